What follows belongs to an exercise in optimizing a design on an open flow for small area, a short achievable clock period and few clock cycles per item; a production flow would make more cautious choices. At most, simulation tests tie the RTL to the original design; equivalence was not proved. Order is by start time. A run may have started before the one above it ended, and the first run may already hold edits. Some runs may be left out. An edit can pass the tests and still lose a function that they never use. For runs 4 and 5, only the layout was checked, not whether the RTL still works.

`flow/config.mk`:
```
export PLATFORM = sky130hd
export DESIGN_NAME = playfair_byte_cipher_16x16
export DESIGN_NICKNAME = playfair_byte_cipher_16x16
export VERILOG_FILES = /design/flow/design.v
export SDC_FILE = /design/flow/constraint.sdc
export NUM_CORES = 4
export LEC_CHECK = 0
export CAP_MARGIN = 20
export CORE_MARGIN = 2
export CORE_UTILIZATION = 45
export PLACE_DENSITY = 0.6
export SLEW_MARGIN = 20
```
`flow/constraint.sdc`:
```
create_clock -name core_clock -period 8.0 [get_ports {clk_i}]
set_input_delay 1.6000 -clock core_clock [delete_from_list [all_inputs] [get_ports {clk_i}]]
set_output_delay 1.6000 -clock core_clock [all_outputs]
set_load 0.01 [all_outputs]
```
`flow/design.v`:
```
package pfc_pkg;
  localparam int GridSide  = 16;
  localparam int SideW     = $clog2(GridSide);
  localparam int CellCount = GridSide * GridSide;
  localparam int CellW     = $clog2(CellCount);
  localparam int SymW      = 8;
  localparam int SymCount  = 1 << SymW;
  localparam int FillW     = CellW + 1;
  localparam int OpW       = 2;
  localparam int CfgIdxW   = 1;
  localparam int CfgDataW  = 8;
  localparam int SlotCount = 4;
  localparam int SlotW     = $clog2(SlotCount);
  localparam logic [SideW-1:0] StepFwd  = SideW'(1);
  localparam logic [SideW-1:0] StepBack = SideW'(GridSide - 1);
  typedef enum logic [OpW-1:0] {
    OP_KEY    = 2'd0,
    OP_FINISH = 2'd1,
    OP_DATA   = 2'd2
  } op_e;
  localparam logic [CfgIdxW-1:0] RegMarker = 1'b0;
  localparam logic [CfgIdxW-1:0] RegDir    = 1'b1;
  typedef struct packed {
    logic accept;       
    logic fill_step;    
    logic look_a;       
    logic look_b;       
    logic grid_a;       
    logic grid_b;       
    logic grid_c;       
    logic next_pair;    
    logic emit_step;    
    logic push_empty;   
  } pfc_cmd_t;
  typedef struct packed {
    logic start_fill;
    logic start_pair;
    logic fill_last;
    logic more_pair;
    logic emit_go;
    logic emit_last;
    logic empty_needed;
    logic out_free;
  } pfc_stat_t;
endpackage
module pfc_ram #(
  parameter int Width = 8,
  parameter int Depth = 256
) (
  input  logic                     clk_i,
  input  logic                     we_i,
  input  logic [$clog2(Depth)-1:0] waddr_i,
  input  logic [Width-1:0]         wdata_i,
  input  logic [$clog2(Depth)-1:0] raddr_i,
  output logic [Width-1:0]         rdata_o
);
  logic [Width-1:0] mem_q [Depth];
  logic [Width-1:0] rdata_q;
  always_ff @(posedge clk_i) begin
    if (we_i) begin
      mem_q[waddr_i] <= wdata_i;
    end
    rdata_q <= mem_q[raddr_i];
  end
  assign rdata_o = rdata_q;
endmodule
module pfc_ctrl (
  input  logic                clk_i,
  input  logic                rst_ni,
  input  logic                s_valid_i,
  output logic                s_ready_o,
  input  pfc_pkg::pfc_stat_t  stat_i,
  output pfc_pkg::pfc_cmd_t   cmd_o
);
  typedef enum logic [7:0] {
    ST_IDLE  = 8'b0000_0001,
    ST_FILL  = 8'b0000_0010,
    ST_CA    = 8'b0000_0100,
    ST_CB    = 8'b0000_1000,
    ST_GA    = 8'b0001_0000,
    ST_GB    = 8'b0010_0000,
    ST_GC    = 8'b0100_0000,
    ST_EMIT  = 8'b1000_0000
  } state_e;
  state_e state_q, state_d;
  logic   empty_q, empty_d;    
  always_comb begin
    state_d = state_q;
    empty_d = empty_q;
    cmd_o   = '0;
    s_ready_o = (state_q == ST_IDLE) && !empty_q;
    case (state_q)
      ST_IDLE: begin
        if (empty_q) begin
          if (stat_i.out_free) begin
            cmd_o.push_empty = 1'b1;
            empty_d = 1'b0;
          end
        end else if (s_valid_i) begin
          cmd_o.accept = 1'b1;
          if (stat_i.start_fill) begin
            state_d = ST_FILL;
          end else if (stat_i.start_pair) begin
            state_d = ST_CA;
          end
        end
      end
      ST_FILL: begin
        cmd_o.fill_step = 1'b1;
        if (stat_i.fill_last) begin
          state_d = ST_IDLE;
        end
      end
      ST_CA: begin
        cmd_o.look_a = 1'b1;
        state_d = ST_CB;
      end
      ST_CB: begin
        cmd_o.look_b = 1'b1;
        state_d = ST_GA;
      end
      ST_GA: begin
        cmd_o.grid_a = 1'b1;
        state_d = ST_GB;
      end
      ST_GB: begin
        cmd_o.grid_b = 1'b1;
        state_d = ST_GC;
      end
      ST_GC: begin
        cmd_o.grid_c = 1'b1;
        if (stat_i.more_pair) begin
          cmd_o.next_pair = 1'b1;
          state_d = ST_CA;
        end else begin
          state_d = ST_EMIT;
        end
      end
      ST_EMIT: begin
        if (stat_i.emit_go) begin
          cmd_o.emit_step = 1'b1;
          if (stat_i.emit_last) begin
            empty_d = stat_i.empty_needed;
            state_d = ST_IDLE;
          end
        end
      end
      default: begin
        state_d = ST_IDLE;
      end
    endcase
  end
  always_ff @(posedge clk_i or negedge rst_ni) begin
    if (!rst_ni) begin
      state_q <= ST_IDLE;
      empty_q <= 1'b0;
    end else begin
      state_q <= state_d;
      empty_q <= empty_d;
    end
  end
endmodule
module pfc_dp (
  input  logic                              clk_i,
  input  logic                              rst_ni,
  input  logic                              cfg_we_i,
  input  logic [pfc_pkg::CfgIdxW-1:0]       cfg_idx_i,
  input  logic [pfc_pkg::CfgDataW-1:0]      cfg_data_i,
  input  logic [pfc_pkg::OpW-1:0]           in_op_i,
  input  logic [pfc_pkg::SymW-1:0]          in_byte_i,
  input  logic                              in_eom_i,
  input  pfc_pkg::pfc_cmd_t                 cmd_i,
  output pfc_pkg::pfc_stat_t                stat_o,
  output logic                              out_valid_o,
  input  logic                              out_ready_i,
  output logic [pfc_pkg::SymW-1:0]          out_byte_o,
  output logic                              out_present_o,
  output logic                              out_final_o
);
  localparam int SymW  = pfc_pkg::SymW;
  localparam int CellW = pfc_pkg::CellW;
  localparam int SideW = pfc_pkg::SideW;
  logic [SymW-1:0] marker_q;
  logic            dir_q;
  logic [pfc_pkg::SymCount-1:0] used_q;
  logic [pfc_pkg::FillW-1:0]    fill_ptr_q;
  logic                         key_done_q;
  logic [SymW-1:0]              fill_sym_q;
  logic            pend_valid_q;
  logic [SymW-1:0] pend_sym_q;
  logic [SymW-1:0] a0_q, b0_q, a1_q;
  logic            second_q;
  logic            eom_q;
  logic            pair_idx_q;
  logic [CellW-1:0] ca_q;
  logic [CellW-1:0] cell_b_q;
  logic [SymW-1:0]                  slot_q [pfc_pkg::SlotCount];
  logic [pfc_pkg::SlotCount-1:0]    keep_q;
  logic [pfc_pkg::SlotW-1:0]        emit_idx_q;
  logic            out_valid_q;
  logic [SymW-1:0] out_byte_q;
  logic            out_present_q;
  logic            out_final_q;
  logic             cos_we, grid_we;
  logic [SymW-1:0]  cos_waddr;
  logic [CellW-1:0] grid_waddr;
  logic [CellW-1:0] cos_wdata;
  logic [SymW-1:0]  grid_wdata;
  logic [SymW-1:0]  cos_raddr;
  logic [CellW-1:0] grid_raddr;
  logic [CellW-1:0] cos_rdata;
  logic [SymW-1:0]  grid_rdata;
  logic            is_key, is_finish, is_data;
  logic            key_place, fill_place, grid_free;
  logic            pair_now;
  logic [SymW-1:0] cur_a, cur_b;
  logic [SideW-1:0] step;
  logic [SideW-1:0] ra, ka, rb, kb, nra, nka, nrb, nkb;
  logic [CellW-1:0] cell_a, cell_b;
  logic            keep_byte;
  logic [pfc_pkg::SlotW-1:0] slot_lo;
  logic [pfc_pkg::SlotCount-1:0] later_mask;
  logic            out_free;
  logic            emit_push, emit_final;
  assign is_key    = (in_op_i == pfc_pkg::OP_KEY);
  assign is_finish = (in_op_i == pfc_pkg::OP_FINISH);
  assign is_data   = (in_op_i == pfc_pkg::OP_DATA);
  assign grid_free = !fill_ptr_q[CellW];
  assign key_place  = cmd_i.accept && is_key && !key_done_q && grid_free &&
                      !used_q[in_byte_i];
  assign fill_place = cmd_i.fill_step && grid_free && !used_q[fill_sym_q];
  assign pair_now   = is_data && key_done_q && (pend_valid_q || in_eom_i);
  assign cos_we     = key_place || fill_place;
  assign grid_we    = cos_we;
  assign cos_waddr  = cmd_i.fill_step ? fill_sym_q : in_byte_i;
  assign grid_wdata = cos_waddr;
  assign cos_wdata  = fill_ptr_q[CellW-1:0];
  assign grid_waddr = fill_ptr_q[CellW-1:0];
  assign cur_a     = pair_idx_q ? a1_q : a0_q;
  assign cur_b     = pair_idx_q ? marker_q : b0_q;
  assign cos_raddr = cmd_i.look_a ? cur_a : cur_b;
  always_comb begin
    step = dir_q ? pfc_pkg::StepBack : pfc_pkg::StepFwd;
    ra   = ca_q[CellW-1:SideW];
    ka   = ca_q[SideW-1:0];
    rb   = cos_rdata[CellW-1:SideW];
    kb   = cos_rdata[SideW-1:0];
    nra  = ra;
    nka  = ka;
    nrb  = rb;
    nkb  = kb;
    if (ra == rb) begin
      nka = ka + step;
      nkb = kb + step;
    end else if (ka == kb) begin
      nra = ra + step;
      nrb = rb + step;
    end else begin
      nka = kb;
      nkb = ka;
    end
    cell_a = {nra, nka};
    cell_b = {nrb, nkb};
  end
  assign grid_raddr = cmd_i.grid_a ? cell_a : cell_b_q;
  pfc_ram #(.Width(CellW), .Depth(pfc_pkg::SymCount)) u_cos_ram (
    .clk_i   (clk_i),
    .we_i    (cos_we),
    .waddr_i (cos_waddr),
    .wdata_i (cos_wdata),
    .raddr_i (cos_raddr),
    .rdata_o (cos_rdata)
  );
  pfc_ram #(.Width(SymW), .Depth(pfc_pkg::CellCount)) u_grid_ram (
    .clk_i   (clk_i),
    .we_i    (grid_we),
    .waddr_i (grid_waddr),
    .wdata_i (grid_wdata),
    .raddr_i (grid_raddr),
    .rdata_o (grid_rdata)
  );
  assign keep_byte = !(dir_q && (grid_rdata == marker_q));
  assign slot_lo   = {pair_idx_q, cmd_i.grid_c};
  assign out_free   = !out_valid_q || out_ready_i;
  assign later_mask = pfc_pkg::SlotCount'({pfc_pkg::SlotCount{1'b1}} << emit_idx_q) &
                      ~(pfc_pkg::SlotCount'(1) << emit_idx_q);
  assign emit_final = eom_q && ((keep_q & later_mask) == '0);
  assign emit_push  = cmd_i.emit_step && keep_q[emit_idx_q];
  assign stat_o.start_fill   = is_finish && !key_done_q;
  assign stat_o.start_pair   = pair_now;
  assign stat_o.fill_last    = (fill_sym_q == SymW'(pfc_pkg::SymCount - 1));
  assign stat_o.more_pair    = second_q && !pair_idx_q;
  assign stat_o.emit_go      = !keep_q[emit_idx_q] || out_free;
  assign stat_o.emit_last    = (emit_idx_q == pfc_pkg::SlotW'(pfc_pkg::SlotCount - 1));
  assign stat_o.empty_needed = eom_q && (keep_q == '0);
  assign stat_o.out_free     = out_free;
  always_ff @(posedge clk_i or negedge rst_ni) begin
    if (!rst_ni) begin
      marker_q     <= '0;
      dir_q        <= 1'b0;
      used_q       <= '0;
      fill_ptr_q   <= '0;
      key_done_q   <= 1'b0;
      fill_sym_q   <= '0;
      pend_valid_q <= 1'b0;
      pend_sym_q   <= '0;
      second_q     <= 1'b0;
      eom_q        <= 1'b0;
      pair_idx_q   <= 1'b0;
      keep_q       <= '0;
      emit_idx_q   <= '0;
      out_valid_q  <= 1'b0;
    end else begin
      if (cfg_we_i) begin
        case (cfg_idx_i)
          pfc_pkg::RegMarker: marker_q <= cfg_data_i;
          pfc_pkg::RegDir:    dir_q    <= cfg_data_i[0];
          default: ;
        endcase
      end
      if (key_place) begin
        used_q[in_byte_i] <= 1'b1;
        fill_ptr_q        <= fill_ptr_q + 1'b1;
      end
      if (cmd_i.accept && stat_o.start_fill) begin
        fill_sym_q <= '0;
      end
      if (cmd_i.fill_step) begin
        fill_sym_q <= fill_sym_q + 1'b1;
        if (fill_place) begin
          used_q[fill_sym_q] <= 1'b1;
          fill_ptr_q         <= fill_ptr_q + 1'b1;
        end
        if (stat_o.fill_last) begin
          key_done_q <= 1'b1;
        end
      end
      if (cmd_i.accept && is_data && key_done_q) begin
        pair_idx_q <= 1'b0;
        emit_idx_q <= '0;
        keep_q     <= '0;
        eom_q      <= in_eom_i;
        second_q   <= 1'b0;
        pend_sym_q <= in_byte_i;
        if (!pend_valid_q) begin
          pend_valid_q <= !in_eom_i;
        end else if (pend_sym_q == in_byte_i) begin
          second_q     <= in_eom_i;
          pend_valid_q <= !in_eom_i;
        end else begin
          pend_valid_q <= 1'b0;
        end
      end
      if (cmd_i.next_pair) begin
        pair_idx_q <= 1'b1;
      end
      if (cmd_i.grid_b || cmd_i.grid_c) begin
        keep_q[slot_lo] <= keep_byte;
      end
      if (cmd_i.emit_step) begin
        emit_idx_q <= emit_idx_q + 1'b1;
      end
      if (emit_push || cmd_i.push_empty) begin
        out_valid_q <= 1'b1;
      end else if (out_ready_i) begin
        out_valid_q <= 1'b0;
      end
    end
  end
  always_ff @(posedge clk_i) begin
    if (cmd_i.accept && pair_now) begin
      a1_q <= in_byte_i;
      if (!pend_valid_q) begin
        a0_q <= in_byte_i;
        b0_q <= marker_q;
      end else if (pend_sym_q == in_byte_i) begin
        a0_q <= pend_sym_q;
        b0_q <= marker_q;
      end else begin
        a0_q <= pend_sym_q;
        b0_q <= in_byte_i;
      end
    end
    if (cmd_i.look_b) begin
      ca_q <= cos_rdata;
    end
    if (cmd_i.grid_a) begin
      cell_b_q <= cell_b;
    end
    if (cmd_i.grid_b || cmd_i.grid_c) begin
      slot_q[slot_lo] <= grid_rdata;
    end
    if (emit_push) begin
      out_byte_q    <= slot_q[emit_idx_q];
      out_present_q <= 1'b1;
      out_final_q   <= emit_final;
    end else if (cmd_i.push_empty) begin
      out_byte_q    <= '0;
      out_present_q <= 1'b0;
      out_final_q   <= 1'b1;
    end
  end
  assign out_valid_o   = out_valid_q;
  assign out_byte_o    = out_byte_q;
  assign out_present_o = out_present_q;
  assign out_final_o   = out_final_q;
endmodule
module playfair_byte_cipher_16x16 (
  input  logic                         clk_i,
  input  logic                         rst_ni,
  input  logic                         cfg_we_i,
  input  logic [pfc_pkg::CfgIdxW-1:0]  cfg_idx_i,
  input  logic [pfc_pkg::CfgDataW-1:0] cfg_data_i,
  input  logic                         s_axis_tvalid,
  output logic                         s_axis_tready,
  input  logic [7:0]                   s_axis_tdata,   
  input  logic [pfc_pkg::OpW-1:0]      s_axis_tuser,   
  input  logic                         s_axis_tlast,   
  output logic                         m_axis_tvalid,
  input  logic                         m_axis_tready,
  output logic [7:0]                   m_axis_tdata,   
  output logic                         m_axis_tuser,   
  output logic                         m_axis_tlast    
);
  pfc_pkg::pfc_cmd_t  cmd;
  pfc_pkg::pfc_stat_t stat;
  pfc_ctrl u_ctrl (
    .clk_i     (clk_i),
    .rst_ni    (rst_ni),
    .s_valid_i (s_axis_tvalid),
    .s_ready_o (s_axis_tready),
    .stat_i    (stat),
    .cmd_o     (cmd)
  );
  pfc_dp u_dp (
    .clk_i         (clk_i),
    .rst_ni        (rst_ni),
    .cfg_we_i      (cfg_we_i),
    .cfg_idx_i     (cfg_idx_i),
    .cfg_data_i    (cfg_data_i),
    .in_op_i       (s_axis_tuser),
    .in_byte_i     (s_axis_tdata),
    .in_eom_i      (s_axis_tlast),
    .cmd_i         (cmd),
    .stat_o        (stat),
    .out_valid_o   (m_axis_tvalid),
    .out_ready_i   (m_axis_tready),
    .out_byte_o    (m_axis_tdata),
    .out_present_o (m_axis_tuser),
    .out_final_o   (m_axis_tlast)
  );
endmodule
```
`flow/run.sh`:
```
#!/bin/bash
# synth_recipe.tcl (not shown) runs the flow's synth.tcl, then flattens the netlist and writes it again
# the make line also repeats each setting of config.mk as NAME=value (left out here)
make -C /OpenROAD-flow-scripts/flow DESIGN_CONFIG=/design/flow/config.mk WORK_HOME=/design/flow/orfs CLKGATE_MAP_FILE= SYNTH_SCRIPT=/design/flow/synth_recipe.tcl finish
```
==> results of run 1 <==
[cell families (layout without fill, tap and decap cells)]
logic type | after synthesis | in the layout | share of synthesized area [%]
compound gates | 2481 | 2481 | 8.10
xor+xnor | 59 | 59 | 0.281
fa+ha+maj | 33 | 33 | 0.241
buf+inv | 1059 | 1730 | 2.24
flops | 4505 | 4505 | 72.5
mux | 490 | 490 | 4.15
other cells | 0 | 9 | 0
simple gates | 5236 | 5236 | 12.5
[layer usage]
| metal | vias up | GRT usage [%] | part of all wire [%] |
|---|---|---|---|
| li1 | 52900 | - | - |
| met1 | 61500 | 38.2 | 41 |
| met2 | 6650 | 41.4 | 46 |
| met3 | 1043 | 5.19 | 9.9 |
| met4 | 14 | 9.34 | 3.7 |
| met5 | - | 0 | 0.015 |
[synth_stat cells, drive strengths merged (23+ instances only)]
library cell,instances,area (um^2)
ha,29,363
o22ai,43,269
mux2i,243,2430
mux4,216,4860
dfrtp,310,7760
nand3,1080,5410
a31oi,56,350
a21o,23,173
mux2,31,349
nand2,2975,11200
a21oi,1366,6840
nor2,183,694
o21ai,292,1460
nor2b,24,150
edfxtp,4177,125000
xnor2,38,333
nor3,556,2780
a211oi,259,1940
a32o,27,270
o41ai,54,473
clkbuf,737,2770
and3,187,1170
inv,39,146
a32oi,26,228
a221oi,261,2290
buf,282,1210
nor4,115,732
[worst paths after layout]
check | to | depth (start not counted)
setup / recovery | u_dp.u_grid_ram.rdata_q[3] | 12
hold / removal | u_dp.used_q[246] | 2
setup reg to reg | u_dp.u_grid_ram.rdata_q[3] | 12
hold reg to reg | u_dp.used_q[246] | 2
max in group asynchronous | u_dp.fill_ptr_q[2] | 2
min in group asynchronous | u_dp.marker_q[5] | 1
[registers in the layout, summed over array words and instances (netlist names), 9 cells and up]
signal and count:
u_dp.u_cos_ram.mem_q 2048, u_dp.u_grid_ram.mem_q 2048, u_dp.used_q 256, u_dp.slot_q 32, u_dp.fill_ptr_q 9
[area by class of cell]
type,count,area [um^2]
fillers,34300,197000
flip-flops and latches,4505,134000
multi-input cells,8299,46900
clock buffers,541,11900
repair buffers,852,7280
well taps,5428,6790
clock inverters,297,3010
inverters,40,210
diodes,9,22.5
[per-stage QoR]
stage          util (%)  cell area [um^2]
4_1_cts            51.5            210000
2_1_floorplan         -            184000
3_3_place_gp       47.9            195000
3_5_place_dp       47.9            195000
5_1_grt            51.6            210000
6_report           51.6            210000
[tightest hold or removal path, cell delays in order (launching register included)]
cell                      delay [ns]
sky130_fd_sc_hd__dfrtp_1        0.36
sky130_fd_sc_hd__a21oi_1        0.04
sky130_fd_sc_hd__o21ai_0        0.06
==> flow_summary.html, run 1 <==
<table>
<tr><th>Metric</th><th>Value</th></tr>
<tr><th colspan="2">Synth</th></tr>
<tr><td>Netlist cell types</td><td>73</td></tr>
<tr><td>Post-synth EDFFs</td><td>4177</td></tr>
<tr><td>Primary flip-flop cell chosen by synthesis mapping</td><td>sky130_fd_sc_hd__edfxtp_1</td></tr>
<tr><td>Sequential cell area fraction in the yosys report</td><td>72.5%</td></tr>
<tr><td>YS warnings</td><td>3</td></tr>
<tr><td>Register bit total from synthesis</td><td>4505</td></tr>
<tr><td>Avg Cell Area, Syn</td><td>13.3 um^2</td></tr>
<tr><td>Mapped Cells</td><td>13900</td></tr>
<tr><td>Post-synth ARST share</td><td>6.90%</td></tr>
<tr><td>Total nets after synthesis</td><td>13900</td></tr>
<tr><td>Post-Syn Area</td><td>184000 um^2</td></tr>
<tr><th colspan="2">CTS</th></tr>
<tr><td>Count of hold buffers inserted by post-cts repair</td><td>0</td></tr>
<tr><td>TritonCTS buffer count</td><td>450</td></tr>
<tr><td>Clock Pin Slew Worst Setup and Hold Paths</td><td>0.06 ns</td></tr>
<tr><td>Clock tree from TritonCTS</td><td>done</td></tr>
<tr><td>Clk Latency, worst-skew pair</td><td>1.03 ns</td></tr>
<tr><td>Deepest level of the CTS H-tree</td><td>5</td></tr>
<tr><td>Buffers inserted during post-CTS setup optimization</td><td>0</td></tr>
<tr><td># resized after CTS</td><td>0</td></tr>
<tr><td>Count of clock tree sinks</td><td>4505</td></tr>
<tr><td>Clock Tree Buf Depth</td><td>4</td></tr>
<tr><td>Root buffer cell</td><td>sky130_fd_sc_hd__clkbuf_16</td></tr>
<tr><th colspan="2">Timing</th></tr>
<tr><td>Fraction of the cycle the final worst path needs</td><td>81.6%</td></tr>
<tr><td>Setup slack after layout</td><td>1.47 ns</td></tr>
<tr><td>Final critical delay including setup and external delays</td><td>6.53 ns</td></tr>
<tr><td>Final-report setup violation count</td><td>0</td></tr>
<tr><td>Number of slew-limit violations in the final report</td><td>0</td></tr>
<tr><td>Pin slew with the least headroom to its limit</td><td>1.29 ns</td></tr>
<tr><td>Setup repair after global routing missed its margin</td><td>no</td></tr>
<tr><td>Smallest hold slack</td><td>0.491 ns</td></tr>
<tr><td>Sum of negative setup slack</td><td>0 ns</td></tr>
<tr><td>Final number of hold-violating endpoints</td><td>0</td></tr>
<tr><td>Worst max-slew margin expressed relative to the limit</td><td>14.3%</td></tr>
<tr><td>Worst Skew</td><td>0.113 ns</td></tr>
<tr><td>Max Freq</td><td>0.153 GHz</td></tr>
<tr><th colspan="2">Min path</th></tr>
<tr><td>Path class of the lowest-slack min-delay path</td><td>flop to flop</td></tr>
<tr><td>Start point of the worst min-delay path</td><td>u_dp.used_q[246]</td></tr>
<tr><th colspan="2">Critical path</th></tr>
<tr><td>Critical path capture point type</td><td>flop</td></tr>
<tr><td>Type of the worst setup path</td><td>flop to flop</td></tr>
<tr><td>Maximum net fanout on the critical path</td><td>59</td></tr>
<tr><td>Signal arrival time at the worst endpoint</td><td>7.38 ns</td></tr>
<tr><td>WP data required</td><td>8.86 ns</td></tr>
<tr><td>Buffers and inverters on the worst path</td><td>3</td></tr>
<tr><td>Startpoint of the worst-slack reg-to-reg timing path</td><td>u_ctrl.state_q[5]</td></tr>
<tr><td>Crit path launch type</td><td>flop</td></tr>
<tr><td>Kind of cell with the highest combined delay on the critical path</td><td>simple AND/OR/NAND/NOR gates</td></tr>
<tr><td>Origin of the worst setup path</td><td>u_ctrl.state_q[5]</td></tr>
<tr><td>Largest stage delay on the critical path</td><td>0.97 ns</td></tr>
<tr><td>Flop-to-flop setup slack</td><td>1.47 ns</td></tr>
<tr><td>Worst-path cell chain</td><td>nor4b_1 -&gt; nand2_1 -&gt; a211o_1 -&gt; buf_4 -&gt; nand2_4 -&gt; buf_12 -&gt; buf_12 -&gt; nand2_1 -&gt; a221oi_1 -&gt; o31ai_1 -&gt; a41oi_1 -&gt; or4_1</td></tr>
<tr><td>Slowest stage cell, crit path</td><td>sky130_fd_sc_hd__a41oi_1</td></tr>
<tr><th colspan="2">Die</th></tr>
<tr><td>Starting density of the core</td><td>45.3%</td></tr>
<tr><td>Area enclosed by the die boundary</td><td>414000 um^2</td></tr>
<tr><td>Horizontal extent of the die</td><td>644 um</td></tr>
<tr><td>Rows</td><td>234</td></tr>
<tr><td>Count of pins on the block boundary</td><td>37</td></tr>
<tr><td>Vertical die dimension</td><td>644 um</td></tr>
<tr><td>Core area</td><td>407000 um^2</td></tr>
<tr><th colspan="2">Routing</th></tr>
<tr><td>Detailed-route wire length</td><td>571000 um</td></tr>
<tr><td>Routed via count divided by cell count</td><td>6.11</td></tr>
<tr><td>Iteration-0 DRC count of the detailed router</td><td>16300</td></tr>
<tr><td>Vias after detailed routing</td><td>122000</td></tr>
<tr><td>Average wire per standard cell</td><td>28.6 um</td></tr>
<tr><td>Pre-antenna DRT Iters</td><td>8</td></tr>
<tr><td>DRC Markers</td><td>0</td></tr>
<tr><td>Post-detailed-route count of antenna-violating nets</td><td>0</td></tr>
<tr><th colspan="2">Cells and area</th></tr>
<tr><td>Commonest non-fill, non-tap cell in the layout</td><td>sky130_fd_sc_hd__edfxtp_1</td></tr>
<tr><td>Area growth syn-to-layout</td><td>13.9%</td></tr>
<tr><td>Proportion of layout cells with a drive suffix above 1</td><td>12.9%</td></tr>
<tr><td>Total number of nets in the final design</td><td>14200</td></tr>
<tr><td>Highest-count cells in the layout ignoring fill and taps</td><td>sky130_fd_sc_hd__edfxtp_1 (4177), sky130_fd_sc_hd__nand2_1 (2933), sky130_fd_sc_hd__a21oi_1 (1366)</td></tr>
<tr><td>Number of non-filler instances in the completed layout</td><td>20000</td></tr>
<tr><th colspan="2">Global route</th></tr>
<tr><td>GRT Resource Usage Total</td><td>26.8%</td></tr>
<tr><td>Gr ovfl total</td><td>0</td></tr>
<tr><td>Number of antenna violations at the first check in global routing</td><td>26</td></tr>
<tr><td>Pin count of the biggest net entering global routing</td><td>186</td></tr>
<tr><td>Via count of the first global-routing pass</td><td>116000</td></tr>
<tr><td>Wire length of the first global-routing pass</td><td>821000 um</td></tr>
<tr><th colspan="2">Flow run</th></tr>
<tr><td>Max Cap Violations</td><td>0</td></tr>
<tr><th colspan="2">Place</th></tr>
<tr><td>DP HPWL</td><td>341000 um</td></tr>
<tr><td>Routability congestion estimate from global placement</td><td>0.890</td></tr>
<tr><td>Cell count after placement</td><td>19100</td></tr>
<tr><td>Worst setup slack after placement</td><td>0.624 ns</td></tr>
<tr><td>Count of input and output buffers</td><td>36</td></tr>
<tr><th colspan="2">Status</th></tr>
<tr><td>Status</td><td>timing/DRC/antenna clean</td></tr>
</table>
Testbench counts, summed over its fixed seeds: cycles 28,027, items 4,096.
Power of run 1 is not shown: the default activity estimate is doubtful for this run.
==> run 2, diff against run 1 <==
==> flow/design.v (replaced) <==
package pfc_pkg;
  localparam int GridSide  = 16;
  localparam int SideW     = $clog2(GridSide);
  localparam int CellCount = GridSide * GridSide;
  localparam int CellW     = $clog2(CellCount);
  localparam int SymW      = 8;
  localparam int SymCount  = 1 << SymW;
  localparam int OpW       = 2;
  localparam int CfgIdxW   = 1;
  localparam int CfgDataW  = 8;
  localparam int FillLanes = 16;    
  localparam logic [OpW-1:0] OpKey    = 2'd0;
  localparam logic [OpW-1:0] OpFinish = 2'd1;
  localparam logic [OpW-1:0] OpData   = 2'd2;
endpackage
module pfc_ram (
  input  logic         clk_i,
  input  logic         rst_ni,
  input  logic [7:0]   sel_i,        
  input  logic         key_we_i,     
  input  logic         fill_i,       
  input  logic [3:0]   blk_i,
  input  logic [7:0]   ptr_i,        
  output logic         key_new_o,    
  output logic [4:0]   fill_cnt_o,   
  output logic [7:0]   pos_o,
  input  logic [7:0]   cell_i,
  output logic [7:0]   sym_o
);
  localparam int Lanes = pfc_pkg::FillLanes;
  logic [255:0]     used_q;
  logic [255:0]     plane_q [8];      
  logic [255:0]     dec;
  logic [15:0]      blk_dec;
  logic [255:0]     blk_sel;
  logic [255:0]     we;
  logic [255:0]     match;
  logic [Lanes-1:0] blk_free;
  logic [7:0]       lane_d [Lanes];
  logic [4:0]       cnt [Lanes+1];
  assign dec     = 256'(1) << sel_i;
  assign blk_dec = 16'(1) << blk_i;
  for (genvar b = 0; b < 16; b++) begin : g_blk
    assign blk_sel[b*Lanes +: Lanes] = {Lanes{blk_dec[b]}};
  end
  assign blk_free = Lanes'((~used_q >> {blk_i, 4'd0}));
  assign cnt[0]   = '0;
  for (genvar i = 0; i < Lanes; i++) begin : g_lane
    assign cnt[i+1]  = cnt[i] + 5'(blk_free[i]);
    assign lane_d[i] = fill_i ? (ptr_i + 8'(cnt[i])) : ptr_i;
  end
  assign fill_cnt_o = cnt[Lanes];
  assign we        = ~used_q & (({256{key_we_i}} & dec) | ({256{fill_i}} & blk_sel));
  assign key_new_o = |(dec & ~used_q);
  always_ff @(posedge clk_i or negedge rst_ni) begin
    if (!rst_ni) begin
      used_q <= '0;
    end else begin
      used_q <= used_q | we;
    end
  end
  for (genvar s = 0; s < 256; s++) begin : g_ent
    logic [7:0] cell_q;
    always_ff @(posedge clk_i) begin
      if (we[s]) cell_q <= lane_d[s % Lanes];
    end
    for (genvar b = 0; b < 8; b++) begin : g_bit
      assign plane_q[b][s] = cell_q[b];
    end
    assign match[s] = (cell_q == cell_i);
  end
  for (genvar b = 0; b < 8; b++) begin : g_out
    logic [255:0] sym_bit;
    for (genvar s = 0; s < 256; s++) begin : g_s
      assign sym_bit[s] = s[b];
    end
    assign pos_o[b] = |(dec & plane_q[b]);
    assign sym_o[b] = |(match & sym_bit);
  end
endmodule
module playfair_byte_cipher_16x16 (
  input  logic                         clk_i,
  input  logic                         rst_ni,
  input  logic                         cfg_we_i,
  input  logic [pfc_pkg::CfgIdxW-1:0]  cfg_idx_i,
  input  logic [pfc_pkg::CfgDataW-1:0] cfg_data_i,
  input  logic                         s_axis_tvalid,
  output logic                         s_axis_tready,
  input  logic [7:0]                   s_axis_tdata,   
  input  logic [pfc_pkg::OpW-1:0]      s_axis_tuser,   
  input  logic                         s_axis_tlast,   
  output logic                         m_axis_tvalid,
  input  logic                         m_axis_tready,
  output logic [7:0]                   m_axis_tdata,   
  output logic                         m_axis_tuser,   
  output logic                         m_axis_tlast    
);
  logic [7:0] marker_q;
  logic       dir_q;
  always_ff @(posedge clk_i or negedge rst_ni) begin
    if (!rst_ni) begin
      marker_q <= '0;
      dir_q    <= 1'b0;
    end else if (cfg_we_i) begin
      if (cfg_idx_i == 1'b0) marker_q <= cfg_data_i;
      else                   dir_q    <= cfg_data_i[0];
    end
  end
  logic       in_v_q, sk_v_q;
  logic [1:0] in_op_q, sk_op_q;
  logic [7:0] in_b_q, sk_b_q;
  logic       in_l_q, sk_l_q;
  logic       in_take;     
  logic       acc;
  assign s_axis_tready = !sk_v_q;
  assign acc = s_axis_tvalid && !sk_v_q;
  always_ff @(posedge clk_i or negedge rst_ni) begin
    if (!rst_ni) begin
      in_v_q <= 1'b0;
      sk_v_q <= 1'b0;
    end else begin
      if (!in_v_q || in_take) begin
        in_v_q <= sk_v_q || acc;
        sk_v_q <= 1'b0;
      end else if (acc) begin
        sk_v_q <= 1'b1;
      end
    end
  end
  always_ff @(posedge clk_i) begin
    if (!in_v_q || in_take) begin
      if (sk_v_q) begin
        in_op_q <= sk_op_q;
        in_b_q  <= sk_b_q;
        in_l_q  <= sk_l_q;
      end else begin
        in_op_q <= s_axis_tuser;
        in_b_q  <= s_axis_tdata;
        in_l_q  <= s_axis_tlast;
      end
    end
    if (!sk_v_q) begin
      sk_op_q <= s_axis_tuser;
      sk_b_q  <= s_axis_tdata;
      sk_l_q  <= s_axis_tlast;
    end
  end
  logic       key_done_q, fill_q;
  logic [3:0] blk_q;
  logic [8:0] ptr_q;
  logic       key_new;
  logic [4:0] fill_cnt;
  logic [7:0] pos;
  logic [7:0] cam_sym;
  logic       pipe_en;
  logic       s_v_q, s_key_q, s_second_q, s_final_q;
  logic [7:0] s_sym_q;
  logic       p_v_q, p_second_q, p_final_q;
  logic [7:0] p_pos_q;
  logic [7:0] pa_q;
  logic       t_v_q, t_r1_q, t_final_q;
  logic [7:0] t_cell_q, t_cb_q;
  logic       q1_v_q, q1_r1_q, q1_final_q;
  logic [7:0] q1_b_q;
  logic       q2_v_q, q2_r1_q, q2_final_q, q2_keep_q;
  logic [7:0] q2_b_q;
  logic       pend_v_q;    
  logic [7:0] pend_q;
  logic       half_q;      
  logic       issue, iss_second, iss_final, iss_key;
  logic [7:0] iss_sym;
  logic       is_key, is_fin, is_data;
  assign is_key  = (in_op_q == pfc_pkg::OpKey);
  assign is_fin  = (in_op_q == pfc_pkg::OpFinish);
  assign is_data = (in_op_q == pfc_pkg::OpData);
  always_comb begin
    issue      = 1'b0;
    iss_second = 1'b0;
    iss_final  = 1'b0;
    iss_key    = 1'b0;
    iss_sym    = in_b_q;
    in_take    = 1'b0;
    if (in_v_q && pipe_en && !fill_q) begin
      if (!key_done_q) begin
        in_take = 1'b1;
        if (is_key) begin
          issue   = 1'b1;
          iss_key = 1'b1;
        end
      end else if (!is_data) begin
        in_take = 1'b1;
      end else begin
        issue = 1'b1;
        if (pend_v_q && pend_q == in_b_q) begin
          iss_sym    = marker_q;       
          iss_second = 1'b1;
        end else if (pend_v_q) begin
          iss_second = 1'b1;           
          iss_final  = in_l_q;
          in_take    = 1'b1;
        end else if (!half_q) begin
          in_take    = !in_l_q;        
        end else begin
          iss_sym    = marker_q;       
          iss_second = 1'b1;
          iss_final  = 1'b1;
          in_take    = 1'b1;
        end
      end
    end
  end
  always_ff @(posedge clk_i or negedge rst_ni) begin
    if (!rst_ni) begin
      key_done_q <= 1'b0;
      fill_q     <= 1'b0;
      blk_q      <= '0;
      ptr_q      <= '0;
      pend_v_q   <= 1'b0;
      half_q     <= 1'b0;
    end else begin
      if (s_v_q && s_key_q && key_new && !ptr_q[8]) begin
        ptr_q <= ptr_q + 9'd1;
      end
      if (in_v_q && pipe_en && !fill_q && !key_done_q && is_fin) begin
        fill_q <= 1'b1;
        blk_q  <= '0;
      end
      if (fill_q) begin
        ptr_q <= ptr_q + 9'(fill_cnt);
        blk_q <= blk_q + 4'd1;
        if (blk_q == 4'hf) begin
          fill_q     <= 1'b0;
          key_done_q <= 1'b1;
        end
      end
      if (issue && !iss_key) begin
        if (iss_second) begin
          pend_v_q <= 1'b0;
        end else if (in_l_q) begin
          half_q <= 1'b1;
        end else begin
          pend_v_q <= 1'b1;
        end
        if (iss_final) half_q <= 1'b0;
      end
    end
  end
  always_ff @(posedge clk_i) begin
    if (issue && !iss_key && !iss_second) pend_q <= in_b_q;
  end
  pfc_ram u_tab (
    .clk_i      (clk_i),
    .rst_ni     (rst_ni),
    .sel_i      (s_sym_q),
    .key_we_i   (s_v_q && s_key_q && !ptr_q[8]),
    .fill_i     (fill_q),
    .blk_i      (blk_q),
    .ptr_i      (ptr_q[7:0]),
    .key_new_o  (key_new),
    .fill_cnt_o (fill_cnt),
    .pos_o      (pos),
    .cell_i     (t_cell_q),
    .sym_o      (cam_sym)
  );
  logic [3:0] step, ra, ka, rb, kb, nra, nka, nrb, nkb;
  always_comb begin
    step = dir_q ? 4'hf : 4'h1;
    ra   = pa_q[7:4];
    ka   = pa_q[3:0];
    rb   = p_pos_q[7:4];
    kb   = p_pos_q[3:0];
    nra  = ra;
    nka  = ka;
    nrb  = rb;
    nkb  = kb;
    if (ra == rb) begin
      nka = ka + step;
      nkb = kb + step;
    end else if (ka == kb) begin
      nra = ra + step;
      nrb = rb + step;
    end else begin
      nka = kb;
      nkb = ka;
    end
  end
  logic       q1_keep;
  logic       emit;
  logic       emit_user, emit_last;
  assign q1_keep = !(dir_q && q1_b_q == marker_q);
  always_comb begin
    emit      = 1'b0;
    emit_user = 1'b1;
    emit_last = 1'b0;
    if (q2_v_q) begin
      if (q2_final_q && q2_r1_q) begin
        if (q2_keep_q) begin
          emit      = 1'b1;
          emit_last = !q1_keep;
        end else if (!q1_keep) begin
          emit      = 1'b1;
          emit_user = 1'b0;
          emit_last = 1'b1;
        end
      end else if (q2_final_q) begin
        emit      = q2_keep_q;
        emit_last = 1'b1;
      end else begin
        emit      = q2_keep_q;
      end
    end
  end
  always_ff @(posedge clk_i or negedge rst_ni) begin
    if (!rst_ni) begin
      s_v_q  <= 1'b0;
      p_v_q  <= 1'b0;
      t_v_q  <= 1'b0;
      q1_v_q <= 1'b0;
      q2_v_q <= 1'b0;
    end else if (pipe_en) begin
      s_v_q  <= issue;
      p_v_q  <= s_v_q && !s_key_q;
      t_v_q  <= (p_v_q && p_second_q) || (t_v_q && t_r1_q);
      q1_v_q <= t_v_q;
      q2_v_q <= q1_v_q;
    end
  end
  always_ff @(posedge clk_i) begin
    if (pipe_en) begin
      s_sym_q    <= iss_sym;
      s_key_q    <= iss_key;
      s_second_q <= iss_second;
      s_final_q  <= iss_final;
      p_pos_q    <= pos;
      p_second_q <= s_second_q;
      p_final_q  <= s_final_q;
      if (p_v_q && !p_second_q) pa_q <= p_pos_q;
      if (p_v_q && p_second_q) begin
        t_cell_q  <= {nra, nka};
        t_cb_q    <= {nrb, nkb};
        t_r1_q    <= 1'b1;
        t_final_q <= p_final_q;
      end else begin
        t_cell_q  <= t_cb_q;
        t_r1_q    <= 1'b0;
      end
      q1_b_q     <= cam_sym;
      q1_r1_q    <= t_r1_q;
      q1_final_q <= t_final_q;
      q2_b_q     <= q1_b_q;
      q2_r1_q    <= q1_r1_q;
      q2_final_q <= q1_final_q;
      q2_keep_q  <= q1_keep;
    end
  end
  logic       o_v_q, o_u_q, o_l_q, k_v_q, k_u_q, k_l_q;
  logic [7:0] o_b_q, k_b_q;
  assign pipe_en = !k_v_q;
  always_ff @(posedge clk_i or negedge rst_ni) begin
    if (!rst_ni) begin
      o_v_q <= 1'b0;
      k_v_q <= 1'b0;
    end else begin
      if (k_v_q) begin
        if (m_axis_tready) k_v_q <= 1'b0;
      end else if (emit) begin
        if (o_v_q && !m_axis_tready) k_v_q <= 1'b1;
        else                         o_v_q <= 1'b1;
      end else if (m_axis_tready) begin
        o_v_q <= 1'b0;
      end
    end
  end
  always_ff @(posedge clk_i) begin
    if (k_v_q) begin
      if (m_axis_tready) begin
        o_b_q <= k_b_q;
        o_u_q <= k_u_q;
        o_l_q <= k_l_q;
      end
    end else if (emit) begin
      if (o_v_q && !m_axis_tready) begin
        k_b_q <= q2_b_q;
        k_u_q <= emit_user;
        k_l_q <= emit_last;
      end else begin
        o_b_q <= q2_b_q;
        o_u_q <= emit_user;
        o_l_q <= emit_last;
      end
    end
  end
  assign m_axis_tvalid = o_v_q;
  assign m_axis_tdata  = o_b_q;
  assign m_axis_tuser  = o_u_q;
  assign m_axis_tlast  = o_l_q;
endmodule
==> run 2 against run 1 <==
  * The run now fails in global routing (5_1_grt)
  * Area after synthesis fell by 33%
  * Synthesized cell count fell by 31%
==> flow_summary.html, run 2 <==
<table>
<tr><th>Metric</th><th>Value</th></tr>
<tr><th colspan="2">Status</th></tr>
<tr><td>Log Error</td><td>[ERROR GRT-0116] Global routing finished with congestion. Check the congestion regions in the DRC Viewer.</td></tr>
<tr><td>Status</td><td>aborted with a tool error</td></tr>
<tr><td>Stage where the flow stopped</td><td>global routing (5_1_grt)</td></tr>
<tr><th colspan="2">Synth</th></tr>
<tr><td>Most area-hungry cell type in the Yosys netlist</td><td>sky130_fd_sc_hd__edfxtp_1</td></tr>
<tr><td>Most instantiated library cell after synthesis</td><td>sky130_fd_sc_hd__edfxtp_1</td></tr>
<tr><td>Register bit total from synthesis</td><td>2457 (-45%)</td></tr>
<tr><td>YS warnings</td><td>5 (+2)</td></tr>
<tr><td>Leading post-synthesis cells by instance count</td><td>sky130_fd_sc_hd__edfxtp_1 (2155), sky130_fd_sc_hd__xor2_1 (1168), sky130_fd_sc_hd__xnor2_1 (1031)</td></tr>
<tr><td>Post-synth EDFFs</td><td>2155 (-48%)</td></tr>
<tr><td>Post-synth ARST share</td><td>11.8% (+4.9 points)</td></tr>
<tr><td>Avg Cell Area, Syn</td><td>12.8 um^2 (-3.3%)</td></tr>
<tr><td>Post-Syn Area</td><td>124000 um^2 (-33%)</td></tr>
<tr><td>Sequential cell area fraction in the yosys report</td><td>58.4% (-14 points)</td></tr>
<tr><td>Primary flip-flop cell chosen by synthesis mapping</td><td>sky130_fd_sc_hd__edfxtp_1</td></tr>
<tr><td>Total nets after synthesis</td><td>9788 (-30%)</td></tr>
<tr><td>Fraction of post-synthesis cell area in the top cell type by area</td><td>52.4% (-16 points)</td></tr>
<tr><td>Netlist cell types</td><td>82 (+12%)</td></tr>
<tr><td>Cell types occupying the most area after synthesis</td><td>sky130_fd_sc_hd__edfxtp_1 (52%), sky130_fd_sc_hd__xor2_1 (8.3%), sky130_fd_sc_hd__xnor2_1 (7.3%), sky130_fd_sc_hd__dfrtp_1 (5.9%), sky130_fd_sc_hd__nand4_1 (2.2%)</td></tr>
<tr><td>Mapped Cells</td><td>9629 (-31%)</td></tr>
<tr><th colspan="2">Die</th></tr>
<tr><td>Rows</td><td>192 (-18%)</td></tr>
<tr><td>Vertical die dimension</td><td>528 um (-18%)</td></tr>
<tr><td>Count of pins on the block boundary</td><td>37 (unchanged)</td></tr>
<tr><td>Starting density of the core</td><td>45.2% (-0.061 points)</td></tr>
<tr><td>Horizontal extent of the die</td><td>528 um (-18%)</td></tr>
<tr><th colspan="2">Place</th></tr>
<tr><td>DP HPWL</td><td>824000 um (+140%)</td></tr>
<tr><td>Routability congestion estimate from global placement</td><td>1.60 (+80%)</td></tr>
<tr><td>Cell count after placement</td><td>13900 (-28%)</td></tr>
<tr><td>Count of input and output buffers</td><td>36 (unchanged)</td></tr>
<tr><th colspan="2">CTS</th></tr>
<tr><td>TritonCTS buffer count</td><td>285 (-37%)</td></tr>
<tr><td>Root buffer cell</td><td>sky130_fd_sc_hd__clkbuf_16</td></tr>
<tr><td>Clock Tree Buf Depth</td><td>4 (unchanged)</td></tr>
<tr><td>Deepest level of the CTS H-tree</td><td>5 (unchanged)</td></tr>
<tr><td>Count of clock tree sinks</td><td>2457 (-45%)</td></tr>
<tr><td>Count of hold buffers inserted by post-cts repair</td><td>0 (unchanged)</td></tr>
<tr><th colspan="2">Global route</th></tr>
<tr><td>Gr ovfl total</td><td>1584</td></tr>
<tr><td>Wire length of the first global-routing pass</td><td>1560000 um</td></tr>
<tr><td>GRT Resource Usage Total</td><td>84.6%</td></tr>
<tr><td>Pin count of the biggest net entering global routing</td><td>123</td></tr>
<tr><td>Via count of the first global-routing pass</td><td>134000</td></tr>
</table>
-- run 2: worst min-delay path by stage --
stage                     slack, ns       start          to  cells past startpoint
after global placement         0.41  s_second_q  p_second_q                      0
after floorplan                0.40   s_final_q   p_final_q                      0
after detailed placement       0.40   s_final_q   p_final_q                      0
after CTS                      0.42   s_final_q   p_final_q                      0
-- run 2: repair_timing --
item	CTS
setup buffers	13
gates resized for setup	34
endpoints found under the setup margin	250
cloned	1
endpoints found under the hold margin	0
pin swaps	12
-- run 2: cells by family after synthesis --
logic type      after synthesis  synth area share (%)
simple gates               2440                  10.1
mux                         144                  2.02
xor+xnor                   2216                  15.9
buf+inv                     517                  1.83
fa+ha+maj                   134                  1.48
flops                      2457                  58.4
compound gates             1721                  10.2
-- run 2: layer usage --
layer | track usage [%] | GRT overflow
met2 | 92.4 | 494
met5 | 66.9 | 39
met4 | 76.2 | 393
met1 | 86.7 | 289
met3 | 78.6 | 369
-- run 2: metrics by stage --
stage	instance area (um^2)	worst slack [ns]	hold slack, ns	utilization [%]	setup TNS, ns
4_1_cts	146000	-0.153	0.418	53.6	-1.09
2_1_floorplan	124000	0.00290	0.400	-	0
3_3_place_gp	137000	-1.12	0.406	50.0	-87.17
3_5_place_dp	137000	-0.793	0.405	50.1	-75.06
Testbench counts for the RTL of run 2, summed over its fixed seeds: cycles 5,597, items 4,096.
==> run 3, diff against run 2 <==
--- a/flow/design.v
+++ b/flow/design.v
@@ -18,11 +18,12 @@
   input  logic         rst_ni,
   input  logic [7:0]   sel_i,        
   input  logic         key_we_i,     
+  input  logic         key_new_i,    
+  input  logic [7:0]   look_i,       
+  output logic         look_used_o,
   input  logic         fill_i,       
-  input  logic [3:0]   blk_i,
-  input  logic [7:0]   ptr_i,        
-  output logic         key_new_o,    
-  output logic [4:0]   fill_cnt_o,   
+  output logic         busy_o,       
+  output logic         done_o,       
   output logic [7:0]   pos_o,
   input  logic [7:0]   cell_i,
   output logic [7:0]   sym_o
@@ -30,28 +31,79 @@
   localparam int Lanes = pfc_pkg::FillLanes;
   logic [255:0]     used_q;
   logic [255:0]     plane_q [8];      
+  logic [8:0]       ptr_q;            
   logic [255:0]     dec;
-  logic [15:0]      blk_dec;
-  logic [255:0]     blk_sel;
   logic [255:0]     we;
   logic [255:0]     match;
-  logic [Lanes-1:0] blk_free;
+  logic             rv_q, cv_q, wv_q, done_q;
+  logic [3:0]       rblk_q, cblk_q, wblk_q;
+  logic [Lanes-1:0] cfree_q;
+  logic [3:0]       cnt_q [Lanes];    
+  logic [4:0]       tot_q;
+  logic [Lanes-1:0] rfree;
+  logic [4:0]       pre [5][Lanes];   
+  logic [15:0]      wblk_dec;
+  logic [255:0]     wblk_sel;
   logic [7:0]       lane_d [Lanes];
-  logic [4:0]       cnt [Lanes+1];
-  assign dec     = 256'(1) << sel_i;
-  assign blk_dec = 16'(1) << blk_i;
+  assign dec      = 256'(1) << sel_i;
+  assign wblk_dec = 16'(1) << wblk_q;
   for (genvar b = 0; b < 16; b++) begin : g_blk
-    assign blk_sel[b*Lanes +: Lanes] = {Lanes{blk_dec[b]}};
+    assign wblk_sel[b*Lanes +: Lanes] = {Lanes{wblk_dec[b] & wv_q}};
   end
-  assign blk_free = Lanes'((~used_q >> {blk_i, 4'd0}));
-  assign cnt[0]   = '0;
+  assign rfree = Lanes'((~used_q >> {rblk_q, 4'd0}));
+  for (genvar i = 0; i < Lanes; i++) begin : g_pre0
+    assign pre[0][i] = 5'(cfree_q[i]);
+  end
+  for (genvar l = 0; l < 4; l++) begin : g_lvl
+    for (genvar i = 0; i < Lanes; i++) begin : g_i
+      if (i & (1 << l)) begin : g_add
+        assign pre[l+1][i] = pre[l][i] + pre[l][((i >> l) << l) - 1];
+      end else begin : g_pass
+        assign pre[l+1][i] = pre[l][i];
+      end
+    end
+  end
+  always_ff @(posedge clk_i or negedge rst_ni) begin
+    if (!rst_ni) begin
+      rv_q   <= 1'b0;
+      rblk_q <= '0;
+      cv_q   <= 1'b0;
+      wv_q   <= 1'b0;
+      done_q <= 1'b0;
+      ptr_q  <= '0;
+    end else begin
+      if (fill_i) begin
+        rv_q   <= 1'b1;
+        rblk_q <= '0;
+      end else if (rv_q) begin
+        rblk_q <= rblk_q + 4'd1;
+        if (rblk_q == 4'hf) rv_q <= 1'b0;
+      end
+      cv_q <= rv_q;
+      wv_q <= cv_q;
+      if (wv_q) begin
+        ptr_q <= ptr_q + 9'(tot_q);
+        if (wblk_q == 4'hf) done_q <= 1'b1;
+      end else if (key_we_i && key_new_i && !ptr_q[8]) begin
+        ptr_q <= ptr_q + 9'd1;
+      end
+    end
+  end
+  always_ff @(posedge clk_i) begin
+    cfree_q <= rfree;
+    cblk_q <= rblk_q;
+    wblk_q <= cblk_q;
+    tot_q  <= pre[4][Lanes-1];
+    cnt_q[0] <= '0;
+    for (int i = 1; i < Lanes; i++) cnt_q[i] <= 4'(pre[4][i-1]);
+  end
+  assign busy_o = rv_q || cv_q || wv_q;
+  assign done_o = done_q;
   for (genvar i = 0; i < Lanes; i++) begin : g_lane
-    assign cnt[i+1]  = cnt[i] + 5'(blk_free[i]);
-    assign lane_d[i] = fill_i ? (ptr_i + 8'(cnt[i])) : ptr_i;
+    assign lane_d[i] = ptr_q[7:0] + 8'(cnt_q[i] & {4{wv_q}});
   end
-  assign fill_cnt_o = cnt[Lanes];
-  assign we        = ~used_q & (({256{key_we_i}} & dec) | ({256{fill_i}} & blk_sel));
-  assign key_new_o = |(dec & ~used_q);
+  assign we          = ~used_q & (({256{key_we_i && !ptr_q[8]}} & dec) | wblk_sel);
+  assign look_used_o = used_q[look_i];
   always_ff @(posedge clk_i or negedge rst_ni) begin
     if (!rst_ni) begin
       used_q <= '0;
@@ -145,15 +197,12 @@
       sk_l_q  <= s_axis_tlast;
     end
   end
-  logic       key_done_q, fill_q;
-  logic [3:0] blk_q;
-  logic [8:0] ptr_q;
-  logic       key_new;
-  logic [4:0] fill_cnt;
+  logic       key_done, fill_busy, fill_start;
   logic [7:0] pos;
   logic [7:0] cam_sym;
   logic       pipe_en;
-  logic       s_v_q, s_key_q, s_second_q, s_final_q;
+  logic       s_v_q, s_key_q, s_new_q, s_second_q, s_final_q;
+  logic       look_used;
   logic [7:0] s_sym_q;
   logic       p_v_q, p_second_q, p_final_q;
   logic [7:0] p_pos_q;
@@ -180,8 +229,8 @@
     iss_key    = 1'b0;
     iss_sym    = in_b_q;
     in_take    = 1'b0;
-    if (in_v_q && pipe_en && !fill_q) begin
-      if (!key_done_q) begin
+    if (in_v_q && pipe_en && !fill_busy) begin
+      if (!key_done) begin
         in_take = 1'b1;
         if (is_key) begin
           issue   = 1'b1;
@@ -211,28 +260,9 @@
   end
   always_ff @(posedge clk_i or negedge rst_ni) begin
     if (!rst_ni) begin
-      key_done_q <= 1'b0;
-      fill_q     <= 1'b0;
-      blk_q      <= '0;
-      ptr_q      <= '0;
       pend_v_q   <= 1'b0;
       half_q     <= 1'b0;
     end else begin
-      if (s_v_q && s_key_q && key_new && !ptr_q[8]) begin
-        ptr_q <= ptr_q + 9'd1;
-      end
-      if (in_v_q && pipe_en && !fill_q && !key_done_q && is_fin) begin
-        fill_q <= 1'b1;
-        blk_q  <= '0;
-      end
-      if (fill_q) begin
-        ptr_q <= ptr_q + 9'(fill_cnt);
-        blk_q <= blk_q + 4'd1;
-        if (blk_q == 4'hf) begin
-          fill_q     <= 1'b0;
-          key_done_q <= 1'b1;
-        end
-      end
       if (issue && !iss_key) begin
         if (iss_second) begin
           pend_v_q <= 1'b0;
@@ -245,6 +275,7 @@
       end
     end
   end
+  assign fill_start = in_v_q && pipe_en && !fill_busy && !key_done && is_fin;
   always_ff @(posedge clk_i) begin
     if (issue && !iss_key && !iss_second) pend_q <= in_b_q;
   end
@@ -252,12 +283,13 @@
     .clk_i      (clk_i),
     .rst_ni     (rst_ni),
     .sel_i      (s_sym_q),
-    .key_we_i   (s_v_q && s_key_q && !ptr_q[8]),
-    .fill_i     (fill_q),
-    .blk_i      (blk_q),
-    .ptr_i      (ptr_q[7:0]),
-    .key_new_o  (key_new),
-    .fill_cnt_o (fill_cnt),
+    .key_we_i   (s_v_q && s_key_q),
+    .key_new_i  (s_new_q),
+    .look_i     (in_b_q),
+    .look_used_o(look_used),
+    .fill_i     (fill_start),
+    .busy_o     (fill_busy),
+    .done_o     (key_done),
     .pos_o      (pos),
     .cell_i     (t_cell_q),
     .sym_o      (cam_sym)
@@ -329,6 +361,7 @@
     if (pipe_en) begin
       s_sym_q    <= iss_sym;
       s_key_q    <= iss_key;
+      s_new_q    <= !look_used && !(s_v_q && s_key_q && s_sym_q == in_b_q);
       s_second_q <= iss_second;
       s_final_q  <= iss_final;
       p_pos_q    <= pos;
--- a/flow/config.mk
+++ b/flow/config.mk
@@ -7,6 +7,7 @@
 export LEC_CHECK = 0
 export CAP_MARGIN = 20
 export CORE_MARGIN = 2
-export CORE_UTILIZATION = 45
-export PLACE_DENSITY = 0.6
+export CORE_UTILIZATION = 30
+export PLACE_DENSITY = 0.4
+export SETUP_SLACK_MARGIN = 4.5
 export SLEW_MARGIN = 20
==> run 3 against run 2 <==
  * Area after synthesis is 4.1% higher
  * The flow again stops in global routing (5_1_grt)
  * Synthesized cell count up 4.1%
==> flow_summary.html, run 3 <==
<table>
<tr><th>Metric</th><th>Value</th></tr>
<tr><th colspan="2">Status</th></tr>
<tr><td>Status</td><td>aborted with a tool error</td></tr>
<tr><td>Stage where the flow stopped</td><td>global routing (5_1_grt)</td></tr>
<tr><td>Log Error</td><td>[ERROR GRT-0116] Global routing finished with congestion. Check the congestion regions in the DRC Viewer.</td></tr>
<tr><th colspan="2">Synth</th></tr>
<tr><td>Most instantiated library cell after synthesis</td><td>sky130_fd_sc_hd__edfxtp_1</td></tr>
<tr><td>Mapped Cells</td><td>10000 (+4.1%)</td></tr>
<tr><td>YS warnings</td><td>6 (+1)</td></tr>
<tr><td>Most area-hungry cell type in the Yosys netlist</td><td>sky130_fd_sc_hd__edfxtp_1</td></tr>
<tr><td>Primary flip-flop cell chosen by synthesis mapping</td><td>sky130_fd_sc_hd__edfxtp_1</td></tr>
<tr><td>Post-synth ARST share</td><td>11.5% (-0.32 points)</td></tr>
<tr><td>Sequential cell area fraction in the yosys report</td><td>57.5% (-0.95 points)</td></tr>
<tr><td>Avg Cell Area, Syn</td><td>12.8 um^2 (about the same)</td></tr>
<tr><td>Post-Syn Area</td><td>129000 um^2 (+4.1%)</td></tr>
<tr><td>Netlist cell types</td><td>85 (+3.7%)</td></tr>
<tr><td>Total nets after synthesis</td><td>10200 (+4.1%)</td></tr>
<tr><td>Leading post-synthesis cells by instance count</td><td>sky130_fd_sc_hd__edfxtp_1 (2156), sky130_fd_sc_hd__xnor2_1 (1435), sky130_fd_sc_hd__xor2_1 (769)</td></tr>
<tr><td>Post-synth EDFFs</td><td>2156 (+0.046%)</td></tr>
<tr><td>Cell types occupying the most area after synthesis</td><td>sky130_fd_sc_hd__edfxtp_1 (50%), sky130_fd_sc_hd__xnor2_1 (9.8%), sky130_fd_sc_hd__dfrtp_1 (5.7%), sky130_fd_sc_hd__xor2_1 (5.2%), sky130_fd_sc_hd__a22oi_1 (2.9%)</td></tr>
<tr><td>Fraction of post-synthesis cell area in the top cell type by area</td><td>50.3% (-2.0 points)</td></tr>
<tr><td>Register bit total from synthesis</td><td>2542 (+3.5%)</td></tr>
<tr><th colspan="2">Global route</th></tr>
<tr><td>Wire length of the first global-routing pass</td><td>1990000 um</td></tr>
<tr><td>GRT Resource Usage Total</td><td>72.5%</td></tr>
<tr><td>Via count of the first global-routing pass</td><td>140000</td></tr>
<tr><td>Pin count of the biggest net entering global routing</td><td>113</td></tr>
<tr><td>Gr ovfl total</td><td>214</td></tr>
<tr><th colspan="2">CTS</th></tr>
<tr><td>TritonCTS buffer count</td><td>307 (+7.7%)</td></tr>
<tr><td>Deepest level of the CTS H-tree</td><td>5 (unchanged)</td></tr>
<tr><td>Count of clock tree sinks</td><td>2542 (+3.5%)</td></tr>
<tr><td>Count of hold buffers inserted by post-cts repair</td><td>0 (unchanged)</td></tr>
<tr><td>Clock Tree Buf Depth</td><td>4 (unchanged)</td></tr>
<tr><td>Root buffer cell</td><td>sky130_fd_sc_hd__clkbuf_16</td></tr>
<tr><th colspan="2">Die</th></tr>
<tr><td>Rows</td><td>240 (+25%)</td></tr>
<tr><td>Horizontal extent of the die</td><td>659 um (+25%)</td></tr>
<tr><td>Count of pins on the block boundary</td><td>37 (unchanged)</td></tr>
<tr><td>Vertical die dimension</td><td>659 um (+25%)</td></tr>
<tr><td>Starting density of the core</td><td>30.1% (-15 points)</td></tr>
<tr><th colspan="2">Place</th></tr>
<tr><td>DP HPWL</td><td>1100000 um (+33%)</td></tr>
<tr><td>Count of input and output buffers</td><td>36 (unchanged)</td></tr>
<tr><td>Routability congestion estimate from global placement</td><td>1.43 (-11%)</td></tr>
</table>
## run 3: per-layer routing
metal,GRT overflow,track usage [%]
met1,2,72.9
met2,125,80.8
met3,1,67.5
met4,86,66.2
met5,0,51.6
## run 3: how the worst max path moves through the flow
| stage | endpoint | slack, ns |
|---|---|---|
| 4_1_cts | p_pos_q[0] | 3.25 |
| 3_3_place_gp | p_pos_q[0] | 0.17 |
| 2_1_floorplan | u_tab.tot_q[2] | 4.00 |
| 3_5_place_dp | p_pos_q[0] | 1.95 |
## run 3: through the flow
step                setup slack [ns]  hold WS [ns]  instance area [um^2]  instances  utilization, %
floorplan                       4.00         0.310                129000      10000               -
global placement               0.165         0.316                143000      16000            33.6
detailed placement              1.95         0.312                144000      16100            33.8
CTS                             3.25         0.319                163000      17000            38.3
## run 3: cell families after synthesis
family | Yosys count | share of synthesized area, %
multiplexers | 240 | 3.26
XOR/XNOR | 2204 | 15.0
AO/OA/AOI/OAI | 1512 | 8.53
buffers and inverters | 769 | 2.71
flip-flops | 2542 | 57.5
adder cells (fa/ha/maj) | 143 | 1.65
AND/OR/NAND/NOR | 2614 | 11.4
## run 3: timing repair
item	4_1_cts
endpoints found under the setup margin	2659
setup buffers	282
pin swaps	219
resized for setup	1016
cloned	50
Testbench counts for the RTL of run 3, summed over its fixed seeds: cycles 5,613, items 4,096.
==> run 4, diff against run 3 <==
--- a/flow/design.v
+++ b/flow/design.v
@@ -16,7 +16,8 @@
 module pfc_ram (
   input  logic         clk_i,
   input  logic         rst_ni,
-  input  logic [7:0]   sel_i,        
+  input  logic [15:0]  sel_hi_i,     
+  input  logic [15:0]  sel_lo_i,     
   input  logic         key_we_i,     
   input  logic         key_new_i,    
   input  logic [7:0]   look_i,       
@@ -37,30 +38,42 @@
   logic [255:0]     match;
   logic             rv_q, cv_q, wv_q, done_q;
   logic [3:0]       rblk_q, cblk_q, wblk_q;
-  logic [Lanes-1:0] cfree_q;
+  logic [Lanes-1:0] rfree, cfree_q;
+  logic [2:0]       rqt [4];          
+  logic [2:0]       cqt_q [4];
+  logic [3:0]       qpre [4];         
+  logic [3:0]       cnt [Lanes];      
   logic [3:0]       cnt_q [Lanes];    
-  logic [4:0]       tot_q;
-  logic [Lanes-1:0] rfree;
-  logic [4:0]       pre [5][Lanes];   
+  logic [4:0]       tot, tot_q;
   logic [15:0]      wblk_dec;
   logic [255:0]     wblk_sel;
+  logic [3:0]       ptr_hi1;
   logic [7:0]       lane_d [Lanes];
-  assign dec      = 256'(1) << sel_i;
+  for (genvar s = 0; s < 256; s++) begin : g_dec
+    assign dec[s] = sel_hi_i[s / 16] & sel_lo_i[s % 16];
+  end
   assign wblk_dec = 16'(1) << wblk_q;
   for (genvar b = 0; b < 16; b++) begin : g_blk
     assign wblk_sel[b*Lanes +: Lanes] = {Lanes{wblk_dec[b] & wv_q}};
   end
   assign rfree = Lanes'((~used_q >> {rblk_q, 4'd0}));
-  for (genvar i = 0; i < Lanes; i++) begin : g_pre0
-    assign pre[0][i] = 5'(cfree_q[i]);
+  for (genvar j = 0; j < 4; j++) begin : g_rq
+    assign rqt[j] = 3'(rfree[4*j]) + 3'(rfree[4*j+1]) + 3'(rfree[4*j+2]) + 3'(rfree[4*j+3]);
   end
-  for (genvar l = 0; l < 4; l++) begin : g_lvl
-    for (genvar i = 0; i < Lanes; i++) begin : g_i
-      if (i & (1 << l)) begin : g_add
-        assign pre[l+1][i] = pre[l][i] + pre[l][((i >> l) << l) - 1];
-      end else begin : g_pass
-        assign pre[l+1][i] = pre[l][i];
-      end
+  assign qpre[0] = '0;
+  assign qpre[1] = 4'(cqt_q[0]);
+  assign qpre[2] = 4'(cqt_q[0]) + 4'(cqt_q[1]);
+  assign qpre[3] = qpre[2] + 4'(cqt_q[2]);
+  assign tot     = 5'(qpre[3]) + 5'(cqt_q[3]);
+  for (genvar k = 0; k < Lanes; k++) begin : g_cnt
+    if (k % 4 == 0) begin : g_q0
+      assign cnt[k] = qpre[k/4];
+    end else if (k % 4 == 1) begin : g_q1
+      assign cnt[k] = qpre[k/4] + 4'(cfree_q[k-1]);
+    end else if (k % 4 == 2) begin : g_q2
+      assign cnt[k] = qpre[k/4] + 4'(cfree_q[k-1]) + 4'(cfree_q[k-2]);
+    end else begin : g_q3
+      assign cnt[k] = qpre[k/4] + 4'(cfree_q[k-1]) + 4'(cfree_q[k-2]) + 4'(cfree_q[k-3]);
     end
   end
   always_ff @(posedge clk_i or negedge rst_ni) begin
@@ -91,16 +104,19 @@
   end
   always_ff @(posedge clk_i) begin
     cfree_q <= rfree;
-    cblk_q <= rblk_q;
-    wblk_q <= cblk_q;
-    tot_q  <= pre[4][Lanes-1];
-    cnt_q[0] <= '0;
-    for (int i = 1; i < Lanes; i++) cnt_q[i] <= 4'(pre[4][i-1]);
+    for (int j = 0; j < 4; j++) cqt_q[j] <= rqt[j];
+    cblk_q  <= rblk_q;
+    wblk_q  <= cblk_q;
+    tot_q   <= tot;
+    for (int k = 0; k < Lanes; k++) cnt_q[k] <= cv_q ? cnt[k] : 4'd0;
   end
   assign busy_o = rv_q || cv_q || wv_q;
   assign done_o = done_q;
+  assign ptr_hi1 = ptr_q[7:4] + 4'd1;
   for (genvar i = 0; i < Lanes; i++) begin : g_lane
-    assign lane_d[i] = ptr_q[7:0] + 8'(cnt_q[i] & {4{wv_q}});
+    logic [4:0] lo;
+    assign lo        = {1'b0, ptr_q[3:0]} + {1'b0, cnt_q[i]};
+    assign lane_d[i] = {lo[4] ? ptr_hi1 : ptr_q[7:4], lo[3:0]};
   end
   assign we          = ~used_q & (({256{key_we_i && !ptr_q[8]}} & dec) | wblk_sel);
   assign look_used_o = used_q[look_i];
@@ -121,13 +137,29 @@
     end
     assign match[s] = (cell_q == cell_i);
   end
-  for (genvar b = 0; b < 8; b++) begin : g_out
-    logic [255:0] sym_bit;
-    for (genvar s = 0; s < 256; s++) begin : g_s
-      assign sym_bit[s] = s[b];
+  logic [7:0] bank_pos [16];
+  logic [3:0] bank_lo  [16];
+  logic [15:0] bank_hit;
+  for (genvar h = 0; h < 16; h++) begin : g_bank
+    always_comb begin
+      bank_pos[h] = '0;
+      bank_lo[h]  = '0;
+      for (int k = 0; k < 16; k++) begin
+        bank_pos[h] = bank_pos[h] | ({plane_q[7][16*h+k], plane_q[6][16*h+k], plane_q[5][16*h+k],
+                                      plane_q[4][16*h+k], plane_q[3][16*h+k], plane_q[2][16*h+k],
+                                      plane_q[1][16*h+k], plane_q[0][16*h+k]} & {8{sel_lo_i[k]}});
+        bank_lo[h]  = bank_lo[h] | (4'(k) & {4{match[16*h+k]}});
+      end
+    end
+    assign bank_hit[h] = |match[16*h +: 16];
+  end
+  always_comb begin
+    pos_o = '0;
+    sym_o = '0;
+    for (int h = 0; h < 16; h++) begin
+      pos_o = pos_o | (bank_pos[h] & {8{sel_hi_i[h]}});
+      sym_o = sym_o | {4'(h) & {4{bank_hit[h]}}, bank_lo[h]};
     end
-    assign pos_o[b] = |(dec & plane_q[b]);
-    assign sym_o[b] = |(match & sym_bit);
   end
 endmodule
 module playfair_byte_cipher_16x16 (
@@ -203,7 +235,7 @@
   logic       pipe_en;
   logic       s_v_q, s_key_q, s_new_q, s_second_q, s_final_q;
   logic       look_used;
-  logic [7:0] s_sym_q;
+  logic [15:0] s_hi_q, s_lo_q;    
   logic       p_v_q, p_second_q, p_final_q;
   logic [7:0] p_pos_q;
   logic [7:0] pa_q;
@@ -282,7 +314,8 @@
   pfc_ram u_tab (
     .clk_i      (clk_i),
     .rst_ni     (rst_ni),
-    .sel_i      (s_sym_q),
+    .sel_hi_i   (s_hi_q),
+    .sel_lo_i   (s_lo_q),
     .key_we_i   (s_v_q && s_key_q),
     .key_new_i  (s_new_q),
     .look_i     (in_b_q),
@@ -359,9 +392,10 @@
   end
   always_ff @(posedge clk_i) begin
     if (pipe_en) begin
-      s_sym_q    <= iss_sym;
+      s_hi_q     <= 16'(1) << iss_sym[7:4];
+      s_lo_q     <= 16'(1) << iss_sym[3:0];
       s_key_q    <= iss_key;
-      s_new_q    <= !look_used && !(s_v_q && s_key_q && s_sym_q == in_b_q);
+      s_new_q    <= !look_used && !(s_v_q && s_key_q && s_hi_q[in_b_q[7:4]] && s_lo_q[in_b_q[3:0]]);
       s_second_q <= iss_second;
       s_final_q  <= iss_final;
       p_pos_q    <= pos;
--- a/flow/config.mk
+++ b/flow/config.mk
@@ -8,6 +8,6 @@
 export CAP_MARGIN = 20
 export CORE_MARGIN = 2
 export CORE_UTILIZATION = 30
+export MIN_ROUTING_LAYER = met2
 export PLACE_DENSITY = 0.4
-export SETUP_SLACK_MARGIN = 4.5
 export SLEW_MARGIN = 20
==> run 4 against run 3 <==
  * The run again fails in global routing (5_1_grt)
  * Synthesized cell count decreased by 6.5%
  * Area after synthesis down 1.5%
==> flow_summary.html, run 4 <==
<table>
<tr><th>Metric</th><th>Value</th></tr>
<tr><th colspan="2">CTS</th></tr>
<tr><td>Root buffer cell</td><td>sky130_fd_sc_hd__clkbuf_16</td></tr>
<tr><td>Count of clock tree sinks</td><td>2573 (+1.2%)</td></tr>
<tr><td>Count of hold buffers inserted by post-cts repair</td><td>0 (unchanged)</td></tr>
<tr><td>TritonCTS buffer count</td><td>323 (+5.2%)</td></tr>
<tr><td>Clock Tree Buf Depth</td><td>4 (unchanged)</td></tr>
<tr><td>Deepest level of the CTS H-tree</td><td>5 (unchanged)</td></tr>
<tr><td>Buffers inserted during post-CTS setup optimization</td><td>0 (-100%)</td></tr>
<tr><td># resized after CTS</td><td>0 (-100%)</td></tr>
<tr><th colspan="2">Die</th></tr>
<tr><td>Count of pins on the block boundary</td><td>37 (unchanged)</td></tr>
<tr><td>Rows</td><td>238 (-0.83%)</td></tr>
<tr><td>Vertical die dimension</td><td>654 um (-0.76%)</td></tr>
<tr><td>Horizontal extent of the die</td><td>654 um (-0.76%)</td></tr>
<tr><td>Starting density of the core</td><td>30.1% (about the same)</td></tr>
<tr><th colspan="2">Status</th></tr>
<tr><td>Log Error</td><td>[ERROR GRT-0116] Global routing finished with congestion. Check the congestion regions in the DRC Viewer.</td></tr>
<tr><td>Status</td><td>aborted with a tool error</td></tr>
<tr><td>Stage where the flow stopped</td><td>global routing (5_1_grt)</td></tr>
<tr><th colspan="2">Synth</th></tr>
<tr><td>Fraction of post-synthesis cell area in the top cell type by area</td><td>51.7% (+1.3 points)</td></tr>
<tr><td>Cell types occupying the most area after synthesis</td><td>sky130_fd_sc_hd__edfxtp_1 (52%), sky130_fd_sc_hd__xor2_1 (8.0%), sky130_fd_sc_hd__xnor2_1 (7.1%), sky130_fd_sc_hd__dfrtp_1 (5.8%), sky130_fd_sc_hd__a221oi_1 (3.0%)</td></tr>
<tr><td>Leading post-synthesis cells by instance count</td><td>sky130_fd_sc_hd__edfxtp_1 (2180), sky130_fd_sc_hd__xor2_1 (1157), sky130_fd_sc_hd__xnor2_1 (1026)</td></tr>
<tr><td>Most instantiated library cell after synthesis</td><td>sky130_fd_sc_hd__edfxtp_1</td></tr>
<tr><td>Sequential cell area fraction in the yosys report</td><td>59.0% (+1.6 points)</td></tr>
<tr><td>Register bit total from synthesis</td><td>2573 (+1.2%)</td></tr>
<tr><td>Post-synth EDFFs</td><td>2180 (+1.1%)</td></tr>
<tr><td>YS warnings</td><td>11 (+5)</td></tr>
<tr><td>Avg Cell Area, Syn</td><td>13.5 um^2 (+5.3%)</td></tr>
<tr><td>Most area-hungry cell type in the Yosys netlist</td><td>sky130_fd_sc_hd__edfxtp_1</td></tr>
<tr><td>Netlist cell types</td><td>68 (-20%)</td></tr>
<tr><td>Post-Syn Area</td><td>127000 um^2 (-1.5%)</td></tr>
<tr><td>Total nets after synthesis</td><td>9533 (-6.5%)</td></tr>
<tr><td>Mapped Cells</td><td>9371 (-6.5%)</td></tr>
<tr><td>Primary flip-flop cell chosen by synthesis mapping</td><td>sky130_fd_sc_hd__edfxtp_1</td></tr>
<tr><td>Post-synth ARST share</td><td>11.4% (-0.14 points)</td></tr>
<tr><th colspan="2">Place</th></tr>
<tr><td>Routability congestion estimate from global placement</td><td>1.23 (-14%)</td></tr>
<tr><td>DP HPWL</td><td>703000 um (-36%)</td></tr>
<tr><td>Count of input and output buffers</td><td>36 (unchanged)</td></tr>
<tr><th colspan="2">Global route</th></tr>
<tr><td>Gr ovfl total</td><td>98</td></tr>
<tr><td>Via count of the first global-routing pass</td><td>155000</td></tr>
<tr><td>Pin count of the biggest net entering global routing</td><td>124</td></tr>
<tr><td>GRT Resource Usage Total</td><td>76.2%</td></tr>
<tr><td>Wire length of the first global-routing pass</td><td>1410000 um</td></tr>
</table>
run 4: worst min-delay path by stage:
| stage | start | endpoint | slack [ns] | depth (start not counted) |
|---|---|---|---|---|
| 4_1_cts | u_tab.cblk_q[0] | u_tab.wblk_q[0] | 0.33 | 0 |
| 3_5_place_dp | u_tab.cblk_q[0] | u_tab.wblk_q[0] | 0.32 | 0 |
| 3_3_place_gp | u_tab.cblk_q[0] | u_tab.wblk_q[0] | 0.31 | 0 |
| 2_1_floorplan | u_tab.cblk_q[0] | u_tab.wblk_q[0] | 0.31 | 0 |
run 4: metal layers:
metal | GRT usage (%) | overflow
met5 | 67.0 | 15
met3 | 84.3 | 78
met4 | 58.9 | 2
met1 | - | -
met2 | 78.9 | 3
run 4: cells by family after synthesis:
| group | share of synthesized area, % |
|---|---|
| fa+ha+maj | 1.57 |
| compound gates | 9.75 |
| buf+inv | 3.40 |
| mux | 3.24 |
| xor+xnor | 15.1 |
| flops | 59.0 |
| simple gates | 7.92 |
run 4: stage by stage:
stage          std cells  instance area, um^2  worst slack (ns)  util [%]
2_1_floorplan       9371               127000              4.21         -
3_3_place_gp       15000               137000             0.386      32.6
3_5_place_dp       15000               138000              1.99      32.8
4_1_cts            15600               148000              1.97      35.2
==> run 5, diff against run 4 <==
--- a/flow/config.mk
+++ b/flow/config.mk
@@ -8,6 +8,8 @@
 export CAP_MARGIN = 20
 export CORE_MARGIN = 2
 export CORE_UTILIZATION = 30
+export CTS_CLUSTER_SIZE = 24
 export MIN_ROUTING_LAYER = met2
 export PLACE_DENSITY = 0.4
+export SETUP_SLACK_MARGIN = 3.5
 export SLEW_MARGIN = 20
==> run 5 against run 4 <==
  * The run again fails in global routing (5_1_grt)
  * Area after synthesis did not move
  * Synthesized cell count did not move
==> flow_summary.html, run 5 <==
<table>
<tr><th>Metric</th><th>Value</th></tr>
<tr><th colspan="2">Status</th></tr>
<tr><td>Status</td><td>aborted with a tool error</td></tr>
<tr><td>Stage where the flow stopped</td><td>global routing (5_1_grt)</td></tr>
<tr><td>Log Error</td><td>[ERROR GRT-0116] Global routing finished with congestion. Check the congestion regions in the DRC Viewer.</td></tr>
<tr><th colspan="2">Synth</th></tr>
<tr><td>Cell types occupying the most area after synthesis</td><td>sky130_fd_sc_hd__edfxtp_1 (52%), sky130_fd_sc_hd__xor2_1 (8.0%), sky130_fd_sc_hd__xnor2_1 (7.1%), sky130_fd_sc_hd__dfrtp_1 (5.8%), sky130_fd_sc_hd__a221oi_1 (3.0%)</td></tr>
<tr><td>Mapped Cells</td><td>9371 (unchanged)</td></tr>
<tr><td>Most area-hungry cell type in the Yosys netlist</td><td>sky130_fd_sc_hd__edfxtp_1</td></tr>
<tr><td>YS warnings</td><td>11 (unchanged)</td></tr>
<tr><td>Post-synth ARST share</td><td>11.4% (unchanged)</td></tr>
<tr><td>Netlist cell types</td><td>68 (unchanged)</td></tr>
<tr><td>Leading post-synthesis cells by instance count</td><td>sky130_fd_sc_hd__edfxtp_1 (2180), sky130_fd_sc_hd__xor2_1 (1157), sky130_fd_sc_hd__xnor2_1 (1026)</td></tr>
<tr><td>Register bit total from synthesis</td><td>2573 (unchanged)</td></tr>
<tr><td>Avg Cell Area, Syn</td><td>13.5 um^2 (unchanged)</td></tr>
<tr><td>Post-Syn Area</td><td>127000 um^2 (unchanged)</td></tr>
<tr><td>Primary flip-flop cell chosen by synthesis mapping</td><td>sky130_fd_sc_hd__edfxtp_1</td></tr>
<tr><td>Fraction of post-synthesis cell area in the top cell type by area</td><td>51.7% (unchanged)</td></tr>
<tr><td>Post-synth EDFFs</td><td>2180 (unchanged)</td></tr>
<tr><td>Most instantiated library cell after synthesis</td><td>sky130_fd_sc_hd__edfxtp_1</td></tr>
<tr><td>Sequential cell area fraction in the yosys report</td><td>59.0% (unchanged)</td></tr>
<tr><td>Total nets after synthesis</td><td>9533 (unchanged)</td></tr>
<tr><th colspan="2">CTS</th></tr>
<tr><td>Count of hold buffers inserted by post-cts repair</td><td>0 (unchanged)</td></tr>
<tr><td>Root buffer cell</td><td>sky130_fd_sc_hd__clkbuf_16</td></tr>
<tr><td>Count of clock tree sinks</td><td>2573 (unchanged)</td></tr>
<tr><td>Deepest level of the CTS H-tree</td><td>5 (unchanged)</td></tr>
<tr><td>Clock Tree Buf Depth</td><td>4 (unchanged)</td></tr>
<tr><td>TritonCTS buffer count</td><td>323 (unchanged)</td></tr>
<tr><th colspan="2">Die</th></tr>
<tr><td>Starting density of the core</td><td>30.1% (unchanged)</td></tr>
<tr><td>Vertical die dimension</td><td>654 um (unchanged)</td></tr>
<tr><td>Count of pins on the block boundary</td><td>37 (unchanged)</td></tr>
<tr><td>Horizontal extent of the die</td><td>654 um (unchanged)</td></tr>
<tr><td>Rows</td><td>238 (unchanged)</td></tr>
<tr><th colspan="2">Global route</th></tr>
<tr><td>Pin count of the biggest net entering global routing</td><td>124</td></tr>
<tr><td>Wire length of the first global-routing pass</td><td>1490000 um</td></tr>
<tr><td>Via count of the first global-routing pass</td><td>161000</td></tr>
<tr><td>GRT Resource Usage Total</td><td>79.2%</td></tr>
<tr><td>Gr ovfl total</td><td>285</td></tr>
<tr><th colspan="2">Place</th></tr>
<tr><td>Count of input and output buffers</td><td>36 (unchanged)</td></tr>
<tr><td>DP HPWL</td><td>703000 um (unchanged)</td></tr>
<tr><td>Routability congestion estimate from global placement</td><td>1.23 (unchanged)</td></tr>
</table>
run 5: cell counts after synthesis:
No cell type changed its count.
run 5: cells by family after synthesis:
logic type / count (synthesis) / share of synthesized area [%]
buffers and inverters: 742 / 3.40
DFF: 2573 / 59.0
and+or+nand+nor: 1867 / 7.92
muxes: 226 / 3.24
AOI/OAI and AO/OA: 1643 / 9.75
adders and majority gates: 137 / 1.57
xor gates and xnor gates: 2183 / 15.1
run 5: metal layers:
layer	GRT usage (%)	overflow
met5	67.4	30
met4	62.8	9
met3	86.7	234
met2	82.1	12
met1	-	-
run 5: repair_timing:
action,CTS
endpoints found under the setup margin,30
pin swaps,11
cloned,10
setup buffers,16
gates resized for setup,81
run 5: worst max-delay path by stage:
stage / endpoint / cells after the start
2_1_floorplan: pend_q[0] / 4
3_3_place_gp: q1_b_q[3] / 12
3_5_place_dp: q1_b_q[6] / 12
4_1_cts: q1_b_q[0] / 11
run 5: stage by stage:
stage                     worst slack, ns  hold WS [ns]  util [%]  instance area, um^2  std cells
after floorplan                      4.21         0.310         -               127000       9371
after global placement              0.386         0.312      32.6               137000      15000
after detailed placement             1.99         0.318      32.8               138000      15000
after CTS                            3.39         0.333      35.4               149000      15600
==> run 6, diff against run 5 <==
--- a/flow/design.v
+++ b/flow/design.v
@@ -27,7 +27,8 @@
   output logic         done_o,       
   output logic [7:0]   pos_o,
   input  logic [7:0]   cell_i,
-  output logic [7:0]   sym_o
+  output logic [15:0]  hit_o,
+  output logic [63:0]  hi_o
 );
   localparam int Lanes = pfc_pkg::FillLanes;
   logic [255:0]     used_q;
@@ -137,28 +138,31 @@
     end
     assign match[s] = (cell_q == cell_i);
   end
-  logic [7:0] bank_pos [16];
-  logic [3:0] bank_lo  [16];
+  logic [7:0]  bank_pos [16];
+  logic [3:0]  bank_hi  [16];
   logic [15:0] bank_hit;
-  for (genvar h = 0; h < 16; h++) begin : g_bank
+  for (genvar k = 0; k < 16; k++) begin : g_bank
     always_comb begin
-      bank_pos[h] = '0;
-      bank_lo[h]  = '0;
-      for (int k = 0; k < 16; k++) begin
-        bank_pos[h] = bank_pos[h] | ({plane_q[7][16*h+k], plane_q[6][16*h+k], plane_q[5][16*h+k],
+      bank_pos[k] = '0;
+      bank_hi[k]  = '0;
+      for (int h = 0; h < 16; h++) begin
+        bank_pos[k] = bank_pos[k] | ({plane_q[7][16*h+k], plane_q[6][16*h+k], plane_q[5][16*h+k],
                                       plane_q[4][16*h+k], plane_q[3][16*h+k], plane_q[2][16*h+k],
-                                      plane_q[1][16*h+k], plane_q[0][16*h+k]} & {8{sel_lo_i[k]}});
-        bank_lo[h]  = bank_lo[h] | (4'(k) & {4{match[16*h+k]}});
+                                      plane_q[1][16*h+k], plane_q[0][16*h+k]} & {8{sel_hi_i[h]}});
+        bank_hi[k]  = bank_hi[k] | (4'(h) & {4{match[16*h+k]}});
       end
     end
-    assign bank_hit[h] = |match[16*h +: 16];
+    always_comb begin
+      bank_hit[k] = 1'b0;
+      for (int h = 0; h < 16; h++) bank_hit[k] = bank_hit[k] | match[16*h+k];
+    end
+    assign hit_o[k]       = bank_hit[k];
+    assign hi_o[4*k +: 4] = bank_hi[k];
   end
   always_comb begin
     pos_o = '0;
-    sym_o = '0;
-    for (int h = 0; h < 16; h++) begin
-      pos_o = pos_o | (bank_pos[h] & {8{sel_hi_i[h]}});
-      sym_o = sym_o | {4'(h) & {4{bank_hit[h]}}, bank_lo[h]};
+    for (int k = 0; k < 16; k++) begin
+      pos_o = pos_o | (bank_pos[k] & {8{sel_lo_i[k]}});
     end
   end
 endmodule
@@ -231,7 +235,10 @@
   end
   logic       key_done, fill_busy, fill_start;
   logic [7:0] pos;
-  logic [7:0] cam_sym;
+  logic [7:0]  cam_sym;
+  logic [15:0] hit, m_hit_q;
+  logic [63:0] hi, m_hi_q;
+  logic        m_v_q, m_r1_q, m_final_q;
   logic       pipe_en;
   logic       s_v_q, s_key_q, s_new_q, s_second_q, s_final_q;
   logic       look_used;
@@ -325,7 +332,8 @@
     .done_o     (key_done),
     .pos_o      (pos),
     .cell_i     (t_cell_q),
-    .sym_o      (cam_sym)
+    .hit_o      (hit),
+    .hi_o       (hi)
   );
   logic [3:0] step, ra, ka, rb, kb, nra, nka, nrb, nkb;
   always_comb begin
@@ -349,6 +357,12 @@
       nkb = ka;
     end
   end
+  always_comb begin
+    cam_sym = '0;
+    for (int h = 0; h < 16; h++) begin
+      cam_sym = cam_sym | ({m_hi_q[4*h +: 4], 4'(h)} & {8{m_hit_q[h]}});
+    end
+  end
   logic       q1_keep;
   logic       emit;
   logic       emit_user, emit_last;
@@ -380,13 +394,15 @@
       s_v_q  <= 1'b0;
       p_v_q  <= 1'b0;
       t_v_q  <= 1'b0;
+      m_v_q  <= 1'b0;
       q1_v_q <= 1'b0;
       q2_v_q <= 1'b0;
     end else if (pipe_en) begin
       s_v_q  <= issue;
       p_v_q  <= s_v_q && !s_key_q;
       t_v_q  <= (p_v_q && p_second_q) || (t_v_q && t_r1_q);
-      q1_v_q <= t_v_q;
+      m_v_q  <= t_v_q;
+      q1_v_q <= m_v_q;
       q2_v_q <= q1_v_q;
     end
   end
@@ -411,9 +427,13 @@
         t_cell_q  <= t_cb_q;
         t_r1_q    <= 1'b0;
       end
+      m_hit_q    <= hit;
+      m_hi_q     <= hi;
+      m_r1_q     <= t_r1_q;
+      m_final_q  <= t_final_q;
       q1_b_q     <= cam_sym;
-      q1_r1_q    <= t_r1_q;
-      q1_final_q <= t_final_q;
+      q1_r1_q    <= m_r1_q;
+      q1_final_q <= m_final_q;
       q2_b_q     <= q1_b_q;
       q2_r1_q    <= q1_r1_q;
       q2_final_q <= q1_final_q;
--- a/flow/config.mk
+++ b/flow/config.mk
@@ -6,10 +6,10 @@
 export NUM_CORES = 4
 export LEC_CHECK = 0
 export CAP_MARGIN = 20
+export CELL_PAD_IN_SITES_DETAIL_PLACEMENT = 1
+export CELL_PAD_IN_SITES_GLOBAL_PLACEMENT = 2
 export CORE_MARGIN = 2
 export CORE_UTILIZATION = 30
-export CTS_CLUSTER_SIZE = 24
-export MIN_ROUTING_LAYER = met2
 export PLACE_DENSITY = 0.4
-export SETUP_SLACK_MARGIN = 3.5
+export SETUP_SLACK_MARGIN = 5
 export SLEW_MARGIN = 20
==> run 6 against run 5 <==
  * The run now finishes clean
  * Area after synthesis grew 1.3%
  * Synthesized cell count up 1.8%
==> flow_summary.html, run 6 <==
<table>
<tr><th>Metric</th><th>Value</th></tr>
<tr><th colspan="2">Die</th></tr>
<tr><td>Rows</td><td>240 (+0.84%)</td></tr>
<tr><td>Count of pins on the block boundary</td><td>37 (unchanged)</td></tr>
<tr><td>Area enclosed by the die boundary</td><td>433000 um^2</td></tr>
<tr><td>Core area</td><td>427000 um^2</td></tr>
<tr><td>Starting density of the core</td><td>30.1% (-0.047 points)</td></tr>
<tr><td>Vertical die dimension</td><td>658 um (+0.66%)</td></tr>
<tr><td>Horizontal extent of the die</td><td>658 um (+0.66%)</td></tr>
<tr><th colspan="2">CTS</th></tr>
<tr><td>Deepest level of the CTS H-tree</td><td>5 (unchanged)</td></tr>
<tr><td>Clk Latency, worst-skew pair</td><td>1.00 ns</td></tr>
<tr><td>Clock tree from TritonCTS</td><td>done</td></tr>
<tr><td>Root buffer cell</td><td>sky130_fd_sc_hd__clkbuf_16</td></tr>
<tr><td>Clock Pin Slew Worst Setup and Hold Paths</td><td>0.06 ns</td></tr>
<tr><td>Count of clock tree sinks</td><td>2656 (+3.2%)</td></tr>
<tr><td>TritonCTS buffer count</td><td>337 (+4.3%)</td></tr>
<tr><td>Clock Tree Buf Depth</td><td>4 (unchanged)</td></tr>
<tr><th colspan="2">Synth</th></tr>
<tr><td>Area fraction in and, or, nand and nor cells after synthesis</td><td>7.77% (-0.14 points)</td></tr>
<tr><td>Netlist cell types</td><td>61 (-10%)</td></tr>
<tr><td>Portion of netlist area occupied by mux cells</td><td>3.23% (-0.0033 points)</td></tr>
<tr><td>Primary flip-flop cell chosen by synthesis mapping</td><td>sky130_fd_sc_hd__edfxtp_1</td></tr>
<tr><td>Xor and xnor fraction of the mapped netlist area</td><td>14.9% (-0.14 points)</td></tr>
<tr><td>Share of the synthesized area in compound gates (AO/OA/AOI/OAI)</td><td>9.87% (+0.12 points)</td></tr>
<tr><td>Mapped Cells</td><td>9538 (+1.8%)</td></tr>
<tr><td>Adder and majority cell fraction of the synthesized area</td><td>1.55% (-0.020 points)</td></tr>
<tr><td>Avg Cell Area, Syn</td><td>13.5 um^2 (-0.45%)</td></tr>
<tr><td>Post-Syn Area</td><td>128000 um^2 (+1.3%)</td></tr>
<tr><td>Cell types occupying the most area after synthesis</td><td>sky130_fd_sc_hd__edfxtp_1 (53%), sky130_fd_sc_hd__xor2_1 (7.5%), sky130_fd_sc_hd__xnor2_1 (7.4%), sky130_fd_sc_hd__dfrtp_1 (5.7%), sky130_fd_sc_hd__mux4_2 (2.6%)</td></tr>
<tr><td>Sequential cell area fraction in the yosys report</td><td>60.2% (+1.2 points)</td></tr>
<tr><td>Most area-hungry cell type in the Yosys netlist</td><td>sky130_fd_sc_hd__edfxtp_1</td></tr>
<tr><td>YS warnings</td><td>11 (unchanged)</td></tr>
<tr><td>Total nets after synthesis</td><td>9700 (+1.8%)</td></tr>
<tr><td>Leading post-synthesis cells by instance count</td><td>sky130_fd_sc_hd__edfxtp_1 (2262), sky130_fd_sc_hd__xor2_1 (1100), sky130_fd_sc_hd__xnor2_1 (1091)</td></tr>
<tr><td>Fraction of post-synthesis cell area in the top cell type by area</td><td>52.9% (+1.2 points)</td></tr>
<tr><td>Post-synth EDFFs</td><td>2262 (+3.8%)</td></tr>
<tr><td>Register bit total from synthesis</td><td>2656 (+3.2%)</td></tr>
<tr><td>Post-synth ARST share</td><td>11.1% (-0.32 points)</td></tr>
<tr><td>Most instantiated library cell after synthesis</td><td>sky130_fd_sc_hd__edfxtp_1</td></tr>
<tr><td>Combinational family with the most area after synthesis</td><td>XOR/XNOR gates</td></tr>
<tr><th colspan="2">Global route</th></tr>
<tr><td>Gr ovfl total</td><td>0</td></tr>
<tr><td>Number of antenna violations at the first check in global routing</td><td>70</td></tr>
<tr><td>Wire length of the first global-routing pass</td><td>969000 um</td></tr>
<tr><td>Via count of the first global-routing pass</td><td>94300</td></tr>
<tr><td>GRT Resource Usage Total</td><td>33.6%</td></tr>
<tr><td>Pin count of the biggest net entering global routing</td><td>126</td></tr>
<tr><th colspan="2">Critical path</th></tr>
<tr><td>Worst-path cell chain</td><td>buf_12 -&gt; buf_12 -&gt; a221oi_1 -&gt; nand4_1 -&gt; a22oi_1 -&gt; and4_1 -&gt; nand4_1</td></tr>
<tr><td>Crit path launch type</td><td>flop</td></tr>
<tr><td>Flop-to-flop setup slack</td><td>4.48 ns</td></tr>
<tr><td>Signal arrival time at the worst endpoint</td><td>4.19 ns</td></tr>
<tr><td>Slowest stage cell, crit path</td><td>sky130_fd_sc_hd__a221oi_1</td></tr>
<tr><td>Startpoint of the worst-slack reg-to-reg timing path</td><td>s_hi_q[15]</td></tr>
<tr><td>Capture instance of the worst register-to-register path</td><td>p_pos_q[0]</td></tr>
<tr><td>WP data required</td><td>8.67 ns</td></tr>
<tr><td>Kind of cell with the highest combined delay on the critical path</td><td>compound AO/OA/AOI/OAI gates</td></tr>
<tr><td>Largest stage delay on the critical path</td><td>0.71 ns</td></tr>
<tr><td>Length in cells of the worst reg-to-reg path</td><td>7</td></tr>
<tr><td>Critical path capture point type</td><td>flop</td></tr>
<tr><td>Buffers and inverters on the worst path</td><td>2</td></tr>
<tr><td>Type of the worst setup path</td><td>flop to flop</td></tr>
<tr><td>Maximum net fanout on the critical path</td><td>45</td></tr>
<tr><th colspan="2">Cells and area</th></tr>
<tr><td>Largest register by flop count</td><td>u_tab.g_ent.cell_q</td></tr>
<tr><td>Filler Cell Count</td><td>43700</td></tr>
<tr><td>Total number of nets in the final design</td><td>10300</td></tr>
<tr><td>Area growth syn-to-layout</td><td>22.3%</td></tr>
<tr><td>Proportion of layout cells with a drive suffix above 1</td><td>19.1%</td></tr>
<tr><td>Highest-count cells in the layout ignoring fill and taps</td><td>sky130_fd_sc_hd__edfxtp_1 (2262), sky130_fd_sc_hd__xor2_1 (1095), sky130_fd_sc_hd__xnor2_1 (1051)</td></tr>
<tr><td>Biggest regs</td><td>u_tab.g_ent.cell_q (2048), u_tab.used_q (256), m_hi_q (64)</td></tr>
<tr><td>Commonest non-fill, non-tap cell in the layout</td><td>sky130_fd_sc_hd__edfxtp_1</td></tr>
<tr><td>Largest register FFs</td><td>2048</td></tr>
<tr><th colspan="2">Routing</th></tr>
<tr><td>Post-detailed-route count of antenna-violating nets</td><td>0</td></tr>
<tr><td>Iteration-0 DRC count of the detailed router</td><td>12200</td></tr>
<tr><td>Routed via count divided by cell count</td><td>5.86</td></tr>
<tr><td>Detailed-route wire length</td><td>763000 um</td></tr>
<tr><td>Average wire per standard cell</td><td>47.5 um</td></tr>
<tr><td>Vias after detailed routing</td><td>94200</td></tr>
<tr><td>DRC Markers</td><td>0</td></tr>
<tr><td>Pre-antenna DRT Iters</td><td>6</td></tr>
<tr><th colspan="2">Timing</th></tr>
<tr><td>Setup repair after global routing missed its margin</td><td>yes</td></tr>
<tr><td>Fraction of the cycle the final worst path needs</td><td>44.0%</td></tr>
<tr><td>Final critical delay including setup and external delays</td><td>3.52 ns</td></tr>
<tr><td>Pin slew with the least headroom to its limit</td><td>1.22 ns</td></tr>
<tr><td>Smallest hold slack</td><td>0.325 ns</td></tr>
<tr><td>Worst max-slew margin expressed relative to the limit</td><td>18.6%</td></tr>
<tr><td>Sum of negative setup slack</td><td>0 ns</td></tr>
<tr><td>Max Freq</td><td>0.284 GHz</td></tr>
<tr><td>Worst Skew</td><td>0.0461 ns</td></tr>
<tr><td>Final-report setup violation count</td><td>0</td></tr>
<tr><td>Final number of hold-violating endpoints</td><td>0</td></tr>
<tr><td>Number of slew-limit violations in the final report</td><td>0</td></tr>
<tr><th colspan="2">Min path</th></tr>
<tr><td>Worst hold path stage count</td><td>0</td></tr>
<tr><td>Worst min-delay path endpoint</td><td>u_tab.wblk_q[0]</td></tr>
<tr><td>Start point of the worst min-delay path</td><td>u_tab.cblk_q[0]</td></tr>
<tr><td>Path class of the lowest-slack min-delay path</td><td>flop to flop</td></tr>
<tr><th colspan="2">Place</th></tr>
<tr><td>DP HPWL</td><td>512000 um (-27%)</td></tr>
<tr><td>Count of input and output buffers</td><td>36 (unchanged)</td></tr>
<tr><td>Routability congestion estimate from global placement</td><td>0.934 (-24%)</td></tr>
<tr><th colspan="2">Flow run</th></tr>
<tr><td>Max Cap Violations</td><td>0</td></tr>
<tr><th colspan="2">Status</th></tr>
<tr><td>Status</td><td>timing/DRC/antenna clean</td></tr>
</table>
run 6: kinds of logic (layout without fill, tap and decap cells):
kind of cell	count (synthesis)	count (layout)
AOI/OAI and AO/OA	1725	1725
xor gates and xnor gates	2191	2191
adders and majority gates	137	137
buffers and inverters	734	1568
DFF	2656	2656
muxes	222	222
other	0	21
and+or+nand+nor	1873	1873
run 6: how the worst max path moves through the flow:
stage	cells past startpoint	from	to
4_1_cts	9	s_hi_q[2]	p_pos_q[0]
5_1_grt	8	s_hi_q[8]	p_pos_q[0]
3_3_place_gp	10	s_hi_q[0]	p_pos_q[5]
3_5_place_dp	8	s_hi_q[0]	p_pos_q[4]
2_1_floorplan	8	k_v_q	s_hi_q[12]
6_report	7	s_hi_q[15]	p_pos_q[0]
run 6: cell type report:
type	instances	area [um^2]	area share (%)
clock buffers	444	9260	5.90
flip-flops and latches	2656	77300	49.3
clock inverters	171	1600	1.02
multi-input cells	6148	50900	32.4
repair buffers	843	10300	6.57
well taps	5687	7120	4.53
inverters	110	435	0.277
diodes	21	52.6	0.0335
run 6: worst reg2reg max path, stage by stage (launching register included):
cell and delay, ns:
sky130_fd_sc_hd__edfxtp_1 0.47, sky130_fd_sc_hd__buf_12 0.23, sky130_fd_sc_hd__buf_12 0.40, sky130_fd_sc_hd__a221oi_1 0.71, sky130_fd_sc_hd__nand4_1 0.71, sky130_fd_sc_hd__a22oi_1 0.38
sky130_fd_sc_hd__and4_1 0.24, sky130_fd_sc_hd__nand4_1 0.07
run 6: metal layers:
| metal | global-route usage [%] | share of wire, % | up-vias | wire length, um |
|---|---|---|---|---|
| met2 | 54.1 | 46 | 4147 | 350000 |
| met1 | 45.0 | 43 | 51500 | 324000 |
| met5 | 0 | 0.031 | - | 233 |
| li1 | - | - | 37400 | - |
| met4 | 14.1 | 5.2 | 30 | 39600 |
| met3 | 5.12 | 6.4 | 1088 | 48500 |
run 6: what timing repair did:
| action | CTS | global route |
|---|---|---|
| hold endpoints to repair | 0 | 0 |
| pin swaps | 97 | 65 |
| setup buffers | 169 | 81 |
| hold buffers | 0 | 0 |
| gates resized for setup | 598 | 183 |
| endpoints found under the setup margin | 2825 | 434 |
| gates cloned | 38 | 26 |
run 6: per-stage QoR:
| step | instances | cell area (um^2) | setup WS [ns] | util, % |
|---|---|---|---|---|
| 2_1_floorplan | 9538 | 129000 | 3.83 | - |
| 3_3_place_gp | 15100 | 138000 | 2.12 | 32.3 |
| 3_5_place_dp | 15100 | 138000 | 3.28 | 32.4 |
| 4_1_cts | 16000 | 155000 | 4.55 | 36.3 |
| 5_1_grt | 16100 | 157000 | 4.47 | 36.8 |
| 6_report | 16100 | 157000 | 4.48 | 36.8 |
Testbench counts for the RTL of run 6, summed over its fixed seeds: cycles 5,621, items 4,096.
Power of run 6 is not shown: the default activity estimate is doubtful for this run.
==> run 7, diff against run 6 <==
--- a/flow/config.mk
+++ b/flow/config.mk
@@ -9,7 +9,7 @@
 export CELL_PAD_IN_SITES_DETAIL_PLACEMENT = 1
 export CELL_PAD_IN_SITES_GLOBAL_PLACEMENT = 2
 export CORE_MARGIN = 2
-export CORE_UTILIZATION = 30
-export PLACE_DENSITY = 0.4
+export CORE_UTILIZATION = 35
+export PLACE_DENSITY = 0.45
 export SETUP_SLACK_MARGIN = 5
 export SLEW_MARGIN = 20
==> run 7 against run 6 <==
  * Synthesized cell count unchanged
  * Sequential share of layout area is 0.49 points higher
  * Maximum frequency down 2.4%
  * Critical endpoint is now p_pos_q[2]
==> flow_summary.html, run 7 <==
<table>
<tr><th>Metric</th><th>Value</th></tr>
<tr><th colspan="2">Critical path</th></tr>
<tr><td>Kind of cell with the highest combined delay on the critical path</td><td>compound AO/OA/AOI/OAI gates</td></tr>
<tr><td>Slowest stage cell, crit path</td><td>sky130_fd_sc_hd__a22oi_2</td></tr>
<tr><td>Critical path capture point type</td><td>flop</td></tr>
<tr><td>Worst-path cell chain</td><td>buf_12 -&gt; buf_12 -&gt; a221oi_4 -&gt; nand4_1 -&gt; a22oi_2 -&gt; and4_1 -&gt; nand4_1</td></tr>
<tr><td>Type of the worst setup path</td><td>flop to flop</td></tr>
<tr><td>Startpoint of the worst-slack reg-to-reg timing path</td><td>s_hi_q[6]</td></tr>
<tr><td>Maximum net fanout on the critical path</td><td>25 (-44%)</td></tr>
<tr><td>Largest stage delay on the critical path</td><td>0.82 ns (+0.11 ns)</td></tr>
<tr><td>WP data required</td><td>8.69 ns (+0.02 ns)</td></tr>
<tr><td>Origin of the worst setup path</td><td>s_hi_q[6]</td></tr>
<tr><td>Crit path launch type</td><td>flop</td></tr>
<tr><td>Buffers and inverters on the worst path</td><td>2 (unchanged)</td></tr>
<tr><td>Signal arrival time at the worst endpoint</td><td>4.30 ns (+0.11 ns)</td></tr>
<tr><th colspan="2">Synth</th></tr>
<tr><td>Post-synth EDFFs</td><td>2262 (unchanged)</td></tr>
<tr><td>Mapped Cells</td><td>9538 (unchanged)</td></tr>
<tr><td>Primary flip-flop cell chosen by synthesis mapping</td><td>sky130_fd_sc_hd__edfxtp_1</td></tr>
<tr><td>Post-Syn Area</td><td>128000 um^2 (unchanged)</td></tr>
<tr><td>Sequential cell area fraction in the yosys report</td><td>60.2% (unchanged)</td></tr>
<tr><td>Fraction of post-synthesis cell area in the top cell type by area</td><td>52.9% (unchanged)</td></tr>
<tr><td>Most instantiated library cell after synthesis</td><td>sky130_fd_sc_hd__edfxtp_1</td></tr>
<tr><td>Netlist cell types</td><td>61 (unchanged)</td></tr>
<tr><td>Avg Cell Area, Syn</td><td>13.5 um^2 (unchanged)</td></tr>
<tr><td>Total nets after synthesis</td><td>9700 (unchanged)</td></tr>
<tr><td>YS warnings</td><td>11 (unchanged)</td></tr>
<tr><td>Cell types occupying the most area after synthesis</td><td>sky130_fd_sc_hd__edfxtp_1 (53%), sky130_fd_sc_hd__xor2_1 (7.5%), sky130_fd_sc_hd__xnor2_1 (7.4%), sky130_fd_sc_hd__dfrtp_1 (5.7%), sky130_fd_sc_hd__mux4_2 (2.6%)</td></tr>
<tr><td>Leading post-synthesis cells by instance count</td><td>sky130_fd_sc_hd__edfxtp_1 (2262), sky130_fd_sc_hd__xor2_1 (1100), sky130_fd_sc_hd__xnor2_1 (1091)</td></tr>
<tr><td>Most area-hungry cell type in the Yosys netlist</td><td>sky130_fd_sc_hd__edfxtp_1</td></tr>
<tr><td>Register bit total from synthesis</td><td>2656 (unchanged)</td></tr>
<tr><td>Post-synth ARST share</td><td>11.1% (unchanged)</td></tr>
<tr><th colspan="2">Global route</th></tr>
<tr><td>Via count of the first global-routing pass</td><td>94600 (+0.31%)</td></tr>
<tr><td>Wire length of the first global-routing pass</td><td>948000 um (-2.1%)</td></tr>
<tr><td>Gr ovfl total</td><td>0 (unchanged)</td></tr>
<tr><td>Pin count of the biggest net entering global routing</td><td>123 (-2.4%)</td></tr>
<tr><td>Number of antenna violations at the first check in global routing</td><td>72 (+2.9%)</td></tr>
<tr><td>GRT Resource Usage Total</td><td>38.3% (+4.8 points)</td></tr>
<tr><th colspan="2">Cells and area</th></tr>
<tr><td>Area growth syn-to-layout</td><td>21.1%</td></tr>
<tr><td>Biggest regs</td><td>u_tab.g_ent.cell_q (2048), u_tab.used_q (256), m_hi_q (64)</td></tr>
<tr><td>Fin util</td><td>42.6% (+5.8 points)</td></tr>
<tr><td>Largest register FFs</td><td>2048 (unchanged)</td></tr>
<tr><td>Commonest non-fill, non-tap cell in the layout</td><td>sky130_fd_sc_hd__edfxtp_1</td></tr>
<tr><td>Highest-count cells in the layout ignoring fill and taps</td><td>sky130_fd_sc_hd__edfxtp_1 (2262), sky130_fd_sc_hd__xor2_1 (1095), sky130_fd_sc_hd__xnor2_1 (1070)</td></tr>
<tr><td>Largest register by flop count</td><td>u_tab.g_ent.cell_q</td></tr>
<tr><td>Total number of nets in the final design</td><td>10200 (-0.56%)</td></tr>
<tr><td>Number of non-filler instances in the completed layout</td><td>15100 (-5.8%)</td></tr>
<tr><td>Proportion of layout cells with a drive suffix above 1</td><td>18.8% (-0.34 points)</td></tr>
<tr><th colspan="2">CTS</th></tr>
<tr><td>Count of clock tree sinks</td><td>2656 (unchanged)</td></tr>
<tr><td>Clock Tree Buf Depth</td><td>4 (unchanged)</td></tr>
<tr><td>Clock Pin Slew Worst Setup and Hold Paths</td><td>0.06 ns (about the same)</td></tr>
<tr><td>Clk Latency, worst-skew pair</td><td>0.97 ns (-0.03 ns)</td></tr>
<tr><td>Count of hold buffers inserted by post-cts repair</td><td>0 (unchanged)</td></tr>
<tr><td>Root buffer cell</td><td>sky130_fd_sc_hd__clkbuf_16</td></tr>
<tr><td>Clock tree from TritonCTS</td><td>done</td></tr>
<tr><td>TritonCTS buffer count</td><td>323 (-4.2%)</td></tr>
<tr><td>Deepest level of the CTS H-tree</td><td>5 (unchanged)</td></tr>
<tr><th colspan="2">Routing</th></tr>
<tr><td>Pre-antenna DRT Iters</td><td>6 (unchanged)</td></tr>
<tr><td>Iteration-0 DRC count of the detailed router</td><td>13500 (+11%)</td></tr>
<tr><td>Detailed-route wire length</td><td>741000 um (-2.9%)</td></tr>
<tr><td>Routed via count divided by cell count</td><td>6.36 (+8.6%)</td></tr>
<tr><td>Post-detailed-route count of antenna-violating nets</td><td>0 (unchanged)</td></tr>
<tr><td>Vias after detailed routing</td><td>96300 (+2.2%)</td></tr>
<tr><td>Average wire per standard cell</td><td>48.9 um (+3.1%)</td></tr>
<tr><td>DRC Markers</td><td>0 (unchanged)</td></tr>
<tr><th colspan="2">Min path</th></tr>
<tr><td>Start point of the worst min-delay path</td><td>u_tab.cblk_q[2]</td></tr>
<tr><td>Path class of the lowest-slack min-delay path</td><td>flop to flop</td></tr>
<tr><th colspan="2">Timing</th></tr>
<tr><td>Worst max-slew margin expressed relative to the limit</td><td>18.9% (+0.28 points)</td></tr>
<tr><td>Smallest hold slack</td><td>0.327 ns (+0.00112 ns)</td></tr>
<tr><td>Setup repair after global routing missed its margin</td><td>yes</td></tr>
<tr><td>Final critical delay including setup and external delays</td><td>3.61 ns (+0.0866 ns)</td></tr>
<tr><td>Pin slew with the least headroom to its limit</td><td>1.21 ns (-0.0101 ns)</td></tr>
<tr><td>Final-report setup violation count</td><td>0 (unchanged)</td></tr>
<tr><td>Number of slew-limit violations in the final report</td><td>0 (unchanged)</td></tr>
<tr><td>Final number of hold-violating endpoints</td><td>0 (unchanged)</td></tr>
<tr><td>Sum of negative setup slack</td><td>0 ns (unchanged)</td></tr>
<tr><td>Fraction of the cycle the final worst path needs</td><td>45.1% (+1.1 points)</td></tr>
<tr><td>Max Freq</td><td>0.277 GHz (-2.4%)</td></tr>
<tr><td>Worst Skew</td><td>0.0511 ns (+0.00496 ns)</td></tr>
<tr><th colspan="2">Place</th></tr>
<tr><td>Routability congestion estimate from global placement</td><td>0.953 (+2.1%)</td></tr>
<tr><td>Count of input and output buffers</td><td>36 (unchanged)</td></tr>
<tr><td>DP HPWL</td><td>484000 um (-5.5%)</td></tr>
<tr><td>Cell count after placement</td><td>14200 (-6.0%)</td></tr>
<tr><th colspan="2">Die</th></tr>
<tr><td>Count of pins on the block boundary</td><td>37 (unchanged)</td></tr>
<tr><td>Starting density of the core</td><td>35.1% (+5.1 points)</td></tr>
<tr><td>Core area</td><td>365000 um^2 (-14%)</td></tr>
<tr><td>Rows</td><td>222 (-7.5%)</td></tr>
<tr><td>Vertical die dimension</td><td>610 um (-7.4%)</td></tr>
<tr><td>Horizontal extent of the die</td><td>610 um (-7.4%)</td></tr>
<tr><td>Area enclosed by the die boundary</td><td>372000 um^2 (-14%)</td></tr>
<tr><th colspan="2">Flow run</th></tr>
<tr><td>Max Cap Violations</td><td>0 (unchanged)</td></tr>
<tr><th colspan="2">Status</th></tr>
<tr><td>Status</td><td>timing/DRC/antenna clean</td></tr>
</table>
==> run 7: worst paths after layout <==
check | end | depth (start not counted) | slack, ns
max in group asynchronous | u_tab.wv_q | 2 | 5.53
setup reg to reg | p_pos_q[2] | 7 | 4.39
hold reg to reg | u_tab.wblk_q[2] | 0 | 0.33
setup / recovery | p_pos_q[2] | 7 | 4.39
min in group asynchronous | marker_q[0] | 1 | 0.65
hold / removal | u_tab.wblk_q[2] | 0 | 0.33
==> run 7: per-stage QoR <==
| stage | instance area, um^2 | worst slack (ns) |
|---|---|---|
| 6_report | 155000 | 4.39 |
| 5_1_grt | 155000 | 4.56 |
| 4_1_cts | 153000 | 4.56 |
| 3_5_place_dp | 137000 | 3.45 |
| 3_3_place_gp | 136000 | 2.62 |
| 2_1_floorplan | 129000 | 3.83 |
==> run 7: layer usage <==
metal	track usage [%]	vias up	part of all wire, %	wire [um]
met5	0	-	0.025	184
met4	18.5	26	6.0	44600
met3	7.72	1301	8.8	65400
met2	58.6	5558	44	326000
met1	52.0	52200	41	305000
li1	-	37300	-	-
==> run 7: cell families (layout without fill, tap and decap cells) <==
family                   count (synthesis)  in the layout  synth area share [%]
AO/OA/AOI/OAI                         1725           1725                  9.87
XOR/XNOR                              2191           2191                  14.9
adder cells (fa/ha/maj)                137            137                  1.55
buffers and inverters                  734           1499                  2.43
flip-flops                            2656           2656                  60.2
multiplexers                           222            222                  3.23
other                                    0             21                     0
AND/OR/NAND/NOR                       1873           1873                  7.77
==> run 7: cell type report <==
type / count / area [um^2]
clock buffers: 429 / 8990
flip-flops and latches: 2656 / 77300
well taps: 4816 / 6030
multi-input cells: 6148 / 50900
repair buffers: 800 / 10300
clock inverters: 160 / 1430
diodes: 21 / 52.6
inverters: 110 / 440
fillers: 36400 / 210000
==> run 7: worst register-to-register path, stage by stage, from the launching register on <==
cell	delay, ns
sky130_fd_sc_hd__edfxtp_1	0.48
sky130_fd_sc_hd__buf_12	0.21
sky130_fd_sc_hd__buf_12	0.24
sky130_fd_sc_hd__a221oi_4	0.44
sky130_fd_sc_hd__nand4_1	0.71
sky130_fd_sc_hd__a22oi_2	0.84
sky130_fd_sc_hd__and4_1	0.31
sky130_fd_sc_hd__nand4_1	0.10
==> run 7: what timing repair did <==
action / 4_1_cts / 5_1_grt
setup buffers: 147 / 83
cloned: 60 / 18
gates resized for setup: 587 / 243
pin swaps: 83 / 79
endpoints found under the setup margin: 2247 / 431
Power of run 7 is not shown: the default activity estimate is doubtful for this run.
==> run 8, diff against run 7 <==
--- a/flow/design.v
+++ b/flow/design.v
@@ -25,7 +25,7 @@
   input  logic         fill_i,       
   output logic         busy_o,       
   output logic         done_o,       
-  output logic [7:0]   pos_o,
+  output logic [31:0]  grp_o,
   input  logic [7:0]   cell_i,
   output logic [15:0]  hit_o,
   output logic [63:0]  hi_o
@@ -159,10 +159,12 @@
     assign hit_o[k]       = bank_hit[k];
     assign hi_o[4*k +: 4] = bank_hi[k];
   end
-  always_comb begin
-    pos_o = '0;
-    for (int k = 0; k < 16; k++) begin
-      pos_o = pos_o | (bank_pos[k] & {8{sel_lo_i[k]}});
+  for (genvar g = 0; g < 4; g++) begin : g_grp
+    always_comb begin
+      grp_o[8*g +: 8] = '0;
+      for (int k = 4*g; k < 4*g+4; k++) begin
+        grp_o[8*g +: 8] = grp_o[8*g +: 8] | (bank_pos[k] & {8{sel_lo_i[k]}});
+      end
     end
   end
 endmodule
@@ -234,7 +236,8 @@
     end
   end
   logic       key_done, fill_busy, fill_start;
-  logic [7:0] pos;
+  logic [31:0] grp, p1_grp_q;
+  logic        p1_v_q, p1_second_q, p1_final_q;
   logic [7:0]  cam_sym;
   logic [15:0] hit, m_hit_q;
   logic [63:0] hi, m_hi_q;
@@ -330,7 +333,7 @@
     .fill_i     (fill_start),
     .busy_o     (fill_busy),
     .done_o     (key_done),
-    .pos_o      (pos),
+    .grp_o      (grp),
     .cell_i     (t_cell_q),
     .hit_o      (hit),
     .hi_o       (hi)
@@ -392,6 +395,7 @@
   always_ff @(posedge clk_i or negedge rst_ni) begin
     if (!rst_ni) begin
       s_v_q  <= 1'b0;
+      p1_v_q <= 1'b0;
       p_v_q  <= 1'b0;
       t_v_q  <= 1'b0;
       m_v_q  <= 1'b0;
@@ -399,7 +403,8 @@
       q2_v_q <= 1'b0;
     end else if (pipe_en) begin
       s_v_q  <= issue;
-      p_v_q  <= s_v_q && !s_key_q;
+      p1_v_q <= s_v_q && !s_key_q;
+      p_v_q  <= p1_v_q;
       t_v_q  <= (p_v_q && p_second_q) || (t_v_q && t_r1_q);
       m_v_q  <= t_v_q;
       q1_v_q <= m_v_q;
@@ -414,9 +419,12 @@
       s_new_q    <= !look_used && !(s_v_q && s_key_q && s_hi_q[in_b_q[7:4]] && s_lo_q[in_b_q[3:0]]);
       s_second_q <= iss_second;
       s_final_q  <= iss_final;
-      p_pos_q    <= pos;
-      p_second_q <= s_second_q;
-      p_final_q  <= s_final_q;
+      p1_grp_q    <= grp;
+      p1_second_q <= s_second_q;
+      p1_final_q  <= s_final_q;
+      p_pos_q    <= p1_grp_q[7:0] | p1_grp_q[15:8] | p1_grp_q[23:16] | p1_grp_q[31:24];
+      p_second_q <= p1_second_q;
+      p_final_q  <= p1_final_q;
       if (p_v_q && !p_second_q) pa_q <= p_pos_q;
       if (p_v_q && p_second_q) begin
         t_cell_q  <= {nra, nka};
--- a/flow/config.mk
+++ b/flow/config.mk
@@ -9,7 +9,7 @@
 export CELL_PAD_IN_SITES_DETAIL_PLACEMENT = 1
 export CELL_PAD_IN_SITES_GLOBAL_PLACEMENT = 2
 export CORE_MARGIN = 2
-export CORE_UTILIZATION = 35
-export PLACE_DENSITY = 0.45
+export CORE_UTILIZATION = 30
+export PLACE_DENSITY = 0.4
 export SETUP_SLACK_MARGIN = 5
 export SLEW_MARGIN = 20
==> run 8 against run 7 <==
  * Die area rose by 18%
  * Final cell count rose by 6.1%
  * Sequential share of layout area rose by 0.84 points
  * Clock skew fell by 0.013 ns
  * Count of clock-buffer cells in the layout rose by 15
  * Still clean
==> flow_summary.html, run 8 <==
<table>
<tr><th>Metric</th><th>Value</th></tr>
<tr><th colspan="2">Cells and area</th></tr>
<tr><td>Largest register FFs</td><td>2048 (unchanged)</td></tr>
<tr><td>Proportion of layout cells with a drive suffix above 1</td><td>16.3% (-2.5 points)</td></tr>
<tr><td>Largest register by flop count</td><td>u_tab.g_ent.cell_q</td></tr>
<tr><td>Biggest regs</td><td>u_tab.g_ent.cell_q (2048), u_tab.used_q (256), m_hi_q (64)</td></tr>
<tr><td>Fin util</td><td>35.9% (-6.6 points)</td></tr>
<tr><td>Commonest non-fill, non-tap cell in the layout</td><td>sky130_fd_sc_hd__edfxtp_1</td></tr>
<tr><td>Highest-count cells in the layout ignoring fill and taps</td><td>sky130_fd_sc_hd__edfxtp_1 (2296), sky130_fd_sc_hd__xnor2_1 (1069), sky130_fd_sc_hd__xor2_1 (1058)</td></tr>
<tr><td>Area growth syn-to-layout</td><td>19.1%</td></tr>
<tr><td>Total number of nets in the final design</td><td>10200 (-0.31%)</td></tr>
<tr><th colspan="2">Die</th></tr>
<tr><td>Rows</td><td>241 (+8.6%)</td></tr>
<tr><td>Vertical die dimension</td><td>662 um (+8.7%)</td></tr>
<tr><td>Starting density of the core</td><td>30.2% (-5.0 points)</td></tr>
<tr><td>Count of pins on the block boundary</td><td>37 (unchanged)</td></tr>
<tr><td>Area enclosed by the die boundary</td><td>439000 um^2 (+18%)</td></tr>
<tr><td>Horizontal extent of the die</td><td>662 um (+8.7%)</td></tr>
<tr><td>Core area</td><td>431000 um^2 (+18%)</td></tr>
<tr><th colspan="2">Critical path</th></tr>
<tr><td>Kind of cell with the highest combined delay on the critical path</td><td>flip-flops</td></tr>
<tr><td>Buffers and inverters on the worst path</td><td>1 (-1)</td></tr>
<tr><td>Largest stage delay on the critical path</td><td>0.42 ns (-0.40 ns)</td></tr>
<tr><td>Worst-path cell chain</td><td>buf_2</td></tr>
<tr><td>Flop-to-flop setup slack</td><td>4.88 ns (+0.49 ns)</td></tr>
<tr><td>Slowest stage cell, crit path</td><td>sky130_fd_sc_hd__edfxtp_1</td></tr>
<tr><td>Capture instance of the worst register-to-register path</td><td>s_new_q</td></tr>
<tr><td>Startpoint of the worst-slack reg-to-reg timing path</td><td>in_b_q[1]</td></tr>
<tr><td>Critical path capture point type</td><td>primary output</td></tr>
<tr><td>Maximum net fanout on the critical path</td><td>1 (-96%)</td></tr>
<tr><td>Signal arrival time at the worst endpoint</td><td>1.55 ns (-2.75 ns)</td></tr>
<tr><td>Type of the worst setup path</td><td>flop to primary output</td></tr>
<tr><td>Length in cells of the worst reg-to-reg path</td><td>7 (unchanged)</td></tr>
<tr><td>WP data required</td><td>6.40 ns (-2.29 ns)</td></tr>
<tr><td>Crit path launch type</td><td>flop</td></tr>
<tr><th colspan="2">Global route</th></tr>
<tr><td>Via count of the first global-routing pass</td><td>93600 (-1.1%)</td></tr>
<tr><td>GRT Resource Usage Total</td><td>30.9% (-7.5 points)</td></tr>
<tr><td>Wire length of the first global-routing pass</td><td>922000 um (-2.8%)</td></tr>
<tr><td>Gr ovfl total</td><td>0 (unchanged)</td></tr>
<tr><td>Number of antenna violations at the first check in global routing</td><td>63 (-13%)</td></tr>
<tr><td>Pin count of the biggest net entering global routing</td><td>90 (-27%)</td></tr>
<tr><th colspan="2">Timing</th></tr>
<tr><td>Pin slew with the least headroom to its limit</td><td>1.21 ns (-0.00312 ns)</td></tr>
<tr><td>Worst max-slew margin expressed relative to the limit</td><td>19.5% (+0.61 points)</td></tr>
<tr><td>Setup repair after global routing missed its margin</td><td>yes</td></tr>
<tr><td>Fraction of the cycle the final worst path needs</td><td>39.3% (-5.8 points)</td></tr>
<tr><td>Final-report setup violation count</td><td>0 (unchanged)</td></tr>
<tr><td>Final number of hold-violating endpoints</td><td>0 (unchanged)</td></tr>
<tr><td>Final critical delay including setup and external delays</td><td>3.15 ns (-0.461 ns)</td></tr>
<tr><td>Sum of negative setup slack</td><td>0 ns (unchanged)</td></tr>
<tr><td>Setup slack after layout</td><td>4.85 ns (+0.461 ns)</td></tr>
<tr><td>Number of slew-limit violations in the final report</td><td>0 (unchanged)</td></tr>
<tr><td>Max Freq</td><td>0.318 GHz (+15%)</td></tr>
<tr><td>Worst Skew</td><td>0.0385 ns (-0.0126 ns)</td></tr>
<tr><th colspan="2">CTS</th></tr>
<tr><td>Deepest level of the CTS H-tree</td><td>5 (unchanged)</td></tr>
<tr><td>Root buffer cell</td><td>sky130_fd_sc_hd__clkbuf_16</td></tr>
<tr><td>TritonCTS buffer count</td><td>337 (+4.3%)</td></tr>
<tr><td>Count of hold buffers inserted by post-cts repair</td><td>0 (unchanged)</td></tr>
<tr><td>Clock Pin Slew Worst Setup and Hold Paths</td><td>0.06 ns (about the same)</td></tr>
<tr><td>Clk Latency, worst-skew pair</td><td>0.98 ns (about the same)</td></tr>
<tr><td>Clock Tree Buf Depth</td><td>4 (unchanged)</td></tr>
<tr><td>Clock tree from TritonCTS</td><td>done</td></tr>
<tr><td>Count of clock tree sinks</td><td>2691 (+1.3%)</td></tr>
<tr><th colspan="2">Synth</th></tr>
<tr><td>Total nets after synthesis</td><td>9859 (+1.6%)</td></tr>
<tr><td>Primary flip-flop cell chosen by synthesis mapping</td><td>sky130_fd_sc_hd__edfxtp_1</td></tr>
<tr><td>Cell types occupying the most area after synthesis</td><td>sky130_fd_sc_hd__edfxtp_1 (53%), sky130_fd_sc_hd__xnor2_1 (7.6%), sky130_fd_sc_hd__xor2_1 (7.2%), sky130_fd_sc_hd__dfrtp_1 (5.7%), sky130_fd_sc_hd__a22oi_1 (3.6%)</td></tr>
<tr><td>Post-synth EDFFs</td><td>2296 (+1.5%)</td></tr>
<tr><td>Register bit total from synthesis</td><td>2691 (+1.3%)</td></tr>
<tr><td>Post-synth ARST share</td><td>11.0% (-0.11 points)</td></tr>
<tr><td>Most area-hungry cell type in the Yosys netlist</td><td>sky130_fd_sc_hd__edfxtp_1</td></tr>
<tr><td>Leading post-synthesis cells by instance count</td><td>sky130_fd_sc_hd__edfxtp_1 (2296), sky130_fd_sc_hd__xnor2_1 (1124), sky130_fd_sc_hd__xor2_1 (1065)</td></tr>
<tr><td>Netlist cell types</td><td>71 (+16%)</td></tr>
<tr><td>Sequential cell area fraction in the yosys report</td><td>60.2% (about the same)</td></tr>
<tr><td>Fraction of post-synthesis cell area in the top cell type by area</td><td>53.0% (+0.095 points)</td></tr>
<tr><td>Mapped Cells</td><td>9697 (+1.7%)</td></tr>
<tr><td>Most instantiated library cell after synthesis</td><td>sky130_fd_sc_hd__edfxtp_1</td></tr>
<tr><td>YS warnings</td><td>11 (unchanged)</td></tr>
<tr><td>Avg Cell Area, Syn</td><td>13.4 um^2 (-0.34%)</td></tr>
<tr><td>Post-Syn Area</td><td>130000 um^2 (+1.3%)</td></tr>
<tr><th colspan="2">Routing</th></tr>
<tr><td>Average wire per standard cell</td><td>44.3 um (-9.4%)</td></tr>
<tr><td>Routed via count divided by cell count</td><td>5.78 (-9.2%)</td></tr>
<tr><td>Top Metal Used</td><td>met5</td></tr>
<tr><td>Detailed-route wire length</td><td>712000 um (-3.9%)</td></tr>
<tr><td>Met2 Routed Length</td><td>327000 um (+0.32%)</td></tr>
<tr><td>Metal-1 WL</td><td>325000 um (+6.7%)</td></tr>
<tr><td>Vias after detailed routing</td><td>92800 (-3.6%)</td></tr>
<tr><td>Iteration-0 DRC count of the detailed router</td><td>10500 (-22%)</td></tr>
<tr><td>Amount of wire on met3 after detailed routing</td><td>38900 um (-40%)</td></tr>
<tr><td>Post-detailed-route count of antenna-violating nets</td><td>0 (unchanged)</td></tr>
<tr><td>Pre-antenna DRT Iters</td><td>7 (+1)</td></tr>
<tr><td>DRC Markers</td><td>0 (unchanged)</td></tr>
<tr><th colspan="2">Place</th></tr>
<tr><td>DP HPWL</td><td>480000 um (-0.95%)</td></tr>
<tr><td>Count of input and output buffers</td><td>36 (unchanged)</td></tr>
<tr><td>Routability congestion estimate from global placement</td><td>0.879 (-7.8%)</td></tr>
<tr><td>Worst setup slack after placement</td><td>3.61 ns (+0.153 ns)</td></tr>
<tr><th colspan="2">Min path</th></tr>
<tr><td>Worst min-delay path endpoint</td><td>u_tab.wblk_q[3]</td></tr>
<tr><td>Start point of the worst min-delay path</td><td>u_tab.cblk_q[3]</td></tr>
<tr><td>Worst hold path stage count</td><td>0 (unchanged)</td></tr>
<tr><td>Path class of the lowest-slack min-delay path</td><td>flop to flop</td></tr>
<tr><th colspan="2">Flow run</th></tr>
<tr><td>Max Cap Violations</td><td>0 (unchanged)</td></tr>
<tr><th colspan="2">Status</th></tr>
<tr><td>Status</td><td>timing/DRC/antenna clean</td></tr>
</table>
[run 8: area by class of cell]
class | instances | area [um^2]
fillers | 44400 | 276000
flip-flops and latches | 2691 | 78400
multi-input cells | 6272 | 51100
clock buffers | 444 | 9300
well taps | 5710 | 7140
repair buffers | 595 | 7070
clock inverters | 165 | 1320
inverters | 110 | 424
diodes | 78 | 195
[run 8: timing repair]
item                                     CTS  global route
endpoints found under the setup margin  3232           610
setup buffers                             81            52
pin swaps                                 40            27
cloned                                    13            25
hold endpoints to repair                   0             0
gates resized for setup                  526           148
[run 8: how the worst max path moves through the flow]
stage                         from                         end  slack [ns]  cells after the start
floorplan                    k_v_q                   s_lo_q[1]        3.11                      9
global placement         in_b_q[2]                   s_hi_q[1]        3.45                      8
detailed placement  u_tab.ptr_q[1]  u_tab.g_ent[180].cell_q[6]        3.61                      8
CTS                          o_u_q                m_axis_tuser        4.75                      1
global route                 o_u_q                m_axis_tuser        4.78                      1
finish                    o_b_q[4]             m_axis_tdata[4]        4.85                      1
[run 8: through the flow]
step,hold WS [ns],std cells,area (um^2)
floorplan,0.310,9697,130000
global placement,0.310,15200,139000
detailed placement,0.314,15200,139000
CTS,0.315,15900,153000
global route,0.319,16000,155000
finish,0.309,16100,155000
[run 8: logic make-up after synthesis]
logic type,after synthesis,share of synthesized area [%]
xor gates and xnor gates,2190,14.8
buffers and inverters,735,2.53
DFF,2691,60.2
muxes,236,3.37
adders and majority gates,137,1.53
and+or+nand+nor,1972,8.04
AOI/OAI and AO/OA,1736,9.56
[run 8: worst register-to-register path, stage by stage, from the launching register on]
cell                       delay (ns)
sky130_fd_sc_hd__edfxtp_1        0.50
sky130_fd_sc_hd__buf_4           0.50
sky130_fd_sc_hd__mux4_2          0.67
sky130_fd_sc_hd__mux2i_1         0.68
sky130_fd_sc_hd__a22oi_1         0.16
sky130_fd_sc_hd__nand4_1         0.16
sky130_fd_sc_hd__o311a_1         0.16
sky130_fd_sc_hd__o311a_1         0.16
[run 8: routing by layer]
metal  up-vias  global-route usage (%)
li1      37400                       -
met3       764                    3.70
met1     51000                    44.3
met2      3695                    49.2
met5         -                       0
met4        10                    8.31
Testbench counts for the RTL of run 8, summed over its fixed seeds: cycles 5,629, items 4,096.
Power of run 8 is not shown: the default activity estimate is doubtful for this run.
==> run 9, diff against run 8 <==
--- a/flow/config.mk
+++ b/flow/config.mk
@@ -10,6 +10,8 @@
 export CELL_PAD_IN_SITES_GLOBAL_PLACEMENT = 2
 export CORE_MARGIN = 2
 export CORE_UTILIZATION = 30
+export CTS_CLUSTER_DIAMETER = 100
+export CTS_CLUSTER_SIZE = 16
 export PLACE_DENSITY = 0.4
-export SETUP_SLACK_MARGIN = 5
+export SETUP_SLACK_MARGIN = 4.6
 export SLEW_MARGIN = 20
==> run 9 against run 8 <==
  * Worst hold slack improved by 0.026 ns
  * Critical path depth up 7
  * Clock skew up 0.020 ns
  * Design area down 5.4%
  * Via count fell by 1.7%
  * Largest cell class unchanged
  * Worst setup slack got worse by 0.42 ns
  * Sequential cell count unchanged
  * Highest routed layer unchanged
  * Sequential share of layout area grew 2.9 points
  * Non-clock buffer count is 111 lower
  * Synthesized cell count unchanged
  * Still clean
==> flow_summary.html, run 9 <==
<table>
<tr><th>Metric</th><th>Value</th></tr>
<tr><th colspan="2">Critical path</th></tr>
<tr><td>Worst-path cell chain</td><td>buf_4 -&gt; buf_16 -&gt; xor2_1 -&gt; nor4_2 -&gt; a22oi_1 -&gt; nor3b_1 -&gt; and2_1 -&gt; nand4_1</td></tr>
<tr><td>Slowest stage cell, crit path</td><td>sky130_fd_sc_hd__edfxtp_1</td></tr>
<tr><td>Buffers and inverters on the worst path</td><td>2 (+1)</td></tr>
<tr><td>WP data required</td><td>8.61 ns (+2.21 ns)</td></tr>
<tr><td>Critical path capture point type</td><td>flop</td></tr>
<tr><td>Origin of the worst setup path</td><td>t_cell_q[2]</td></tr>
<tr><td>Type of the worst setup path</td><td>flop to flop</td></tr>
<tr><td>Kind of cell with the highest combined delay on the critical path</td><td>simple AND/OR/NAND/NOR gates</td></tr>
<tr><td>Maximum net fanout on the critical path</td><td>67 (+66)</td></tr>
<tr><td>Signal arrival time at the worst endpoint</td><td>4.19 ns (+2.64 ns)</td></tr>
<tr><td>Endpoint of the worst setup timing path</td><td>m_hit_q[15]</td></tr>
<tr><td>Capture instance of the worst register-to-register path</td><td>m_hit_q[15]</td></tr>
<tr><td>Flop-to-flop setup slack</td><td>4.43 ns (-0.45 ns)</td></tr>
<tr><td>Startpoint of the worst-slack reg-to-reg timing path</td><td>t_cell_q[2]</td></tr>
<tr><td>Critical path depth in cells</td><td>8 (+7)</td></tr>
<tr><td>Length in cells of the worst reg-to-reg path</td><td>8 (+1)</td></tr>
<tr><td>Largest stage delay on the critical path</td><td>0.54 ns (+0.12 ns)</td></tr>
<tr><td>Crit path launch type</td><td>flop</td></tr>
<tr><th colspan="2">Cells and area</th></tr>
<tr><td>Proportion of layout cells with a drive suffix above 1</td><td>10.6% (-5.7 points)</td></tr>
<tr><td>Summed area of non-filler cells in the final layout</td><td>147000 um^2 (-5.4%)</td></tr>
<tr><td>Filler Cell Count</td><td>45000 (+1.2%)</td></tr>
<tr><td>Largest register by flop count</td><td>u_tab.g_ent.cell_q</td></tr>
<tr><td>Biggest regs</td><td>u_tab.g_ent.cell_q (2048), u_tab.used_q (256), m_hi_q (64)</td></tr>
<tr><td>Area growth syn-to-layout</td><td>12.7%</td></tr>
<tr><td>Largest register FFs</td><td>2048 (unchanged)</td></tr>
<tr><td>Highest-count cells in the layout ignoring fill and taps</td><td>sky130_fd_sc_hd__edfxtp_1 (2296), sky130_fd_sc_hd__xnor2_1 (1074), sky130_fd_sc_hd__xor2_1 (1062)</td></tr>
<tr><td>Fin util</td><td>34.0% (-1.9 points)</td></tr>
<tr><td>Commonest non-fill, non-tap cell in the layout</td><td>sky130_fd_sc_hd__edfxtp_1</td></tr>
<tr><td>Total number of nets in the final design</td><td>9916 (-2.5%)</td></tr>
<tr><th colspan="2">Synth</th></tr>
<tr><td>Register bit total from synthesis</td><td>2691 (unchanged)</td></tr>
<tr><td>Primary flip-flop cell chosen by synthesis mapping</td><td>sky130_fd_sc_hd__edfxtp_1</td></tr>
<tr><td>Leading post-synthesis cells by instance count</td><td>sky130_fd_sc_hd__edfxtp_1 (2296), sky130_fd_sc_hd__xnor2_1 (1124), sky130_fd_sc_hd__xor2_1 (1065)</td></tr>
<tr><td>Fraction of post-synthesis cell area in the top cell type by area</td><td>53.0% (unchanged)</td></tr>
<tr><td>Most instantiated library cell after synthesis</td><td>sky130_fd_sc_hd__edfxtp_1</td></tr>
<tr><td>Most area-hungry cell type in the Yosys netlist</td><td>sky130_fd_sc_hd__edfxtp_1</td></tr>
<tr><td>Mapped Cells</td><td>9697 (unchanged)</td></tr>
<tr><td>Post-Syn Area</td><td>130000 um^2 (unchanged)</td></tr>
<tr><td>Netlist cell types</td><td>71 (unchanged)</td></tr>
<tr><td>Post-synth EDFFs</td><td>2296 (unchanged)</td></tr>
<tr><td>Avg Cell Area, Syn</td><td>13.4 um^2 (unchanged)</td></tr>
<tr><td>YS warnings</td><td>11 (unchanged)</td></tr>
<tr><td>Cell types occupying the most area after synthesis</td><td>sky130_fd_sc_hd__edfxtp_1 (53%), sky130_fd_sc_hd__xnor2_1 (7.6%), sky130_fd_sc_hd__xor2_1 (7.2%), sky130_fd_sc_hd__dfrtp_1 (5.7%), sky130_fd_sc_hd__a22oi_1 (3.6%)</td></tr>
<tr><td>Total nets after synthesis</td><td>9859 (unchanged)</td></tr>
<tr><td>Post-synth ARST share</td><td>11.0% (unchanged)</td></tr>
<tr><td>Sequential cell area fraction in the yosys report</td><td>60.2% (unchanged)</td></tr>
<tr><th colspan="2">Timing</th></tr>
<tr><td>Setup slack after layout</td><td>4.43 ns (-0.424 ns)</td></tr>
<tr><td>Pin slew with the least headroom to its limit</td><td>1.28 ns (+0.0743 ns)</td></tr>
<tr><td>Setup repair after global routing missed its margin</td><td>yes</td></tr>
<tr><td>Final-report setup violation count</td><td>0 (unchanged)</td></tr>
<tr><td>Worst max-slew margin expressed relative to the limit</td><td>14.6% (-5.0 points)</td></tr>
<tr><td>Final critical delay including setup and external delays</td><td>3.57 ns (+0.424 ns)</td></tr>
<tr><td>Final number of hold-violating endpoints</td><td>0 (unchanged)</td></tr>
<tr><td>Worst Skew</td><td>0.0588 ns (+0.0204 ns)</td></tr>
<tr><td>Max Freq</td><td>0.280 GHz (-12%)</td></tr>
<tr><td>Number of slew-limit violations in the final report</td><td>0 (unchanged)</td></tr>
<tr><td>Sum of negative setup slack</td><td>0 ns (unchanged)</td></tr>
<tr><td>Fraction of the cycle the final worst path needs</td><td>44.6% (+5.3 points)</td></tr>
<tr><th colspan="2">Global route</th></tr>
<tr><td>Wire length of the first global-routing pass</td><td>918000 um (-0.43%)</td></tr>
<tr><td>Via count of the first global-routing pass</td><td>91600 (-2.1%)</td></tr>
<tr><td>GRT Resource Usage Total</td><td>30.8% (-0.041 points)</td></tr>
<tr><td>Number of antenna violations at the first check in global routing</td><td>73 (+16%)</td></tr>
<tr><td>Gr ovfl total</td><td>0 (unchanged)</td></tr>
<tr><td>Pin count of the biggest net entering global routing</td><td>99 (+10%)</td></tr>
<tr><th colspan="2">Routing</th></tr>
<tr><td>Vias after detailed routing</td><td>91200 (-1.7%)</td></tr>
<tr><td>Routed via count divided by cell count</td><td>5.80 (+0.33%)</td></tr>
<tr><td>Detailed-route wire length</td><td>697000 um (-2.1%)</td></tr>
<tr><td>DRC Markers</td><td>0 (unchanged)</td></tr>
<tr><td>Iteration-0 DRC count of the detailed router</td><td>10500 (+0.26%)</td></tr>
<tr><td>Pre-antenna DRT Iters</td><td>5 (-2)</td></tr>
<tr><td>Post-detailed-route count of antenna-violating nets</td><td>0 (unchanged)</td></tr>
<tr><td>Average wire per standard cell</td><td>44.3 um (about the same)</td></tr>
<tr><th colspan="2">Die</th></tr>
<tr><td>Starting density of the core</td><td>30.2% (unchanged)</td></tr>
<tr><td>Rows</td><td>241 (unchanged)</td></tr>
<tr><td>Count of pins on the block boundary</td><td>37 (unchanged)</td></tr>
<tr><td>Area enclosed by the die boundary</td><td>439000 um^2 (unchanged)</td></tr>
<tr><td>Vertical die dimension</td><td>662 um (unchanged)</td></tr>
<tr><td>Core area</td><td>431000 um^2 (unchanged)</td></tr>
<tr><td>Horizontal extent of the die</td><td>662 um (unchanged)</td></tr>
<tr><th colspan="2">Min path</th></tr>
<tr><td>Start point of the worst min-delay path</td><td>u_tab.cblk_q[3]</td></tr>
<tr><td>Path class of the lowest-slack min-delay path</td><td>flop to flop</td></tr>
<tr><th colspan="2">Place</th></tr>
<tr><td>Routability congestion estimate from global placement</td><td>0.870 (-0.93%)</td></tr>
<tr><td>DP HPWL</td><td>484000 um (+0.81%)</td></tr>
<tr><td>Count of input and output buffers</td><td>36 (unchanged)</td></tr>
<tr><td>Instance area at placement</td><td>139000 um^2 (about the same)</td></tr>
<tr><td>Worst setup slack after placement</td><td>3.81 ns (+0.202 ns)</td></tr>
<tr><th colspan="2">CTS</th></tr>
<tr><td>Count of hold buffers inserted by post-cts repair</td><td>0 (unchanged)</td></tr>
<tr><td>Clock Pin Slew Worst Setup and Hold Paths</td><td>0.08 ns (+0.02 ns)</td></tr>
<tr><td>TritonCTS buffer count</td><td>196 (-42%)</td></tr>
<tr><td>Clock tree from TritonCTS</td><td>done</td></tr>
<tr><td>Clock Tree Buf Depth</td><td>4 (unchanged)</td></tr>
<tr><td>Root buffer cell</td><td>sky130_fd_sc_hd__clkbuf_16</td></tr>
<tr><td>Clk Latency, worst-skew pair</td><td>1.00 ns (+0.02 ns)</td></tr>
<tr><td>Deepest level of the CTS H-tree</td><td>4 (-1)</td></tr>
<tr><td>Count of clock tree sinks</td><td>2691 (unchanged)</td></tr>
<tr><th colspan="2">Flow run</th></tr>
<tr><td>Max Cap Violations</td><td>0 (unchanged)</td></tr>
<tr><th colspan="2">Status</th></tr>
<tr><td>Status</td><td>timing/DRC/antenna clean</td></tr>
</table>
[run 9: metrics by stage]
step                      hold WS [ns]  cells
after floorplan                  0.310   9697
after global placement           0.312  15200
after detailed placement         0.313  15200
after CTS                        0.333  15600
after global routing             0.339  15700
final                            0.335  15700
[run 9: cells by family after synthesis]
kind of cell,share of synthesized area [%]
compound gates,9.56
flops,60.2
mux,3.37
buf+inv,2.53
xor+xnor,14.8
fa+ha+maj,1.53
simple gates,8.04
[run 9: what timing repair did]
item                                    in CTS  in global routing
setup buffers                               41                 12
pin swaps                                    7                  3
gates resized for setup                     95                 26
cloned                                       9                  1
endpoints found under the setup margin    1813                109
[run 9: final cells by class]
cell class,count,area (um^2),area share (%)
Sequential cell,2691,78400,53.5
Multi-Input combinational cell,6271,49600,33.8
Tap cell,5710,7140,4.87
Clock buffer,341,5530,3.77
Timing Repair Buffer,484,4950,3.38
Inverter,110,419,0.286
Clock inverter,23,294,0.201
Antenna cell,104,260,0.178
[run 9: worst register-to-register path, cell delays in order (launching register included)]
cell	delay (ns)
sky130_fd_sc_hd__edfxtp_1	0.54
sky130_fd_sc_hd__buf_4	0.28
sky130_fd_sc_hd__buf_16	0.20
sky130_fd_sc_hd__xor2_1	0.95
sky130_fd_sc_hd__nor4_2	0.13
sky130_fd_sc_hd__a22oi_1	0.27
sky130_fd_sc_hd__nor3b_1	0.30
sky130_fd_sc_hd__and2_1	0.22
sky130_fd_sc_hd__nand4_1	0.34
[run 9: routing by layer]
layer	share of wire, %	GRT usage, %
met3	5.0	3.09
met1	46	45.1
met5	0.016	0
met2	46	48.9
met4	2.8	7.54
[run 9: worst min-delay path by stage]
stage / end / slack [ns] / cells after the start
floorplan: u_tab.wblk_q[0] / 0.31 / 0
global placement: u_tab.wblk_q[3] / 0.31 / 0
detailed placement: u_tab.wblk_q[3] / 0.31 / 0
CTS: u_tab.wblk_q[3] / 0.33 / 0
global route: u_tab.wblk_q[2] / 0.34 / 0
finish: u_tab.wblk_q[3] / 0.33 / 0
Power of run 9 is not shown: the default activity estimate is doubtful for this run.
==> run 10, diff against run 9 <==
--- a/flow/config.mk
+++ b/flow/config.mk
@@ -13,5 +13,5 @@
 export CTS_CLUSTER_DIAMETER = 100
 export CTS_CLUSTER_SIZE = 16
 export PLACE_DENSITY = 0.4
-export SETUP_SLACK_MARGIN = 4.6
+export SETUP_SLACK_MARGIN = 5
 export SLEW_MARGIN = 20
==> run 10 against run 9 <==
  * Wire length increased by 1.7%
  * Die area did not move
  * Maximum frequency rose by 12%
  * First-iteration DRC count increased by 2.0%
  * Critical endpoint is now m_axis_tuser
  * Sequential cell count unchanged
  * Sequential share of layout area fell by 1.3 points
  * Still clean on timing, DRC and antenna
  * Area after synthesis unchanged
  * Final cell count is 0.38% higher
  * Via count up 0.63%
==> flow_summary.html, run 10 <==
<table>
<tr><th>Metric</th><th>Value</th></tr>
<tr><th colspan="2">Synth</th></tr>
<tr><td>Most area-hungry cell type in the Yosys netlist</td><td>sky130_fd_sc_hd__edfxtp_1</td></tr>
<tr><td>Combinational family with the most area after synthesis</td><td>XOR/XNOR gates</td></tr>
<tr><td>Total nets after synthesis</td><td>9859 (unchanged)</td></tr>
<tr><td>Post-Syn Area</td><td>130000 um^2 (unchanged)</td></tr>
<tr><td>Xor and xnor fraction of the mapped netlist area</td><td>14.8% (unchanged)</td></tr>
<tr><td>Netlist cell types</td><td>71 (unchanged)</td></tr>
<tr><td>Post-synth ARST share</td><td>11.0% (unchanged)</td></tr>
<tr><td>Most instantiated library cell after synthesis</td><td>sky130_fd_sc_hd__edfxtp_1</td></tr>
<tr><td>Area fraction in and, or, nand and nor cells after synthesis</td><td>8.04% (unchanged)</td></tr>
<tr><td>Register bit total from synthesis</td><td>2691 (unchanged)</td></tr>
<tr><td>Mapped Cells</td><td>9697 (unchanged)</td></tr>
<tr><td>Sequential cell area fraction in the yosys report</td><td>60.2% (unchanged)</td></tr>
<tr><td>Primary flip-flop cell chosen by synthesis mapping</td><td>sky130_fd_sc_hd__edfxtp_1</td></tr>
<tr><td>YS warnings</td><td>11 (unchanged)</td></tr>
<tr><td>Share of the synthesized area in compound gates (AO/OA/AOI/OAI)</td><td>9.56% (unchanged)</td></tr>
<tr><td>Portion of netlist area occupied by mux cells</td><td>3.37% (unchanged)</td></tr>
<tr><td>Post-synth EDFFs</td><td>2296 (unchanged)</td></tr>
<tr><td>Fraction of post-synthesis cell area in the top cell type by area</td><td>53.0% (unchanged)</td></tr>
<tr><td>Avg Cell Area, Syn</td><td>13.4 um^2 (unchanged)</td></tr>
<tr><td>Cell types occupying the most area after synthesis</td><td>sky130_fd_sc_hd__edfxtp_1 (53%), sky130_fd_sc_hd__xnor2_1 (7.6%), sky130_fd_sc_hd__xor2_1 (7.2%), sky130_fd_sc_hd__dfrtp_1 (5.7%), sky130_fd_sc_hd__a22oi_1 (3.6%)</td></tr>
<tr><td>Leading post-synthesis cells by instance count</td><td>sky130_fd_sc_hd__edfxtp_1 (2296), sky130_fd_sc_hd__xnor2_1 (1124), sky130_fd_sc_hd__xor2_1 (1065)</td></tr>
<tr><td>Adder and majority cell fraction of the synthesized area</td><td>1.53% (unchanged)</td></tr>
<tr><th colspan="2">Critical path</th></tr>
<tr><td>Largest stage delay on the critical path</td><td>0.44 ns (-0.10 ns)</td></tr>
<tr><td>Kind of cell with the highest combined delay on the critical path</td><td>flip-flops</td></tr>
<tr><td>Signal arrival time at the worst endpoint</td><td>1.58 ns (-2.61 ns)</td></tr>
<tr><td>Type of the worst setup path</td><td>flop to primary output</td></tr>
<tr><td>Critical path capture point type</td><td>primary output</td></tr>
<tr><td>Critical path depth in cells</td><td>1 (-7)</td></tr>
<tr><td>Worst-path cell chain</td><td>buf_6</td></tr>
<tr><td>Buffers and inverters on the worst path</td><td>1 (-1)</td></tr>
<tr><td>Length in cells of the worst reg-to-reg path</td><td>9 (+1)</td></tr>
<tr><td>Maximum net fanout on the critical path</td><td>1 (-99%)</td></tr>
<tr><td>WP data required</td><td>6.40 ns (-2.21 ns)</td></tr>
<tr><td>Crit path launch type</td><td>flop</td></tr>
<tr><td>Slowest stage cell, crit path</td><td>sky130_fd_sc_hd__edfxtp_1</td></tr>
<tr><th colspan="2">Die</th></tr>
<tr><td>Rows</td><td>241 (unchanged)</td></tr>
<tr><td>Horizontal extent of the die</td><td>662 um (unchanged)</td></tr>
<tr><td>Count of pins on the block boundary</td><td>37 (unchanged)</td></tr>
<tr><td>Vertical die dimension</td><td>662 um (unchanged)</td></tr>
<tr><td>Starting density of the core</td><td>30.2% (unchanged)</td></tr>
<tr><td>Core area</td><td>431000 um^2 (unchanged)</td></tr>
<tr><td>Area enclosed by the die boundary</td><td>439000 um^2 (unchanged)</td></tr>
<tr><th colspan="2">Place</th></tr>
<tr><td>Routability congestion estimate from global placement</td><td>0.879 (+0.94%)</td></tr>
<tr><td>DP HPWL</td><td>480000 um (-0.80%)</td></tr>
<tr><td>Count of input and output buffers</td><td>36 (unchanged)</td></tr>
<tr><th colspan="2">Cells and area</th></tr>
<tr><td>Total number of nets in the final design</td><td>10000 (+1.1%)</td></tr>
<tr><td>Commonest non-fill, non-tap cell in the layout</td><td>sky130_fd_sc_hd__edfxtp_1</td></tr>
<tr><td>Area growth syn-to-layout</td><td>15.5%</td></tr>
<tr><td>Highest-count cells in the layout ignoring fill and taps</td><td>sky130_fd_sc_hd__edfxtp_1 (2296), sky130_fd_sc_hd__xnor2_1 (1069), sky130_fd_sc_hd__xor2_1 (1057)</td></tr>
<tr><td>Largest register FFs</td><td>2048 (unchanged)</td></tr>
<tr><td>Biggest regs</td><td>u_tab.g_ent.cell_q (2048), u_tab.used_q (256), m_hi_q (64)</td></tr>
<tr><td>Proportion of layout cells with a drive suffix above 1</td><td>14.4% (+3.8 points)</td></tr>
<tr><td>Largest register by flop count</td><td>u_tab.g_ent.cell_q</td></tr>
<tr><th colspan="2">Timing</th></tr>
<tr><td>Fraction of the cycle the final worst path needs</td><td>39.8% (-4.8 points)</td></tr>
<tr><td>Pin slew with the least headroom to its limit</td><td>1.18 ns (-0.102 ns)</td></tr>
<tr><td>Worst Skew</td><td>0.0427 ns (-0.0162 ns)</td></tr>
<tr><td>Final-report setup violation count</td><td>0 (unchanged)</td></tr>
<tr><td>Smallest hold slack</td><td>0.330 ns (-0.00451 ns)</td></tr>
<tr><td>Sum of negative setup slack</td><td>0 ns (unchanged)</td></tr>
<tr><td>Max Freq</td><td>0.314 GHz (+12%)</td></tr>
<tr><td>Setup repair after global routing missed its margin</td><td>yes</td></tr>
<tr><td>Number of slew-limit violations in the final report</td><td>0 (unchanged)</td></tr>
<tr><td>Final critical delay including setup and external delays</td><td>3.18 ns (-0.387 ns)</td></tr>
<tr><td>Worst max-slew margin expressed relative to the limit</td><td>21.0% (+6.4 points)</td></tr>
<tr><td>Final number of hold-violating endpoints</td><td>0 (unchanged)</td></tr>
<tr><th colspan="2">Global route</th></tr>
<tr><td>Wire length of the first global-routing pass</td><td>923000 um (+0.60%)</td></tr>
<tr><td>Number of antenna violations at the first check in global routing</td><td>68 (-6.8%)</td></tr>
<tr><td>Met1 GRT Util</td><td>44.5% (-0.58 points)</td></tr>
<tr><td>Met2 Use GR</td><td>49.6% (+0.74 points)</td></tr>
<tr><td>Gr ovfl total</td><td>0 (unchanged)</td></tr>
<tr><td>Most Used Layer, Global Route</td><td>met2</td></tr>
<tr><td>Pin count of the biggest net entering global routing</td><td>90 (-9.1%)</td></tr>
<tr><td>GR Util met3</td><td>3.36% (+0.27 points)</td></tr>
<tr><td>Via count of the first global-routing pass</td><td>92600 (+1.1%)</td></tr>
<tr><td>GRT Resource Usage Total</td><td>31.0% (+0.17 points)</td></tr>
<tr><th colspan="2">Min path</th></tr>
<tr><td>Worst hold path stage count</td><td>0 (unchanged)</td></tr>
<tr><td>Path class of the lowest-slack min-delay path</td><td>flop to flop</td></tr>
<tr><th colspan="2">Routing</th></tr>
<tr><td>Pre-antenna DRT Iters</td><td>5 (unchanged)</td></tr>
<tr><td>DRC Markers</td><td>0 (unchanged)</td></tr>
<tr><td>Detailed-route wire length</td><td>709000 um (+1.7%)</td></tr>
<tr><td>Post-detailed-route count of antenna-violating nets</td><td>0 (unchanged)</td></tr>
<tr><td>Average wire per standard cell</td><td>44.9 um (+1.4%)</td></tr>
<tr><td>Routed via count divided by cell count</td><td>5.81 (+0.25%)</td></tr>
<tr><td>Vias after detailed routing</td><td>91800 (+0.63%)</td></tr>
<tr><td>Iteration-0 DRC count of the detailed router</td><td>10800 (+2.0%)</td></tr>
<tr><th colspan="2">CTS</th></tr>
<tr><td>Clock tree from TritonCTS</td><td>done</td></tr>
<tr><td>Clock Tree Buf Depth</td><td>4 (unchanged)</td></tr>
<tr><td>TritonCTS buffer count</td><td>197 (+0.51%)</td></tr>
<tr><td>Count of clock tree sinks</td><td>2691 (unchanged)</td></tr>
<tr><td>Clock Pin Slew Worst Setup and Hold Paths</td><td>0.08 ns (about the same)</td></tr>
<tr><td>Clk Latency, worst-skew pair</td><td>1.01 ns (about the same)</td></tr>
<tr><td>Deepest level of the CTS H-tree</td><td>4 (unchanged)</td></tr>
<tr><td>Root buffer cell</td><td>sky130_fd_sc_hd__clkbuf_16</td></tr>
<tr><th colspan="2">Flow run</th></tr>
<tr><td>Max Cap Violations</td><td>0 (unchanged)</td></tr>
<tr><th colspan="2">Status</th></tr>
<tr><td>Status</td><td>timing/DRC/antenna clean</td></tr>
</table>
[run 10: cell count changes in the layout (fill, tap and decap cells not counted), moves of 20 or more]
| cell | before | now |
|---|---|---|
| sky130_fd_sc_hd__o21ai_1 | 15 | 35 |
| sky130_fd_sc_hd__buf_16 | 13 | 33 |
| sky130_fd_sc_hd__nor2_2 | 61 | 88 |
| sky130_fd_sc_hd__o21ai_0 | 138 | 105 |
| sky130_fd_sc_hd__nor4_1 | 263 | 235 |
| sky130_fd_sc_hd__clkbuf_1 | 140 | 95 |
| sky130_fd_sc_hd__buf_12 | 49 | 75 |
| sky130_fd_sc_hd__nor2_4 | 14 | 101 |
| sky130_fd_sc_hd__nor2_1 | 427 | 313 |
| sky130_fd_sc_hd__nor4_2 | 4 | 32 |
[run 10: per-layer routing]
metal  part of all wire, %  wire length [um]
met3                   5.3             37400
met4                   3.0             21000
met2                    46            326000
met5                 0.020               145
met1                    46            324000
[run 10: cells by family after synthesis]
kind of cell,after synthesis
xor+xnor,2190
mux,236
compound gates,1736
simple gates,1972
flops,2691
buf+inv,735
fa+ha+maj,137
[run 10: what timing repair did]
item | 4_1_cts | 5_1_grt
pin swaps | 41 | 30
gates cloned | 23 | 13
hold buffers | 0 | 0
setup endpoints to repair | 3223 | 658
gates resized for setup | 557 | 129
setup buffers | 91 | 40
[run 10: path summary, 6_finish.rpt]
path | from | to | slack [ns]
worst min register to register | u_tab.cblk_q[0] | u_tab.wblk_q[0] | 0.33
worst max register to register | t_cell_q[2] | m_hit_q[11] | 4.82
worst max-delay path | o_u_q | m_axis_tuser | 4.82
worst min-delay path | u_tab.cblk_q[0] | u_tab.wblk_q[0] | 0.33
min in group asynchronous | rst_ni | in_v_q | 0.51
max in group asynchronous | rst_ni | u_tab.used_q[155] | 5.60
[run 10: final cells by class]
class,instances,area [um^2]
timing repair buffer,592,7000
antenna,89,223
clock inverter,27,340
multi-input combinational,6271,51200
fill,44700,281000
sequential,2691,78400
inverter,110,427
tap,5710,7140
clock buffer,304,5500
[run 10: through the flow]
| step | cell area [um^2] | worst slack (ns) | instances | util, % |
|---|---|---|---|---|
| floorplan | 130000 | 3.11 | 9697 | - |
| global placement | 139000 | 3.45 | 15200 | 32.2 |
| detailed placement | 139000 | 3.61 | 15200 | 32.3 |
| CTS | 149000 | 4.74 | 15700 | 34.5 |
| global route | 150000 | 4.76 | 15800 | 34.8 |
| finish | 150000 | 4.82 | 15800 | 34.8 |
Power of run 10 is not shown: the default activity estimate is doubtful for this run.
==> run 11, diff against run 10 <==
--- a/flow/config.mk
+++ b/flow/config.mk
@@ -10,8 +10,8 @@
 export CELL_PAD_IN_SITES_GLOBAL_PLACEMENT = 2
 export CORE_MARGIN = 2
 export CORE_UTILIZATION = 30
-export CTS_CLUSTER_DIAMETER = 100
-export CTS_CLUSTER_SIZE = 16
+export CTS_CLUSTER_DIAMETER = 130
+export CTS_CLUSTER_SIZE = 22
 export PLACE_DENSITY = 0.4
 export SETUP_SLACK_MARGIN = 5
 export SLEW_MARGIN = 20
==> run 11 against run 10 <==
  * Worst hold slack improved by 0.0066 ns
  * Clock skew rose by 0.016 ns
  * Critical endpoint is now m_hit_q[11]
  * Register-to-register slack improved by 0.02 ns
  * Highest routed layer unchanged
  * Still clean
  * Critical path depth rose by 8
  * Utilization fell by 0.38 points
  * Area after synthesis did not move
==> flow_summary.html, run 11 <==
<table>
<tr><th>Metric</th><th>Value</th></tr>
<tr><th colspan="2">CTS</th></tr>
<tr><td>Clk Latency, worst-skew pair</td><td>0.96 ns (-0.05 ns)</td></tr>
<tr><td>Clock tree from TritonCTS</td><td>done</td></tr>
<tr><td>Root buffer cell</td><td>sky130_fd_sc_hd__clkbuf_16</td></tr>
<tr><td>TritonCTS buffer count</td><td>148 (-25%)</td></tr>
<tr><td>Count of clock tree sinks</td><td>2691 (unchanged)</td></tr>
<tr><td>Count of hold buffers inserted by post-cts repair</td><td>0 (unchanged)</td></tr>
<tr><td>Clock Tree Buf Depth</td><td>4 (unchanged)</td></tr>
<tr><td>Clock Pin Slew Worst Setup and Hold Paths</td><td>0.10 ns (+0.02 ns)</td></tr>
<tr><td>Deepest level of the CTS H-tree</td><td>4 (unchanged)</td></tr>
<tr><th colspan="2">Die</th></tr>
<tr><td>Vertical die dimension</td><td>662 um (unchanged)</td></tr>
<tr><td>Horizontal extent of the die</td><td>662 um (unchanged)</td></tr>
<tr><td>Rows</td><td>241 (unchanged)</td></tr>
<tr><td>Starting density of the core</td><td>30.2% (unchanged)</td></tr>
<tr><td>Core area</td><td>431000 um^2 (unchanged)</td></tr>
<tr><td>Count of pins on the block boundary</td><td>37 (unchanged)</td></tr>
<tr><td>Area enclosed by the die boundary</td><td>439000 um^2 (unchanged)</td></tr>
<tr><th colspan="2">Synth</th></tr>
<tr><td>Total nets after synthesis</td><td>9859 (unchanged)</td></tr>
<tr><td>YS warnings</td><td>11 (unchanged)</td></tr>
<tr><td>Sequential cell area fraction in the yosys report</td><td>60.2% (unchanged)</td></tr>
<tr><td>Post-synth EDFFs</td><td>2296 (unchanged)</td></tr>
<tr><td>Netlist cell types</td><td>71 (unchanged)</td></tr>
<tr><td>Most area-hungry cell type in the Yosys netlist</td><td>sky130_fd_sc_hd__edfxtp_1</td></tr>
<tr><td>Primary flip-flop cell chosen by synthesis mapping</td><td>sky130_fd_sc_hd__edfxtp_1</td></tr>
<tr><td>Post-Syn Area</td><td>130000 um^2 (unchanged)</td></tr>
<tr><td>Cell types occupying the most area after synthesis</td><td>sky130_fd_sc_hd__edfxtp_1 (53%), sky130_fd_sc_hd__xnor2_1 (7.6%), sky130_fd_sc_hd__xor2_1 (7.2%), sky130_fd_sc_hd__dfrtp_1 (5.7%), sky130_fd_sc_hd__a22oi_1 (3.6%)</td></tr>
<tr><td>Most instantiated library cell after synthesis</td><td>sky130_fd_sc_hd__edfxtp_1</td></tr>
<tr><td>Mapped Cells</td><td>9697 (unchanged)</td></tr>
<tr><td>Fraction of post-synthesis cell area in the top cell type by area</td><td>53.0% (unchanged)</td></tr>
<tr><td>Leading post-synthesis cells by instance count</td><td>sky130_fd_sc_hd__edfxtp_1 (2296), sky130_fd_sc_hd__xnor2_1 (1124), sky130_fd_sc_hd__xor2_1 (1065)</td></tr>
<tr><td>Post-synth ARST share</td><td>11.0% (unchanged)</td></tr>
<tr><td>Avg Cell Area, Syn</td><td>13.4 um^2 (unchanged)</td></tr>
<tr><td>Register bit total from synthesis</td><td>2691 (unchanged)</td></tr>
<tr><th colspan="2">Cells and area</th></tr>
<tr><td>Commonest non-fill, non-tap cell in the layout</td><td>sky130_fd_sc_hd__edfxtp_1</td></tr>
<tr><td>Largest register by flop count</td><td>u_tab.g_ent.cell_q</td></tr>
<tr><td>Proportion of layout cells with a drive suffix above 1</td><td>13.9% (-0.53 points)</td></tr>
<tr><td>Largest register FFs</td><td>2048 (unchanged)</td></tr>
<tr><td>Highest-count cells in the layout ignoring fill and taps</td><td>sky130_fd_sc_hd__edfxtp_1 (2296), sky130_fd_sc_hd__xnor2_1 (1069), sky130_fd_sc_hd__xor2_1 (1057)</td></tr>
<tr><td>Filler Cell Count</td><td>44700 (+0.14%)</td></tr>
<tr><td>Area growth syn-to-layout</td><td>14.2%</td></tr>
<tr><td>Biggest regs</td><td>u_tab.g_ent.cell_q (2048), u_tab.used_q (256), m_hi_q (64)</td></tr>
<tr><td>Total number of nets in the final design</td><td>9979 (-0.46%)</td></tr>
<tr><th colspan="2">Place</th></tr>
<tr><td>DP HPWL</td><td>480000 um (unchanged)</td></tr>
<tr><td>Worst setup slack after placement</td><td>3.61 ns (unchanged)</td></tr>
<tr><td>Routability congestion estimate from global placement</td><td>0.879 (unchanged)</td></tr>
<tr><td>Count of input and output buffers</td><td>36 (unchanged)</td></tr>
<tr><th colspan="2">Status</th></tr>
<tr><td>Status</td><td>timing/DRC/antenna clean</td></tr>
<tr><th colspan="2">Critical path</th></tr>
<tr><td>WP data required</td><td>8.57 ns (+2.17 ns)</td></tr>
<tr><td>Flop-to-flop setup slack</td><td>4.84 ns (+0.02 ns)</td></tr>
<tr><td>Length in cells of the worst reg-to-reg path</td><td>9 (unchanged)</td></tr>
<tr><td>Critical path capture point type</td><td>flop</td></tr>
<tr><td>Crit path launch type</td><td>flop</td></tr>
<tr><td>Signal arrival time at the worst endpoint</td><td>3.73 ns (+2.15 ns)</td></tr>
<tr><td>Maximum net fanout on the critical path</td><td>34 (+33)</td></tr>
<tr><td>Type of the worst setup path</td><td>flop to flop</td></tr>
<tr><td>Startpoint of the worst-slack reg-to-reg timing path</td><td>t_cell_q[1]</td></tr>
<tr><td>Capture instance of the worst register-to-register path</td><td>m_hit_q[11]</td></tr>
<tr><th colspan="2">Timing</th></tr>
<tr><td>Smallest hold slack</td><td>0.337 ns (+0.00656 ns)</td></tr>
<tr><td>Setup repair after global routing missed its margin</td><td>yes</td></tr>
<tr><td>Fraction of the cycle the final worst path needs</td><td>39.5% (-0.30 points)</td></tr>
<tr><td>Sum of negative setup slack</td><td>0 ns (unchanged)</td></tr>
<tr><td>Setup slack after layout</td><td>4.84 ns (+0.0241 ns)</td></tr>
<tr><td>Final-report setup violation count</td><td>0 (unchanged)</td></tr>
<tr><td>Worst Skew</td><td>0.0589 ns (+0.0162 ns)</td></tr>
<tr><td>Final critical delay including setup and external delays</td><td>3.16 ns (-0.0241 ns)</td></tr>
<tr><td>Final number of hold-violating endpoints</td><td>0 (unchanged)</td></tr>
<tr><td>Number of slew-limit violations in the final report</td><td>0 (unchanged)</td></tr>
<tr><td>Worst max-slew margin expressed relative to the limit</td><td>17.3% (-3.7 points)</td></tr>
<tr><td>Max Freq</td><td>0.316 GHz (+0.76%)</td></tr>
<tr><td>Pin slew with the least headroom to its limit</td><td>1.23 ns (+0.0558 ns)</td></tr>
<tr><th colspan="2">Global route</th></tr>
<tr><td>Wire length of the first global-routing pass</td><td>918000 um (-0.54%)</td></tr>
<tr><td>GRT Resource Usage Total</td><td>30.8% (-0.16 points)</td></tr>
<tr><td>Via count of the first global-routing pass</td><td>91800 (-0.91%)</td></tr>
<tr><td>Pin count of the biggest net entering global routing</td><td>90 (unchanged)</td></tr>
<tr><td>Gr ovfl total</td><td>0 (unchanged)</td></tr>
<tr><td>Number of antenna violations at the first check in global routing</td><td>73 (+7.4%)</td></tr>
<tr><th colspan="2">Min path</th></tr>
<tr><td>Path class of the lowest-slack min-delay path</td><td>flop to flop</td></tr>
<tr><td>Worst min-delay path endpoint</td><td>u_tab.wblk_q[0]</td></tr>
<tr><td>Worst hold path stage count</td><td>0 (unchanged)</td></tr>
<tr><td>Start point of the worst min-delay path</td><td>u_tab.cblk_q[0]</td></tr>
<tr><th colspan="2">Routing</th></tr>
<tr><td>DRC Markers</td><td>0 (unchanged)</td></tr>
<tr><td>Average wire per standard cell</td><td>45.1 um (+0.42%)</td></tr>
<tr><td>Pre-antenna DRT Iters</td><td>5 (unchanged)</td></tr>
<tr><td>Iteration-0 DRC count of the detailed router</td><td>10900 (+1.5%)</td></tr>
<tr><td>Vias after detailed routing</td><td>91500 (-0.32%)</td></tr>
<tr><td>Detailed-route wire length</td><td>707000 um (-0.29%)</td></tr>
<tr><td>Post-detailed-route count of antenna-violating nets</td><td>0 (unchanged)</td></tr>
<tr><td>Routed via count divided by cell count</td><td>5.83 (+0.39%)</td></tr>
<tr><th colspan="2">Flow run</th></tr>
<tr><td>Max Cap Violations</td><td>0 (unchanged)</td></tr>
</table>
## run 11: cell counts after synthesis
No cell type changed its count.
## run 11: what timing repair did
item	4_1_cts	5_1_grt
gates cloned	19	17
endpoints found under the setup margin	3245	704
pin swaps	39	29
setup buffers	87	47
gates resized for setup	536	141
## run 11: layout make-up
class / instances / area (um^2) / area share [%]
diodes: 73 / 183 / 0.123
clock buffers: 218 / 4130 / 2.78
clock inverters: 14 / 165 / 0.111
inverters: 110 / 424 / 0.286
multi-input cells: 6272 / 51100 / 34.4
flip-flops and latches: 2691 / 78400 / 52.8
well taps: 5710 / 7140 / 4.81
repair buffers: 594 / 7010 / 4.72
## run 11: worst max-delay path, cell delays in order (launching register included)
cell	delay (ns)
sky130_fd_sc_hd__edfxtp_1	0.41
sky130_fd_sc_hd__buf_4	0.24
sky130_fd_sc_hd__buf_16	0.27
sky130_fd_sc_hd__buf_16	0.29
sky130_fd_sc_hd__xor2_1	0.28
sky130_fd_sc_hd__nor4_2	0.12
sky130_fd_sc_hd__a22oi_1	0.30
sky130_fd_sc_hd__nor3b_1	0.28
sky130_fd_sc_hd__and2_1	0.20
sky130_fd_sc_hd__nand4_1	0.28
## run 11: worst max path at each step
stage                    from  slack, ns                         end
2_1_floorplan           k_v_q       3.11                   s_lo_q[1]
5_1_grt           t_cell_q[1]       4.81                 m_hit_q[11]
4_1_cts                sk_v_q       4.78               s_axis_tready
3_5_place_dp   u_tab.ptr_q[1]       3.61  u_tab.g_ent[180].cell_q[6]
3_3_place_gp        in_b_q[2]       3.45                   s_hi_q[1]
6_report          t_cell_q[1]       4.84                 m_hit_q[11]
## run 11: cell families (layout without fill, tap and decap cells)
logic type      count (synthesis)  in the layout  share of synthesized area (%)
mux                           236            236                           3.37
xor+xnor                     2190           2190                           14.8
fa+ha+maj                     137            137                           1.53
other cells                     0             73                              0
compound gates               1736           1737                           9.56
buf+inv                       735            936                           2.53
simple gates                 1972           1972                           8.04
flops                        2691           2691                           60.2
## run 11: routing by layer
| layer | wire [um] | GRT usage, % |
|---|---|---|
| met1 | 323000 | 44.4 |
| met5 | 92 | 0 |
| met2 | 326000 | 49.4 |
| met3 | 37000 | 3.08 |
| met4 | 21300 | 8.28 |
## run 11: per-stage QoR
step / cell area, um^2 / util (%) / std cells
global route: 148000 / 34.4 / 15600
detailed placement: 139000 / 32.3 / 15200
finish: 149000 / 34.4 / 15700
global placement: 139000 / 32.2 / 15200
floorplan: 130000 / - / 9697
CTS: 147000 / 34.1 / 15500
Power of run 11 is not shown: the default activity estimate is doubtful for this run.
==> run 12, diff against run 11 <==
--- a/flow/config.mk
+++ b/flow/config.mk
@@ -9,9 +9,9 @@
 export CELL_PAD_IN_SITES_DETAIL_PLACEMENT = 1
 export CELL_PAD_IN_SITES_GLOBAL_PLACEMENT = 2
 export CORE_MARGIN = 2
-export CORE_UTILIZATION = 30
-export CTS_CLUSTER_DIAMETER = 130
-export CTS_CLUSTER_SIZE = 22
-export PLACE_DENSITY = 0.4
+export CORE_UTILIZATION = 40
+export CTS_CLUSTER_DIAMETER = 100
+export CTS_CLUSTER_SIZE = 16
+export PLACE_DENSITY = 0.5
 export SETUP_SLACK_MARGIN = 5
 export SLEW_MARGIN = 20
==> run 12 against run 11 <==
  * Still clean on timing, DRC and antenna
  * Design area shrank 1.2%
  * First-iteration DRC count grew 23%
  * Final cell count shrank 8.8%
  * Count of clock-buffer cells in the layout grew 92
  * Worst setup slack lost 0.042 ns
  * Non-clock buffer count shrank 38
  * Maximum frequency shrank 1.3%
  * Utilization grew 11 points
  * Critical path depth shrank 3
  * Synthesized cell count is the same
  * Sequential share of layout area grew 0.63 points
  * Worst hold slack lost 0.0060 ns
  * Critical path type unchanged
  * Largest cell class unchanged
  * Highest routed layer unchanged
==> flow_summary.html, run 12 <==
<table>
<tr><th>Metric</th><th>Value</th></tr>
<tr><th colspan="2">Critical path</th></tr>
<tr><td>Critical path capture point type</td><td>flop</td></tr>
<tr><td>Buffers and inverters on the worst path</td><td>1 (-2)</td></tr>
<tr><td>Length in cells of the worst reg-to-reg path</td><td>6 (-3)</td></tr>
<tr><td>Largest stage delay on the critical path</td><td>0.51 ns (+0.10 ns)</td></tr>
<tr><td>Slowest stage cell, crit path</td><td>sky130_fd_sc_hd__a221oi_1</td></tr>
<tr><td>Maximum net fanout on the critical path</td><td>29 (-15%)</td></tr>
<tr><td>Crit path launch type</td><td>flop</td></tr>
<tr><td>Worst-path cell chain</td><td>clkbuf_16 -&gt; a22o_1 -&gt; a221oi_1 -&gt; nand3_1 -&gt; o21ai_1 -&gt; nand4_1</td></tr>
<tr><td>Flop-to-flop setup slack</td><td>4.80 ns (-0.04 ns)</td></tr>
<tr><td>Signal arrival time at the worst endpoint</td><td>3.73 ns (about the same)</td></tr>
<tr><td>Capture instance of the worst register-to-register path</td><td>p1_grp_q[0]</td></tr>
<tr><td>Startpoint of the worst-slack reg-to-reg timing path</td><td>s_hi_q[2]</td></tr>
<tr><td>Kind of cell with the highest combined delay on the critical path</td><td>compound AO/OA/AOI/OAI gates</td></tr>
<tr><td>Type of the worst setup path</td><td>flop to flop</td></tr>
<tr><td>WP data required</td><td>8.52 ns (-0.05 ns)</td></tr>
<tr><th colspan="2">Routing</th></tr>
<tr><td>Average wire per standard cell</td><td>44.3 um (-1.7%)</td></tr>
<tr><td>Detailed-route wire length</td><td>634000 um (-10%)</td></tr>
<tr><td>DRC Markers</td><td>0 (unchanged)</td></tr>
<tr><td>Routed via count divided by cell count</td><td>6.54 (+12%)</td></tr>
<tr><td>Iteration-0 DRC count of the detailed router</td><td>13400 (+23%)</td></tr>
<tr><td>Post-detailed-route count of antenna-violating nets</td><td>0 (unchanged)</td></tr>
<tr><td>Vias after detailed routing</td><td>93500 (+2.3%)</td></tr>
<tr><td>Pre-antenna DRT Iters</td><td>6 (+1)</td></tr>
<tr><th colspan="2">Synth</th></tr>
<tr><td>Total nets after synthesis</td><td>9859 (unchanged)</td></tr>
<tr><td>Sequential cell area fraction in the yosys report</td><td>60.2% (unchanged)</td></tr>
<tr><td>Share of the synthesized area in compound gates (AO/OA/AOI/OAI)</td><td>9.56% (unchanged)</td></tr>
<tr><td>Post-synth ARST share</td><td>11.0% (unchanged)</td></tr>
<tr><td>Leading post-synthesis cells by instance count</td><td>sky130_fd_sc_hd__edfxtp_1 (2296), sky130_fd_sc_hd__xnor2_1 (1124), sky130_fd_sc_hd__xor2_1 (1065)</td></tr>
<tr><td>Fraction of post-synthesis cell area in the top cell type by area</td><td>53.0% (unchanged)</td></tr>
<tr><td>Netlist cell types</td><td>71 (unchanged)</td></tr>
<tr><td>YS warnings</td><td>11 (unchanged)</td></tr>
<tr><td>Most instantiated library cell after synthesis</td><td>sky130_fd_sc_hd__edfxtp_1</td></tr>
<tr><td>Post-Syn Area</td><td>130000 um^2 (unchanged)</td></tr>
<tr><td>Register bit total from synthesis</td><td>2691 (unchanged)</td></tr>
<tr><td>Post-synth EDFFs</td><td>2296 (unchanged)</td></tr>
<tr><td>Adder and majority cell fraction of the synthesized area</td><td>1.53% (unchanged)</td></tr>
<tr><td>Mapped Cells</td><td>9697 (unchanged)</td></tr>
<tr><td>Xor and xnor fraction of the mapped netlist area</td><td>14.8% (unchanged)</td></tr>
<tr><td>Most area-hungry cell type in the Yosys netlist</td><td>sky130_fd_sc_hd__edfxtp_1</td></tr>
<tr><td>Combinational family with the most area after synthesis</td><td>XOR/XNOR gates</td></tr>
<tr><td>Area fraction in and, or, nand and nor cells after synthesis</td><td>8.04% (unchanged)</td></tr>
<tr><td>Portion of netlist area occupied by mux cells</td><td>3.37% (unchanged)</td></tr>
<tr><td>Avg Cell Area, Syn</td><td>13.4 um^2 (unchanged)</td></tr>
<tr><td>Cell types occupying the most area after synthesis</td><td>sky130_fd_sc_hd__edfxtp_1 (53%), sky130_fd_sc_hd__xnor2_1 (7.6%), sky130_fd_sc_hd__xor2_1 (7.2%), sky130_fd_sc_hd__dfrtp_1 (5.7%), sky130_fd_sc_hd__a22oi_1 (3.6%)</td></tr>
<tr><td>Primary flip-flop cell chosen by synthesis mapping</td><td>sky130_fd_sc_hd__edfxtp_1</td></tr>
<tr><th colspan="2">CTS</th></tr>
<tr><td>Count of hold buffers inserted by post-cts repair</td><td>0 (unchanged)</td></tr>
<tr><td>Clock Pin Slew Worst Setup and Hold Paths</td><td>0.08 ns (-0.02 ns)</td></tr>
<tr><td>Clock tree from TritonCTS</td><td>done</td></tr>
<tr><td>TritonCTS buffer count</td><td>190 (+28%)</td></tr>
<tr><td>Root buffer cell</td><td>sky130_fd_sc_hd__clkbuf_16</td></tr>
<tr><td>Count of clock tree sinks</td><td>2691 (unchanged)</td></tr>
<tr><td>Clock Tree Buf Depth</td><td>4 (unchanged)</td></tr>
<tr><td>Clk Latency, worst-skew pair</td><td>0.95 ns (about the same)</td></tr>
<tr><td>Deepest level of the CTS H-tree</td><td>4 (unchanged)</td></tr>
<tr><th colspan="2">Global route</th></tr>
<tr><td>Via count of the first global-routing pass</td><td>92200 (+0.41%)</td></tr>
<tr><td>GRT Resource Usage Total</td><td>36.9% (+6.1 points)</td></tr>
<tr><td>Gr ovfl total</td><td>0 (unchanged)</td></tr>
<tr><td>Number of antenna violations at the first check in global routing</td><td>56 (-23%)</td></tr>
<tr><td>Pin count of the biggest net entering global routing</td><td>113 (+26%)</td></tr>
<tr><td>Wire length of the first global-routing pass</td><td>836000 um (-9.0%)</td></tr>
<tr><th colspan="2">Timing</th></tr>
<tr><td>Fraction of the cycle the final worst path needs</td><td>40.0% (+0.53 points)</td></tr>
<tr><td>Final critical delay including setup and external delays</td><td>3.20 ns (+0.0422 ns)</td></tr>
<tr><td>Setup repair after global routing missed its margin</td><td>yes</td></tr>
<tr><td>Max Freq</td><td>0.312 GHz (-1.3%)</td></tr>
<tr><td>Final number of hold-violating endpoints</td><td>0 (unchanged)</td></tr>
<tr><td>Number of slew-limit violations in the final report</td><td>0 (unchanged)</td></tr>
<tr><td>Worst Skew</td><td>0.0433 ns (-0.0156 ns)</td></tr>
<tr><td>Final-report setup violation count</td><td>0 (unchanged)</td></tr>
<tr><td>Sum of negative setup slack</td><td>0 ns (unchanged)</td></tr>
<tr><td>Worst max-slew margin expressed relative to the limit</td><td>17.1% (-0.13 points)</td></tr>
<tr><td>Pin slew with the least headroom to its limit</td><td>1.24 ns (+0.00804 ns)</td></tr>
<tr><th colspan="2">Min path</th></tr>
<tr><td>Worst hold path stage count</td><td>0 (unchanged)</td></tr>
<tr><td>Start point of the worst min-delay path</td><td>u_tab.cblk_q[0]</td></tr>
<tr><td>Worst min-delay path endpoint</td><td>u_tab.wblk_q[0]</td></tr>
<tr><td>Path class of the lowest-slack min-delay path</td><td>flop to flop</td></tr>
<tr><th colspan="2">Cells and area</th></tr>
<tr><td>Filler Cell Count</td><td>32300 (-28%)</td></tr>
<tr><td>Biggest regs</td><td>u_tab.g_ent.cell_q (2048), u_tab.used_q (256), m_hi_q (64)</td></tr>
<tr><td>Proportion of layout cells with a drive suffix above 1</td><td>13.2% (-0.67 points)</td></tr>
<tr><td>Highest-count cells in the layout ignoring fill and taps</td><td>sky130_fd_sc_hd__edfxtp_1 (2296), sky130_fd_sc_hd__xnor2_1 (1102), sky130_fd_sc_hd__xor2_1 (1057)</td></tr>
<tr><td>Largest register by flop count</td><td>u_tab.g_ent.cell_q</td></tr>
<tr><td>Largest register FFs</td><td>2048 (unchanged)</td></tr>
<tr><td>Area growth syn-to-layout</td><td>12.8%</td></tr>
<tr><td>Commonest non-fill, non-tap cell in the layout</td><td>sky130_fd_sc_hd__edfxtp_1</td></tr>
<tr><td>Total number of nets in the final design</td><td>9983 (+0.040%)</td></tr>
<tr><th colspan="2">Die</th></tr>
<tr><td>Area enclosed by the die boundary</td><td>330000 um^2 (-25%)</td></tr>
<tr><td>Core area</td><td>324000 um^2 (-25%)</td></tr>
<tr><td>Horizontal extent of the die</td><td>574 um (-13%)</td></tr>
<tr><td>Rows</td><td>209 (-13%)</td></tr>
<tr><td>Count of pins on the block boundary</td><td>37 (unchanged)</td></tr>
<tr><td>Starting density of the core</td><td>40.1% (+10 points)</td></tr>
<tr><td>Vertical die dimension</td><td>574 um (-13%)</td></tr>
<tr><th colspan="2">Place</th></tr>
<tr><td>Routability congestion estimate from global placement</td><td>0.945 (+7.6%)</td></tr>
<tr><td>Count of input and output buffers</td><td>36 (unchanged)</td></tr>
<tr><td>DP HPWL</td><td>417000 um (-13%)</td></tr>
<tr><th colspan="2">Flow run</th></tr>
<tr><td>Max Cap Violations</td><td>0 (unchanged)</td></tr>
<tr><th colspan="2">Status</th></tr>
<tr><td>Status</td><td>timing/DRC/antenna clean</td></tr>
</table>
==> run 12: logic make-up after synthesis <==
group,count (synthesis)
muxes,236
DFF,2691
AOI/OAI and AO/OA,1736
buffers and inverters,735
xor gates and xnor gates,2190
adders and majority gates,137
and+or+nand+nor,1972
==> run 12: how the worst max path moves through the flow <==
stage               from       endpoint  slack, ns  cells past startpoint
2_1_floorplan      k_v_q      s_lo_q[1]       3.11                      9
3_3_place_gp       k_v_q     s_hi_q[14]       3.45                      6
3_5_place_dp       k_v_q      s_lo_q[4]       3.22                      6
4_1_cts           sk_v_q  s_axis_tready       4.75                      3
5_1_grt           sk_v_q  s_axis_tready       4.78                      3
6_report       s_hi_q[2]    p1_grp_q[0]       4.80                      6
==> run 12: metrics by stage <==
stage / hold slack, ns / std cells / cell area, um^2 / worst slack (ns) / util [%]
after detailed placement: 0.313 / 13800 / 137000 / 3.22 / 42.2
after CTS: 0.330 / 14200 / 145000 / 4.75 / 44.8
final: 0.331 / 14300 / 147000 / 4.80 / 45.3
after global placement: 0.312 / 13800 / 137000 / 3.45 / 42.1
after global routing: 0.333 / 14300 / 147000 / 4.78 / 45.3
after floorplan: 0.310 / 9697 / 130000 / 3.11 / -
==> run 12: area by class of cell <==
type | instances | area [um^2] | area share (%)
Sequential cell | 2691 | 78400 | 53.4
Multi-Input combinational cell | 6271 | 50300 | 34.3
Timing Repair Buffer | 556 | 6700 | 4.56
Tap cell | 4325 | 5410 | 3.69
Clock buffer | 310 | 5390 | 3.67
Inverter | 110 | 424 | 0.289
Antenna cell | 29 | 72.6 | 0.0494
Clock inverter | 5 | 71.3 | 0.0486
Timing Repair inverter | 1 | 5.00 | 0.00341
==> run 12: routing by layer <==
| metal | track usage [%] | share of wire, % |
|---|---|---|
| met3 | 5.32 | 8.2 |
| met4 | 13.7 | 4.2 |
| met1 | 53.3 | 43 |
| met5 | 0 | 0.024 |
| met2 | 56.4 | 45 |
==> run 12: repair_timing <==
item                       in CTS  in global routing
cloned                         23                 19
pin swaps                      32                 19
setup buffers                  87                 38
resized for setup             480                165
setup endpoints to repair    3713                662
Power of run 12 is not shown: the default activity estimate is doubtful for this run.
==> run 13, diff against run 12 <==
--- a/flow/config.mk
+++ b/flow/config.mk
@@ -10,8 +10,8 @@
 export CELL_PAD_IN_SITES_GLOBAL_PLACEMENT = 2
 export CORE_MARGIN = 2
 export CORE_UTILIZATION = 40
-export CTS_CLUSTER_DIAMETER = 100
-export CTS_CLUSTER_SIZE = 16
+export CTS_CLUSTER_DIAMETER = 120
+export CTS_CLUSTER_SIZE = 20
 export PLACE_DENSITY = 0.5
 export SETUP_SLACK_MARGIN = 5
 export SLEW_MARGIN = 20
==> run 13 against run 12 <==
  * Sequential cell count unchanged
  * Die area unchanged
  * Wire length increased by 0.21%
  * Count of clock-buffer cells in the layout decreased by 55
  * Global-route usage decreased by 0.084 points
  * Maximum frequency increased by 0.93%
  * Critical path type is now flop to primary output
==> flow_summary.html, run 13 <==
<table>
<tr><th>Metric</th><th>Value</th></tr>
<tr><th colspan="2">Cells and area</th></tr>
<tr><td>Total number of nets in the final design</td><td>9970 (-0.13%)</td></tr>
<tr><td>Filler Cell Count</td><td>32300 (-0.17%)</td></tr>
<tr><td>Biggest regs</td><td>u_tab.g_ent.cell_q (2048), u_tab.used_q (256), m_hi_q (64)</td></tr>
<tr><td>Commonest non-fill, non-tap cell in the layout</td><td>sky130_fd_sc_hd__edfxtp_1</td></tr>
<tr><td>Highest-count cells in the layout ignoring fill and taps</td><td>sky130_fd_sc_hd__edfxtp_1 (2296), sky130_fd_sc_hd__xnor2_1 (1101), sky130_fd_sc_hd__xor2_1 (1058)</td></tr>
<tr><td>Area growth syn-to-layout</td><td>12.3%</td></tr>
<tr><td>Largest register by flop count</td><td>u_tab.g_ent.cell_q</td></tr>
<tr><td>Largest register FFs</td><td>2048 (unchanged)</td></tr>
<tr><td>Number of non-filler instances in the completed layout</td><td>14300 (-0.035%)</td></tr>
<tr><td>Proportion of layout cells with a drive suffix above 1</td><td>13.2% (-0.018 points)</td></tr>
<tr><th colspan="2">Timing</th></tr>
<tr><td>Smallest hold slack</td><td>0.336 ns (+0.00514 ns)</td></tr>
<tr><td>Final critical delay including setup and external delays</td><td>3.17 ns (-0.0294 ns)</td></tr>
<tr><td>Pin slew with the least headroom to its limit</td><td>1.27 ns (+0.0261 ns)</td></tr>
<tr><td>Sum of negative setup slack</td><td>0 ns (unchanged)</td></tr>
<tr><td>Final-report setup violation count</td><td>0 (unchanged)</td></tr>
<tr><td>Max Freq</td><td>0.315 GHz (+0.93%)</td></tr>
<tr><td>Setup repair after global routing missed its margin</td><td>yes</td></tr>
<tr><td>Worst max-slew margin expressed relative to the limit</td><td>15.4% (-1.7 points)</td></tr>
<tr><td>Fraction of the cycle the final worst path needs</td><td>39.7% (-0.37 points)</td></tr>
<tr><td>Final number of hold-violating endpoints</td><td>0 (unchanged)</td></tr>
<tr><td>Number of slew-limit violations in the final report</td><td>0 (unchanged)</td></tr>
<tr><td>Worst Skew</td><td>0.0415 ns (-0.00174 ns)</td></tr>
<tr><th colspan="2">Die</th></tr>
<tr><td>Rows</td><td>209 (unchanged)</td></tr>
<tr><td>Starting density of the core</td><td>40.1% (unchanged)</td></tr>
<tr><td>Horizontal extent of the die</td><td>574 um (unchanged)</td></tr>
<tr><td>Core area</td><td>324000 um^2 (unchanged)</td></tr>
<tr><td>Vertical die dimension</td><td>574 um (unchanged)</td></tr>
<tr><td>Count of pins on the block boundary</td><td>37 (unchanged)</td></tr>
<tr><td>Area enclosed by the die boundary</td><td>330000 um^2 (unchanged)</td></tr>
<tr><th colspan="2">Synth</th></tr>
<tr><td>Sequential cell area fraction in the yosys report</td><td>60.2% (unchanged)</td></tr>
<tr><td>Post-synth ARST share</td><td>11.0% (unchanged)</td></tr>
<tr><td>YS warnings</td><td>11 (unchanged)</td></tr>
<tr><td>Avg Cell Area, Syn</td><td>13.4 um^2 (unchanged)</td></tr>
<tr><td>Post-Syn Area</td><td>130000 um^2 (unchanged)</td></tr>
<tr><td>Primary flip-flop cell chosen by synthesis mapping</td><td>sky130_fd_sc_hd__edfxtp_1</td></tr>
<tr><td>Register bit total from synthesis</td><td>2691 (unchanged)</td></tr>
<tr><td>Total nets after synthesis</td><td>9859 (unchanged)</td></tr>
<tr><td>Leading post-synthesis cells by instance count</td><td>sky130_fd_sc_hd__edfxtp_1 (2296), sky130_fd_sc_hd__xnor2_1 (1124), sky130_fd_sc_hd__xor2_1 (1065)</td></tr>
<tr><td>Most instantiated library cell after synthesis</td><td>sky130_fd_sc_hd__edfxtp_1</td></tr>
<tr><td>Post-synth EDFFs</td><td>2296 (unchanged)</td></tr>
<tr><td>Netlist cell types</td><td>71 (unchanged)</td></tr>
<tr><td>Fraction of post-synthesis cell area in the top cell type by area</td><td>53.0% (unchanged)</td></tr>
<tr><td>Cell types occupying the most area after synthesis</td><td>sky130_fd_sc_hd__edfxtp_1 (53%), sky130_fd_sc_hd__xnor2_1 (7.6%), sky130_fd_sc_hd__xor2_1 (7.2%), sky130_fd_sc_hd__dfrtp_1 (5.7%), sky130_fd_sc_hd__a22oi_1 (3.6%)</td></tr>
<tr><td>Mapped Cells</td><td>9697 (unchanged)</td></tr>
<tr><td>Most area-hungry cell type in the Yosys netlist</td><td>sky130_fd_sc_hd__edfxtp_1</td></tr>
<tr><th colspan="2">Routing</th></tr>
<tr><td>Vias after detailed routing</td><td>93200 (-0.35%)</td></tr>
<tr><td>Iteration-0 DRC count of the detailed router</td><td>13200 (-1.0%)</td></tr>
<tr><td>Routed via count divided by cell count</td><td>6.52 (-0.31%)</td></tr>
<tr><td>Pre-antenna DRT Iters</td><td>5 (-1)</td></tr>
<tr><td>Detailed-route wire length</td><td>635000 um (+0.21%)</td></tr>
<tr><td>DRC Markers</td><td>0 (unchanged)</td></tr>
<tr><td>Post-detailed-route count of antenna-violating nets</td><td>0 (unchanged)</td></tr>
<tr><td>Average wire per standard cell</td><td>44.4 um (+0.24%)</td></tr>
<tr><th colspan="2">Place</th></tr>
<tr><td>Cell count after placement</td><td>13800 (unchanged)</td></tr>
<tr><td>Routability congestion estimate from global placement</td><td>0.945 (unchanged)</td></tr>
<tr><td>DP HPWL</td><td>417000 um (unchanged)</td></tr>
<tr><td>Count of input and output buffers</td><td>36 (unchanged)</td></tr>
<tr><th colspan="2">Flow run</th></tr>
<tr><td>Max Cap Violations</td><td>0 (unchanged)</td></tr>
<tr><th colspan="2">Global route</th></tr>
<tr><td>Wire length of the first global-routing pass</td><td>833000 um (-0.26%)</td></tr>
<tr><td>Gr ovfl total</td><td>0 (unchanged)</td></tr>
<tr><td>Number of antenna violations at the first check in global routing</td><td>51 (-8.9%)</td></tr>
<tr><td>GRT Resource Usage Total</td><td>36.8% (-0.084 points)</td></tr>
<tr><td>Via count of the first global-routing pass</td><td>91500 (-0.73%)</td></tr>
<tr><td>Pin count of the biggest net entering global routing</td><td>113 (unchanged)</td></tr>
<tr><th colspan="2">Critical path</th></tr>
<tr><td>Flop-to-flop setup slack</td><td>4.87 ns (+0.07 ns)</td></tr>
<tr><td>Critical path capture point type</td><td>primary output</td></tr>
<tr><td>Crit path launch type</td><td>flop</td></tr>
<tr><td>WP data required</td><td>6.40 ns (-2.12 ns)</td></tr>
<tr><td>Signal arrival time at the worst endpoint</td><td>1.57 ns (-2.16 ns)</td></tr>
<tr><td>Capture instance of the worst register-to-register path</td><td>p1_grp_q[16]</td></tr>
<tr><td>Maximum net fanout on the critical path</td><td>2 (-93%)</td></tr>
<tr><td>Type of the worst setup path</td><td>flop to primary output</td></tr>
<tr><td>Startpoint of the worst-slack reg-to-reg timing path</td><td>s_hi_q[2]</td></tr>
<tr><td>Length in cells of the worst reg-to-reg path</td><td>6 (unchanged)</td></tr>
<tr><th colspan="2">CTS</th></tr>
<tr><td>Clock Pin Slew Worst Setup and Hold Paths</td><td>0.09 ns (about the same)</td></tr>
<tr><td>Count of clock tree sinks</td><td>2691 (unchanged)</td></tr>
<tr><td>Clock Tree Buf Depth</td><td>4 (unchanged)</td></tr>
<tr><td>Count of hold buffers inserted by post-cts repair</td><td>0 (unchanged)</td></tr>
<tr><td>TritonCTS buffer count</td><td>157 (-17%)</td></tr>
<tr><td>Deepest level of the CTS H-tree</td><td>4 (unchanged)</td></tr>
<tr><td>Clock tree from TritonCTS</td><td>done</td></tr>
<tr><td>Root buffer cell</td><td>sky130_fd_sc_hd__clkbuf_16</td></tr>
<tr><td>Clk Latency, worst-skew pair</td><td>0.91 ns (-0.04 ns)</td></tr>
<tr><th colspan="2">Status</th></tr>
<tr><td>Status</td><td>timing/DRC/antenna clean</td></tr>
<tr><th colspan="2">Min path</th></tr>
<tr><td>Start point of the worst min-delay path</td><td>u_tab.cblk_q[2]</td></tr>
<tr><td>Worst hold path stage count</td><td>0 (unchanged)</td></tr>
<tr><td>Path class of the lowest-slack min-delay path</td><td>flop to flop</td></tr>
<tr><td>Worst min-delay path endpoint</td><td>u_tab.wblk_q[2]</td></tr>
</table>
## run 13: layer usage
layer	track usage, %	share of wire, %	up-vias
li1	-	-	36700
met1	53.4	43	50400
met2	56.3	45	5150
met3	5.19	8.2	878
met4	13.3	4.3	22
met5	0	0.024	-
## run 13: cells by family after synthesis
kind of cell / share of synthesized area [%]
compound gates: 9.56
xor+xnor: 14.8
fa+ha+maj: 1.53
buf+inv: 2.53
flops: 60.2
mux: 3.37
simple gates: 8.04
## run 13: worst max path at each step
stage                start             to  slack, ns  depth (start not counted)
floorplan            k_v_q      s_lo_q[1]       3.11                          9
global placement     k_v_q     s_hi_q[14]       3.45                          6
detailed placement   k_v_q      s_lo_q[4]       3.22                          6
CTS                 sk_v_q  s_axis_tready       4.77                          3
global route        sk_v_q  s_axis_tready       4.77                          3
finish              sk_v_q  s_axis_tready       4.83                          3
## run 13: critical path, stage by stage (launching register included)
cell and delay [ns]:
sky130_fd_sc_hd__dfrtp_1 0.40, sky130_fd_sc_hd__buf_8 0.14, sky130_fd_sc_hd__inv_2 0.05, sky130_fd_sc_hd__buf_6 0.09
## run 13: metrics by stage
step	setup WS [ns]	utilization [%]	area [um^2]
finish	4.83	45.1	146000
global route	4.77	45.1	146000
CTS	4.77	44.5	144000
detailed placement	3.22	42.2	137000
global placement	3.45	42.1	137000
floorplan	3.11	-	130000
## run 13: final cells by class
cell class                      count  area [um^2]  share of cell area (%)
Timing Repair Buffer              576         6900                    4.73
Antenna cell                       56          140                  0.0959
Clock inverter                      8         76.3                  0.0523
Tap cell                         4325         5410                    3.70
Sequential cell                  2691        78400                    53.7
Timing Repair inverter              1         5.00                 0.00343
Inverter                          110          424                   0.290
Clock buffer                      255         4360                    2.99
Multi-Input combinational cell   6271        50400                    34.5
## run 13: repair_timing
item,4_1_cts,5_1_grt
endpoints found under the hold margin,0,0
pin swaps,35,25
gates cloned,24,21
resized for setup,498,163
setup endpoints to repair,3718,773
setup buffers,90,52
Power of run 13 is not shown: the default activity estimate is doubtful for this run.

-- afterwards: timing with drivers on the ports --
The flow's constraints put no driver on any port. The routed layouts listed below were extracted and timed again, unchanged, in two steps. Step 1 assumes that a clkbuf_16 drives the clock port and a buf_2 every other input. Step 2 adds t to the input delays and takes it off the output delays; t is the mean of the earliest and latest rising clock arrival at the registers after step 1. Input paths then give back, and output paths get back, about the clock's delay inside the block. Three values: ideal, step 1, step 2; two values: the first two.
| run | t, ns | slack for setup (ns) | worst hold slack (ns) |
|---|---|---|---|
| run 1 | 1.085 | 1.473 / 1.473 / 0.574 | 0.491 / 0.491 / 0.491 |
| run 6 | 1.087 | 4.478 / 4.478 / 4.478 | 0.325 / 0.325 / 0.325 |
| run 7 | 1.079 | 4.391 / 4.391 / 4.391 | 0.327 / 0.327 / 0.327 |
| run 8 | 1.080 | 4.852 / 4.742 / 4.572 | 0.309 / 0.309 / 0.309 |
| run 9 | 1.079 | 4.428 / 4.428 / 4.428 | 0.335 / 0.335 / 0.335 |
| run 10 | 1.116 | 4.815 / 4.683 / 4.567 | 0.330 / 0.330 / 0.330 |
| run 11 | 1.058 | 4.839 / 4.766 / 4.606 | 0.337 / 0.337 / 0.337 |
| run 12 | 1.055 | 4.797 / 4.675 / 4.501 | 0.331 / 0.331 / 0.331 |
| run 13 | 1.002 | 4.826 / 4.719 / 4.480 | 0.336 / 0.336 / 0.336 |
After both steps every run listed still meets setup and hold. For run 1, which loses most, drivers alone change the setup slack by 0.000 ns; drivers and shift together by -0.899 ns. Setup slack includes reset recovery checks.
